Context: an optimization exercise on an open-source flow, tuned for small area, a short achievable clock period and few clock cycles per item. The choices shown serve that exercise and are no tape-out recipe.
RTL that was checked went through simulation tests only; none was proved equivalent to the original.
The runs stand in the order in which they began. Some may have run side by side, so a run need not build on the results above it, and the first need not be the original design.
The series may have gaps, and a smaller design here may also do less where the tests do not look.
Function not checked in runs 2, 3 and 6 to 9: the RTL went through the layout flow alone.

==> flow/design.v <==
package sha256_pkg;
  localparam int unsigned WordW   = 32;
  localparam int unsigned BlkWds  = 16;
  localparam int unsigned HashWds = 8;
  localparam logic VAR_SHA256 = 1'b0;
  localparam logic VAR_SHA224 = 1'b1;
  typedef enum logic [2:0] {
    ST_IDLE, ST_GO, ST_WAIT, ST_PAD, ST_FILL, ST_CLR, ST_LEN, ST_OUT
  } state_t;
  typedef enum logic [1:0] {
    C_IDLE, C_RUN, C_ADD
  } core_state_t;
  typedef struct packed {
    logic start;
    logic load_iv;
    logic variant;
  } core_cmd_t;
  function automatic logic [31:0] ror(input logic [31:0] x, input int unsigned n);
    ror = (x >> n) | (x << (32 - n));
  endfunction
  function automatic logic [31:0] bsig0(input logic [31:0] x);
    bsig0 = ror(x, 2) ^ ror(x, 13) ^ ror(x, 22);
  endfunction
  function automatic logic [31:0] bsig1(input logic [31:0] x);
    bsig1 = ror(x, 6) ^ ror(x, 11) ^ ror(x, 25);
  endfunction
  function automatic logic [31:0] ssig0(input logic [31:0] x);
    ssig0 = ror(x, 7) ^ ror(x, 18) ^ (x >> 3);
  endfunction
  function automatic logic [31:0] ssig1(input logic [31:0] x);
    ssig1 = ror(x, 17) ^ ror(x, 19) ^ (x >> 10);
  endfunction
  function automatic logic [31:0] iv_word(input logic variant, input logic [2:0] i);
    logic [31:0] r;
    r = '0;
    if (variant == VAR_SHA224) begin
      case (i)
        3'd0: r = 32'hc1059ed8;
        3'd1: r = 32'h367cd507;
        3'd2: r = 32'h3070dd17;
        3'd3: r = 32'hf70e5939;
        3'd4: r = 32'hffc00b31;
        3'd5: r = 32'h68581511;
        3'd6: r = 32'h64f98fa7;
        default: r = 32'hbefa4fa4;
      endcase
    end else begin
      case (i)
        3'd0: r = 32'h6a09e667;
        3'd1: r = 32'hbb67ae85;
        3'd2: r = 32'h3c6ef372;
        3'd3: r = 32'ha54ff53a;
        3'd4: r = 32'h510e527f;
        3'd5: r = 32'h9b05688c;
        3'd6: r = 32'h1f83d9ab;
        default: r = 32'h5be0cd19;
      endcase
    end
    iv_word = r;
  endfunction
  function automatic logic [31:0] k_const(input logic [5:0] t);
    logic [31:0] r;
    case (t)
      6'd0: r = 32'h428a2f98;  6'd1: r = 32'h71374491;  6'd2: r = 32'hb5c0fbcf;
      6'd3: r = 32'he9b5dba5;  6'd4: r = 32'h3956c25b;  6'd5: r = 32'h59f111f1;
      6'd6: r = 32'h923f82a4;  6'd7: r = 32'hab1c5ed5;  6'd8: r = 32'hd807aa98;
      6'd9: r = 32'h12835b01;  6'd10: r = 32'h243185be; 6'd11: r = 32'h550c7dc3;
      6'd12: r = 32'h72be5d74; 6'd13: r = 32'h80deb1fe; 6'd14: r = 32'h9bdc06a7;
      6'd15: r = 32'hc19bf174; 6'd16: r = 32'he49b69c1; 6'd17: r = 32'hefbe4786;
      6'd18: r = 32'h0fc19dc6; 6'd19: r = 32'h240ca1cc; 6'd20: r = 32'h2de92c6f;
      6'd21: r = 32'h4a7484aa; 6'd22: r = 32'h5cb0a9dc; 6'd23: r = 32'h76f988da;
      6'd24: r = 32'h983e5152; 6'd25: r = 32'ha831c66d; 6'd26: r = 32'hb00327c8;
      6'd27: r = 32'hbf597fc7; 6'd28: r = 32'hc6e00bf3; 6'd29: r = 32'hd5a79147;
      6'd30: r = 32'h06ca6351; 6'd31: r = 32'h14292967; 6'd32: r = 32'h27b70a85;
      6'd33: r = 32'h2e1b2138; 6'd34: r = 32'h4d2c6dfc; 6'd35: r = 32'h53380d13;
      6'd36: r = 32'h650a7354; 6'd37: r = 32'h766a0abb; 6'd38: r = 32'h81c2c92e;
      6'd39: r = 32'h92722c85; 6'd40: r = 32'ha2bfe8a1; 6'd41: r = 32'ha81a664b;
      6'd42: r = 32'hc24b8b70; 6'd43: r = 32'hc76c51a3; 6'd44: r = 32'hd192e819;
      6'd45: r = 32'hd6990624; 6'd46: r = 32'hf40e3585; 6'd47: r = 32'h106aa070;
      6'd48: r = 32'h19a4c116; 6'd49: r = 32'h1e376c08; 6'd50: r = 32'h2748774c;
      6'd51: r = 32'h34b0bcb5; 6'd52: r = 32'h391c0cb3; 6'd53: r = 32'h4ed8aa4a;
      6'd54: r = 32'h5b9cca4f; 6'd55: r = 32'h682e6ff3; 6'd56: r = 32'h748f82ee;
      6'd57: r = 32'h78a5636f; 6'd58: r = 32'h84c87814; 6'd59: r = 32'h8cc70208;
      6'd60: r = 32'h90befffa; 6'd61: r = 32'ha4506ceb; 6'd62: r = 32'hbef9a3f7;
      default: r = 32'hc67178f2;
    endcase
    k_const = r;
  endfunction
endpackage
module sha256_core (
  input  logic                  clk,
  input  logic                  rst,
  input  sha256_pkg::core_cmd_t cmd,
  input  logic [15:0][31:0]      blk,
  output logic [7:0][31:0]       hash,
  output logic                  done
);
  sha256_pkg::core_state_t state, state_next;
  logic [5:0]  rnd;
  logic [7:0][31:0] v;
  logic [15:0][31:0] w;
  logic [31:0] t1, t2, w_new, ch, maj;
  always_comb begin
    state_next = state;
    case (state)
      sha256_pkg::C_IDLE: if (cmd.start) state_next = sha256_pkg::C_RUN;
      sha256_pkg::C_RUN:  if (rnd == 6'd63) state_next = sha256_pkg::C_ADD;
      sha256_pkg::C_ADD:  state_next = sha256_pkg::C_IDLE;
      default:            state_next = sha256_pkg::C_IDLE;
    endcase
  end
  always_comb begin
    done = (state == sha256_pkg::C_ADD);
  end
  always_comb begin
    ch    = (v[4] & v[5]) ^ (~v[4] & v[6]);
    maj   = (v[0] & v[1]) ^ (v[0] & v[2]) ^ (v[1] & v[2]);
    t1    = v[7] + sha256_pkg::bsig1(v[4]) + ch + sha256_pkg::k_const(rnd) + w[0];
    t2    = sha256_pkg::bsig0(v[0]) + maj;
    w_new = sha256_pkg::ssig1(w[14]) + w[9] + sha256_pkg::ssig0(w[1]) + w[0];
  end
  always_ff @(posedge clk) begin
    if (rst) begin
      state <= sha256_pkg::C_IDLE;
      rnd   <= '0;
    end else begin
      state <= state_next;
      if (state == sha256_pkg::C_RUN) rnd <= rnd + 6'd1;
      else rnd <= '0;
    end
  end
  always_ff @(posedge clk) begin
    if (state == sha256_pkg::C_IDLE && cmd.start) begin
      for (int i = 0; i < 16; i++) w[i] <= blk[i];
      for (int i = 0; i < 8; i++) v[i] <= hash[i];
    end else if (state == sha256_pkg::C_RUN) begin
      for (int i = 0; i < 15; i++) w[i] <= w[i+1];
      w[15] <= w_new;
      v[7] <= v[6]; v[6] <= v[5]; v[5] <= v[4]; v[4] <= v[3] + t1;
      v[3] <= v[2]; v[2] <= v[1]; v[1] <= v[0]; v[0] <= t1 + t2;
    end
  end
  always_ff @(posedge clk) begin
    if (rst) begin
      for (int i = 0; i < 8; i++) hash[i] <= sha256_pkg::iv_word(sha256_pkg::VAR_SHA256, 3'(i));
    end else if (cmd.load_iv) begin
      for (int i = 0; i < 8; i++) hash[i] <= sha256_pkg::iv_word(cmd.variant, 3'(i));
    end else if (state == sha256_pkg::C_ADD) begin
      for (int i = 0; i < 8; i++) hash[i] <= hash[i] + v[i];
    end
  end
endmodule
module sha256_hash_engine_top (
  input  logic        clk,
  input  logic        rst,
  input  logic        cfg_valid,
  output logic        cfg_ready,
  input  logic        cfg_data,
  input  logic        s_axis_tvalid,
  output logic        s_axis_tready,
  input  logic [39:0] s_axis_tdata,    
  input  logic        s_axis_tlast,
  output logic        m_axis_tvalid,
  input  logic        m_axis_tready,
  output logic [39:0] m_axis_tdata,    
  output logic        m_axis_tlast
);
  sha256_pkg::state_t    state, state_next, ret_state, ret_next;
  sha256_pkg::core_cmd_t cmd;
  logic [15:0][31:0] buffer;
  logic [7:0][31:0] hash;
  logic        done;
  logic        variant;
  logic [3:0]  fill;
  logic [63:0] bit_length;
  logic [31:0] pad_word, pad_calc;
  logic [2:0]  out_idx;
  logic [2:0]  cnt;
  logic        in_beat, out_beat, cfg_beat, out_end;
  logic [31:0] in_word;
  assign in_word  = s_axis_tdata[31:0];
  assign cnt      = (s_axis_tdata[34:32] > 3'd4) ? 3'd4 : s_axis_tdata[34:32];
  assign in_beat  = s_axis_tvalid && s_axis_tready;
  assign out_beat = m_axis_tvalid && m_axis_tready;
  assign cfg_beat = cfg_valid && cfg_ready;
  assign out_end  = (out_idx == ((variant == sha256_pkg::VAR_SHA224) ? 3'd6 : 3'd7));
  always_comb begin
    case (cnt)
      3'd0:    pad_calc = 32'h8000_0000;
      3'd1:    pad_calc = {in_word[31:24], 24'h80_0000};
      3'd2:    pad_calc = {in_word[31:16], 16'h8000};
      3'd3:    pad_calc = {in_word[31:8], 8'h80};
      default: pad_calc = 32'h8000_0000;
    endcase
  end
  always_comb begin
    state_next = state;
    ret_next   = ret_state;
    case (state)
      sha256_pkg::ST_IDLE: begin
        if (in_beat) begin
          if (!s_axis_tlast) begin
            if (fill == 4'd15) begin
              state_next = sha256_pkg::ST_GO;
              ret_next   = sha256_pkg::ST_IDLE;
            end
          end else if (cnt == 3'd4 && fill == 4'd15) begin
            state_next = sha256_pkg::ST_GO;
            ret_next   = sha256_pkg::ST_PAD;
          end else begin
            state_next = sha256_pkg::ST_PAD;
          end
        end
      end
      sha256_pkg::ST_GO:   state_next = sha256_pkg::ST_WAIT;
      sha256_pkg::ST_WAIT: if (done) state_next = ret_state;
      sha256_pkg::ST_PAD: begin
        if (fill == 4'd15) begin
          state_next = sha256_pkg::ST_GO;
          ret_next   = sha256_pkg::ST_CLR;
        end else begin
          state_next = sha256_pkg::ST_FILL;
        end
      end
      sha256_pkg::ST_FILL: begin
        if (fill == 4'd15) begin
          state_next = sha256_pkg::ST_GO;
          ret_next   = sha256_pkg::ST_CLR;
        end else begin
          state_next = sha256_pkg::ST_LEN;
        end
      end
      sha256_pkg::ST_CLR: state_next = sha256_pkg::ST_LEN;
      sha256_pkg::ST_LEN: begin
        state_next = sha256_pkg::ST_GO;
        ret_next   = sha256_pkg::ST_OUT;
      end
      sha256_pkg::ST_OUT: if (out_beat && out_end) state_next = sha256_pkg::ST_IDLE;
      default: state_next = sha256_pkg::ST_IDLE;
    endcase
  end
  always_comb begin
    s_axis_tready = (state == sha256_pkg::ST_IDLE);
    cfg_ready     = 1'b1;
    m_axis_tvalid = (state == sha256_pkg::ST_OUT);
    m_axis_tdata  = {5'd0, out_idx, hash[out_idx]};
    m_axis_tlast  = out_end;
    cmd.start     = (state == sha256_pkg::ST_GO);
    cmd.load_iv   = cfg_beat || (out_beat && out_end);
    cmd.variant   = cfg_beat ? cfg_data : variant;
  end
  always_ff @(posedge clk) begin
    if (rst) begin
      state      <= sha256_pkg::ST_IDLE;
      ret_state  <= sha256_pkg::ST_IDLE;
      variant    <= sha256_pkg::VAR_SHA256;
      fill       <= '0;
      bit_length <= '0;
      out_idx    <= '0;
    end else begin
      state     <= state_next;
      ret_state <= ret_next;
      if (cfg_beat) variant <= cfg_data;
      if (cmd.load_iv) begin
        fill       <= '0;
        bit_length <= '0;
        out_idx    <= '0;
      end else begin
        if (in_beat) begin
          if (!s_axis_tlast) bit_length <= bit_length + 64'd32;
          else bit_length <= bit_length + {58'd0, cnt, 3'd0};
          if (!s_axis_tlast || cnt == 3'd4) fill <= fill + 4'd1;
        end
        if (state == sha256_pkg::ST_PAD) fill <= fill + 4'd1;
        if (out_beat) out_idx <= out_idx + 3'd1;
      end
    end
  end
  always_ff @(posedge clk) begin
    if (in_beat) pad_word <= pad_calc;
  end
  always_ff @(posedge clk) begin
    if (in_beat && (!s_axis_tlast || cnt == 3'd4)) begin
      buffer[fill] <= in_word;
    end else if (state == sha256_pkg::ST_PAD) begin
      buffer[fill] <= pad_word;
    end else if (state == sha256_pkg::ST_FILL) begin
      for (int i = 0; i < 16; i++) if (4'(i) >= fill) buffer[i] <= '0;
    end else if (state == sha256_pkg::ST_CLR) begin
      for (int i = 0; i < 16; i++) buffer[i] <= '0;
    end else if (state == sha256_pkg::ST_LEN) begin
      buffer[14] <= bit_length[63:32];
      buffer[15] <= bit_length[31:0];
    end
  end
  sha256_core u_core (
    .clk  (clk),
    .rst  (rst),
    .cmd  (cmd),
    .blk  (buffer),
    .hash (hash),
    .done (done)
  );
endmodule
==> flow/run.sh <==
#!/bin/bash
# synth_recipe.tcl (not shown) runs the flow's synth.tcl, then flattens the netlist and writes it again
# the make line also repeats each setting of config.mk as NAME=value (left out here)
make -C /OpenROAD-flow-scripts/flow DESIGN_CONFIG=/design/flow/config.mk WORK_HOME=/design/flow/orfs CLKGATE_MAP_FILE= SYNTH_SCRIPT=/design/flow/synth_recipe.tcl finish
==> flow/config.mk <==
export PLATFORM = sky130hd
export DESIGN_NAME = sha256_hash_engine_top
export DESIGN_NICKNAME = sha256_hash_engine_top
export VERILOG_FILES = /design/flow/design.v
export SDC_FILE = /design/flow/constraint.sdc
export NUM_CORES = 4
export LEC_CHECK = 0
export CAP_MARGIN = 20
export CORE_MARGIN = 2
export CORE_UTILIZATION = 40
export SLEW_MARGIN = 20
==> flow/constraint.sdc <==
create_clock -name core_clock -period 8.5 [get_ports {clk}]
set_input_delay 1.7000 -clock core_clock [delete_from_list [all_inputs] [get_ports {clk}]]
set_output_delay 1.7000 -clock core_clock [all_outputs]
set_load 0.01 [all_outputs]
==> results by group, run 1 <==
Run status
  – Status: finished clean

Floorplan
  – Core area: 0.248 mm^2
  – Row Count: 183
  – Die width: 503 um
  – Area of the die: 0.253 mm^2
  – Top Ports: 91
  – Die Ht: 503 um
  – Initial Util: 40.2%

Final layout
  – Final net count: 11000
  – Register Area: 0.0466 mm^2
  – Proportion of layout cells with a drive suffix above 1: 6.85%
  – Layout area overhead: 11.0%
  – Commonest non-fill, non-tap cell in the layout: nand2_1
  – Fillers: 23900
  – Non-Filler Instances: 13900
  – Multi-input gate area: 0.0501 mm^2
  – Most frequent cells in the layout: nand2_1, edfxtp_1, nor2_1, a21oi_1, o21ai_0

Yosys
  – Post-Syn Instances: 10600
  – Syn Std Cell Area: 0.0997 mm^2
  – Post-synth cell types: 98
  – Share of the yosys chip area belonging to registers: 46.7%
  – Primary FF master, synth: edfxtp_1
  – Number of flops mapped to enable cells by yosys: 1305
  – Synth warn: 2
  – Yosys reg bits: 1676
  – Mean post-synth cell area: 9.43 um^2
  – Post-synth ARST share: 0%

Critical path
  – Crit Path Class: flop to flop
  – Flop-to-flop setup slack: 390 ps
  – Slowest stage delay, CP: 560 ps
  – Reg2reg end: u_core.v[31]
  – Crit end category: flop
  – Reg-to-reg startpoint: u_core.v[140]
  – CP arrival: 8660 ps
  – Worst path required time: 9050 ps
  – Cells on worst reg2reg path: 30
  – CP max-delay cell: edfxtp_1
  – Startpoint Class: flop
  – CP max FO: 6

GRT
  – Layer with the highest usage: met2
  – Initial antenna violation count: 26
  – Met3 usage: 4.41%
  – Largest net degree at the start of global routing: 202
  – GRT Resource Usage Total: 29.2%
  – Overflow after GRT: 0
  – Vias in the first global route: 77400
  – Met1 Use GR: 38.2%
  – First-pass GRT wire length: 544 mm
  – Met2 GRT Util: 46.7%

Detailed routing
  – Drt first pass iters: 9
  – Routed vias: 82300
  – Vias/cell: 5.92
  – Initial DRC Count: 10700
  – ANT nets after route: 0
  – DR DRC count: 0
  – Routed wire per std cell: 27.3 um
  – Routed WL: 379 mm

Placement
  – Number of port buffers: 79
  – Gp weighted congestion: 0.988
  – Placed wire-length estimate: 268 mm
  – Dpl cells: 13500

Clock tree
  – CTS root buf: clkbuf_16
  – Reg clk slew, reported paths: 60 ps
  – Worst skew pair latency: 890 ps
  – H-tree levels: 4
  – Max clock buf depth: 3
  – Clock Sink Count: 1676
  – CTS tree: done
  – CTS Buf Count: 188

Job
  – Max-cap violations: 0

Min path
  – Hold depth: 2
  – Worst Hold Launch: u_core.w[401]
  – Hold Path End: u_core.w[369]
  – Min-delay worst type: flop to flop

STA
  – Final Cycle Share: 95.4%
  – Worst-margin pin slew: 1270 ps
  – Endpoints failing setup: 0
  – RSZ-0062 raised after global routing: no
  – Slew Limit Fails: 0
  – Worst clock skew: 70.5 ps
  – Fmax: 123 MHz
  – Setup TNS: 0 ps
  – Rel. slew slack: 14.8%
  – Endpoints failing hold: 0
  – Post-layout minimum cycle time: 8110 ps
==> per-stage QoR <==
step                util [%]  hold WS (ps)  area, um^2  setup WS (ps)
finish                  44.6           485      111000            387
global route            44.6           501      111000           3.78
CTS                     44.6           476      111000            264
detailed placement      42.1           483      104000            315
global placement        42.0           471      104000            388
floorplan                  -           454       99700           1050
==> worst max-delay path, delay by kind of cell, from the launching register on <==
family                   cells  cell delay, ps
AND/OR/NAND/NOR              4             910
AO/OA/AOI/OAI               13            2640
buffers and inverters        3             330
XOR/XNOR                     4             840
flip-flops                   1             560
adder cells (fa/ha/maj)      6            2500
==> worst max-delay path by stage <==
stage / from / end / slack, ps / cells after the start
5_1_grt: u_core.v[140] / u_core.v[31] / 4 / 34
6_report: u_core.v[140] / u_core.v[31] / 390 / 30
3_5_place_dp: u_core.v[140] / u_core.v[31] / 320 / 29
4_1_cts: u_core.v[140] / u_core.v[31] / 260 / 29
2_1_floorplan: s_axis_tdata[34] / buffer[320] / 1050 / 7
3_3_place_gp: u_core.v[140] / u_core.v[31] / 390 / 30
==> cell families (layout without fill, tap and decap cells) <==
kind of cell | after synthesis | after routing | share of synthesized area, %
other | 2 | 15 | 0.00753
AND/OR/NAND/NOR | 4205 | 4205 | 17.3
buffers and inverters | 933 | 914 | 3.54
XOR/XNOR | 627 | 627 | 5.51
flip-flops | 1676 | 1676 | 46.7
multiplexers | 159 | 159 | 2.48
AO/OA/AOI/OAI | 2354 | 2354 | 15.3
adder cells (fa/ha/maj) | 617 | 617 | 9.16
==> layer usage <==
layer / part of all wire (%) / up-vias
met5: 0.0034 / -
met4: 6.3 / 2
met3: 8.4 / 806
met2: 46 / 4203
met1: 39 / 40400
li1: - / 36900
==> flip-flops by register name, summed over array words and instances (netlist names), named ones only <==
| name | count |
|---|---|
| buffer | 512 |
| u_core.rnd | 6 |
| ret_state | 3 |
| u_core.v | 256 |
| fill | 4 |
| u_core.w | 512 |
| state | 3 |
| u_core.hash | 256 |
| out_idx | 3 |
| pad_word | 25 |
| variant | 1 |
| bit_length | 61 |
| u_core.state | 2 |
==> synth_stat cells (62+ instances only) <==
| cell | number | area share (%) |
|---|---|---|
| nand2_1 | 2680 | 10 |
| edfxtp_1 | 1305 | 39 |
| nor2_1 | 864 | 3.3 |
| a21oi_1 | 664 | 3.3 |
| clkbuf_1 | 583 | 2.2 |
| o21ai_0 | 472 | 2.4 |
| xnor2_1 | 420 | 3.7 |
| ha_1 | 398 | 5.0 |
| dfxtp_1 | 371 | 7.4 |
| inv_1 | 288 | 1.1 |
| a22oi_1 | 220 | 1.7 |
| a211oi_1 | 211 | 1.6 |
| xor2_1 | 207 | 1.8 |
| a21o_1 | 206 | 1.6 |
| fa_1 | 196 | 3.9 |
| nand3_1 | 154 | 0.77 |
| nor3_1 | 100 | 0.50 |
| and3_1 | 76 | 0.48 |
| o211ai_1 | 75 | 0.56 |
| mux4_2 | 65 | 1.5 |
| a31oi_1 | 62 | 0.39 |
==> final cells by class <==
cell class	count	share of cell area [%]
multi-input cells	7968	45.3
clock buffers	249	4.64
inverters	293	0.993
repair buffers	270	2.16
flip-flops and latches	1676	42.1
clock inverters	102	1.05
well taps	3330	3.76
diodes	9	0.0203
==> repair_timing <==
action / CTS / global route
setup endpoints to repair: 0 / 2
gates resized for setup: 0 / 1
hold buffers: 0 / 0
setup buffers: 0 / 0
Testbench counts, summed over its fixed seeds: cycles 68,662, bytes 42,816.
Power of run 1 is left out: the tool's default activity adds up to more than one toggle a clock period on the data nets, which glitch-free logic cannot reach.
==> inputs of run 2 (changes only) <==
==> flow/design.v (replaced) <==
package sha256_pkg;
  localparam int unsigned WordW   = 32;
  localparam int unsigned BlkWds  = 16;
  localparam int unsigned HashWds = 8;
  localparam logic VAR_SHA256 = 1'b0;
  localparam logic VAR_SHA224 = 1'b1;
  function automatic logic [31:0] ror(input logic [31:0] x, input int unsigned n);
    ror = (x >> n) | (x << (32 - n));
  endfunction
  function automatic logic [31:0] bsig0(input logic [31:0] x);
    bsig0 = ror(x, 2) ^ ror(x, 13) ^ ror(x, 22);
  endfunction
  function automatic logic [31:0] bsig1(input logic [31:0] x);
    bsig1 = ror(x, 6) ^ ror(x, 11) ^ ror(x, 25);
  endfunction
  function automatic logic [31:0] ssig0(input logic [31:0] x);
    ssig0 = ror(x, 7) ^ ror(x, 18) ^ (x >> 3);
  endfunction
  function automatic logic [31:0] ssig1(input logic [31:0] x);
    ssig1 = ror(x, 17) ^ ror(x, 19) ^ (x >> 10);
  endfunction
  function automatic logic [31:0] iv_word(input logic variant, input logic [2:0] i);
    logic [31:0] r;
    r = '0;
    if (variant == VAR_SHA224) begin
      case (i)
        3'd0: r = 32'hc1059ed8;
        3'd1: r = 32'h367cd507;
        3'd2: r = 32'h3070dd17;
        3'd3: r = 32'hf70e5939;
        3'd4: r = 32'hffc00b31;
        3'd5: r = 32'h68581511;
        3'd6: r = 32'h64f98fa7;
        default: r = 32'hbefa4fa4;
      endcase
    end else begin
      case (i)
        3'd0: r = 32'h6a09e667;
        3'd1: r = 32'hbb67ae85;
        3'd2: r = 32'h3c6ef372;
        3'd3: r = 32'ha54ff53a;
        3'd4: r = 32'h510e527f;
        3'd5: r = 32'h9b05688c;
        3'd6: r = 32'h1f83d9ab;
        default: r = 32'h5be0cd19;
      endcase
    end
    iv_word = r;
  endfunction
  function automatic logic [31:0] k_const(input logic [5:0] t);
    logic [31:0] r;
    case (t)
      6'd0: r = 32'h428a2f98;  6'd1: r = 32'h71374491;  6'd2: r = 32'hb5c0fbcf;
      6'd3: r = 32'he9b5dba5;  6'd4: r = 32'h3956c25b;  6'd5: r = 32'h59f111f1;
      6'd6: r = 32'h923f82a4;  6'd7: r = 32'hab1c5ed5;  6'd8: r = 32'hd807aa98;
      6'd9: r = 32'h12835b01;  6'd10: r = 32'h243185be; 6'd11: r = 32'h550c7dc3;
      6'd12: r = 32'h72be5d74; 6'd13: r = 32'h80deb1fe; 6'd14: r = 32'h9bdc06a7;
      6'd15: r = 32'hc19bf174; 6'd16: r = 32'he49b69c1; 6'd17: r = 32'hefbe4786;
      6'd18: r = 32'h0fc19dc6; 6'd19: r = 32'h240ca1cc; 6'd20: r = 32'h2de92c6f;
      6'd21: r = 32'h4a7484aa; 6'd22: r = 32'h5cb0a9dc; 6'd23: r = 32'h76f988da;
      6'd24: r = 32'h983e5152; 6'd25: r = 32'ha831c66d; 6'd26: r = 32'hb00327c8;
      6'd27: r = 32'hbf597fc7; 6'd28: r = 32'hc6e00bf3; 6'd29: r = 32'hd5a79147;
      6'd30: r = 32'h06ca6351; 6'd31: r = 32'h14292967; 6'd32: r = 32'h27b70a85;
      6'd33: r = 32'h2e1b2138; 6'd34: r = 32'h4d2c6dfc; 6'd35: r = 32'h53380d13;
      6'd36: r = 32'h650a7354; 6'd37: r = 32'h766a0abb; 6'd38: r = 32'h81c2c92e;
      6'd39: r = 32'h92722c85; 6'd40: r = 32'ha2bfe8a1; 6'd41: r = 32'ha81a664b;
      6'd42: r = 32'hc24b8b70; 6'd43: r = 32'hc76c51a3; 6'd44: r = 32'hd192e819;
      6'd45: r = 32'hd6990624; 6'd46: r = 32'hf40e3585; 6'd47: r = 32'h106aa070;
      6'd48: r = 32'h19a4c116; 6'd49: r = 32'h1e376c08; 6'd50: r = 32'h2748774c;
      6'd51: r = 32'h34b0bcb5; 6'd52: r = 32'h391c0cb3; 6'd53: r = 32'h4ed8aa4a;
      6'd54: r = 32'h5b9cca4f; 6'd55: r = 32'h682e6ff3; 6'd56: r = 32'h748f82ee;
      6'd57: r = 32'h78a5636f; 6'd58: r = 32'h84c87814; 6'd59: r = 32'h8cc70208;
      6'd60: r = 32'h90befffa; 6'd61: r = 32'ha4506ceb; 6'd62: r = 32'hbef9a3f7;
      default: r = 32'hc67178f2;
    endcase
    k_const = r;
  endfunction
endpackage
module sha256_core (
  input  logic        clk,
  input  logic        rst,
  input  logic        variant,
  input  logic        src_valid,
  input  logic [31:0] src_word,
  input  logic        src_len2,     
  output logic        want,         
  output logic        take,
  output logic        out_valid,
  input  logic        out_ready,
  output logic [31:0] out_word,
  output logic [2:0]  out_idx,
  output logic        out_last
);
  logic [15:0][31:0] w;
  logic [31:0] a, b, c, d, e, f, g, p;
  logic [3:0][31:0] ha, he;
  logic [5:0] r;
  logic       run, fin;
  logic       cur_first, cur_last;
  logic       have0;        
  logic [31:0] w_new, s1, s0, ch, mj, a_new, e_new, sum_a, sum_e, hsel_a, hsel_e;
  logic [31:0] px, p_new;
  logic        stall, adv, need, opt, start, new_first, fold, shift;
  logic [1:0]  fidx;
  always_comb begin
    need      = run && (r <= 6'd13);
    opt       = !have0 && (run ? (r >= 6'd62) : 1'b1);
    stall     = run && ((need && !src_valid) || (r == 6'd61 && out_valid));
    adv       = run && !stall;
    start     = !run && have0 && src_valid;
    new_first = !fin || cur_last;
    fold      = (adv && r >= 6'd61) || (fin && (cur_last || start));
    want      = need || opt || (!run && have0);
    take      = want && src_valid;
    shift     = take || (adv && r >= 6'd14 && r <= 6'd61);
  end
  assign w_new = sha256_pkg::ssig1(w[14]) + w[9] + sha256_pkg::ssig0(w[1]) + w[0];
  always_ff @(posedge clk) begin
    if (shift) begin
      for (int i = 0; i < 15; i++) w[i] <= w[i+1];
      w[15] <= take ? src_word : w_new;
    end
  end
  always_comb begin
    if (run) fidx = (r == 6'd61) ? 2'd3 : (r == 6'd62) ? 2'd2 : 2'd1;
    else     fidx = 2'd0;
    hsel_a = cur_first ? sha256_pkg::iv_word(variant, {1'b0, fidx}) : ha[3];
    hsel_e = cur_first ? sha256_pkg::iv_word(variant, {1'b1, fidx}) : he[3];
    sum_a  = hsel_a + a;
    sum_e  = hsel_e + e;
  end
  always_ff @(posedge clk) begin
    if (fold) begin
      ha <= {ha[2:0], sum_a};
      he <= {he[2:0], sum_e};
    end
  end
  always_comb begin
    s1    = sha256_pkg::bsig1(e);
    s0    = sha256_pkg::bsig0(a);
    ch    = (e & f) ^ (~e & g);
    mj    = (a & b) ^ (a & c) ^ (b & c);
    a_new = p + s1 + ch + s0 + mj;
    e_new = d + p + s1 + ch;
    px    = run ? g : (new_first ? sha256_pkg::iv_word(variant, 3'd7) : he[2]);
    p_new = px + sha256_pkg::k_const(r + 6'd1) + w[15];
  end
  always_ff @(posedge clk) begin
    if (adv) begin
      a <= a_new; b <= a; c <= b; d <= c;
      e <= e_new; f <= e; g <= f;
      p <= p_new;
    end else if (start) begin
      if (new_first) begin
        a <= sha256_pkg::iv_word(variant, 3'd0);
        b <= sha256_pkg::iv_word(variant, 3'd1);
        c <= sha256_pkg::iv_word(variant, 3'd2);
        d <= sha256_pkg::iv_word(variant, 3'd3);
        e <= sha256_pkg::iv_word(variant, 3'd4);
        f <= sha256_pkg::iv_word(variant, 3'd5);
        g <= sha256_pkg::iv_word(variant, 3'd6);
      end else begin
        a <= sum_a; b <= ha[0]; c <= ha[1]; d <= ha[2];
        e <= sum_e; f <= he[0]; g <= he[1];
      end
      p <= p_new;
    end
  end
  always_ff @(posedge clk) begin
    if (rst) begin
      run       <= 1'b0;
      fin       <= 1'b0;
      r         <= 6'd63;
      cur_first <= 1'b1;
      cur_last  <= 1'b0;
      have0     <= 1'b0;
    end else begin
      if (opt && src_valid) have0 <= 1'b1;
      else if (start) have0 <= 1'b0;
      if (adv) begin
        if (r == 6'd63) begin
          run <= 1'b0;
          fin <= 1'b1;
        end else begin
          r <= r + 6'd1;
        end
      end else if (start) begin
        run       <= 1'b1;
        fin       <= 1'b0;
        r         <= 6'd0;
        cur_first <= new_first;
        cur_last  <= 1'b0;
      end else if (fin && cur_last) begin
        fin <= 1'b0;
      end
      if (adv && need && src_len2) cur_last <= 1'b1;
    end
  end
  always_comb begin
    out_word = out_idx[2] ? he[out_idx[1:0]] : ha[out_idx[1:0]];
    out_last = (out_idx == ((variant == sha256_pkg::VAR_SHA224) ? 3'd6 : 3'd7));
  end
  always_ff @(posedge clk) begin
    if (rst) begin
      out_valid <= 1'b0;
      out_idx   <= '0;
    end else if (fin && cur_last) begin
      out_valid <= 1'b1;
      out_idx   <= '0;
    end else if (out_valid && out_ready) begin
      out_idx <= out_idx + 3'd1;
      if (out_last) out_valid <= 1'b0;
    end
  end
endmodule
module sha256_hash_engine_top (
  input  logic        clk,
  input  logic        rst,
  input  logic        cfg_valid,
  output logic        cfg_ready,
  input  logic        cfg_data,
  input  logic        s_axis_tvalid,
  output logic        s_axis_tready,
  input  logic [39:0] s_axis_tdata,    
  input  logic        s_axis_tlast,
  output logic        m_axis_tvalid,
  input  logic        m_axis_tready,
  output logic [39:0] m_axis_tdata,    
  output logic        m_axis_tlast
);
  localparam logic [1:0] S_DATA = 2'd0, S_P80 = 2'd1, S_ZERO = 2'd2, S_LEN2 = 2'd3;
  logic [1:0]  src_st;
  logic [3:0]  pos;         
  logic [58:0] words;       
  logic [1:0]  tail;        
  logic        variant;
  logic [2:0]  cnt;
  logic [31:0] in_word, pad_calc, gen_word, out_word;
  logic        gen_valid, fill;
  logic        buf_valid, buf_len2;
  logic [31:0] buf_word;
  logic [2:0]  out_idx;
  logic        want, take, out_valid, out_last;
  assign in_word = s_axis_tdata[31:0];
  assign cnt     = (s_axis_tdata[34:32] > 3'd4) ? 3'd4 : s_axis_tdata[34:32];
  always_comb begin
    case (cnt)
      3'd1:    pad_calc = {in_word[31:24], 24'h80_0000};
      3'd2:    pad_calc = {in_word[31:16], 16'h8000};
      3'd3:    pad_calc = {in_word[31:8], 8'h80};
      default: pad_calc = 32'h8000_0000;
    endcase
  end
  always_comb begin
    gen_valid = (src_st != S_DATA) || s_axis_tvalid;
    case (src_st)
      S_DATA:  gen_word = (!s_axis_tlast || cnt == 3'd4) ? in_word : pad_calc;
      S_P80:   gen_word = 32'h8000_0000;
      S_ZERO:  gen_word = (pos == 4'd14) ? words[58:27] : 32'd0;
      default: gen_word = {words[26:0], tail, 3'd0};
    endcase
  end
  assign fill = !buf_valid || take;
  always_ff @(posedge clk) begin
    if (rst) begin
      buf_valid <= 1'b0;
      src_st    <= S_DATA;
      pos       <= '0;
      words     <= '0;
      tail      <= '0;
      variant   <= sha256_pkg::VAR_SHA256;
    end else begin
      if (cfg_valid) variant <= cfg_data;
      if (fill) buf_valid <= gen_valid;
      if (fill && gen_valid) begin
        pos <= pos + 4'd1;
        case (src_st)
          S_DATA: begin
            if (!s_axis_tlast || cnt == 3'd4) words <= words + 59'd1;
            if (s_axis_tlast) begin
              tail   <= cnt[1:0];
              src_st <= (cnt == 3'd4) ? S_P80 : S_ZERO;
            end
          end
          S_P80:  src_st <= S_ZERO;
          S_ZERO: if (pos == 4'd14) src_st <= S_LEN2;
          default: begin
            src_st <= S_DATA;
            words  <= '0;
            tail   <= '0;
          end
        endcase
      end
    end
  end
  always_ff @(posedge clk) begin
    if (fill) begin
      buf_word <= gen_word;
      buf_len2 <= (src_st == S_LEN2);
    end
  end
  always_comb begin
    cfg_ready     = 1'b1;
    s_axis_tready = fill && (src_st == S_DATA);
    m_axis_tvalid = out_valid;
    m_axis_tdata  = {5'd0, out_idx, out_word};
    m_axis_tlast  = out_last;
  end
  sha256_core u_core (
    .clk       (clk),
    .rst       (rst),
    .variant   (variant),
    .src_valid (buf_valid),
    .src_word  (buf_word),
    .src_len2  (buf_len2),
    .want      (want),
    .take      (take),
    .out_valid (out_valid),
    .out_ready (m_axis_tready),
    .out_word  (out_word),
    .out_idx   (out_idx),
    .out_last  (out_last)
  );
endmodule
--- a/flow/config.mk
+++ b/flow/config.mk
@@ -8,4 +8,6 @@
 export CAP_MARGIN = 20
 export CORE_MARGIN = 2
 export CORE_UTILIZATION = 40
+export SETUP_SLACK_MARGIN = 3.0
 export SLEW_MARGIN = 20
+export TNS_END_PERCENT = 100
==> run 2 against run 1 <==
  * Core utilization rose by 1.7 points
  * Critical path depth fell by 11
  * Synthesized cell count fell by 47%
  * Hold slack got worse by 76 ps
  * Largest cell class is now sequential cells
  * Highest routed layer is now met4
==> results by group, run 2 <==
Detailed routing
  – Routed WL: 213 mm
  – DR DRC count: 0
  – Routed wire per std cell: 26.5 um
  – Vias/cell: 5.69
  – ANT nets after route: 0
  – Initial DRC Count: 4932
  – Drt first pass iters: 6
  – Routed vias: 45600

Final layout
  – Register Area: 0.0335 mm^2
  – Most frequent cells in the layout: edfxtp_1, nand2_1, inv_1, nor2_1, a21oi_1
  – Multi-input gate area: 0.0292 mm^2
  – Fillers: 14800
  – # diodes: 0
  – Largest register FFs: 512
  – Commonest non-fill, non-tap cell in the layout: edfxtp_1
  – Final net count: 6275
  – Proportion of layout cells with a drive suffix above 1: 12.6%
  – Layout area overhead: 15.1%
  – Largest regs: u_core.w (512), u_core.ha (128), u_core.he (128)
  – Biggest register: u_core.w

Critical path
  – Slowest stage delay, CP: 590 ps
  – Startpoint Class: flop
  – Reg2reg end: u_core.a[31]
  – Flop-to-flop setup slack: 2940 ps
  – Reg-to-reg startpoint: u_core.r[4]
  – CP max FO: 9
  – Worst path required time: 9120 ps
  – Crit Path Class: flop to flop
  – Cells on worst reg2reg path: 19
  – Crit end category: flop
  – CP Cell Sequence: and4_4 > nand2_1 > buf_4 > nand2_2 > nand2_1 > nand3_2 > o21ai_0 > ha_1 > a211oi_1 > nor2_1 > o21ai_0 > o31a_1 > buf_4 > nor2_1 > o21a_1 > a31oi_1 > nor2b_1 > nor4b_1 > o32a_1
  – CP arrival: 6180 ps
  – CP max-delay cell: o21ai_0

Yosys
  – Synth warn: 2
  – Post-synth cell types: 92
  – Number of flops mapped to enable cells by yosys: 1057
  – Post-synth ARST share: 0%
  – Yosys reg bits: 1141
  – Post-Syn Instances: 5596
  – Synth area leaders: edfxtp_1, fa_1, ha_1
  – Share of the synthesized area in the top cell type: 49.2%
  – Synth area leader: edfxtp_1
  – Primary FF master, synth: edfxtp_1
  – Share of the yosys chip area belonging to registers: 51.8%
  – Mean post-synth cell area: 11.5 um^2
  – Leading post-synthesis cells by instance count: edfxtp_1, nand2_1, inv_1
  – Syn Std Cell Area: 0.0645 mm^2
  – Count leader, synth: edfxtp_1

Clock tree
  – Reg clk slew, reported paths: 60 ps
  – Worst skew pair latency: 800 ps
  – Clock Sink Count: 1141
  – Max clock buf depth: 3
  – CTS Buf Count: 119
  – CTS tree: done
  – CTS root buf: clkbuf_16
  – H-tree levels: 3
  – Post-CTS Hold Fix Bufs: 0

STA
  – Post-layout minimum cycle time: 5560 ps
  – Fmax: 180 MHz
  – Worst clock skew: 64.9 ps
  – Endpoints failing setup: 0
  – Rel. slew slack: 23.1%
  – RSZ-0062 raised after global routing: yes
  – Final Cycle Share: 65.4%
  – Setup ws final: 2940 ps
  – Endpoints failing hold: 0
  – Slew Limit Fails: 0
  – Worst-margin pin slew: 1150 ps

Placement
  – Number of port buffers: 79
  – Dpl ws: 1740 ps
  – Gp weighted congestion: 0.998
  – Placed wire-length estimate: 151 mm

Min path
  – Min-delay worst type: flop to flop
  – Hold depth: 0
  – Hold Path End: u_core.w[411]
  – Worst Hold Launch: u_core.w[443]

GRT
  – Initial antenna violation count: 1
  – Largest net degree at the start of global routing: 159
  – GRT Resource Usage Total: 25.4%
  – Overflow after GRT: 0
  – Vias in the first global route: 43600
  – First-pass GRT wire length: 303 mm

Run status
  – Status: finished clean

Floorplan
  – Area of the die: 0.164 mm^2
  – Die Ht: 405 um
  – Initial Util: 40.2%
  – Core area: 0.160 mm^2
  – Row Count: 147
  – Die width: 405 um
  – Top Ports: 91

Job
  – Max-cap violations: 0
-- run 2: timing repair --
item	CTS	global route
pin swaps	36	39
resized for setup	104	114
gates cloned	4	6
setup endpoints to repair	75	40
setup buffers	82	55
-- run 2: cells by family (layout without fill, tap and decap cells) --
family	after synthesis	in the layout	synth area share (%)
other	2	6	0.0116
AND/OR/NAND/NOR	1299	1299	9.00
XOR/XNOR	477	477	6.48
flip-flops	1141	1141	51.8
adder cells (fa/ha/maj)	503	503	12.6
AO/OA/AOI/OAI	1275	1275	12.0
buffers and inverters	756	1014	4.50
multiplexers	143	143	3.58
-- run 2: worst max-delay path: cells and delay by family, from the launching register on --
kind | cells | cell delay [ps]
buffers and inverters | 2 | 380
adder cells (fa/ha/maj) | 1 | 350
AO/OA/AOI/OAI | 7 | 2070
flip-flops | 1 | 560
AND/OR/NAND/NOR | 9 | 2030
-- run 2: final cells by class --
type,instances,share of cell area [%]
well taps,2160,3.64
clock inverters,81,1.08
clock buffers,145,4.22
repair buffers,340,4.40
flip-flops and latches,1141,45.1
multi-input cells,3703,39.3
inverters,448,2.27
-- run 2: through the flow --
step	instances	setup TNS, ps	hold WS, ps	area [um^2]	util, %
after global placement	7644	0	400	67900	42.4
after CTS	7957	0	402	73100	45.6
after floorplan	5600	-1343510	400	64600	-
after global routing	8018	0	416	74200	46.3
final	8018	0	410	74200	46.3
after detailed placement	7645	0	405	67900	42.4
-- run 2: worst max path at each step --
| stage | startpoint | end | slack [ps] | depth (start not counted) |
|---|---|---|---|---|
| final | u_core.r[4] | u_core.a[31] | 2940 | 19 |
| after global routing | u_core.a[1] | u_core.a[25] | 2820 | 22 |
| after CTS | u_core.r[3] | u_core.p[31] | 2870 | 22 |
| after detailed placement | u_core.r[0] | u_core.p[30] | 1740 | 24 |
| after global placement | u_core.r[0] | u_core.p[30] | 1710 | 24 |
| after floorplan | u_core.r[1] | u_core.w[0] | -2250 | 12 |
-- run 2: per-layer routing --
metal,GRT usage (%),wire length [um],vias up
li1,-,-,20300
met3,4.03,15700,501
met4,12.5,12700,0
met5,0,0,-
met1,33.6,86000,22700
met2,40.6,98100,2137
Power of run 2 is left out for the same reason.
==> inputs of run 3 (changes only) <==
--- a/flow/design.v
+++ b/flow/design.v
@@ -19,6 +19,30 @@
   function automatic logic [31:0] ssig1(input logic [31:0] x);
     ssig1 = ror(x, 17) ^ ror(x, 19) ^ (x >> 10);
   endfunction
+  function automatic logic [31:0] csa_s(input logic [31:0] x, input logic [31:0] y,
+                                        input logic [31:0] z);
+    csa_s = x ^ y ^ z;
+  endfunction
+  function automatic logic [31:0] csa_c(input logic [31:0] x, input logic [31:0] y,
+                                        input logic [31:0] z);
+    logic [31:0] m;
+    m = (x & y) | (x & z) | (y & z);
+    csa_c = {m[30:0], 1'b0};
+  endfunction
+  function automatic logic [31:0] add_ks(input logic [31:0] x, input logic [31:0] y);
+    logic [31:0] gg, pp, g2, p2;
+    gg = x & y;
+    pp = x ^ y;
+    for (int l = 1; l < 32; l = l * 2) begin
+      g2 = gg; p2 = pp;
+      for (int i = l; i < 32; i++) begin
+        g2[i] = gg[i] | (pp[i] & gg[i-l]);
+        p2[i] = pp[i] & pp[i-l];
+      end
+      gg = g2; pp = p2;
+    end
+    add_ks = x ^ y ^ {gg[30:0], 1'b0};
+  endfunction
   function automatic logic [31:0] iv_word(input logic variant, input logic [2:0] i);
     logic [31:0] r;
     r = '0;
@@ -100,6 +124,7 @@
   logic       have0;        
   logic [31:0] w_new, s1, s0, ch, mj, a_new, e_new, sum_a, sum_e, hsel_a, hsel_e;
   logic [31:0] px, p_new;
+  logic [31:0] t1s, t1c, e1s, e1c, a1s, a1c, a2s, a2c;
   logic        stall, adv, need, opt, start, new_first, fold, shift;
   logic [1:0]  fidx;
   always_comb begin
@@ -140,8 +165,16 @@
     s0    = sha256_pkg::bsig0(a);
     ch    = (e & f) ^ (~e & g);
     mj    = (a & b) ^ (a & c) ^ (b & c);
-    a_new = p + s1 + ch + s0 + mj;
-    e_new = d + p + s1 + ch;
+    t1s   = sha256_pkg::csa_s(p, ch, s1);
+    t1c   = sha256_pkg::csa_c(p, ch, s1);
+    e1s   = sha256_pkg::csa_s(t1s, t1c, d);
+    e1c   = sha256_pkg::csa_c(t1s, t1c, d);
+    a1s   = sha256_pkg::csa_s(t1s, t1c, mj);
+    a1c   = sha256_pkg::csa_c(t1s, t1c, mj);
+    a2s   = sha256_pkg::csa_s(a1s, a1c, s0);
+    a2c   = sha256_pkg::csa_c(a1s, a1c, s0);
+    a_new = sha256_pkg::add_ks(a2s, a2c);
+    e_new = sha256_pkg::add_ks(e1s, e1c);
     px    = run ? g : (new_first ? sha256_pkg::iv_word(variant, 3'd7) : he[2]);
     p_new = px + sha256_pkg::k_const(r + 6'd1) + w[15];
   end
==> run 3 against run 2 <==
  * Still clean on timing, DRC and antenna
  * Clock-buffer cell count up 11
  * Worst setup slack got worse by 36 ps
  * Flip-flop and latch count is the same
  * Fmax shrank 0.64%
  * Synthesized cell count is 1.3% lower
  * Critical endpoint unchanged
==> results by group, run 3 <==
Critical path
  – Slowest stage delay, CP: 580 ps
  – Crit Path Class: flop to flop
  – Reg-to-reg startpoint: u_core.e[12]
  – Cells on worst reg2reg path: 20
  – Flop-to-flop setup slack: 2910 ps
  – CP arrival: 6120 ps
  – Startpoint Class: flop
  – CP max-delay cell: fa_1
  – CP startpoint: u_core.e[12]
  – Worst path required time: 9030 ps
  – Reg2reg end: u_core.a[31]
  – CP Cell Sequence: buf_6 > xor2_2 > xnor2_2 > fa_1 > inv_2 > fa_1 > fa_1 > ha_4 > inv_2 > fa_2 > nor2b_1 > o31a_1 > o21a_4 > a2111o_1 > a21oi_2 > o31a_1 > o21ai_1 > a21oi_2 > xnor2_1 > o21ai_1
  – Crit end category: flop
  – CP most frequent cell: fa_1
  – WP buf/inv: 3
  – CP max FO: 4
  – Top delay family on crit path: compound AO/OA/AOI/OAI gates

Yosys
  – Mean post-synth cell area: 11.5 um^2
  – Post-Syn Instances: 5526
  – Syn Std Cell Area: 0.0636 mm^2
  – Synth warn: 2
  – Largest family of logic cells by synthesized area: compound AO/OA/AOI/OAI gates
  – Primary FF master, synth: edfxtp_1
  – Adder-Cell Fraction of Synth Area: 11.3%
  – Leading post-synthesis cells by instance count: edfxtp_1, nand2_1, a21oi_1
  – Simple-Gate Fraction of Synth Area: 8.91%
  – Count leader, synth: edfxtp_1
  – XOR/XNOR Fraction of Synth Area: 6.66%
  – Number of flops mapped to enable cells by yosys: 1057
  – Synth area leaders: edfxtp_1, fa_1, ha_1
  – Post-synth ARST share: 0%
  – Share of the synthesized area in the top cell type: 49.9%
  – Mux contribution to synthesized area: 3.58%
  – Yosys reg bits: 1141
  – Share of the yosys chip area belonging to registers: 52.5%
  – Post-synthesis compound-gate area fraction: 12.7%
  – Synth area leader: edfxtp_1
  – Post-synth cell types: 102

Min path
  – Hold Path End: u_core.w[295]
  – Min-delay worst type: flop to flop
  – Hold depth: 0
  – Worst Hold Launch: u_core.w[327]

Final layout
  – Largest register FFs: 512
  – Biggest register: u_core.w
  – Multi-input gate area: 0.0285 mm^2
  – Final net count: 6138
  – Register Area: 0.0335 mm^2
  – Most frequent cells in the layout: edfxtp_1, nand2_1, a21oi_1, inv_1, nor2_1
  – Largest regs: u_core.w (512), u_core.ha (128), u_core.he (128)
  – Proportion of layout cells with a drive suffix above 1: 12.2%
  – Layout area overhead: 15.6%
  – Fillers: 14400
  – Commonest non-fill, non-tap cell in the layout: edfxtp_1

Run status
  – Status: finished clean

Clock tree
  – Worst skew pair latency: 800 ps
  – CTS tree: done
  – CTS Buf Count: 130
  – Post-CTS Hold Fix Bufs: 0
  – CTS root buf: clkbuf_16
  – H-tree levels: 4
  – Reg clk slew, reported paths: 60 ps
  – Max clock buf depth: 3
  – Clock Sink Count: 1141

Detailed routing
  – Routed vias: 45100
  – Drt first pass iters: 6
  – DR DRC count: 0
  – Vias/cell: 5.76
  – ANT nets after route: 0
  – Initial DRC Count: 5000
  – Routed wire per std cell: 26.5 um
  – Routed WL: 207 mm

STA
  – RSZ-0062 raised after global routing: yes
  – Slew Limit Fails: 0
  – Final hold slack: 392 ps
  – Worst-margin pin slew: 1130 ps
  – Fmax: 179 MHz
  – Rel. slew slack: 23.7%
  – Post-layout minimum cycle time: 5590 ps
  – Final Cycle Share: 65.8%
  – Worst clock skew: 50.5 ps
  – Endpoints failing hold: 0
  – Endpoints failing setup: 0

Floorplan
  – Initial Util: 40.2%
  – Row Count: 146
  – Core area: 0.158 mm^2
  – Top Ports: 91
  – Area of the die: 0.162 mm^2
  – Die width: 403 um
  – Die Ht: 403 um

Placement
  – Number of port buffers: 79
  – Placed wire-length estimate: 146 mm
  – Gp weighted congestion: 0.976

GRT
  – Vias in the first global route: 42700
  – First-pass GRT wire length: 296 mm
  – GRT Resource Usage Total: 25.0%
  – Largest net degree at the start of global routing: 197
  – Overflow after GRT: 0
  – Initial antenna violation count: 3

Job
  – Max-cap violations: 0
run 3: cell count changes in the layout (fill, tap and decap cells not counted), moves of 14 or more:
cell / change
a21o_1: +45
buf_4: -43
clkinv_2: -14
fa_1: -35
inv_1: -36
maj3_1: -22
nand3_1: -19
o21a_1: -14
xnor2_1: +14
run 3: cell type report:
| cell class | instances | area share (%) |
|---|---|---|
| diodes | 1 | 0.00340 |
| clock buffers | 156 | 4.61 |
| clock inverters | 79 | 1.46 |
| inverters | 413 | 2.14 |
| multi-input cells | 3668 | 38.8 |
| flip-flops and latches | 1141 | 45.5 |
| well taps | 2072 | 3.53 |
| repair buffers | 299 | 3.98 |
run 3: worst max path at each step:
stage | end | slack, ps | depth (start not counted)
2_1_floorplan | u_core.w[0] | -2000 | 11
3_3_place_gp | u_core.p[30] | 2140 | 21
3_5_place_dp | u_core.p[30] | 2090 | 22
4_1_cts | u_core.a[31] | 2910 | 19
5_1_grt | u_core.a[31] | 2820 | 20
6_report | u_core.a[31] | 2910 | 20
run 3: kinds of logic (layout without fill, tap and decap cells):
logic type	after synthesis	count (layout)
AOI/OAI and AO/OA	1316	1316
and+or+nand+nor	1278	1278
DFF	1141	1141
buffers and inverters	722	947
xor gates and xnor gates	484	485
adders and majority gates	442	442
muxes	141	141
other	2	7
run 3: repair_timing:
action | CTS | global route
setup endpoints to repair | 75 | 47
setup buffers | 47 | 66
gates cloned | 5 | 3
resized for setup | 120 | 111
pin swaps | 31 | 68
run 3: per-stage QoR:
stage               util, %  cells  worst slack (ps)  instance area, um^2  TNS [ps]
floorplan                 -   5530             -2000                63700  -1022230
global placement       42.3   7471              2140                66900         0
detailed placement     42.3   7471              2090                66900         0
CTS                    45.7   7758              2910                72300         0
global route           46.5   7828              2820                73500         0
finish                 46.5   7829              2910                73500         0
run 3: metal layers:
| layer | vias up | global-route usage, % | routed length, um |
|---|---|---|---|
| met5 | - | 0 | 30 |
| met4 | 4 | 11.1 | 10400 |
| met3 | 398 | 5.10 | 17500 |
| met2 | 2052 | 38.0 | 91900 |
| met1 | 22600 | 34.5 | 87600 |
| li1 | 20000 | - | - |
Power of run 3 is left out for the same reason.
==> inputs of run 4 (changes only) <==
--- a/flow/design.v
+++ b/flow/design.v
@@ -122,22 +122,27 @@
   logic       run, fin;
   logic       cur_first, cur_last;
   logic       have0;        
+  logic       f_need, f_comp, f_61, f_62, f_63;
+  logic [5:0] r_next;
   logic [31:0] w_new, s1, s0, ch, mj, a_new, e_new, sum_a, sum_e, hsel_a, hsel_e;
   logic [31:0] px, p_new;
   logic [31:0] t1s, t1c, e1s, e1c, a1s, a1c, a2s, a2c;
   logic        stall, adv, need, opt, start, new_first, fold, shift;
   logic [1:0]  fidx;
   always_comb begin
-    need      = run && (r <= 6'd13);
-    opt       = !have0 && (run ? (r >= 6'd62) : 1'b1);
-    stall     = run && ((need && !src_valid) || (r == 6'd61 && out_valid));
+    need      = run && f_need;
+    opt       = !have0 && (run ? (f_62 || f_63) : 1'b1);
+    stall     = run && ((need && !src_valid) || (f_61 && out_valid));
     adv       = run && !stall;
     start     = !run && have0 && src_valid;
     new_first = !fin || cur_last;
-    fold      = (adv && r >= 6'd61) || (fin && (cur_last || start));
+    fold      = (adv && (f_61 || f_62 || f_63)) || (fin && (cur_last || start));
     want      = need || opt || (!run && have0);
     take      = want && src_valid;
-    shift     = take || (adv && r >= 6'd14 && r <= 6'd61);
+    shift     = take || (adv && f_comp);
+    if (adv) r_next = f_63 ? r : r + 6'd1;
+    else if (start) r_next = 6'd0;
+    else r_next = r;
   end
   assign w_new = sha256_pkg::ssig1(w[14]) + w[9] + sha256_pkg::ssig0(w[1]) + w[0];
   always_ff @(posedge clk) begin
@@ -147,8 +152,7 @@
     end
   end
   always_comb begin
-    if (run) fidx = (r == 6'd61) ? 2'd3 : (r == 6'd62) ? 2'd2 : 2'd1;
-    else     fidx = 2'd0;
+    fidx = {f_61 || f_62, f_61 || (run && f_63)};
     hsel_a = cur_first ? sha256_pkg::iv_word(variant, {1'b0, fidx}) : ha[3];
     hsel_e = cur_first ? sha256_pkg::iv_word(variant, {1'b1, fidx}) : he[3];
     sum_a  = hsel_a + a;
@@ -204,23 +208,31 @@
       run       <= 1'b0;
       fin       <= 1'b0;
       r         <= 6'd63;
+      f_need    <= 1'b0;
+      f_comp    <= 1'b0;
+      f_61      <= 1'b0;
+      f_62      <= 1'b0;
+      f_63      <= 1'b1;
       cur_first <= 1'b1;
       cur_last  <= 1'b0;
       have0     <= 1'b0;
     end else begin
+      r      <= r_next;
+      f_need <= (r_next <= 6'd13);
+      f_comp <= (r_next >= 6'd14) && (r_next <= 6'd61);
+      f_61   <= (r_next == 6'd61);
+      f_62   <= (r_next == 6'd62);
+      f_63   <= (r_next == 6'd63);
       if (opt && src_valid) have0 <= 1'b1;
       else if (start) have0 <= 1'b0;
       if (adv) begin
-        if (r == 6'd63) begin
+        if (f_63) begin
           run <= 1'b0;
           fin <= 1'b1;
-        end else begin
-          r <= r + 6'd1;
         end
       end else if (start) begin
         run       <= 1'b1;
         fin       <= 1'b0;
-        r         <= 6'd0;
         cur_first <= new_first;
         cur_last  <= 1'b0;
       end else if (fin && cur_last) begin
--- a/flow/config.mk
+++ b/flow/config.mk
@@ -8,6 +8,6 @@
 export CAP_MARGIN = 20
 export CORE_MARGIN = 2
 export CORE_UTILIZATION = 40
-export SETUP_SLACK_MARGIN = 3.0
+export SETUP_SLACK_MARGIN = 4.0
 export SLEW_MARGIN = 20
 export TNS_END_PERCENT = 100
==> run 4 against run 3 <==
  * Still clean
  * Clock-buffer cell count fell by 12
  * First-iteration DRC count rose by 16%
  * Global-route usage rose by 0.85 points
  * Critical path depth fell by 2
  * Via count rose by 3.3%
  * Synthesized cell count rose by 0.16%
  * Flip-flop and latch count rose by 5
  * Wire length rose by 3.0%
  * Final area rose by 4.7%
  * Critical path type unchanged
==> results by group, run 4 <==
Detailed routing
  – DR DRC count: 0
  – Routed wire per std cell: 26.7 um
  – Routed vias: 46600
  – Vias/cell: 5.83
  – Initial DRC Count: 5786
  – ANT nets after route: 0
  – Drt first pass iters: 6
  – Routed WL: 214 mm

Yosys
  – Synth warn: 2
  – Post-synth cell types: 98
  – Share of the yosys chip area belonging to registers: 52.5%
  – Number of flops mapped to enable cells by yosys: 1057
  – Share of the synthesized area in the top cell type: 49.7%
  – Primary FF master, synth: edfxtp_1
  – Synth area leader: edfxtp_1
  – Mean post-synth cell area: 11.5 um^2
  – Synth area leaders: edfxtp_1, fa_1, ha_1
  – Yosys reg bits: 1146
  – Mux contribution to synthesized area: 3.56%
  – Leading post-synthesis cells by instance count: edfxtp_1, nand2_1, a21oi_1
  – Count leader, synth: edfxtp_1
  – Simple-Gate Fraction of Synth Area: 9.14%
  – XOR/XNOR Fraction of Synth Area: 6.62%
  – Post-synthesis compound-gate area fraction: 12.7%
  – Post-synth ARST share: 0%
  – Post-Syn Instances: 5535
  – Largest family of logic cells by synthesized area: compound AO/OA/AOI/OAI gates
  – Syn Std Cell Area: 0.0638 mm^2
  – Adder-Cell Fraction of Synth Area: 11.2%

GRT
  – First-pass GRT wire length: 307 mm
  – Initial antenna violation count: 4
  – Overflow after GRT: 0
  – GRT Resource Usage Total: 25.8%
  – Largest net degree at the start of global routing: 189
  – Vias in the first global route: 44700

Clock tree
  – Clock Sink Count: 1146
  – Max clock buf depth: 3
  – Post-CTS Hold Fix Bufs: 0
  – CTS tree: done
  – CTS Buf Count: 121
  – Reg clk slew, reported paths: 70 ps
  – Worst skew pair latency: 800 ps
  – CTS root buf: clkbuf_16
  – H-tree levels: 3

Critical path
  – CP arrival: 6070 ps
  – Crit Path Class: flop to flop
  – Top delay family on crit path: adder cells
  – Worst path required time: 9000 ps
  – CP Cell Sequence: buf_6 > xor2_2 > xnor2_2 > fa_2 > fa_2 > inv_2 > fa_2 > ha_4 > and4_1 > a21oi_2 > a21oi_1 > or4_4 > o311a_4 > o211ai_4 > o221ai_4 > a21oi_2 > xnor2_1 > a22o_1
  – CP max-delay cell: fa_2
  – CP max FO: 3
  – Crit path depth: 18
  – CP most frequent cell: fa_2
  – WP buf/inv: 2
  – Slowest stage delay, CP: 590 ps
  – Startpoint Class: flop
  – Crit end category: flop
  – Cells on worst reg2reg path: 18

Final layout
  – Multi-input gate area: 0.0305 mm^2
  – Non-Filler Instances: 7988
  – Register Area: 0.0336 mm^2
  – Fillers: 14000
  – Proportion of layout cells with a drive suffix above 1: 19.1%
  – Layout area overhead: 20.6%
  – Biggest register: u_core.w
  – Commonest non-fill, non-tap cell in the layout: edfxtp_1
  – Largest regs: u_core.w (512), u_core.ha (128), u_core.he (128)
  – Largest register FFs: 512
  – Most frequent cells in the layout: edfxtp_1, nand2_1, inv_1, nor2_1, a21oi_1
  – Final net count: 6293

Floorplan
  – Top Ports: 91
  – Initial Util: 40.3%
  – Die Ht: 403 um
  – Area of the die: 0.163 mm^2
  – Die width: 403 um
  – Core area: 0.158 mm^2
  – Row Count: 146

STA
  – Endpoints failing setup: 0
  – Setup TNS: 0 ps
  – Endpoints failing hold: 0
  – Fmax: 179 MHz
  – Worst-margin pin slew: 1200 ps
  – Rel. slew slack: 19.4%
  – Setup ws final: 2930 ps
  – Final hold slack: 354 ps
  – Slew Limit Fails: 0
  – Final Cycle Share: 65.6%
  – RSZ-0062 raised after global routing: yes
  – Post-layout minimum cycle time: 5570 ps
  – Worst clock skew: 87.1 ps

Run status
  – Status: finished clean

Job
  – Max-cap violations: 0

Placement
  – Dpl ws: 1710 ps
  – Gp weighted congestion: 0.952
  – Placed wire-length estimate: 146 mm
  – Number of port buffers: 79
  – Dpl cells: 7460

Min path
  – Min-delay worst type: flop to flop
  – Hold depth: 0
[run 4: changes by cell type in the layout (fill, tap and decap cells not counted), sizes merged, moves of 21 or more]
cell and delta:
buf +143, nor2 -30, dlygate4sd2 +31, clkdlybuf4s50 -33
o21ai -21, nand3 +35, a21o -21
[run 4: cells by family after synthesis]
family,after synthesis
AOI/OAI and AO/OA,1308
xor gates and xnor gates,482
adders and majority gates,440
buffers and inverters,715
DFF,1146
muxes,142
other,2
and+or+nand+nor,1300
[run 4: repair_timing]
item,in CTS,in global routing
gates cloned,17,0
endpoints found under the setup margin,171,96
setup buffers,196,85
gates resized for setup,499,199
pin swaps,197,153
[run 4: path summary, 6_finish.rpt]
check / from / to / slack, ps
setup reg to reg: u_core.e[12] / u_core.a[28] / 2930
hold / removal: u_core.w[266] / u_core.w[234] / 350
setup / recovery: u_core.e[12] / u_core.a[28] / 2930
hold reg to reg: u_core.w[266] / u_core.w[234] / 350
[run 4: layer usage]
layer / vias up / share of wire (%) / GRT usage (%)
li1: 20400 / - / -
met1: 23400 / 42 / 36.4
met2: 2300 / 44 / 38.9
met3: 430 / 9.4 / 5.28
met4: 0 / 4.7 / 10.6
met5: - / 0 / 0
[run 4: worst register-to-register path: cells and delay by family, from the launching register on]
family / cells / cell delay [ps]
simple gates: 2 / 750
xor+xnor: 3 / 590
flops: 1 / 440
compound gates: 7 / 1350
fa+ha+maj: 4 / 1930
buf+inv: 2 / 200
[run 4: layout make-up]
type                       count  share of cell area [%]
timing repair buffer         450                    5.98
multi-input combinational   3680                    39.6
tap                         2072                    3.37
clock inverter                84                    1.29
clock buffer                 144                    4.09
sequential                  1146                    43.6
inverter                     411                    2.06
antenna                        1                 0.00325
[run 4: stage by stage]
stage | utilization [%] | instance area [um^2]
after detailed placement | 42.3 | 67000
after global routing | 48.6 | 77000
after floorplan | - | 64100
after global placement | 42.3 | 67000
final | 48.6 | 77000
after CTS | 47.5 | 75300
Testbench counts for the RTL of run 4, summed over its fixed seeds: cycles 55,304, bytes 42,816.
Power of run 4 is left out for the same reason.
==> inputs of run 5 (changes only) <==
--- a/flow/config.mk
+++ b/flow/config.mk
@@ -8,6 +8,6 @@
 export CAP_MARGIN = 20
 export CORE_MARGIN = 2
 export CORE_UTILIZATION = 40
-export SETUP_SLACK_MARGIN = 4.0
+export SETUP_SLACK_MARGIN = 3.0
 export SLEW_MARGIN = 20
 export TNS_END_PERCENT = 100
==> run 5 against run 4 <==
  * First-iteration DRC count decreased by 5.6%
  * Global-route usage shrank 0.83 points
  * Hold slack worse by 6.2 ps
  * Clock-buffer cell count is 16 higher
  * Largest cell class unchanged
  * Fmax down 0.64%
  * Synthesized cell count unchanged
  * Cell count decreased by 2.3%
  * Non-clock buffer count shrank 191
  * Wire length is 3.0% lower
==> results by group, run 5 <==
Placement
  – Number of port buffers: 79
  – Gp weighted congestion: 0.983
  – Placed wire-length estimate: 144 mm
  – Dpl cells: 7463

Critical path
  – CP max FO: 6
  – Reg-to-reg startpoint: u_core.e[12]
  – CP max-delay cell: fa_2
  – Slowest stage delay, CP: 570 ps
  – Reg2reg end: u_core.a[24]
  – Worst path required time: 8970 ps
  – CP arrival: 6080 ps
  – CP Cell Sequence: buf_4 > xor2_1 > xnor2_2 > fa_2 > fa_1 > inv_1 > fa_1 > ha_4 > and4_1 > a21oi_2 > a21oi_1 > or4_4 > o311a_4 > o211ai_4 > nand2b_1 > a21oi_2 > xor2_1 > mux2i_1
  – WP buf/inv: 2
  – Crit Path Class: flop to flop
  – Crit end category: flop
  – Top delay family on crit path: adder cells
  – Startpoint Class: flop
  – Flop-to-flop setup slack: 2890 ps
  – Cells on worst reg2reg path: 18

Min path
  – Hold depth: 0
  – Min-delay worst type: flop to flop
  – Hold Path End: u_core.w[391]
  – Worst Hold Launch: u_core.w[423]

STA
  – Rel. slew slack: 17.6%
  – Final Cycle Share: 66.0%
  – RSZ-0062 raised after global routing: yes
  – Post-layout minimum cycle time: 5610 ps
  – Worst-margin pin slew: 1220 ps
  – Slew Limit Fails: 0
  – Endpoints failing setup: 0
  – Setup TNS: 0 ps
  – Fmax: 178 MHz
  – Worst clock skew: 100 ps
  – Endpoints failing hold: 0

Floorplan
  – Core area: 0.158 mm^2
  – Area of the die: 0.163 mm^2
  – Top Ports: 91
  – Die width: 403 um
  – Die Ht: 403 um
  – Initial Util: 40.3%
  – Row Count: 146

Detailed routing
  – Drt first pass iters: 6
  – DR DRC count: 0
  – Routed WL: 207 mm
  – ANT nets after route: 0
  – Vias/cell: 5.82
  – Routed vias: 45400
  – Initial DRC Count: 5463
  – Routed wire per std cell: 26.5 um

Clock tree
  – CTS tree: done
  – Max clock buf depth: 3
  – Post-CTS Hold Fix Bufs: 0
  – CTS root buf: clkbuf_16
  – Reg clk slew, reported paths: 60 ps
  – Worst skew pair latency: 800 ps
  – Clock Sink Count: 1146
  – CTS Buf Count: 131
  – H-tree levels: 4

GRT
  – Overflow after GRT: 0
  – Vias in the first global route: 43400
  – Largest net degree at the start of global routing: 128
  – Initial antenna violation count: 3
  – GRT Resource Usage Total: 25.0%
  – First-pass GRT wire length: 298 mm

Final layout
  – Most frequent cells in the layout: edfxtp_1, nand2_1, inv_1, a21oi_1, nor2_1
  – # diodes: 0
  – Final Util: 46.5%
  – Non-Filler Instances: 7807
  – Final net count: 6111
  – Layout area overhead: 15.4%
  – Largest register FFs: 512
  – Commonest non-fill, non-tap cell in the layout: edfxtp_1
  – Proportion of layout cells with a drive suffix above 1: 12.4%
  – Largest regs: u_core.w (512), u_core.ha (128), u_core.he (128)
  – Biggest register: u_core.w

Yosys
  – Synth area leaders: edfxtp_1, fa_1, ha_1
  – Yosys reg bits: 1146
  – Primary FF master, synth: edfxtp_1
  – Post-synth ARST share: 0%
  – Synth warn: 2
  – Post-Syn Instances: 5535
  – Leading post-synthesis cells by instance count: edfxtp_1, nand2_1, a21oi_1
  – Number of flops mapped to enable cells by yosys: 1057
  – Share of the yosys chip area belonging to registers: 52.5%
  – Share of the synthesized area in the top cell type: 49.7%
  – Mean post-synth cell area: 11.5 um^2
  – Count leader, synth: edfxtp_1
  – Synth area leader: edfxtp_1
  – Post-synth cell types: 98
  – Syn Std Cell Area: 0.0638 mm^2

Job
  – Max-cap violations: 0

Run status
  – Status: finished clean
-- run 5: final cells by class --
cell class,instances,area [um^2]
Fill cell,14300,84800
Sequential cell,1146,33600
Multi-Input combinational cell,3679,28800
Clock buffer,160,3400
Timing Repair Buffer,259,2650
Tap cell,2072,2590
Inverter,411,1570
Clock inverter,80,1070
-- run 5: metrics by stage --
step | setup WS [ps] | hold slack, ps | area [um^2]
floorplan | 3000 | 400 | 63900
global placement | 1860 | 400 | 66800
detailed placement | 1840 | 405 | 66800
CTS | 2970 | 343 | 72700
global route | 2800 | 359 | 73600
finish | 2890 | 348 | 73600
-- run 5: logic make-up after synthesis --
group                      after synthesis  share of synthesized area (%)
AOI/OAI and AO/OA                     1308                           12.7
and+or+nand+nor                       1300                           9.14
DFF                                   1146                           52.5
buffers and inverters                  715                           4.26
xor gates and xnor gates               482                           6.62
adders and majority gates              440                           11.2
muxes                                  142                           3.56
other                                    2                         0.0118
-- run 5: timing repair --
item	in CTS	in global routing
gates resized for setup	148	119
pin swaps	54	58
gates cloned	6	7
setup endpoints to repair	73	37
setup buffers	65	25
endpoints found under the hold margin	0	0
-- run 5: routing by layer --
| layer | track usage, % | routed length [um] | vias up |
|---|---|---|---|
| met4 | 10.4 | 9500 | 4 |
| met5 | 0 | 23 | - |
| met1 | 35.1 | 87400 | 22800 |
| li1 | - | - | 20000 |
| met2 | 37.8 | 91500 | 2217 |
| met3 | 5.08 | 18800 | 392 |
-- run 5: worst max-delay path by stage --
stage	startpoint	to	slack, ps	depth (start not counted)
detailed placement	u_core.e[7]	u_core.a[29]	1840	19
floorplan	buf_valid	u_core.ha[0]	3000	6
global route	u_core.e[11]	u_core.a[25]	2800	20
finish	u_core.e[12]	u_core.a[24]	2890	18
global placement	u_core.e[7]	u_core.a[29]	1860	19
CTS	variant	u_core.a[30]	2970	15
Power of run 5 is left out for the same reason.
==> inputs of run 6 (changes only) <==
--- a/flow/design.v
+++ b/flow/design.v
@@ -281,9 +281,7 @@
   logic        variant;
   logic [2:0]  cnt;
   logic [31:0] in_word, pad_calc, gen_word, out_word;
-  logic        gen_valid, fill;
-  logic        buf_valid, buf_len2;
-  logic [31:0] buf_word;
+  logic        gen_valid;
   logic [2:0]  out_idx;
   logic        want, take, out_valid, out_last;
   assign in_word = s_axis_tdata[31:0];
@@ -305,10 +303,8 @@
       default: gen_word = {words[26:0], tail, 3'd0};
     endcase
   end
-  assign fill = !buf_valid || take;
   always_ff @(posedge clk) begin
     if (rst) begin
-      buf_valid <= 1'b0;
       src_st    <= S_DATA;
       pos       <= '0;
       words     <= '0;
@@ -316,8 +312,7 @@
       variant   <= sha256_pkg::VAR_SHA256;
     end else begin
       if (cfg_valid) variant <= cfg_data;
-      if (fill) buf_valid <= gen_valid;
-      if (fill && gen_valid) begin
+      if (take) begin
         pos <= pos + 4'd1;
         case (src_st)
           S_DATA: begin
@@ -338,15 +333,9 @@
       end
     end
   end
-  always_ff @(posedge clk) begin
-    if (fill) begin
-      buf_word <= gen_word;
-      buf_len2 <= (src_st == S_LEN2);
-    end
-  end
   always_comb begin
     cfg_ready     = 1'b1;
-    s_axis_tready = fill && (src_st == S_DATA);
+    s_axis_tready = want && (src_st == S_DATA);
     m_axis_tvalid = out_valid;
     m_axis_tdata  = {5'd0, out_idx, out_word};
     m_axis_tlast  = out_last;
@@ -355,9 +344,9 @@
     .clk       (clk),
     .rst       (rst),
     .variant   (variant),
-    .src_valid (buf_valid),
-    .src_word  (buf_word),
-    .src_len2  (buf_len2),
+    .src_valid (gen_valid),
+    .src_word  (gen_word),
+    .src_len2  (src_st == S_LEN2),
     .want      (want),
     .take      (take),
     .out_valid (out_valid),
==> run 6 against run 5 <==
  * First-iteration DRC count shrank 12%
  * Synthesized cell count shrank 2.9%
  * Hold slack gained 28 ps
  * Critical path type unchanged
  * Register-to-register slack gained 140 ps
==> results by group, run 6 <==
STA
  – Rel. slew slack: 18.9%
  – Endpoints failing setup: 0
  – Final Cycle Share: 64.4%
  – RSZ-0062 raised after global routing: yes
  – Setup TNS: 0 ps
  – Endpoints failing hold: 0
  – Fmax: 183 MHz
  – Worst-margin pin slew: 1200 ps
  – Post-layout minimum cycle time: 5470 ps
  – Slew Limit Fails: 0
  – Worst clock skew: 64.1 ps

Floorplan
  – Core area: 0.154 mm^2
  – Die width: 398 um
  – Top Ports: 91
  – Row Count: 144
  – Die Ht: 398 um
  – Initial Util: 40.3%
  – Area of the die: 0.159 mm^2

Critical path
  – Reg-to-reg startpoint: u_core.e[14]
  – Startpoint Class: flop
  – Top delay family on crit path: adder cells
  – Reg2reg end: u_core.a[24]
  – Crit end category: flop
  – CP most frequent cell: fa_1
  – Cells on worst reg2reg path: 17
  – CP arrival: 5910 ps
  – Flop-to-flop setup slack: 3030 ps
  – CP max-delay cell: fa_1
  – CP Cell Sequence: xor2_1 > xnor2_2 > fa_1 > fa_1 > fa_1 > inv_1 > ha_1 > nand3_1 > nor2_1 > o21ai_2 > nand3_4 > o311ai_4 > nand3b_1 > a221o_1 > a21oi_2 > xor2_1 > a22oi_1
  – CP max FO: 4
  – Crit path depth: 17
  – Crit Path Class: flop to flop
  – WP buf/inv: 1
  – Slowest stage delay, CP: 600 ps
  – Worst path required time: 8940 ps

Final layout
  – Final net count: 5954
  – Most frequent cells in the layout: edfxtp_1, nand2_1, a21oi_1, inv_1, nor2_1
  – Proportion of layout cells with a drive suffix above 1: 12.1%
  – Commonest non-fill, non-tap cell in the layout: edfxtp_1
  – Largest regs: u_core.w (512), u_core.ha (128), u_core.he (128)
  – Largest register FFs: 512
  – Biggest register: u_core.w
  – Layout area overhead: 15.0%

Clock tree
  – Clock Sink Count: 1112
  – CTS root buf: clkbuf_16
  – CTS Buf Count: 118
  – Max clock buf depth: 3
  – Worst skew pair latency: 780 ps
  – Post-CTS Hold Fix Bufs: 0
  – H-tree levels: 3
  – CTS tree: done
  – Reg clk slew, reported paths: 60 ps

Yosys
  – Syn Std Cell Area: 0.0622 mm^2
  – Leading post-synthesis cells by instance count: edfxtp_1, nand2_1, a21oi_1
  – Primary FF master, synth: edfxtp_1
  – Post-Syn Instances: 5374
  – Post-synth cell types: 87
  – Count leader, synth: edfxtp_1
  – Post-synth ARST share: 0%
  – Synth warn: 2
  – Share of the synthesized area in the top cell type: 49.5%
  – Synth area leaders: edfxtp_1, fa_1, ha_1
  – Number of flops mapped to enable cells by yosys: 1024
  – Synth area leader: edfxtp_1
  – Yosys reg bits: 1112
  – Mean post-synth cell area: 11.6 um^2
  – Share of the yosys chip area belonging to registers: 52.3%

Min path
  – Min-delay worst type: flop to flop
  – Hold depth: 0
  – Hold Path End: u_core.w[195]
  – Worst Hold Launch: u_core.w[227]

Job
  – Max-cap violations: 0

Placement
  – Placed wire-length estimate: 145 mm
  – Number of port buffers: 79
  – Gp weighted congestion: 0.990

Detailed routing
  – Routed WL: 204 mm
  – Routed wire per std cell: 26.8 um
  – Routed vias: 44100
  – DR DRC count: 0
  – ANT nets after route: 0
  – Vias/cell: 5.78
  – Initial DRC Count: 4834
  – Drt first pass iters: 6

GRT
  – Initial antenna violation count: 5
  – First-pass GRT wire length: 293 mm
  – GRT Resource Usage Total: 25.3%
  – Vias in the first global route: 41900
  – Overflow after GRT: 0
  – Largest net degree at the start of global routing: 172

Run status
  – Status: finished clean
run 6: worst reg2reg max path: stages (launching register included):
cell and delay (ps):
edfxtp_1 530, xor2_1 250, xnor2_2 430, fa_1 600, fa_1 510, fa_1 550, inv_1 40, ha_1 380
nand3_1 120, nor2_1 100, o21ai_2 190, nand3_4 140, o311ai_4 370, nand3b_1 190, a221o_1 340, a21oi_2 160
xor2_1 170, a22oi_1 100
run 6: final cells by class:
cell class / instances / area, um^2
clock inverter: 84 / 1060
antenna: 1 / 2.50
multi-input combinational: 3580 / 28100
clock buffer: 142 / 3170
fill: 14000 / 82700
inverter: 384 / 1470
tap: 2044 / 2560
timing repair buffer: 272 / 2650
sequential: 1112 / 32500
run 6: layer usage:
metal	routed length, um	vias up	GRT usage [%]
met5	46	-	0
met4	8870	8	9.72
met1	85800	22200	35.5
met3	17100	358	4.20
li1	-	19500	-
met2	92300	2010	39.3
run 6: logic make-up (layout without fill, tap and decap cells):
group                      after synthesis  after routing  synth area share, %
muxes                                  149            149                 3.79
other                                    2              7               0.0121
adders and majority gates              443            443                 11.5
and+or+nand+nor                       1233           1233                 8.91
buffers and inverters                  687            882                 4.19
xor gates and xnor gates               480            480                 6.76
DFF                                   1112           1112                 52.3
AOI/OAI and AO/OA                     1268           1269                 12.5
run 6: through the flow:
stage | setup slack [ps] | util (%) | hold WS (ps) | instance area, um^2 | cells
floorplan | 1840 | - | 400 | 62300 | 5378
global placement | 1950 | 42.4 | 400 | 65300 | 7283
detailed placement | 1980 | 42.4 | 405 | 65300 | 7283
CTS | 2930 | 45.8 | 351 | 70600 | 7559
global route | 2940 | 46.4 | 370 | 71500 | 7618
finish | 3030 | 46.4 | 376 | 71500 | 7619
run 6: worst max-delay path by stage:
stage,startpoint,end
after detailed placement,u_core.r[1],u_core.p[31]
final,u_core.e[14],u_core.a[24]
after floorplan,s_axis_tvalid,u_core.ha[0]
after global routing,u_core.r[1],u_core.p[31]
after CTS,u_core.r[1],u_core.p[31]
after global placement,u_core.r[1],u_core.p[31]
run 6: what timing repair did:
action | CTS | global route
gates resized for setup | 100 | 110
setup buffers | 45 | 58
pin swaps | 10 | 44
gates cloned | 5 | 1
setup endpoints to repair | 69 | 43
Power of run 6 is left out for the same reason.
==> inputs of run 7 (changes only) <==
--- a/flow/config.mk
+++ b/flow/config.mk
@@ -7,7 +7,7 @@
 export LEC_CHECK = 0
 export CAP_MARGIN = 20
 export CORE_MARGIN = 2
-export CORE_UTILIZATION = 40
+export CORE_UTILIZATION = 60
 export SETUP_SLACK_MARGIN = 3.0
 export SLEW_MARGIN = 20
 export TNS_END_PERCENT = 100
==> run 7 against run 6 <==
  * Flip-flop and latch count unchanged
  * Core utilization rose by 21 points
  * First-iteration DRC count increased by 33%
  * Critical path type unchanged
==> results by group, run 7 <==
GRT
  – Initial antenna violation count: 14
  – Overflow after GRT: 0
  – Vias in the first global route: 42400
  – Largest net degree at the start of global routing: 194
  – First-pass GRT wire length: 286 mm
  – Met3 usage: 8.51%
  – Layer with the highest usage: met1
  – Met1 Use GR: 54.5%
  – GRT Resource Usage Total: 36.9%
  – Met2 GRT Util: 53.0%

Floorplan
  – Initial Util: 60.3%
  – Core area: 0.103 mm^2
  – Top Ports: 91
  – Row Count: 118
  – Die Ht: 326 um
  – Area of the die: 0.106 mm^2
  – Die width: 326 um

Critical path
  – Startpoint Class: flop
  – CP max FO: 14
  – WP buf/inv: 0
  – Top delay family on crit path: compound AO/OA/AOI/OAI gates
  – Crit Path Class: flop to flop
  – CP arrival: 6230 ps
  – CP max-delay cell: dfxtp_2
  – CP Cell Sequence: a21o_2 > ha_1 > nand2_1 > nand3_1 > o21ai_0 > ha_1 > fa_1 > a211oi_1 > o21ai_1 > a21oi_1 > o31ai_2 > a31oi_2 > a31oi_2 > a21o_1 > a21oi_1 > xnor2_1 > a2bb2oi_1
  – Worst path required time: 9110 ps
  – Crit end category: flop
  – Slowest stage delay, CP: 550 ps

STA
  – Rel. slew slack: 22.4%
  – Endpoints failing hold: 0
  – Slew Limit Fails: 0
  – Worst clock skew: 86.1 ps
  – RSZ-0062 raised after global routing: yes
  – Fmax: 178 MHz
  – Endpoints failing setup: 0
  – Worst-margin pin slew: 1160 ps
  – Setup TNS: 0 ps
  – Final Cycle Share: 66.2%
  – Post-layout minimum cycle time: 5630 ps

Yosys
  – Synth area leaders: edfxtp_1, fa_1, ha_1
  – Post-synthesis compound-gate area fraction: 12.5%
  – Largest family of logic cells by synthesized area: compound AO/OA/AOI/OAI gates
  – Share of the synthesized area in the top cell type: 49.5%
  – Share of the yosys chip area belonging to registers: 52.3%
  – Count leader, synth: edfxtp_1
  – Mux contribution to synthesized area: 3.79%
  – Primary FF master, synth: edfxtp_1
  – Post-synth ARST share: 0%
  – Mean post-synth cell area: 11.6 um^2
  – Synth warn: 2
  – Simple-Gate Fraction of Synth Area: 8.91%
  – Synth area leader: edfxtp_1
  – Leading post-synthesis cells by instance count: edfxtp_1, nand2_1, a21oi_1
  – Post-Syn Instances: 5374
  – Post-synth cell types: 87
  – Number of flops mapped to enable cells by yosys: 1024
  – XOR/XNOR Fraction of Synth Area: 6.76%
  – Adder-Cell Fraction of Synth Area: 11.5%
  – Syn Std Cell Area: 0.0622 mm^2
  – Yosys reg bits: 1112

Clock tree
  – Worst skew pair latency: 770 ps
  – CTS tree: done
  – CTS root buf: clkbuf_16
  – Max clock buf depth: 3
  – Reg clk slew, reported paths: 60 ps
  – Clock Sink Count: 1112
  – H-tree levels: 3
  – CTS Buf Count: 116

Detailed routing
  – Drt first pass iters: 9
  – DR DRC count: 0
  – Routed WL: 199 mm
  – ANT nets after route: 0
  – Vias/cell: 6.51
  – Initial DRC Count: 6409
  – Routed vias: 45000
  – Routed wire per std cell: 28.7 um

Final layout
  – Proportion of layout cells with a drive suffix above 1: 11.1%
  – Commonest non-fill, non-tap cell in the layout: edfxtp_1
  – Largest register FFs: 512
  – Final Util: 67.8%
  – Biggest register: u_core.w
  – Fillers: 7606
  – Most frequent cells in the layout: edfxtp_1, nand2_1, a21oi_1, inv_1, nor2_1
  – Largest regs: u_core.w (512), u_core.ha (128), u_core.he (128)
  – Layout area overhead: 12.6%
  – Final net count: 5925

Run status
  – Status: finished clean

Placement
  – Gp weighted congestion: 1.01
  – Number of port buffers: 79
  – Placed wire-length estimate: 141 mm

Min path
  – Min-delay worst type: flop to flop

Job
  – Max-cap violations: 0
-- run 7: changes by cell type in the layout (fill, tap and decap cells not counted), sizes merged, moves of 3 or more --
| cell | change |
|---|---|
| buf | -30 |
| clkinvlp | -9 |
| clkbuf | +6 |
| bufinv | -5 |
| clkinv | -5 |
| inv | +3 |
-- run 7: through the flow --
stage / setup slack, ps / instance area, um^2 / instances / hold WS (ps)
after floorplan: 1840 / 62300 / 5378 / 400
after global placement: 2200 / 64500 / 6622 / 400
after detailed placement: 2210 / 64500 / 6622 / 405
after CTS: 3000 / 69200 / 6882 / 340
after global routing: 2830 / 70000 / 6915 / 357
final: 2870 / 70000 / 6916 / 346
-- run 7: repair_timing --
action | CTS | global route
cloned | 5 | 2
setup endpoints to repair | 43 | 52
gates resized for setup | 90 | 98
setup buffers | 42 | 29
hold buffers | 0 | 0
pin swaps | 14 | 43
-- run 7: logic make-up (layout without fill, tap and decap cells) --
kind of cell    Yosys count  count (layout)
compound gates         1268            1270
simple gates           1233            1234
flops                  1112            1112
buf+inv                 687             840
xor+xnor                480             480
fa+ha+maj               443             443
mux                     149             149
other cells               2               8
-- run 7: final cells by class --
cell class | instances | area [um^2] | share of cell area, %
clock inverter | 67 | 831 | 1.19
timing repair inverter | 1 | 7.51 | 0.0107
clock buffer | 146 | 3060 | 4.36
multi-input combinational | 3582 | 28100 | 40.1
tap | 1380 | 1730 | 2.47
inverter | 384 | 1450 | 2.08
timing repair buffer | 242 | 2330 | 3.33
sequential | 1112 | 32500 | 46.5
antenna | 2 | 5.00 | 0.00715
-- run 7: routing by layer --
metal,routed length (um),vias up
met1,81500,22300
met4,9750,11
met5,192,-
met2,84200,2747
met3,23000,528
li1,-,19500
-- run 7: worst paths after layout --
path | start | to | slack [ps] | cells past startpoint
max | u_core.run | u_core.e[24] | 2870 | 17
min | u_core.w[424] | u_core.w[392] | 350 | 0
max reg2reg | u_core.run | u_core.e[24] | 2870 | 17
min reg2reg | u_core.w[424] | u_core.w[392] | 350 | 0
-- run 7: worst register-to-register path, delay by kind of cell (launching register included) --
| family | cells | cell delay [ps] |
|---|---|---|
| XOR/XNOR | 1 | 250 |
| adder cells (fa/ha/maj) | 3 | 1190 |
| AO/OA/AOI/OAI | 11 | 2870 |
| flip-flops | 1 | 550 |
| AND/OR/NAND/NOR | 2 | 590 |
Power of run 7 is left out for the same reason.
==> inputs of run 8 (changes only) <==
--- a/flow/config.mk
+++ b/flow/config.mk
@@ -7,7 +7,8 @@
 export LEC_CHECK = 0
 export CAP_MARGIN = 20
 export CORE_MARGIN = 2
-export CORE_UTILIZATION = 60
+export CORE_UTILIZATION = 40
+export CTS_BUF_LIST = sky130_fd_sc_hd__clkbuf_4 sky130_fd_sc_hd__clkbuf_8
 export SETUP_SLACK_MARGIN = 3.0
 export SLEW_MARGIN = 20
 export TNS_END_PERCENT = 100
==> run 8 against run 7 <==
  * Still clean
  * Critical path depth did not move
  * Sequential share of layout area fell by 0.69 points
  * Via count decreased by 1.0%
  * Critical path type unchanged
  * Highest routed layer unchanged
==> results by group, run 8 <==
Run status
  – Status: finished clean

Floorplan
  – Die Ht: 398 um
  – Area of the die: 0.159 mm^2
  – Top Ports: 91
  – Die width: 398 um
  – Core area: 0.154 mm^2
  – Initial Util: 40.3%
  – Row Count: 144

Critical path
  – Reg-to-reg startpoint: u_core.e[14]
  – Startpoint Class: flop
  – Crit Path Class: flop to flop
  – Worst path required time: 9150 ps
  – Crit end category: flop
  – Cells on worst reg2reg path: 17
  – CP max FO: 4
  – Reg2reg end: u_core.a[24]
  – Flop-to-flop setup slack: 3070 ps
  – CP arrival: 6080 ps

STA
  – Worst clock skew: 98.9 ps
  – Worst-margin pin slew: 1130 ps
  – Setup TNS: 0 ps
  – Post-layout minimum cycle time: 5430 ps
  – Endpoints failing hold: 0
  – Fmax: 184 MHz
  – Final Cycle Share: 63.9%
  – Endpoints failing setup: 0
  – Slew Limit Fails: 0
  – Rel. slew slack: 23.7%
  – RSZ-0062 raised after global routing: yes

Job
  – Max-cap violations: 0

GRT
  – GRT Resource Usage Total: 25.5%
  – Overflow after GRT: 0
  – Vias in the first global route: 42600
  – First-pass GRT wire length: 294 mm
  – Initial antenna violation count: 3
  – Largest net degree at the start of global routing: 172

Final layout
  – Fillers: 14100
  – Largest register FFs: 512
  – Final net count: 6003
  – Commonest non-fill, non-tap cell in the layout: edfxtp_1
  – Largest regs: u_core.w (512), u_core.ha (128), u_core.he (128)
  – Most frequent cells in the layout: edfxtp_1, nand2_1, a21oi_1, inv_1, nor2_1
  – Biggest register: u_core.w
  – Layout area overhead: 14.3%
  – Proportion of layout cells with a drive suffix above 1: 13.5%

Clock tree
  – CTS tree: done
  – Max clock buf depth: 3
  – CTS Buf Count: 188
  – Post-CTS Hold Fix Bufs: 0
  – H-tree levels: 4
  – Worst skew pair latency: 990 ps
  – Clock Sink Count: 1112
  – Reg clk slew, reported paths: 60 ps
  – CTS root buf: clkbuf_8

Detailed routing
  – Vias/cell: 5.78
  – ANT nets after route: 0
  – Routed WL: 205 mm
  – DR DRC count: 0
  – Routed vias: 44600
  – Drt first pass iters: 6
  – Initial DRC Count: 4788
  – Routed wire per std cell: 26.6 um

Yosys
  – Share of the yosys chip area belonging to registers: 52.3%
  – Number of flops mapped to enable cells by yosys: 1024
  – Yosys reg bits: 1112
  – Post-Syn Instances: 5374
  – Post-synth cell types: 87
  – Count leader, synth: edfxtp_1
  – Mean post-synth cell area: 11.6 um^2
  – Leading post-synthesis cells by instance count: edfxtp_1, nand2_1, a21oi_1
  – Syn Std Cell Area: 0.0622 mm^2
  – Primary FF master, synth: edfxtp_1
  – Share of the synthesized area in the top cell type: 49.5%
  – Synth area leaders: edfxtp_1, fa_1, ha_1
  – Post-synth ARST share: 0%
  – Synth warn: 2
  – Synth area leader: edfxtp_1

Min path
  – Hold Path End: u_core.w[389]
  – Hold depth: 0
  – Worst Hold Launch: u_core.w[421]
  – Min-delay worst type: flop to flop

Placement
  – Gp weighted congestion: 0.990
  – Number of port buffers: 79
  – Placed wire-length estimate: 145 mm
## run 8: cell counts after synthesis
No cell type changed its count.
## run 8: cell families after synthesis
family,share of synthesized area (%)
compound gates,12.5
simple gates,8.91
flops,52.3
buf+inv,4.19
xor+xnor,6.76
fa+ha+maj,11.5
mux,3.79
other cells,0.0121
## run 8: routing by layer
layer / vias up / part of all wire (%) / track usage (%)
li1: 19600 / - / -
met1: 22400 / 42 / 35.1
met2: 2147 / 45 / 39.2
met3: 423 / 8.7 / 5.36
met4: 2 / 4.5 / 10.4
met5: - / 0.0034 / 0
## run 8: worst max-delay path, stage by stage (launching register included)
cell and delay [ps]:
edfxtp_1 530, xor2_1 240, xnor2_2 420, fa_2 590, fa_1 490, fa_1 550
inv_1 40, ha_1 380, nand3_1 140, nor2_2 60, o21ai_1 170, nand3_2 180
o311ai_4 370, nand3b_1 190, a221o_1 340, a21oi_2 160, xor2_1 170, a22oi_1 100
## run 8: how the worst max path moves through the flow
stage	from	endpoint	slack [ps]	cells after the start
finish	u_core.e[14]	u_core.a[24]	3070	17
global route	u_core.r[1]	u_core.p[31]	2870	27
detailed placement	u_core.r[1]	u_core.p[31]	1980	23
CTS	u_core.r[1]	u_core.p[31]	2850	24
floorplan	s_axis_tvalid	u_core.ha[0]	1840	5
global placement	u_core.r[1]	u_core.p[31]	1950	21
## run 8: timing repair
action	CTS	global route
setup buffers	48	33
resized for setup	96	104
endpoints found under the setup margin	96	41
pin swaps	16	45
gates cloned	4	3
## run 8: cell type report
cell class	instances	area, um^2	share of cell area [%]
well taps	2044	2560	3.60
repair buffers	251	2500	3.52
inverters	384	1460	2.06
flip-flops and latches	1112	32500	45.8
multi-input cells	3580	28100	39.5
clock inverters	86	818	1.15
diodes	2	5.00	0.00704
clock buffers	256	3130	4.40
## run 8: metrics by stage
stage / cells / setup slack, ps / hold WS, ps / utilization, % / cell area (um^2)
after floorplan: 5378 / 1840 / 400 / - / 62300
after CTS: 7677 / 2850 / 350 / 45.6 / 70300
after global placement: 7283 / 1950 / 400 / 42.4 / 65300
after global routing: 7714 / 2870 / 341 / 46.1 / 71100
after detailed placement: 7283 / 1980 / 405 / 42.4 / 65300
final: 7715 / 3070 / 362 / 46.1 / 71100
Power of run 8 is left out for the same reason.
==> inputs of run 9 (changes only) <==
--- a/flow/config.mk
+++ b/flow/config.mk
@@ -9,6 +9,7 @@
 export CORE_MARGIN = 2
 export CORE_UTILIZATION = 40
 export CTS_BUF_LIST = sky130_fd_sc_hd__clkbuf_4 sky130_fd_sc_hd__clkbuf_8
+export PLACE_DENSITY = 0.75
 export SETUP_SLACK_MARGIN = 3.0
 export SLEW_MARGIN = 20
 export TNS_END_PERCENT = 100
==> run 9 against run 8 <==
  * Wire length shrank 4.2%
  * Flip-flop and latch count is the same
  * First-iteration DRC count grew 18%
  * Cell count about the same
  * Die area unchanged
  * Final area decreased by 0.51%
==> results by group, run 9 <==
STA
  – Fmax: 180 MHz
  – Rel. slew slack: 23.6%
  – Setup TNS: 0 ps
  – Worst clock skew: 94.9 ps
  – Endpoints failing hold: 0
  – Final hold slack: 356 ps
  – Setup ws final: 2930 ps
  – RSZ-0062 raised after global routing: yes
  – Post-layout minimum cycle time: 5570 ps
  – Endpoints failing setup: 0
  – Worst-margin pin slew: 1130 ps
  – Final Cycle Share: 65.5%
  – Slew Limit Fails: 0

Critical path
  – Crit Path Class: flop to flop
  – Slowest stage delay, CP: 580 ps
  – CP arrival: 6190 ps
  – CP Cell Sequence: buf_4 > xor2_1 > xnor2_2 > fa_2 > buf_4 > fa_1 > inv_1 > ha_1 > inv_1 > o311a_1 > a21oi_1 > nand4_1 > a21oi_1 > or4_1 > a31oi_2 > o21ai_1 > xnor2_1 > o22ai_1
  – Crit end category: flop
  – CP max FO: 4
  – Worst path required time: 9130 ps
  – CP max-delay cell: fa_2
  – Startpoint Class: flop

Final layout
  – Final net count: 5993
  – Layout area overhead: 13.7%
  – Proportion of layout cells with a drive suffix above 1: 13.0%
  – Biggest register: u_core.w
  – Non-Filler Instances: 7713
  – Fillers: 13900
  – Commonest non-fill, non-tap cell in the layout: edfxtp_1
  – Largest regs: u_core.w (512), u_core.ha (128), u_core.he (128)
  – Register Area: 0.0325 mm^2
  – Largest register FFs: 512
  – Most frequent cells in the layout: edfxtp_1, nand2_1, a21oi_1, inv_1, nor2_1
  – Multi-input gate area: 0.0279 mm^2

Min path
  – Min-delay worst type: flop to flop

Yosys
  – Synth area leader: edfxtp_1
  – Primary FF master, synth: edfxtp_1
  – Syn Std Cell Area: 0.0622 mm^2
  – Leading post-synthesis cells by instance count: edfxtp_1, nand2_1, a21oi_1
  – Post-synth ARST share: 0%
  – Post-synth cell types: 87
  – Mean post-synth cell area: 11.6 um^2
  – Synth area leaders: edfxtp_1, fa_1, ha_1
  – Number of flops mapped to enable cells by yosys: 1024
  – Synth warn: 2
  – Post-Syn Instances: 5374
  – Count leader, synth: edfxtp_1
  – Share of the yosys chip area belonging to registers: 52.3%
  – Share of the synthesized area in the top cell type: 49.5%
  – Yosys reg bits: 1112

Placement
  – Number of port buffers: 79
  – Dpl cells: 7280
  – Dpl ws: 1400 ps
  – Placed wire-length estimate: 140 mm
  – Gp weighted congestion: 1.01

GRT
  – GRT Resource Usage Total: 24.4%
  – First-pass GRT wire length: 285 mm
  – Initial antenna violation count: 4
  – Overflow after GRT: 0
  – Vias in the first global route: 43300
  – Largest net degree at the start of global routing: 129

Floorplan
  – Top Ports: 91
  – Area of the die: 0.159 mm^2
  – Die width: 398 um
  – Die Ht: 398 um
  – Core area: 0.154 mm^2
  – Initial Util: 40.3%
  – Row Count: 144

Detailed routing
  – Drt first pass iters: 8
  – Initial DRC Count: 5654
  – Routed vias: 44800
  – ANT nets after route: 0
  – Routed WL: 197 mm
  – Vias/cell: 5.81
  – DR DRC count: 0
  – Routed wire per std cell: 25.5 um

Clock tree
  – Post-CTS Hold Fix Bufs: 0
  – Max clock buf depth: 3
  – CTS root buf: clkbuf_8
  – CTS Buf Count: 185
  – CTS tree: done
  – Worst skew pair latency: 960 ps
  – Reg clk slew, reported paths: 70 ps
  – H-tree levels: 4
  – Clock Sink Count: 1112

Run status
  – Status: finished clean

Job
  – Max-cap violations: 0
run 9: layer usage:
metal,wire length (um),vias to the layer above,track usage [%]
met5,27,-,0
met3,20900,534,5.70
met2,85400,2600,36.5
met1,78200,22100,33.1
met4,12100,4,12.8
li1,-,19600,-
run 9: logic make-up after synthesis:
family                   Yosys count  share of synthesized area, %
AO/OA/AOI/OAI                   1268                          12.5
AND/OR/NAND/NOR                 1233                          8.91
flip-flops                      1112                          52.3
buffers and inverters            687                          4.19
XOR/XNOR                         480                          6.76
adder cells (fa/ha/maj)          443                          11.5
multiplexers                     149                          3.79
other                              2                        0.0121
run 9: final cells by class:
class                   instances  share of cell area (%)
diodes                          4                  0.0142
flip-flops and latches       1112                    46.0
repair buffers                244                    3.25
clock buffers                 253                    4.41
multi-input cells            3580                    39.5
well taps                    2044                    3.62
clock inverters                92                    1.16
inverters                     384                    2.07
run 9: timing repair:
item                                    CTS  global route
gates resized for setup                  82            91
setup buffers                            36            45
endpoints found under the setup margin   86            36
gates cloned                              2             0
pin swaps                                13            41
run 9: worst paths after layout:
check / from / to / slack (ps) / cells after the start
min: u_core.w[377] / u_core.w[345] / 360 / 0
min reg2reg: u_core.w[377] / u_core.w[345] / 360 / 0
max reg2reg: u_core.e[12] / u_core.e[31] / 2930 / 18
max: u_core.e[12] / u_core.e[31] / 2930 / 18
run 9: through the flow:
step           area (um^2)  utilization (%)
3_5_place_dp         65300             42.3
3_3_place_gp         65300             42.3
2_1_floorplan        62300                -
5_1_grt              70700             45.8
6_report             70700             45.8
4_1_cts              69900             45.4
run 9: worst max-delay path, delay by kind of cell, from the launching register on:
family	cells	cell delay [ps]
compound gates	6	1700
xor+xnor	3	640
fa+ha+maj	3	1370
buf+inv	4	500
flops	1	530
simple gates	2	520
Power of run 9 is left out for the same reason.
==> inputs of run 10 (changes only) <==
--- a/flow/design.v
+++ b/flow/design.v
@@ -116,19 +116,21 @@
   output logic        out_last
 );
   logic [15:0][31:0] w;
-  logic [31:0] a, b, c, d, e, f, g, p;
+  logic [31:0] ra, rb, rc, rd, re, rf, rg, q;
   logic [3:0][31:0] ha, he;
   logic [5:0] r;
-  logic       run, fin;
-  logic       cur_first, cur_last;
+  logic       run, fin, f0;
+  logic       cur_first, cur_last, prv_first, prv_last;
   logic       have0;        
-  logic       f_need, f_comp, f_61, f_62, f_63;
+  logic       f_zero, f_need, f_comp, f_61, f_62, f_63;
   logic [5:0] r_next;
+  logic [31:0] kq;          
   logic [31:0] w_new, s1, s0, ch, mj, a_new, e_new, sum_a, sum_e, hsel_a, hsel_e;
-  logic [31:0] px, p_new;
-  logic [31:0] t1s, t1c, e1s, e1c, a1s, a1c, a2s, a2c;
-  logic        stall, adv, need, opt, start, new_first, fold, shift;
-  logic [1:0]  fidx;
+  logic [31:0] qx, qy, q_new, ld_c;
+  logic [31:0] e1s, e1c, a1s, a1c, a2s, a2c, q1s, q1c, q2s, q2c;
+  logic        stall, adv, need, opt, start, new_first, fin_go, f0_go;
+  logic        fold_a, fold_e, afirst, shift;
+  logic [1:0]  aidx, eidx;
   always_comb begin
     need      = run && f_need;
     opt       = !have0 && (run ? (f_62 || f_63) : 1'b1);
@@ -136,7 +138,10 @@
     adv       = run && !stall;
     start     = !run && have0 && src_valid;
     new_first = !fin || cur_last;
-    fold      = (adv && (f_61 || f_62 || f_63)) || (fin && (cur_last || start));
+    fin_go    = fin && (cur_last || start);
+    f0_go     = f0 && (!run || adv);
+    fold_e    = (adv && (f_61 || f_62 || f_63)) || fin_go;
+    fold_a    = (adv && (f_62 || f_63)) || fin_go || f0_go;
     want      = need || opt || (!run && have0);
     take      = want && src_valid;
     shift     = take || (adv && f_comp);
@@ -152,62 +157,85 @@
     end
   end
   always_comb begin
-    fidx = {f_61 || f_62, f_61 || (run && f_63)};
-    hsel_a = cur_first ? sha256_pkg::iv_word(variant, {1'b0, fidx}) : ha[3];
-    hsel_e = cur_first ? sha256_pkg::iv_word(variant, {1'b1, fidx}) : he[3];
-    sum_a  = hsel_a + a;
-    sum_e  = hsel_e + e;
+    aidx   = {f_62 || (run && f_63), f_62 || fin};
+    eidx   = {f_61 || f_62, f_61 || (run && f_63)};
+    afirst = f0 ? prv_first : cur_first;
+    hsel_a = afirst ? sha256_pkg::iv_word(variant, {1'b0, aidx}) : ha[3];
+    hsel_e = cur_first ? sha256_pkg::iv_word(variant, {1'b1, eidx}) : he[3];
+    sum_a  = hsel_a + ra;
+    sum_e  = hsel_e + re;
   end
   always_ff @(posedge clk) begin
-    if (fold) begin
-      ha <= {ha[2:0], sum_a};
-      he <= {he[2:0], sum_e};
-    end
+    if (fold_a) ha <= {ha[2:0], sum_a};
+    if (fold_e) he <= {he[2:0], sum_e};
   end
   always_comb begin
-    s1    = sha256_pkg::bsig1(e);
-    s0    = sha256_pkg::bsig0(a);
-    ch    = (e & f) ^ (~e & g);
-    mj    = (a & b) ^ (a & c) ^ (b & c);
-    t1s   = sha256_pkg::csa_s(p, ch, s1);
-    t1c   = sha256_pkg::csa_c(p, ch, s1);
-    e1s   = sha256_pkg::csa_s(t1s, t1c, d);
-    e1c   = sha256_pkg::csa_c(t1s, t1c, d);
-    a1s   = sha256_pkg::csa_s(t1s, t1c, mj);
-    a1c   = sha256_pkg::csa_c(t1s, t1c, mj);
+    s1    = sha256_pkg::bsig1(re);
+    ch    = (re & rf) ^ (~re & rg);
+    s0    = sha256_pkg::bsig0(ra);
+    mj    = (ra & rb) ^ (ra & rc) ^ (rb & rc);
+    e1s   = sha256_pkg::csa_s(q, ch, s1);
+    e1c   = sha256_pkg::csa_c(q, ch, s1);
+    e_new = sha256_pkg::add_ks(e1s, e1c);
+    a1s   = sha256_pkg::csa_s(re, ~rd, mj);
+    a1c   = sha256_pkg::csa_c(re, ~rd, mj) | 32'd1;
     a2s   = sha256_pkg::csa_s(a1s, a1c, s0);
     a2c   = sha256_pkg::csa_c(a1s, a1c, s0);
     a_new = sha256_pkg::add_ks(a2s, a2c);
-    e_new = sha256_pkg::add_ks(e1s, e1c);
-    px    = run ? g : (new_first ? sha256_pkg::iv_word(variant, 3'd7) : he[2]);
-    p_new = px + sha256_pkg::k_const(r + 6'd1) + w[15];
+    ld_c  = cur_first ? sha256_pkg::iv_word(variant, 3'd2) : ha[1];
+    if (run) begin
+      qx = rg;
+      qy = f_zero ? ld_c : rb;
+    end else begin
+      qx = new_first ? sha256_pkg::iv_word(variant, 3'd7) : he[2];
+      qy = new_first ? sha256_pkg::iv_word(variant, 3'd3) : ha[1];
+    end
+    q1s   = sha256_pkg::csa_s(kq, w[15], qx);
+    q1c   = sha256_pkg::csa_c(kq, w[15], qx);
+    q2s   = sha256_pkg::csa_s(q1s, q1c, qy);
+    q2c   = sha256_pkg::csa_c(q1s, q1c, qy);
+    q_new = q2s + q2c;
+  end
+  always_ff @(posedge clk) begin
+    if (start) kq <= sha256_pkg::k_const(6'd1);
+    else if (!stall) kq <= sha256_pkg::k_const(f_63 ? 6'd0 : r + 6'd2);
   end
   always_ff @(posedge clk) begin
     if (adv) begin
-      a <= a_new; b <= a; c <= b; d <= c;
-      e <= e_new; f <= e; g <= f;
-      p <= p_new;
+      re <= e_new; rf <= re; rg <= rf;
+      q  <= q_new;
     end else if (start) begin
       if (new_first) begin
-        a <= sha256_pkg::iv_word(variant, 3'd0);
-        b <= sha256_pkg::iv_word(variant, 3'd1);
-        c <= sha256_pkg::iv_word(variant, 3'd2);
-        d <= sha256_pkg::iv_word(variant, 3'd3);
-        e <= sha256_pkg::iv_word(variant, 3'd4);
-        f <= sha256_pkg::iv_word(variant, 3'd5);
-        g <= sha256_pkg::iv_word(variant, 3'd6);
+        re <= sha256_pkg::iv_word(variant, 3'd4);
+        rf <= sha256_pkg::iv_word(variant, 3'd5);
+        rg <= sha256_pkg::iv_word(variant, 3'd6);
       end else begin
-        a <= sum_a; b <= ha[0]; c <= ha[1]; d <= ha[2];
-        e <= sum_e; f <= he[0]; g <= he[1];
+        re <= sum_e; rf <= he[0]; rg <= he[1];
       end
-      p <= p_new;
+      q <= q_new;
+    end
+  end
+  always_ff @(posedge clk) begin
+    if (adv && f_zero) begin
+      if (cur_first) begin
+        ra <= sha256_pkg::iv_word(variant, 3'd0);
+        rb <= sha256_pkg::iv_word(variant, 3'd1);
+        rc <= sha256_pkg::iv_word(variant, 3'd2);
+        rd <= sha256_pkg::iv_word(variant, 3'd3);
+      end else begin
+        ra <= sum_a; rb <= ha[0]; rc <= ha[1]; rd <= ha[2];
+      end
+    end else if (adv || fin_go) begin
+      ra <= a_new; rb <= ra; rc <= rb; rd <= rc;
     end
   end
   always_ff @(posedge clk) begin
     if (rst) begin
       run       <= 1'b0;
       fin       <= 1'b0;
+      f0        <= 1'b0;
       r         <= 6'd63;
+      f_zero    <= 1'b0;
       f_need    <= 1'b0;
       f_comp    <= 1'b0;
       f_61      <= 1'b0;
@@ -215,9 +243,12 @@
       f_63      <= 1'b1;
       cur_first <= 1'b1;
       cur_last  <= 1'b0;
+      prv_first <= 1'b1;
+      prv_last  <= 1'b0;
       have0     <= 1'b0;
     end else begin
       r      <= r_next;
+      f_zero <= (r_next == 6'd0);
       f_need <= (r_next <= 6'd13);
       f_comp <= (r_next >= 6'd14) && (r_next <= 6'd61);
       f_61   <= (r_next == 6'd61);
@@ -225,6 +256,13 @@
       f_63   <= (r_next == 6'd63);
       if (opt && src_valid) have0 <= 1'b1;
       else if (start) have0 <= 1'b0;
+      if (fin_go) begin
+        f0        <= 1'b1;
+        prv_first <= cur_first;
+        prv_last  <= cur_last;
+      end else if (f0_go) begin
+        f0 <= 1'b0;
+      end
       if (adv) begin
         if (f_63) begin
           run <= 1'b0;
@@ -235,7 +273,7 @@
         fin       <= 1'b0;
         cur_first <= new_first;
         cur_last  <= 1'b0;
-      end else if (fin && cur_last) begin
+      end else if (fin_go) begin
         fin <= 1'b0;
       end
       if (adv && need && src_len2) cur_last <= 1'b1;
@@ -249,7 +287,7 @@
     if (rst) begin
       out_valid <= 1'b0;
       out_idx   <= '0;
-    end else if (fin && cur_last) begin
+    end else if (f0_go && prv_last) begin
       out_valid <= 1'b1;
       out_idx   <= '0;
     end else if (out_valid && out_ready) begin
--- a/flow/config.mk
+++ b/flow/config.mk
@@ -9,7 +9,6 @@
 export CORE_MARGIN = 2
 export CORE_UTILIZATION = 40
 export CTS_BUF_LIST = sky130_fd_sc_hd__clkbuf_4 sky130_fd_sc_hd__clkbuf_8
-export PLACE_DENSITY = 0.75
 export SETUP_SLACK_MARGIN = 3.0
 export SLEW_MARGIN = 20
 export TNS_END_PERCENT = 100
==> run 10 against run 9 <==
  * Sequential share of layout area is 0.17 points lower
  * Critical path type unchanged
  * Clock skew is 6.2 ps higher
  * Via count is 2.2% higher
  * Non-clock buffer count is 83 lower
  * Still clean
==> results by group, run 10 <==
STA
  – Fmax: 185 MHz
  – Worst-margin pin slew: 1150 ps
  – Setup TNS: 0 ps
  – Endpoints failing hold: 0
  – Final Cycle Share: 63.5%
  – Post-layout minimum cycle time: 5390 ps
  – RSZ-0062 raised after global routing: yes
  – Worst clock skew: 101 ps
  – Rel. slew slack: 23.1%
  – Slew Limit Fails: 0
  – Endpoints failing setup: 0

Yosys
  – Largest family of logic cells by synthesized area: compound AO/OA/AOI/OAI gates
  – XOR/XNOR Fraction of Synth Area: 6.42%
  – Post-Syn Instances: 5802
  – Syn Std Cell Area: 0.0649 mm^2
  – Synth warn: 2
  – Simple-Gate Fraction of Synth Area: 9.19%
  – Leading post-synthesis cells by instance count: edfxtp_1, nand2_1, inv_1
  – Synth area leader: edfxtp_1
  – Count leader, synth: edfxtp_1
  – Mean post-synth cell area: 11.2 um^2
  – Post-synth ARST share: 0%
  – Mux contribution to synthesized area: 3.74%
  – Post-synth cell types: 93
  – Share of the yosys chip area belonging to registers: 51.2%
  – Synth area leaders: edfxtp_1, fa_1, ha_1
  – Adder-Cell Fraction of Synth Area: 11.6%
  – Post-synthesis compound-gate area fraction: 13.1%
  – Primary FF master, synth: edfxtp_1
  – Number of flops mapped to enable cells by yosys: 1024
  – Share of the synthesized area in the top cell type: 47.4%
  – Yosys reg bits: 1148

Detailed routing
  – DR DRC count: 0
  – ANT nets after route: 0
  – Routed WL: 203 mm
  – Routed vias: 45800
  – Initial DRC Count: 5177
  – Vias/cell: 5.62
  – Drt first pass iters: 6
  – Routed wire per std cell: 24.8 um

Final layout
  – Layout area overhead: 11.7%
  – Fillers: 14900
  – Final net count: 6325
  – Largest register FFs: 512
  – Most frequent cells in the layout: edfxtp_1, nand2_1, inv_1, a21oi_1, o21ai_0
  – Proportion of layout cells with a drive suffix above 1: 10.0%
  – Commonest non-fill, non-tap cell in the layout: edfxtp_1
  – Biggest register: u_core.w
  – Largest regs: u_core.w (512), u_core.ha (128), u_core.he (128)
  – Non-Filler Instances: 8157

Placement
  – Gp weighted congestion: 0.965
  – Dpl cells: 7782
  – Placed wire-length estimate: 148 mm
  – Number of port buffers: 79

Critical path
  – WP buf/inv: 4
  – Cells on worst reg2reg path: 18
  – CP arrival: 6170 ps
  – Crit end category: flop
  – Worst path required time: 9270 ps
  – Slowest stage delay, CP: 520 ps
  – CP max FO: 24
  – CP Cell Sequence: nor2b_4 > buf_12 > buf_4 > buf_4 > a21oi_1 > o21ai_0 > fa_1 > fa_1 > ha_1 > nand4_1 > nor2_1 > inv_1 > a211oi_2 > o41ai_2 > o21ai_1 > a21oi_2 > nor4bb_1 > a211o_1
  – Crit Path Class: flop to flop
  – Worst setup path end: u_core.q[29]
  – Startpoint Class: flop
  – CP max-delay cell: dfxtp_2
  – CP startpoint: u_core.fin
  – Reg-to-reg startpoint: u_core.fin
  – Crit path depth: 18
  – Top delay family on crit path: compound AO/OA/AOI/OAI gates
  – Flop-to-flop setup slack: 3110 ps
  – Reg2reg end: u_core.q[29]

GRT
  – Overflow after GRT: 0
  – Vias in the first global route: 43200
  – First-pass GRT wire length: 290 mm
  – Largest net degree at the start of global routing: 192
  – GRT Resource Usage Total: 23.9%
  – Initial antenna violation count: 9

Run status
  – Status: finished clean

Floorplan
  – Row Count: 147
  – Area of the die: 0.166 mm^2
  – Die Ht: 407 um
  – Initial Util: 40.3%
  – Top Ports: 91
  – Die width: 407 um
  – Core area: 0.161 mm^2

Clock tree
  – Clock Sink Count: 1148
  – Worst skew pair latency: 980 ps
  – Max clock buf depth: 3
  – CTS root buf: clkbuf_8
  – Reg clk slew, reported paths: 60 ps
  – CTS tree: done
  – H-tree levels: 4
  – CTS Buf Count: 193

Job
  – Max-cap violations: 0

Min path
  – Worst Hold Launch: u_core.w[184]
  – Min-delay worst type: flop to flop
-- run 10: timing repair --
action,in CTS,in global routing
gates cloned,1,1
hold buffers,0,0
pin swaps,0,1
setup endpoints to repair,35,31
setup buffers,5,6
gates resized for setup,19,29
-- run 10: worst min path at each step --
stage / endpoint / slack, ps / depth (start not counted)
after CTS: u_core.w[152] / 310 / 0
after detailed placement: u_core.w[100] / 400 / 0
after global routing: u_core.w[152] / 340 / 0
final: u_core.w[152] / 340 / 0
after floorplan: u_core.w[100] / 400 / 0
after global placement: u_core.w[198] / 400 / 0
-- run 10: stage by stage --
| stage | hold WS [ps] | cell area [um^2] | setup slack (ps) | utilization, % |
|---|---|---|---|---|
| final | 337 | 72500 | 3110 | 45.1 |
| after floorplan | 400 | 65000 | 2410 | - |
| after detailed placement | 405 | 67900 | 2260 | 42.2 |
| after global placement | 400 | 67900 | 2350 | 42.2 |
| after global routing | 343 | 72500 | 2910 | 45.1 |
| after CTS | 314 | 72300 | 2970 | 44.9 |
-- run 10: logic make-up (layout without fill, tap and decap cells) --
| group | after synthesis | count (layout) |
|---|---|---|
| AO/OA/AOI/OAI | 1382 | 1382 |
| AND/OR/NAND/NOR | 1351 | 1352 |
| flip-flops | 1148 | 1148 |
| buffers and inverters | 809 | 997 |
| adder cells (fa/ha/maj) | 477 | 477 |
| XOR/XNOR | 476 | 476 |
| multiplexers | 157 | 157 |
| other | 2 | 8 |
-- run 10: cell type report --
type	instances	area, um^2	area share, %
Sequential cell	1148	33300	45.8
Multi-Input combinational cell	3850	29000	39.9
Clock buffer	249	3080	4.25
Tap cell	2160	2700	3.73
Inverter	477	1790	2.47
Timing Repair Buffer	161	1550	2.14
Clock inverter	110	1180	1.63
Antenna cell	2	5.00	0.00690
-- run 10: routing by layer --
metal	vias to the layer above	global-route usage (%)	wire length [um]
li1	20700	-	-
met1	22900	34.2	89400
met2	1853	36.6	91400
met3	319	4.25	15200
met4	2	8.46	6720
met5	-	0	9
Testbench counts for the RTL of run 10, summed over its fixed seeds: cycles 55,304, bytes 42,816.
Power of run 10 is left out for the same reason.
==> inputs of run 11 (changes only) <==
--- a/flow/config.mk
+++ b/flow/config.mk
@@ -9,6 +9,6 @@
 export CORE_MARGIN = 2
 export CORE_UTILIZATION = 40
 export CTS_BUF_LIST = sky130_fd_sc_hd__clkbuf_4 sky130_fd_sc_hd__clkbuf_8
-export SETUP_SLACK_MARGIN = 3.0
+export SETUP_SLACK_MARGIN = 4.2
 export SLEW_MARGIN = 20
 export TNS_END_PERCENT = 100
==> run 11 against run 10 <==
  * Synthesized cell count stayed put
  * Non-clock buffer count is 377 higher
  * Highest routed layer unchanged
  * Die area stayed put
  * Largest cell class unchanged
  * Critical endpoint is now u_core.w[510]
  * Worst setup slack better by 470 ps
  * Register-to-register slack better by 470 ps
  * Area after synthesis stayed put
  * Final area is 8.8% higher
  * Still clean
==> results by group, run 11 <==
Detailed routing
  – Initial DRC Count: 5866
  – Routed vias: 48400
  – Routed WL: 217 mm
  – Drt first pass iters: 8
  – Vias/cell: 5.66
  – DR DRC count: 0
  – Routed wire per std cell: 25.5 um
  – ANT nets after route: 0

STA
  – Rel. slew slack: 21.3%
  – Final Cycle Share: 58.0%
  – Fmax: 203 MHz
  – Post-layout minimum cycle time: 4930 ps
  – Setup TNS: 0 ps
  – Worst-margin pin slew: 1180 ps
  – Slew Limit Fails: 0
  – Endpoints failing setup: 0
  – RSZ-0062 raised after global routing: yes
  – Endpoints failing hold: 0
  – Worst clock skew: 64.0 ps

Critical path
  – CP startpoint: u_core.w[469]
  – Top delay family on crit path: compound AO/OA/AOI/OAI gates
  – Crit path depth: 17
  – Flop-to-flop setup slack: 3570 ps
  – Reg-to-reg startpoint: u_core.w[469]
  – Worst path required time: 9160 ps
  – Crit end category: flop
  – Worst setup path end: u_core.w[510]
  – Crit Path Class: flop to flop
  – Reg2reg end: u_core.w[510]
  – WP buf/inv: 2
  – CP max-delay cell: edfxtp_1
  – Cells on worst reg2reg path: 17
  – Slowest stage delay, CP: 560 ps
  – Startpoint Class: flop
  – CP Cell Sequence: xnor2_1 > xnor2_1 > fa_1 > inv_1 > fa_1 > inv_2 > ha_4 > a21oi_4 > nand4b_1 > nand4_1 > a21oi_2 > o211ai_1 > a31oi_2 > a211oi_2 > o31a_1 > or3_1 > a31o_1
  – CP max FO: 3
  – CP arrival: 5590 ps

Final layout
  – Layout area overhead: 21.6%
  – Most frequent cells in the layout: edfxtp_1, nand2_1, inv_1, a21oi_1, nor2_1
  – Proportion of layout cells with a drive suffix above 1: 22.0%
  – Commonest non-fill, non-tap cell in the layout: edfxtp_1
  – Largest regs: u_core.w (512), u_core.ha (128), u_core.he (128)
  – Fillers: 14300
  – Final net count: 6706
  – Multi-input gate area: 0.0317 mm^2
  – Register Area: 0.0333 mm^2
  – Largest register FFs: 512
  – Final Instance Area: 0.0789 mm^2
  – Biggest register: u_core.w

Floorplan
  – Core area: 0.161 mm^2
  – Initial Util: 40.3%
  – Row Count: 147
  – Top Ports: 91
  – Area of the die: 0.166 mm^2
  – Die width: 407 um
  – Die Ht: 407 um

Yosys
  – Primary FF master, synth: edfxtp_1
  – Count leader, synth: edfxtp_1
  – Synth warn: 2
  – Post-synth ARST share: 0%
  – Mean post-synth cell area: 11.2 um^2
  – Synth area leader: edfxtp_1
  – Post-Syn Instances: 5802
  – Yosys reg bits: 1148
  – Leading post-synthesis cells by instance count: edfxtp_1, nand2_1, inv_1
  – Share of the synthesized area in the top cell type: 47.4%
  – Share of the yosys chip area belonging to registers: 51.2%
  – Number of flops mapped to enable cells by yosys: 1024
  – Syn Std Cell Area: 0.0649 mm^2
  – Post-synth cell types: 93
  – Synth area leaders: edfxtp_1, fa_1, ha_1

Min path
  – Min-delay worst type: flop to flop

GRT
  – Overflow after GRT: 0
  – Initial antenna violation count: 6
  – Largest net degree at the start of global routing: 194
  – Vias in the first global route: 46100
  – First-pass GRT wire length: 310 mm
  – GRT Resource Usage Total: 25.6%

Clock tree
  – CTS Buf Count: 196
  – H-tree levels: 4
  – CTS tree: done
  – Clock Sink Count: 1148
  – Reg clk slew, reported paths: 60 ps
  – CTS root buf: clkbuf_8
  – Worst skew pair latency: 970 ps
  – Max clock buf depth: 3

Job
  – Max-cap violations: 0

Placement
  – Placed wire-length estimate: 148 mm
  – Gp weighted congestion: 0.926
  – Area after DPL: 0.0679 mm^2
  – Number of port buffers: 79

Run status
  – Status: finished clean
[run 11: worst min-delay path by stage]
| stage | startpoint | to | slack (ps) | depth (start not counted) |
|---|---|---|---|---|
| floorplan | u_core.w[132] | u_core.w[100] | 400 | 0 |
| global placement | u_core.w[169] | u_core.w[137] | 400 | 0 |
| detailed placement | u_core.w[148] | u_core.w[116] | 400 | 0 |
| CTS | u_core.w[442] | u_core.w[410] | 340 | 0 |
| global route | u_core.w[380] | u_core.w[348] | 360 | 0 |
| finish | u_core.w[380] | u_core.w[348] | 360 | 0 |
[run 11: final cells by class]
cell class | count | area share [%]
Antenna cell | 2 | 0.00634
Timing Repair Buffer | 538 | 6.72
Multi-Input combinational cell | 3851 | 40.1
Inverter | 477 | 2.29
Clock buffer | 245 | 3.91
Tap cell | 2160 | 3.42
Clock inverter | 123 | 1.40
Sequential cell | 1148 | 42.1
[run 11: kinds of logic after synthesis]
group	synth area share (%)
muxes	3.74
other	0.0116
adders and majority gates	11.6
and+or+nand+nor	9.19
AOI/OAI and AO/OA	13.1
buffers and inverters	4.71
DFF	51.2
xor gates and xnor gates	6.42
[run 11: per-stage QoR]
stage | std cells | hold WS [ps] | worst slack, ps | utilization (%)
global route | 8544 | 364 | 3460 | 49.0
floorplan | 5806 | 400 | 3460 | -
finish | 8544 | 364 | 3570 | 49.0
CTS | 8420 | 344 | 3630 | 47.5
detailed placement | 7779 | 405 | 2190 | 42.2
global placement | 7779 | 400 | 2420 | 42.2
[run 11: what timing repair did]
action / CTS / global route
endpoints found under the setup margin: 191 / 118
pin swaps: 179 / 207
setup buffers: 260 / 118
gates cloned: 13 / 2
resized for setup: 597 / 322
hold buffers: 0 / 0
[run 11: per-layer routing]
layer	global-route usage (%)	part of all wire, %	wire (um)	vias up
li1	-	-	-	21500
met1	36.0	43	92700	24300
met2	39.2	45	98100	2186
met3	5.34	8.5	18500	386
met4	8.77	3.7	8130	2
met5	0	0.0060	13	-
Power of run 11 is left out for the same reason.
==> inputs of run 12 (changes only) <==
--- a/flow/config.mk
+++ b/flow/config.mk
@@ -9,6 +9,6 @@
 export CORE_MARGIN = 2
 export CORE_UTILIZATION = 40
 export CTS_BUF_LIST = sky130_fd_sc_hd__clkbuf_4 sky130_fd_sc_hd__clkbuf_8
-export SETUP_SLACK_MARGIN = 4.2
+export SETUP_SLACK_MARGIN = 3.7
 export SLEW_MARGIN = 20
 export TNS_END_PERCENT = 100
==> run 12 against run 11 <==
  * Clock-buffer cell count grew 24
  * Die area is the same
  * Critical path type unchanged
  * Sequential share of layout area grew 2.3 points
  * Largest cell class unchanged
  * Hold slack gained 15 ps
  * Critical path depth shrank 1
  * First-iteration DRC count shrank 11%
==> results by group, run 12 <==
Placement
  – Number of port buffers: 79
  – Placed wire-length estimate: 147 mm
  – Area after DPL: 0.0679 mm^2
  – Dpl cells: 7780
  – Gp weighted congestion: 0.923

Floorplan
  – Area of the die: 0.166 mm^2
  – Die Ht: 407 um
  – Top Ports: 91
  – Initial Util: 40.3%
  – Row Count: 147
  – Core area: 0.161 mm^2
  – Die width: 407 um

STA
  – Slew Limit Fails: 0
  – Worst-margin pin slew: 1050 ps
  – Rel. slew slack: 29.8%
  – Worst clock skew: 89.8 ps
  – Endpoints failing setup: 0
  – Final Cycle Share: 57.0%
  – Setup TNS: 0 ps
  – Fmax: 206 MHz
  – Post-layout minimum cycle time: 4850 ps
  – Endpoints failing hold: 0
  – RSZ-0062 raised after global routing: yes

Clock tree
  – CTS tree: done
  – Worst skew pair latency: 990 ps
  – Post-CTS Hold Fix Bufs: 0
  – CTS root buf: clkbuf_8
  – H-tree levels: 4
  – Max clock buf depth: 3
  – Reg clk slew, reported paths: 70 ps
  – Clock Sink Count: 1148
  – CTS Buf Count: 196

Critical path
  – CP max-delay cell: fa_1
  – WP buf/inv: 1
  – Slowest stage delay, CP: 510 ps
  – CP arrival: 5530 ps
  – Reg-to-reg startpoint: u_core.w[471]
  – Crit Path Class: flop to flop
  – Crit end category: flop
  – CP max FO: 5
  – CP Cell Sequence: buf_4 > xnor2_1 > xnor2_1 > fa_1 > fa_1 > ha_2 > and3_2 > a221oi_4 > a21oi_4 > o211ai_1 > a21oi_2 > o211a_1 > a311o_1 > a21oi_2 > xnor2_2 > mux2i_1
  – CP startpoint: u_core.w[471]
  – Top delay family on crit path: compound AO/OA/AOI/OAI gates
  – Startpoint Class: flop
  – Worst path required time: 9190 ps

Yosys
  – Share of the yosys chip area belonging to registers: 51.2%
  – Post-synth ARST share: 0%
  – Primary FF master, synth: edfxtp_1
  – Yosys reg bits: 1148
  – Synth area leaders: edfxtp_1, fa_1, ha_1
  – Share of the synthesized area in the top cell type: 47.4%
  – Syn Std Cell Area: 0.0649 mm^2
  – Synth area leader: edfxtp_1
  – Count leader, synth: edfxtp_1
  – Synth warn: 2
  – Leading post-synthesis cells by instance count: edfxtp_1, nand2_1, inv_1
  – Post-synth cell types: 93
  – Post-Syn Instances: 5802
  – Mean post-synth cell area: 11.2 um^2
  – Number of flops mapped to enable cells by yosys: 1024

Detailed routing
  – Drt first pass iters: 8
  – Initial DRC Count: 5201
  – Routed wire per std cell: 25.3 um
  – Routed vias: 46700
  – DR DRC count: 0
  – ANT nets after route: 0
  – Routed WL: 210 mm
  – Vias/cell: 5.62

GRT
  – Vias in the first global route: 44000
  – First-pass GRT wire length: 298 mm
  – Largest net degree at the start of global routing: 187
  – Initial antenna violation count: 6
  – GRT Resource Usage Total: 24.7%
  – Overflow after GRT: 0

Final layout
  – Layout area overhead: 15.3%
  – Most frequent cells in the layout: edfxtp_1, nand2_1, inv_1, a21oi_1, nor2_1
  – Commonest non-fill, non-tap cell in the layout: edfxtp_1
  – Proportion of layout cells with a drive suffix above 1: 14.5%
  – Largest regs: u_core.w (512), u_core.ha (128), u_core.he (128)
  – Fillers: 14700
  – Final net count: 6465
  – Biggest register: u_core.w
  – Non-Filler Instances: 8298
  – Largest register FFs: 512
  – Final Instance Area: 0.0748 mm^2

Min path
  – Min-delay worst type: flop to flop
  – Worst Hold Launch: u_core.w[286]

Job
  – Max-cap violations: 0

Run status
  – Status: finished clean
[run 12: repair_timing]
action	in CTS	in global routing
pin swaps	18	67
cloned	4	6
resized for setup	148	162
setup buffers	72	70
setup endpoints to repair	143	65
[run 12: routing by layer]
| layer | up-vias | wire [um] | part of all wire [%] | track usage (%) |
|---|---|---|---|---|
| li1 | 21000 | - | - | - |
| met1 | 23200 | 89100 | 43 | 34.5 |
| met2 | 2096 | 94200 | 45 | 37.8 |
| met3 | 341 | 18400 | 8.8 | 5.40 |
| met4 | 2 | 7830 | 3.7 | 8.88 |
| met5 | - | 12 | 0.0057 | 0 |
[run 12: cell type report]
type	count	area, um^2	share of cell area, %
Inverter	477	1800	2.41
Clock buffer	269	3320	4.44
Sequential cell	1148	33300	44.4
Multi-Input combinational cell	3849	29800	39.9
Antenna cell	5	12.5	0.0167
Clock inverter	91	891	1.19
Tap cell	2160	2700	3.61
Timing Repair Buffer	299	3020	4.03
[run 12: cell families after synthesis]
kind of cell	after synthesis	synth area share, %
compound gates	1382	13.1
other cells	2	0.0116
xor+xnor	476	6.42
buf+inv	809	4.71
simple gates	1351	9.19
fa+ha+maj	477	11.6
flops	1148	51.2
mux	157	3.74
[run 12: worst register-to-register path, cell delays in order (launching register included)]
cell and delay [ps]:
edfxtp_1 490, buf_4 200, xnor2_1 130, xnor2_1 230, fa_1 480, fa_1 510, ha_2 310, and3_2 260
a221oi_4 350, a21oi_4 110, o211ai_1 320, a21oi_2 130, o211a_1 250, a311o_1 340, a21oi_2 200, xnor2_2 180
mux2i_1 110
[run 12: path summary, 6_finish.rpt]
kind                    to  slack [ps]  cells after the start
min          u_core.w[254]         380                      0
max reg2reg  u_core.w[511]        3650                     16
max          u_core.w[511]        3650                     16
min reg2reg  u_core.w[254]         380                      0
[run 12: stage by stage]
step                      util (%)  hold WS, ps  worst slack [ps]
final                         46.5          379              3650
after detailed placement      42.2          405              2190
after floorplan                  -          400              3460
after global routing          46.5          390              3510
after CTS                     45.6          383              3580
after global placement        42.2          400              2250
Power of run 12 is left out for the same reason.
==> inputs of run 13 (changes only) <==
--- a/flow/config.mk
+++ b/flow/config.mk
@@ -8,7 +8,9 @@
 export CAP_MARGIN = 20
 export CORE_MARGIN = 2
 export CORE_UTILIZATION = 40
-export CTS_BUF_LIST = sky130_fd_sc_hd__clkbuf_4 sky130_fd_sc_hd__clkbuf_8
+export CTS_BUF_LIST = sky130_fd_sc_hd__clkbuf_8 sky130_fd_sc_hd__clkbuf_16
+export CTS_CLUSTER_DIAMETER = 60
+export CTS_CLUSTER_SIZE = 24
 export SETUP_SLACK_MARGIN = 3.7
 export SLEW_MARGIN = 20
 export TNS_END_PERCENT = 100
==> run 13 against run 12 <==
  * Still clean
  * Core utilization fell by 0.092 points
  * Hold slack improved by 2.2 ps
  * Via count fell by 0.99%
  * Clock skew rose by 5.8 ps
  * Worst setup slack got worse by 27 ps
  * Largest cell class unchanged
  * Highest routed layer unchanged
==> results by group, run 13 <==
Critical path
  – CP max FO: 6
  – Crit Path Class: flop to flop
  – CP arrival: 5350 ps
  – Startpoint Class: flop
  – Worst path required time: 8980 ps
  – Crit end category: flop

Floorplan
  – Die Ht: 407 um
  – Row Count: 147
  – Top Ports: 91
  – Initial Util: 40.3%
  – Core area: 0.161 mm^2
  – Area of the die: 0.166 mm^2
  – Die width: 407 um

Clock tree
  – CTS Buf Count: 104
  – Post-CTS Hold Fix Bufs: 0
  – H-tree levels: 3
  – Clock Sink Count: 1148
  – Reg clk slew, reported paths: 90 ps
  – CTS tree: done
  – Worst skew pair latency: 780 ps
  – CTS root buf: clkbuf_16
  – Max clock buf depth: 3

Yosys
  – Mean post-synth cell area: 11.2 um^2
  – Primary FF master, synth: edfxtp_1
  – Share of the synthesized area in the top cell type: 47.4%
  – Count leader, synth: edfxtp_1
  – Synth area leaders: edfxtp_1, fa_1, ha_1
  – Share of the yosys chip area belonging to registers: 51.2%
  – Post-Syn Instances: 5802
  – Post-synth cell types: 93
  – Post-synth ARST share: 0%
  – Syn Std Cell Area: 0.0649 mm^2
  – Synth warn: 2
  – Synth area leader: edfxtp_1
  – Yosys reg bits: 1148
  – Leading post-synthesis cells by instance count: edfxtp_1, nand2_1, inv_1
  – Number of flops mapped to enable cells by yosys: 1024

Detailed routing
  – Routed WL: 207 mm
  – Initial DRC Count: 5232
  – Routed vias: 46200
  – DR DRC count: 0
  – ANT nets after route: 0
  – Drt first pass iters: 6
  – Vias/cell: 5.68
  – Routed wire per std cell: 25.5 um

STA
  – Final Cycle Share: 57.3%
  – Fmax: 205 MHz
  – Setup ws final: 3630 ps
  – Post-layout minimum cycle time: 4870 ps
  – Setup TNS: 0 ps
  – Worst clock skew: 95.6 ps
  – RSZ-0062 raised after global routing: yes
  – Slew Limit Fails: 0
  – Worst-margin pin slew: 1110 ps
  – Rel. slew slack: 24.9%
  – Endpoints failing hold: 0
  – Endpoints failing setup: 0

Final layout
  – Multi-input gate area: 0.0300 mm^2
  – Final Instance Area: 0.0747 mm^2
  – Proportion of layout cells with a drive suffix above 1: 13.2%
  – Fillers: 14600
  – Most frequent cells in the layout: edfxtp_1, nand2_1, inv_1, a21oi_1, nor2_1
  – Register Area: 0.0333 mm^2
  – Final net count: 6380
  – Biggest register: u_core.w
  – Commonest non-fill, non-tap cell in the layout: edfxtp_1
  – Largest regs: u_core.w (512), u_core.ha (128), u_core.he (128)
  – Largest register FFs: 512
  – Layout area overhead: 15.1%

Placement
  – Number of port buffers: 79
  – Placed wire-length estimate: 147 mm
  – Dpl ws: 2190 ps
  – Area after DPL: 0.0679 mm^2
  – Gp weighted congestion: 0.923

Job
  – Max-cap violations: 0

GRT
  – GRT Resource Usage Total: 24.5%
  – First-pass GRT wire length: 296 mm
  – Initial antenna violation count: 3
  – Overflow after GRT: 0
  – Largest net degree at the start of global routing: 187
  – Vias in the first global route: 43300

Run status
  – Status: finished clean

Min path
  – Min-delay worst type: flop to flop
run 13: routing by layer:
metal,share of wire (%),vias up,track usage [%]
met4,3.7,2,8.56
met5,0.0063,-,0
li1,-,20800,-
met3,8.4,315,4.67
met2,45,1944,37.6
met1,43,23100,34.6
run 13: layout make-up:
class | instances | share of cell area [%]
antenna | 3 | 0.0100
clock buffer | 104 | 3.48
clock inverter | 91 | 1.79
inverter | 477 | 2.42
multi-input combinational | 3849 | 40.1
sequential | 1148 | 44.5
tap | 2160 | 3.62
timing repair buffer | 306 | 4.01
run 13: repair_timing:
item,4_1_cts,5_1_grt
setup buffers,92,60
resized for setup,173,146
pin swaps,65,69
endpoints found under the setup margin,144,53
endpoints found under the hold margin,0,0
cloned,4,3
run 13: kinds of logic (layout without fill, tap and decap cells):
kind of cell | Yosys count | in the layout | share of synthesized area [%]
XOR/XNOR | 476 | 476 | 6.42
adder cells (fa/ha/maj) | 477 | 477 | 11.6
buffers and inverters | 809 | 978 | 4.71
flip-flops | 1148 | 1148 | 51.2
AND/OR/NAND/NOR | 1351 | 1351 | 9.19
other | 2 | 9 | 0.0116
AO/OA/AOI/OAI | 1382 | 1382 | 13.1
multiplexers | 157 | 157 | 3.74
run 13: worst max-delay path, cell delays in order, from the launching register on:
cell	delay [ps]
edfxtp_1	630
xnor2_1	310
xnor2_1	120
fa_1	510
inv_1	50
fa_1	500
inv_1	50
ha_1	380
o21a_1	210
o21a_1	160
o21a_1	200
a31oi_1	240
nand2_1	110
o211a_1	250
a311o_1	380
a21oi_2	200
xnor2_2	170
mux2i_1	110
run 13: per-stage QoR:
step | cells | utilization [%] | hold slack [ps]
4_1_cts | 8071 | 45.7 | 375
3_3_place_gp | 7780 | 42.2 | 400
3_5_place_dp | 7780 | 42.2 | 405
5_1_grt | 8136 | 46.4 | 379
6_report | 8138 | 46.4 | 381
2_1_floorplan | 5806 | - | 400
run 13: worst paths after layout:
check                              startpoint       endpoint  slack (ps)  cells after the start
worst max register to register  u_core.w[475]  u_core.w[511]        3630                     17
worst min register to register  u_core.w[196]  u_core.w[164]         380                      0
worst max-delay path            u_core.w[475]  u_core.w[511]        3630                     17
worst min-delay path            u_core.w[196]  u_core.w[164]         380                      0
Power of run 13 is left out for the same reason.
==> inputs of run 14 (changes only) <==
--- a/flow/config.mk
+++ b/flow/config.mk
@@ -8,9 +8,7 @@
 export CAP_MARGIN = 20
 export CORE_MARGIN = 2
 export CORE_UTILIZATION = 40
-export CTS_BUF_LIST = sky130_fd_sc_hd__clkbuf_8 sky130_fd_sc_hd__clkbuf_16
-export CTS_CLUSTER_DIAMETER = 60
-export CTS_CLUSTER_SIZE = 24
-export SETUP_SLACK_MARGIN = 3.7
+export CTS_BUF_LIST = sky130_fd_sc_hd__clkbuf_4 sky130_fd_sc_hd__clkbuf_8
+export SETUP_SLACK_MARGIN = 3.9
 export SLEW_MARGIN = 20
 export TNS_END_PERCENT = 100
==> run 14 against run 13 <==
  * Global-route usage rose by 0.68 points
  * Core utilization increased by 1.1 points
  * Flip-flop and latch count is the same
  * Critical endpoint unchanged
  * Via count rose by 3.4%
  * Clock skew down 28 ps
  * First-iteration DRC count up 13%
  * Worst setup slack got worse by 14 ps
  * Critical path depth is 1 higher
  * Cell count grew 3.3%
==> results by group, run 14 <==
Detailed routing
  – Routed wire per std cell: 25.4 um
  – ANT nets after route: 0
  – Initial DRC Count: 5937
  – DR DRC count: 0
  – Drt first pass iters: 9
  – Routed WL: 214 mm
  – Routed vias: 47800
  – Vias/cell: 5.68

Yosys
  – Largest family of logic cells by synthesized area: compound AO/OA/AOI/OAI gates
  – Post-Syn Instances: 5802
  – Syn Std Cell Area: 0.0649 mm^2
  – XOR/XNOR Fraction of Synth Area: 6.42%
  – Synth area leader: edfxtp_1
  – Primary FF master, synth: edfxtp_1
  – Yosys reg bits: 1148
  – Mean post-synth cell area: 11.2 um^2
  – Share of the yosys chip area belonging to registers: 51.2%
  – Share of the synthesized area in the top cell type: 47.4%
  – Post-synth cell types: 93
  – Post-synthesis compound-gate area fraction: 13.1%
  – Synth area leaders: edfxtp_1, fa_1, ha_1
  – Leading post-synthesis cells by instance count: edfxtp_1, nand2_1, inv_1
  – Post-synth ARST share: 0%
  – Count leader, synth: edfxtp_1
  – Adder-Cell Fraction of Synth Area: 11.6%
  – Simple-Gate Fraction of Synth Area: 9.19%
  – Mux contribution to synthesized area: 3.74%
  – Synth warn: 2
  – Number of flops mapped to enable cells by yosys: 1024

STA
  – Post-layout minimum cycle time: 4890 ps
  – Endpoints failing setup: 0
  – Rel. slew slack: 18.6%
  – Worst clock skew: 67.9 ps
  – Endpoints failing hold: 0
  – Setup TNS: 0 ps
  – Fmax: 205 MHz
  – Final Cycle Share: 57.5%
  – Worst-margin pin slew: 1220 ps
  – RSZ-0062 raised after global routing: yes
  – Slew Limit Fails: 0

Final layout
  – Fillers: 14600
  – Most frequent cells in the layout: edfxtp_1, nand2_1, inv_1, a21oi_1, nor2_1
  – Layout area overhead: 17.7%
  – Final net count: 6567
  – Commonest non-fill, non-tap cell in the layout: edfxtp_1
  – Largest register FFs: 512
  – Largest regs: u_core.w (512), u_core.ha (128), u_core.he (128)
  – Biggest register: u_core.w
  – Proportion of layout cells with a drive suffix above 1: 17.5%

Clock tree
  – CTS root buf: clkbuf_8
  – CTS Buf Count: 196
  – H-tree levels: 4
  – CTS tree: done
  – Worst skew pair latency: 970 ps
  – Reg clk slew, reported paths: 60 ps
  – Max clock buf depth: 3
  – Clock Sink Count: 1148

Critical path
  – Top delay family on crit path: adder cells
  – Worst setup path end: u_core.w[511]
  – Reg-to-reg startpoint: u_core.w[467]
  – CP Cell Sequence: xnor2_1 > xnor2_1 > fa_1 > inv_1 > fa_1 > buf_4 > fa_2 > nand2b_4 > a211o_1 > a21oi_4 > o211ai_1 > buf_4 > a21oi_4 > o211a_1 > a311o_1 > a21oi_2 > xnor2_2 > mux2i_1
  – Reg2reg end: u_core.w[511]
  – Startpoint Class: flop
  – Slowest stage delay, CP: 560 ps
  – CP max-delay cell: edfxtp_1
  – CP arrival: 5550 ps
  – Crit path depth: 18
  – Worst path required time: 9170 ps
  – Crit end category: flop
  – CP max FO: 3
  – CP startpoint: u_core.w[467]
  – Cells on worst reg2reg path: 18
  – Flop-to-flop setup slack: 3610 ps
  – WP buf/inv: 3
  – Crit Path Class: flop to flop

GRT
  – Overflow after GRT: 0
  – Largest net degree at the start of global routing: 194
  – Initial antenna violation count: 4
  – GRT Resource Usage Total: 25.2%
  – Vias in the first global route: 45100
  – First-pass GRT wire length: 304 mm

Placement
  – Gp weighted congestion: 0.926
  – Number of port buffers: 79
  – Placed wire-length estimate: 148 mm

Min path
  – Min-delay worst type: flop to flop

Floorplan
  – Row Count: 147
  – Top Ports: 91
  – Core area: 0.161 mm^2
  – Die width: 407 um
  – Area of the die: 0.166 mm^2
  – Die Ht: 407 um
  – Initial Util: 40.3%

Run status
  – Status: finished clean

Job
  – Max-cap violations: 0
run 14: cell types whose count changed in the layout (fill, tap and decap cells not counted), moves of 33 or more:
cell / change
buf_4: +71
clkinv_2: +38
clkinv_1: +47
clkbuf_16: -103
clkbuf_4: +46
clkbuf_8: +199
clkdlybuf4s50_1: -33
run 14: timing repair:
action / in CTS / in global routing
hold buffers: 0 / 0
setup buffers: 141 / 99
endpoints found under the setup margin: 170 / 75
pin swaps: 65 / 108
gates cloned: 10 / 4
gates resized for setup: 303 / 250
run 14: stage by stage:
step	utilization [%]	area, um^2	std cells	hold WS (ps)	worst slack (ps)
after CTS	46.3	74500	8298	344	3620
after global routing	47.5	76400	8405	364	3480
after global placement	42.2	67900	7779	400	2420
after floorplan	-	65100	5806	400	3460
after detailed placement	42.2	67900	7779	405	2190
final	47.5	76400	8405	367	3610
run 14: how the worst min path moves through the flow:
| stage | start | slack, ps | to | cells after the start |
|---|---|---|---|---|
| CTS | u_core.w[442] | 340 | u_core.w[410] | 0 |
| floorplan | u_core.w[132] | 400 | u_core.w[100] | 0 |
| global route | u_core.w[380] | 360 | u_core.w[348] | 0 |
| global placement | u_core.w[169] | 400 | u_core.w[137] | 0 |
| finish | u_core.w[380] | 370 | u_core.w[348] | 0 |
| detailed placement | u_core.w[148] | 400 | u_core.w[116] | 0 |
run 14: routing by layer:
metal | track usage (%) | part of all wire (%) | wire length (um)
met1 | 35.6 | 43 | 91500
met2 | 38.4 | 45 | 96000
met3 | 5.24 | 8.7 | 18600
met4 | 8.45 | 3.5 | 7470
met5 | 0 | 0 | 0
run 14: logic make-up after synthesis:
logic type               Yosys count
AO/OA/AOI/OAI                   1382
AND/OR/NAND/NOR                 1351
flip-flops                      1148
buffers and inverters            809
adder cells (fa/ha/maj)          477
XOR/XNOR                         476
multiplexers                     157
other                              2
run 14: worst reg2reg max path: stages (launching register included):
cell and delay, ps:
edfxtp_1 560, xnor2_1 210, xnor2_1 170, fa_1 550, inv_1 50, fa_1 480
buf_4 170, fa_2 410, nand2b_4 160, a211o_1 330, a21oi_4 200, o211ai_1 130
buf_4 180, a21oi_4 160, o211a_1 210, a311o_1 190, a21oi_2 80, xnor2_2 270
mux2i_1 110
run 14: area by class of cell:
| type | count | area [um^2] | area share [%] |
|---|---|---|---|
| Antenna cell | 2 | 5.00 | 0.00655 |
| Clock buffer | 245 | 3080 | 4.04 |
| Clock inverter | 123 | 1110 | 1.45 |
| Inverter | 477 | 1800 | 2.36 |
| Multi-Input combinational cell | 3851 | 30600 | 40.0 |
| Sequential cell | 1148 | 33300 | 43.5 |
| Tap cell | 2160 | 2700 | 3.54 |
| Timing Repair Buffer | 399 | 3890 | 5.09 |
Power of run 14 is left out for the same reason.
==> inputs of run 15 (changes only) <==
--- a/flow/config.mk
+++ b/flow/config.mk
@@ -9,6 +9,6 @@
 export CORE_MARGIN = 2
 export CORE_UTILIZATION = 40
 export CTS_BUF_LIST = sky130_fd_sc_hd__clkbuf_4 sky130_fd_sc_hd__clkbuf_8
-export SETUP_SLACK_MARGIN = 3.9
+export SETUP_SLACK_MARGIN = 3.5
 export SLEW_MARGIN = 20
 export TNS_END_PERCENT = 100
==> run 15 against run 14 <==
  * Still clean on timing, DRC and antenna
  * Non-clock buffer count is 137 lower
  * Critical path depth decreased by 3
  * Global-route usage is 0.65 points lower
  * Clock-buffer cell count is 22 higher
  * Register-to-register slack lost 40 ps
  * Final area down 3.0%
  * Wire length decreased by 3.1%
  * Sequential share of layout area rose by 1.4 points
  * First-iteration DRC count is 11% lower
  * Fmax is 0.85% lower
  * Critical endpoint is now u_core.re[27]
  * Largest cell class unchanged
==> results by group, run 15 <==
Detailed routing
  – Routed vias: 46600
  – Routed WL: 207 mm
  – Initial DRC Count: 5256
  – ANT nets after route: 0
  – Drt first pass iters: 7
  – Vias/cell: 5.64
  – Routed wire per std cell: 25.0 um
  – DR DRC count: 0

GRT
  – Largest net degree at the start of global routing: 189
  – GRT Resource Usage Total: 24.5%
  – First-pass GRT wire length: 296 mm
  – Initial antenna violation count: 4
  – Overflow after GRT: 0
  – Vias in the first global route: 43700

Final layout
  – Proportion of layout cells with a drive suffix above 1: 13.0%
  – Largest regs: u_core.w (512), u_core.ha (128), u_core.he (128)
  – Largest register FFs: 512
  – Commonest non-fill, non-tap cell in the layout: edfxtp_1
  – Layout area overhead: 14.1%
  – Biggest register: u_core.w
  – Final net count: 6430
  – Most frequent cells in the layout: edfxtp_1, nand2_1, inv_1, a21oi_1

STA
  – Worst-margin pin slew: 1280 ps
  – Post-layout minimum cycle time: 4930 ps
  – Rel. slew slack: 14.8%
  – Endpoints failing setup: 0
  – Slew Limit Fails: 0
  – Final Cycle Share: 58.0%
  – Setup TNS: 0 ps
  – RSZ-0062 raised after global routing: yes
  – Fmax: 203 MHz
  – Endpoints failing hold: 0
  – Worst clock skew: 104 ps

Yosys
  – Syn Std Cell Area: 0.0649 mm^2
  – Share of the synthesized area in the top cell type: 47.4%
  – Synth warn: 2
  – Adder-Cell Fraction of Synth Area: 11.6%
  – Synth area leader: edfxtp_1
  – Post-synth ARST share: 0%
  – Post-synth cell types: 93
  – Leading post-synthesis cells by instance count: edfxtp_1, nand2_1, inv_1
  – Yosys reg bits: 1148
  – Count leader, synth: edfxtp_1
  – Post-Syn Instances: 5802
  – XOR/XNOR Fraction of Synth Area: 6.42%
  – Synth area leaders: edfxtp_1, fa_1, ha_1
  – Simple-Gate Fraction of Synth Area: 9.19%
  – Share of the yosys chip area belonging to registers: 51.2%
  – Mean post-synth cell area: 11.2 um^2
  – Post-synthesis compound-gate area fraction: 13.1%
  – Mux contribution to synthesized area: 3.74%
  – Largest family of logic cells by synthesized area: compound AO/OA/AOI/OAI gates
  – Number of flops mapped to enable cells by yosys: 1024
  – Primary FF master, synth: edfxtp_1

Clock tree
  – CTS Buf Count: 197
  – Max clock buf depth: 3
  – CTS root buf: clkbuf_8
  – Post-CTS Hold Fix Bufs: 0
  – Reg clk slew, reported paths: 70 ps
  – H-tree levels: 4
  – CTS tree: done
  – Worst skew pair latency: 980 ps
  – Clock Sink Count: 1148

Critical path
  – CP max FO: 7
  – Crit path depth: 15
  – Crit Path Class: flop to flop
  – WP buf/inv: 1
  – Startpoint Class: flop
  – Reg2reg end: u_core.re[27]
  – Flop-to-flop setup slack: 3570 ps
  – Cells on worst reg2reg path: 15
  – Crit end category: flop
  – CP max-delay cell: edfxtp_1
  – Slowest stage delay, CP: 750 ps
  – Reg-to-reg startpoint: u_core.re[9]
  – Worst path required time: 9150 ps
  – CP arrival: 5580 ps
  – Top delay family on crit path: compound AO/OA/AOI/OAI gates
  – CP Cell Sequence: xor2_1 > xnor2_2 > fa_1 > inv_1 > ha_1 > nor2b_1 > o21a_1 > o21ai_1 > a21boi_1 > or2_2 > a31oi_2 > o21bai_1 > a221o_1 > a221oi_1 > a21oi_1

Min path
  – Hold Path End: u_core.w[248]
  – Hold depth: 0
  – Min-delay worst type: flop to flop
  – Worst Hold Launch: u_core.w[280]

Run status
  – Status: finished clean

Floorplan
  – Area of the die: 0.166 mm^2
  – Initial Util: 40.3%
  – Top Ports: 91
  – Die Ht: 407 um
  – Row Count: 147
  – Die width: 407 um
  – Core area: 0.161 mm^2

Placement
  – Gp weighted congestion: 0.940
  – Placed wire-length estimate: 147 mm
  – Number of port buffers: 79

Job
  – Max-cap violations: 0
-- run 15: cell types whose count changed in the layout (fill, tap and decap cells not counted), sizes merged --
cell,before,now
bufbuf,3,2
clkinv,102,89
dlygate4sd2,13,0
nor2,373,372
clkdlybuf4s50,46,79
clkbuf,259,269
clkinvlp,2,4
buf,321,179
inv,483,478
bufinv,13,10
clkdlybuf4s15,2,0
-- run 15: layer usage --
layer  part of all wire [%]  GRT usage [%]
met1                     44           34.9
met2                     45           37.4
met3                    7.9           4.99
met4                    3.1           7.78
met5                  0.013              0
-- run 15: timing repair --
action / in CTS / in global routing
endpoints found under the setup margin: 104 / 44
setup buffers: 49 / 65
pin swaps: 10 / 47
resized for setup: 99 / 96
cloned: 3 / 2
-- run 15: layout make-up --
class / instances / area, um^2
inverter: 477 / 1800
fill: 14900 / 86800
multi-input combinational: 3850 / 29500
clock inverter: 104 / 966
tap: 2160 / 2700
antenna: 2 / 5.00
clock buffer: 267 / 3310
sequential: 1148 / 33300
timing repair buffer: 262 / 2520
-- run 15: worst max-delay path by stage --
stage | to | slack, ps | from
after floorplan | u_core.w[0] | 3460 | s_axis_tvalid
after global placement | u_core.q[29] | 2220 | u_core.fin
after detailed placement | u_core.q[29] | 2180 | u_core.fin
after CTS | u_core.q[29] | 3470 | u_core.fin
after global routing | u_core.q[29] | 3460 | u_core.fin
final | u_core.re[27] | 3570 | u_core.re[9]
-- run 15: worst reg2reg max path, cell delays in order, from the launching register on --
cell and delay [ps]:
edfxtp_1 750, xor2_1 200, xnor2_2 350, fa_1 470, inv_1 60, ha_1 260
nor2b_1 150, o21a_1 200, o21ai_1 290, a21boi_1 180, or2_2 370, a31oi_2 350
o21bai_1 180, a221o_1 420, a221oi_1 260, a21oi_1 120
-- run 15: metrics by stage --
step                worst slack (ps)  std cells  instance area (um^2)  utilization (%)  hold WS, ps
global placement                2220       7777                 67900             42.2          400
detailed placement              2180       7777                 67900             42.2          405
floorplan                       3460       5806                 65000                -          400
CTS                             3470       8200                 73100             45.4          332
global route                    3460       8269                 74100             46.0          327
finish                          3570       8270                 74100             46.0          346
-- run 15: cells by family after synthesis --
kind of cell / count (synthesis)
mux: 157
fa+ha+maj: 477
compound gates: 1382
simple gates: 1351
xor+xnor: 476
other cells: 2
flops: 1148
buf+inv: 809
Power of run 15 is left out for the same reason.
==> inputs of run 16 (changes only) <==
--- a/flow/config.mk
+++ b/flow/config.mk
@@ -8,7 +8,6 @@
 export CAP_MARGIN = 20
 export CORE_MARGIN = 2
 export CORE_UTILIZATION = 40
-export CTS_BUF_LIST = sky130_fd_sc_hd__clkbuf_4 sky130_fd_sc_hd__clkbuf_8
-export SETUP_SLACK_MARGIN = 3.5
+export SETUP_SLACK_MARGIN = 3.8
 export SLEW_MARGIN = 20
 export TNS_END_PERCENT = 100
==> run 16 against run 15 <==
  * Still clean
  * Wire length is 1.4% higher
  * Worst setup slack better by 130 ps
  * Clock-buffer cell count is 92 lower
  * Final area is 2.0% higher
  * Fmax is 2.7% higher
  * Flip-flop and latch count stayed put
==> results by group, run 16 <==
Yosys
  – Share of the yosys chip area belonging to registers: 51.2%
  – Yosys reg bits: 1148
  – Count leader, synth: edfxtp_1
  – Post-synth cell types: 93
  – Post-Syn Instances: 5802
  – Number of flops mapped to enable cells by yosys: 1024
  – Synth area leaders: edfxtp_1, fa_1, ha_1
  – Share of the synthesized area in the top cell type: 47.4%
  – Simple-Gate Fraction of Synth Area: 9.19%
  – Syn Std Cell Area: 0.0649 mm^2
  – Post-synth ARST share: 0%
  – Mux contribution to synthesized area: 3.74%
  – Synth warn: 2
  – XOR/XNOR Fraction of Synth Area: 6.42%
  – Primary FF master, synth: edfxtp_1
  – Largest family of logic cells by synthesized area: compound AO/OA/AOI/OAI gates
  – Adder-Cell Fraction of Synth Area: 11.6%
  – Synth area leader: edfxtp_1
  – Leading post-synthesis cells by instance count: edfxtp_1, nand2_1, inv_1
  – Mean post-synth cell area: 11.2 um^2
  – Post-synthesis compound-gate area fraction: 13.1%

STA
  – Endpoints failing hold: 0
  – Worst clock skew: 66.8 ps
  – Fmax: 208 MHz
  – Rel. slew slack: 22.2%
  – Slew Limit Fails: 0
  – Worst-margin pin slew: 1160 ps
  – Endpoints failing setup: 0
  – Setup TNS: 0 ps
  – RSZ-0062 raised after global routing: yes
  – Final Cycle Share: 56.4%
  – Post-layout minimum cycle time: 4800 ps

Final layout
  – Largest register FFs: 512
  – Final net count: 6460
  – Fillers: 14600
  – Proportion of layout cells with a drive suffix above 1: 14.0%
  – Layout area overhead: 16.4%
  – Commonest non-fill, non-tap cell in the layout: edfxtp_1
  – Largest regs: u_core.w (512), u_core.ha (128), u_core.he (128)
  – Biggest register: u_core.w
  – Most frequent cells in the layout: edfxtp_1, nand2_1, inv_1, a21oi_1, nor2_1

GRT
  – First-pass GRT wire length: 299 mm
  – GRT Resource Usage Total: 24.8%
  – Vias in the first global route: 43900
  – Overflow after GRT: 0
  – Largest net degree at the start of global routing: 167
  – Initial antenna violation count: 3

Clock tree
  – Reg clk slew, reported paths: 60 ps
  – CTS root buf: clkbuf_16
  – CTS tree: done
  – Clock Sink Count: 1148
  – CTS Buf Count: 130
  – Worst skew pair latency: 790 ps
  – H-tree levels: 4
  – Post-CTS Hold Fix Bufs: 0
  – Max clock buf depth: 3

Floorplan
  – Die width: 407 um
  – Core area: 0.161 mm^2
  – Area of the die: 0.166 mm^2
  – Row Count: 147
  – Die Ht: 407 um
  – Top Ports: 91
  – Initial Util: 40.3%

Critical path
  – Reg2reg end: u_core.w[511]
  – Flop-to-flop setup slack: 3700 ps
  – Crit Path Class: flop to flop
  – CP arrival: 5320 ps
  – CP Cell Sequence: xnor2_2 > xnor2_2 > fa_1 > inv_1 > fa_1 > inv_2 > ha_4 > inv_2 > fa_2 > nand2b_4 > a211o_1 > a21oi_4 > o211ai_1 > a21oi_2 > o211a_1 > a311o_1 > a21oi_2 > xnor2_2 > mux2i_1
  – Worst path required time: 9020 ps
  – Reg-to-reg startpoint: u_core.w[466]
  – CP most frequent cell: xnor2_2
  – Slowest stage delay, CP: 560 ps
  – Cells on worst reg2reg path: 19
  – Startpoint Class: flop
  – Crit end category: flop
  – CP max-delay cell: edfxtp_1
  – CP max FO: 3

Min path
  – Min-delay worst type: flop to flop
  – Hold depth: 0
  – Worst Hold Launch: u_core.w[68]
  – Hold Path End: u_core.w[36]

Detailed routing
  – DR DRC count: 0
  – Initial DRC Count: 5367
  – Routed WL: 210 mm
  – Routed wire per std cell: 25.5 um
  – Drt first pass iters: 6
  – ANT nets after route: 0
  – Routed vias: 46600
  – Vias/cell: 5.66

Run status
  – Status: finished clean

Placement
  – Number of port buffers: 79
  – Gp weighted congestion: 0.946
  – Placed wire-length estimate: 147 mm

Job
  – Max-cap violations: 0
[run 16: changes by cell type in the layout (fill, tap and decap cells not counted), moves of 15 or more]
| cell | before | now |
|---|---|---|
| o21ai_2 | 9 | 24 |
| clkbuf_1 | 0 | 37 |
| clkinv_1 | 53 | 22 |
| clkbuf_4 | 59 | 0 |
| ha_1 | 217 | 200 |
| a21oi_1 | 411 | 395 |
| clkbuf_16 | 2 | 135 |
| clkbuf_8 | 208 | 6 |
| buf_4 | 153 | 231 |
[run 16: critical path, delay by kind of cell (launching register included)]
family | cells | cell delay [ps]
compound gates | 7 | 1370
xor+xnor | 3 | 610
fa+ha+maj | 4 | 1530
buf+inv | 3 | 170
flops | 1 | 560
mux | 1 | 110
simple gates | 1 | 160
[run 16: per-layer routing]
metal / GRT usage [%] / share of wire [%] / vias to the layer above
li1: - / - / 21000
met1: 34.9 / 43 / 23400
met2: 38.0 / 45 / 1944
met3: 5.09 / 8.4 / 296
met4: 8.33 / 3.2 / 0
met5: 0 / 0 / -
[run 16: how the worst max path moves through the flow]
stage,from,to
after global placement,u_core.fin,u_core.q[29]
final,u_core.w[466],u_core.w[511]
after global routing,u_core.cur_last,u_core.q[29]
after detailed placement,u_core.fin,u_core.q[29]
after CTS,u_core.w[41],u_core.w[510]
after floorplan,s_axis_tvalid,u_core.w[0]
[run 16: through the flow]
| step | cells | area, um^2 | util [%] | hold WS (ps) | setup slack (ps) |
|---|---|---|---|---|---|
| 6_report | 8235 | 75600 | 47.0 | 400 | 3700 |
| 5_1_grt | 8235 | 75600 | 47.0 | 409 | 3570 |
| 4_1_cts | 8142 | 74000 | 46.0 | 396 | 3700 |
| 3_5_place_dp | 7782 | 67900 | 42.2 | 405 | 2130 |
| 3_3_place_gp | 7782 | 67900 | 42.2 | 400 | 2160 |
| 2_1_floorplan | 5806 | 65100 | - | 400 | 3460 |
[run 16: cells by family after synthesis]
group	Yosys count
multiplexers	157
adder cells (fa/ha/maj)	477
other	2
AND/OR/NAND/NOR	1351
AO/OA/AOI/OAI	1382
XOR/XNOR	476
flip-flops	1148
buffers and inverters	809
[run 16: area by class of cell]
| class | instances | area [um^2] | area share, % |
|---|---|---|---|
| Clock inverter | 65 | 696 | 0.921 |
| Timing Repair Buffer | 358 | 3410 | 4.52 |
| Timing Repair inverter | 1 | 5.00 | 0.00662 |
| Multi-Input combinational cell | 3850 | 30100 | 39.9 |
| Tap cell | 2160 | 2700 | 3.58 |
| Sequential cell | 1148 | 33300 | 44.0 |
| Inverter | 477 | 1810 | 2.39 |
| Antenna cell | 1 | 2.50 | 0.00331 |
| Clock buffer | 175 | 3520 | 4.66 |
[run 16: what timing repair did]
action                     CTS  global route
setup buffers              113            88
setup endpoints to repair  142            59
resized for setup          188           161
pin swaps                   51            94
gates cloned                 7             3
Power of run 16 is left out for the same reason.
==> inputs of run 17 (changes only) <==
--- a/flow/config.mk
+++ b/flow/config.mk
@@ -8,6 +8,8 @@
 export CAP_MARGIN = 20
 export CORE_MARGIN = 2
 export CORE_UTILIZATION = 40
-export SETUP_SLACK_MARGIN = 3.8
+export CTS_BUF_LIST = sky130_fd_sc_hd__clkbuf_4 sky130_fd_sc_hd__clkbuf_8
+export GPL_ROUTABILITY_DRIVEN = 0
+export SETUP_SLACK_MARGIN = 3.7
 export SLEW_MARGIN = 20
 export TNS_END_PERCENT = 100
==> run 17 against run 16 <==
  * Final area down 1.4%
  * Core utilization down 0.66 points
  * Synthesized cell count unchanged
  * Sequential share of layout area up 0.63 points
  * Critical path depth down 2
  * Via count up 0.43%
  * Hold slack worse by 5.8 ps
  * Cell count up 0.62%
  * Worst setup slack worse by 39 ps
  * Die area unchanged
  * Wire length down 3.7%
==> results by group, run 17 <==
Clock tree
  – Reg clk slew, reported paths: 70 ps
  – Max clock buf depth: 3
  – Worst skew pair latency: 940 ps
  – H-tree levels: 4
  – Clock Sink Count: 1148
  – CTS root buf: clkbuf_8
  – CTS Buf Count: 196
  – CTS tree: done

GRT
  – Vias in the first global route: 44000
  – First-pass GRT wire length: 289 mm
  – Overflow after GRT: 0
  – Initial antenna violation count: 3
  – GRT Resource Usage Total: 23.8%
  – Largest net degree at the start of global routing: 178

STA
  – Endpoints failing setup: 0
  – Setup TNS: 0 ps
  – Final Cycle Share: 56.9%
  – Rel. slew slack: 25.3%
  – Worst-margin pin slew: 1120 ps
  – Setup ws final: 3660 ps
  – Endpoints failing hold: 0
  – Fmax: 207 MHz
  – Worst clock skew: 67.7 ps
  – Post-layout minimum cycle time: 4840 ps
  – Slew Limit Fails: 0
  – RSZ-0062 raised after global routing: yes
  – Final hold slack: 395 ps

Yosys
  – Syn Std Cell Area: 0.0649 mm^2
  – Yosys reg bits: 1148
  – Leading post-synthesis cells by instance count: edfxtp_1, nand2_1, inv_1
  – Primary FF master, synth: edfxtp_1
  – Number of flops mapped to enable cells by yosys: 1024
  – Synth area leader: edfxtp_1
  – Count leader, synth: edfxtp_1
  – Synth warn: 2
  – Post-Syn Instances: 5802
  – Share of the synthesized area in the top cell type: 47.4%
  – Post-synth ARST share: 0%
  – Mean post-synth cell area: 11.2 um^2
  – Share of the yosys chip area belonging to registers: 51.2%
  – Post-synth cell types: 93
  – Synth area leaders: edfxtp_1, fa_1, ha_1

Floorplan
  – Row Count: 147
  – Area of the die: 0.166 mm^2
  – Initial Util: 40.3%
  – Top Ports: 91
  – Die width: 407 um
  – Core area: 0.161 mm^2
  – Die Ht: 407 um

Critical path
  – Startpoint Class: flop
  – Crit end category: flop
  – CP arrival: 5520 ps
  – Crit Path Class: flop to flop
  – Reg-to-reg startpoint: u_core.w[469]
  – Worst path required time: 9180 ps
  – CP startpoint: u_core.w[469]
  – CP max FO: 3

Detailed routing
  – Routed WL: 202 mm
  – Routed wire per std cell: 24.4 um
  – ANT nets after route: 0
  – Drt first pass iters: 8
  – DR DRC count: 0
  – Vias/cell: 5.65
  – Initial DRC Count: 6458
  – Routed vias: 46800

Final layout
  – Commonest non-fill, non-tap cell in the layout: edfxtp_1
  – Multi-input gate area: 0.0298 mm^2
  – Largest regs: u_core.w (512), u_core.ha (128), u_core.he (128)
  – Register Area: 0.0333 mm^2
  – Most frequent cells in the layout: edfxtp_1, nand2_1, inv_1, a21oi_1, nor2_1
  – Biggest register: u_core.w
  – Largest register FFs: 512
  – Proportion of layout cells with a drive suffix above 1: 14.2%
  – Final Util: 46.3%
  – Final net count: 6454
  – Layout area overhead: 14.7%
  – Fillers: 14800

Placement
  – Placed wire-length estimate: 142 mm
  – Number of port buffers: 79
  – Dpl ws: 2550 ps

Job
  – Max-cap violations: 0

Min path
  – Worst Hold Launch: u_core.w[274]
  – Min-delay worst type: flop to flop

Run status
  – Status: finished clean
-- run 17: area by class of cell --
class / instances / area share, %
Antenna cell: 1 / 0.00336
Clock buffer: 268 / 4.50
Clock inverter: 95 / 1.05
Inverter: 477 / 2.42
Multi-Input combinational cell: 3850 / 40.1
Sequential cell: 1148 / 44.6
Tap cell: 2160 / 3.63
Timing Repair Buffer: 287 / 3.69
-- run 17: worst max-delay path, stage by stage, from the launching register on --
cell	delay [ps]
edfxtp_1	530
xnor2_2	210
xnor2_2	180
fa_1	580
inv_2	50
fa_2	570
inv_2	50
ha_4	210
a21oi_4	190
nand4b_1	160
nand4_1	170
a21oi_2	240
o211ai_1	180
a31oi_2	330
a211oi_2	130
o31a_1	260
or3_1	310
a31o_1	210
-- run 17: logic make-up (layout without fill, tap and decap cells) --
family,after synthesis,in the layout,synth area share (%)
other,2,7,0.0116
AND/OR/NAND/NOR,1351,1352,9.19
adder cells (fa/ha/maj),477,477,11.6
multiplexers,157,157,3.74
AO/OA/AOI/OAI,1382,1382,13.1
flip-flops,1148,1148,51.2
XOR/XNOR,476,476,6.42
buffers and inverters,809,1127,4.71
-- run 17: routing by layer --
metal,global-route usage [%],part of all wire [%],vias to the layer above
met2,36.8,46,2314
met4,8.77,3.7,4
met5,0,0.013,-
met1,32.4,41,23100
li1,-,-,21000
met3,5.72,9.7,398
-- run 17: repair_timing --
item,4_1_cts,5_1_grt
gates cloned,3,3
pin swaps,32,67
setup buffers,65,78
endpoints found under the setup margin,131,71
gates resized for setup,140,132
hold buffers,0,0
-- run 17: path summary, 6_finish.rpt --
path / endpoint / slack [ps] / cells past startpoint
max: u_core.w[510] / 3660 / 17
max reg2reg: u_core.w[510] / 3660 / 17
min reg2reg: u_core.w[242] / 390 / 0
min: u_core.w[242] / 390 / 0
-- run 17: through the flow --
stage	area, um^2	instances
floorplan	65100	5806
global placement	67900	7773
global route	74500	8286
detailed placement	67900	7773
CTS	73200	8204
finish	74500	8286
Power of run 17 is left out for the same reason.
==> inputs of run 18 (changes only) <==
--- a/flow/config.mk
+++ b/flow/config.mk
@@ -7,7 +7,7 @@
 export LEC_CHECK = 0
 export CAP_MARGIN = 20
 export CORE_MARGIN = 2
-export CORE_UTILIZATION = 40
+export CORE_UTILIZATION = 50
 export CTS_BUF_LIST = sky130_fd_sc_hd__clkbuf_4 sky130_fd_sc_hd__clkbuf_8
 export GPL_ROUTABILITY_DRIVEN = 0
 export SETUP_SLACK_MARGIN = 3.7
==> run 18 against run 17 <==
  * Final area decreased by 0.35%
  * Worst setup slack got worse by 150 ps
  * Wire length grew 3.9%
  * Cell count is 4.8% lower
  * Flip-flop and latch count unchanged
  * Global-route usage is 7.3 points higher
  * Area after synthesis is the same
  * Critical endpoint is now u_core.w[511]
  * Core utilization grew 11 points
  * Register-to-register slack got worse by 150 ps
  * Largest cell class unchanged
==> results by group, run 18 <==
Floorplan
  – Die Ht: 364 um
  – Area of the die: 0.133 mm^2
  – Initial Util: 50.3%
  – Row Count: 132
  – Core area: 0.129 mm^2
  – Top Ports: 91
  – Die width: 364 um

GRT
  – First-pass GRT wire length: 299 mm
  – Initial antenna violation count: 7
  – Met3 usage: 8.86%
  – Largest net degree at the start of global routing: 170
  – Layer with the highest usage: met1
  – Overflow after GRT: 0
  – Met1 Use GR: 45.1%
  – GRT Resource Usage Total: 31.1%
  – Met2 GRT Util: 45.0%
  – Vias in the first global route: 43800

Detailed routing
  – Drt first pass iters: 7
  – Routed vias: 47300
  – DR DRC count: 0
  – Routed WL: 210 mm
  – Initial DRC Count: 6345
  – ANT nets after route: 0
  – Routed wire per std cell: 26.6 um
  – Vias/cell: 6.00

STA
  – Setup ws final: 3520 ps
  – Final hold slack: 384 ps
  – Fmax: 201 MHz
  – Final Cycle Share: 58.6%
  – Rel. slew slack: 25.5%
  – Worst clock skew: 105 ps
  – Setup TNS: 0 ps
  – Endpoints failing hold: 0
  – Worst-margin pin slew: 1110 ps
  – RSZ-0062 raised after global routing: yes
  – Slew Limit Fails: 0
  – Endpoints failing setup: 0
  – Post-layout minimum cycle time: 4980 ps

Critical path
  – Crit end category: flop
  – Worst path required time: 9140 ps
  – CP arrival: 5620 ps
  – Flop-to-flop setup slack: 3520 ps
  – CP max FO: 3
  – Crit Path Class: flop to flop
  – Startpoint Class: flop

Yosys
  – Count leader, synth: edfxtp_1
  – Synth area leaders: edfxtp_1, fa_1, ha_1
  – Post-synth cell types: 93
  – Synth warn: 2
  – Primary FF master, synth: edfxtp_1
  – Synth area leader: edfxtp_1
  – Share of the synthesized area in the top cell type: 47.4%
  – Yosys reg bits: 1148
  – Post-synth ARST share: 0%
  – Mean post-synth cell area: 11.2 um^2
  – Syn Std Cell Area: 0.0649 mm^2
  – Leading post-synthesis cells by instance count: edfxtp_1, nand2_1, inv_1
  – Share of the yosys chip area belonging to registers: 51.2%
  – Post-Syn Instances: 5802
  – Number of flops mapped to enable cells by yosys: 1024

Min path
  – Min-delay worst type: flop to flop

Clock tree
  – Post-CTS Hold Fix Bufs: 0
  – Max clock buf depth: 3
  – CTS Buf Count: 196
  – Clock Sink Count: 1148
  – CTS tree: done
  – CTS root buf: clkbuf_8
  – H-tree levels: 4
  – Worst skew pair latency: 980 ps
  – Reg clk slew, reported paths: 70 ps

Final layout
  – Largest regs: u_core.w (512), u_core.ha (128), u_core.he (128)
  – Most frequent cells in the layout: edfxtp_1, nand2_1, inv_1, a21oi_1, nor2_1
  – Fillers: 11100
  – Final net count: 6478
  – Biggest register: u_core.w
  – Proportion of layout cells with a drive suffix above 1: 14.7%
  – Largest register FFs: 512
  – Layout area overhead: 14.3%
  – Commonest non-fill, non-tap cell in the layout: edfxtp_1

Placement
  – Dpl ws: 2350 ps
  – Placed wire-length estimate: 147 mm
  – Number of port buffers: 79

Run status
  – Status: finished clean

Job
  – Max-cap violations: 0
run 18: cell counts after synthesis:
Identical to the previous run, type by type.
run 18: critical path, cell delays in order (launching register included):
cell and delay, ps:
edfxtp_1 550, xnor2_1 200, xnor2_1 170, fa_1 610
inv_2 50, fa_1 510, inv_2 100, ha_4 150
inv_1 60, fa_2 380, nand2b_4 150, a211o_1 310
a21oi_2 190, o211ai_1 190, a21oi_2 210, o211a_1 210
a311o_1 220, a21oi_2 80, xnor2_2 230, mux2i_1 140
run 18: area by class of cell:
cell class | count | area [um^2] | area share [%]
clock inverters | 85 | 788 | 1.06
flip-flops and latches | 1148 | 33300 | 44.8
well taps | 1742 | 2180 | 2.94
multi-input cells | 3850 | 29900 | 40.3
diodes | 5 | 12.5 | 0.0169
clock buffers | 268 | 3280 | 4.41
repair buffers | 311 | 2970 | 4.00
inverters | 477 | 1800 | 2.43
run 18: path summary, 6_finish.rpt:
| path | depth (start not counted) | endpoint | start |
|---|---|---|---|
| setup / recovery | 19 | u_core.w[511] | u_core.w[468] |
| hold / removal | 0 | u_core.w[448] | u_core.w[480] |
| setup reg to reg | 19 | u_core.w[511] | u_core.w[468] |
| hold reg to reg | 0 | u_core.w[448] | u_core.w[480] |
run 18: cells by family after synthesis:
family	count (synthesis)	share of synthesized area [%]
buffers and inverters	809	4.71
flip-flops	1148	51.2
other	2	0.0116
adder cells (fa/ha/maj)	477	11.6
multiplexers	157	3.74
AO/OA/AOI/OAI	1382	13.1
AND/OR/NAND/NOR	1351	9.19
XOR/XNOR	476	6.42
run 18: repair_timing:
action | in CTS | in global routing
setup buffers | 96 | 63
endpoints found under the setup margin | 132 | 55
cloned | 6 | 2
gates resized for setup | 171 | 148
pin swaps | 29 | 80
run 18: metal layers:
| layer | routed length [um] | up-vias |
|---|---|---|
| met2 | 90500 | 2497 |
| li1 | - | 21100 |
| met5 | 27 | - |
| met4 | 6480 | 4 |
| met3 | 24300 | 359 |
| met1 | 88400 | 23400 |
run 18: metrics by stage:
step	std cells	utilization, %	area [um^2]
after global routing	7885	57.5	74200
after detailed placement	7361	52.2	67400
after global placement	7361	52.2	67400
after CTS	7816	56.5	73000
after floorplan	5806	-	65100
final	7886	57.5	74200
Power of run 18 is left out for the same reason.
==> inputs of run 19 (changes only) <==
--- a/flow/config.mk
+++ b/flow/config.mk
@@ -7,9 +7,8 @@
 export LEC_CHECK = 0
 export CAP_MARGIN = 20
 export CORE_MARGIN = 2
-export CORE_UTILIZATION = 50
-export CTS_BUF_LIST = sky130_fd_sc_hd__clkbuf_4 sky130_fd_sc_hd__clkbuf_8
+export CORE_UTILIZATION = 40
 export GPL_ROUTABILITY_DRIVEN = 0
-export SETUP_SLACK_MARGIN = 3.7
+export SETUP_SLACK_MARGIN = 3.8
 export SLEW_MARGIN = 20
 export TNS_END_PERCENT = 100
==> run 19 against run 18 <==
  * First-iteration DRC count is essentially flat
  * Non-clock buffer count grew 26
  * Worst setup slack improved by 82 ps
  * Hold slack improved by 8.8 ps
  * Critical path depth is 2 higher
  * Cell count is 4.1% higher
  * Register-to-register slack better by 80 ps
  * Highest routed layer unchanged
==> results by group, run 19 <==
Final layout
  – Largest register FFs: 512
  – Layout area overhead: 16.3%
  – Biggest register: u_core.w
  – Most frequent cells in the layout: edfxtp_1, nand2_1, inv_1, a21oi_1, nor2_1
  – Final net count: 6442
  – Largest regs: u_core.w (512), u_core.ha (128), u_core.he (128)
  – Fillers: 14500
  – Commonest non-fill, non-tap cell in the layout: edfxtp_1
  – Proportion of layout cells with a drive suffix above 1: 13.7%

Clock tree
  – Reg clk slew, reported paths: 60 ps
  – CTS Buf Count: 132
  – Clock Sink Count: 1148
  – Worst skew pair latency: 790 ps
  – CTS tree: done
  – H-tree levels: 4
  – Max clock buf depth: 3
  – CTS root buf: clkbuf_16

Critical path
  – Worst path required time: 8960 ps
  – CP max-delay cell: fa_1
  – Crit Path Class: flop to flop
  – CP max FO: 35
  – Crit end category: flop
  – Reg-to-reg startpoint: u_core.cur_first
  – Reg2reg end: u_core.q[29]
  – CP arrival: 5360 ps
  – Flop-to-flop setup slack: 3600 ps
  – Top delay family on crit path: compound AO/OA/AOI/OAI gates
  – Cells on worst reg2reg path: 21
  – Startpoint Class: flop
  – WP buf/inv: 4
  – CP most frequent cell: a21oi_2
  – Slowest stage delay, CP: 460 ps
  – CP Cell Sequence: clkinv_8 > buf_12 > nor2_2 > buf_6 > a21oi_1 > nand2_1 > o21ai_0 > a21oi_2 > fa_1 > ha_1 > o21a_1 > o21ai_0 > nand2b_1 > a21oi_2 > a211oi_4 > buf_6 > o41ai_4 > o21ai_2 > a21oi_2 > nor4bb_1 > a211o_1

Yosys
  – Mean post-synth cell area: 11.2 um^2
  – Yosys reg bits: 1148
  – Synth warn: 2
  – Post-Syn Instances: 5802
  – Post-synth cell types: 93
  – Synth area leader: edfxtp_1
  – Synth area leaders: edfxtp_1, fa_1, ha_1
  – Number of flops mapped to enable cells by yosys: 1024
  – Leading post-synthesis cells by instance count: edfxtp_1, nand2_1, inv_1
  – Post-synth ARST share: 0%
  – Count leader, synth: edfxtp_1
  – Share of the yosys chip area belonging to registers: 51.2%
  – Share of the synthesized area in the top cell type: 47.4%
  – Primary FF master, synth: edfxtp_1
  – Syn Std Cell Area: 0.0649 mm^2

Floorplan
  – Area of the die: 0.166 mm^2
  – Die width: 407 um
  – Top Ports: 91
  – Die Ht: 407 um
  – Initial Util: 40.3%
  – Core area: 0.161 mm^2
  – Row Count: 147

GRT
  – Met2 GRT Util: 37.0%
  – First-pass GRT wire length: 291 mm
  – Met3 usage: 4.38%
  – GRT Resource Usage Total: 23.9%
  – Largest net degree at the start of global routing: 168
  – Met1 Use GR: 33.6%
  – Overflow after GRT: 0
  – Layer with the highest usage: met2
  – Vias in the first global route: 44300
  – Initial antenna violation count: 7

Detailed routing
  – Vias/cell: 5.72
  – DR DRC count: 0
  – ANT nets after route: 0
  – Initial DRC Count: 6344
  – Routed vias: 47000
  – Drt first pass iters: 6
  – Routed WL: 202 mm
  – Routed wire per std cell: 24.6 um

STA
  – Final Cycle Share: 57.7%
  – Fmax: 204 MHz
  – Worst-margin pin slew: 1170 ps
  – Endpoints failing setup: 0
  – Post-layout minimum cycle time: 4900 ps
  – Worst clock skew: 81.0 ps
  – Endpoints failing hold: 0
  – Slew Limit Fails: 0
  – Setup TNS: 0 ps
  – RSZ-0062 raised after global routing: yes
  – Rel. slew slack: 21.8%

Min path
  – Hold Path End: u_core.w[88]
  – Hold depth: 0
  – Worst Hold Launch: u_core.w[120]
  – Min-delay worst type: flop to flop

Placement
  – Number of port buffers: 79
  – Placed wire-length estimate: 142 mm

Run status
  – Status: finished clean

Job
  – Max-cap violations: 0
[run 19: cell count changes in the layout (fill, tap and decap cells not counted), sizes merged, moves of 3 or more]
cell,change
inv,+3
clkdlybuf4s50,+23
clkinv,-10
bufinv,+4
diode,-4
dlygate4sd2,-23
clkbuf,-114
buf,+29
[run 19: cell type report]
type	count	area, um^2	area share [%]
clock buffers	155	3400	4.50
diodes	1	2.50	0.00332
clock inverters	82	1010	1.34
flip-flops and latches	1148	33300	44.1
repair buffers	337	3170	4.20
repair inverters	2	16.3	0.0216
well taps	2160	2700	3.58
multi-input cells	3850	30100	39.9
inverters	477	1810	2.40
[run 19: metal layers]
metal  part of all wire [%]  routed length, um  vias to the layer above
met1                     42              85000                    23400
met5                 0.0059                 12                        -
met3                    8.7              17500                      364
li1                       -                  -                    21000
met2                     45              91700                     2258
met4                    3.8               7780                        2
[run 19: how the worst max path moves through the flow]
stage                         endpoint  slack [ps]              from  cells past startpoint
final                     u_core.q[29]        3600  u_core.cur_first                     21
after global placement    u_core.q[29]        2140           variant                     19
after global routing      u_core.q[29]        3440        u_core.fin                     25
after detailed placement  u_core.q[29]        2100           variant                     16
after CTS                 u_core.q[28]        3610   u_core.cur_last                     22
after floorplan            u_core.w[0]        3460     s_axis_tvalid                      9
[run 19: cells by family after synthesis]
kind of cell,share of synthesized area (%)
compound gates,13.1
simple gates,9.19
flops,51.2
buf+inv,4.71
fa+ha+maj,11.6
xor+xnor,6.42
mux,3.74
other cells,0.0116
[run 19: per-stage QoR]
step | hold WS, ps | worst slack, ps | utilization (%) | cell area, um^2 | std cells
final | 393 | 3600 | 46.9 | 75500 | 8212
after global routing | 394 | 3440 | 46.9 | 75500 | 8211
after CTS | 389 | 3610 | 46.1 | 74200 | 8127
after detailed placement | 405 | 2100 | 42.2 | 67900 | 7775
after global placement | 400 | 2140 | 42.2 | 67900 | 7775
after floorplan | 400 | 3460 | - | 65100 | 5806
[run 19: repair_timing]
item / in CTS / in global routing
endpoints found under the hold margin: 0 / 0
setup buffers: 109 / 81
pin swaps: 63 / 97
gates cloned: 6 / 2
endpoints found under the setup margin: 156 / 66
resized for setup: 191 / 144
hold buffers: 0 / 0
[run 19: worst reg2reg max path, cell delays in order (launching register included)]
cell	delay [ps]
dfxtp_4	450
clkinv_8	170
buf_12	220
nor2_2	210
buf_6	190
a21oi_1	80
nand2_1	70
o21ai_0	150
a21oi_2	360
fa_1	460
ha_1	360
o21a_1	200
o21ai_0	140
nand2b_1	100
a21oi_2	220
a211oi_4	70
buf_6	160
o41ai_4	370
o21ai_2	130
a21oi_2	200
nor4bb_1	80
a211o_1	230
Power of run 19 is left out for the same reason.

-- afterwards: timing with drivers on the ports --
The flow's constraints put no driver on any port. The routed layouts listed below were extracted and timed again, unchanged, in two steps. Step 1 (the two cells are an assumption about what drives the block):
set clk [get_ports {clk}]
set_driving_cell -lib_cell sky130_fd_sc_hd__clkbuf_16 $clk
set_driving_cell -lib_cell sky130_fd_sc_hd__buf_2 [delete_from_list [all_inputs] $clk]
Step 2 times the ports against the registers' clock, not the clock port: input delays grow and output delays shrink by t, the midpoint of the rising clock arrivals with the driver on. a / b / c = no drivers / after step 1 / after step 2; a / b = the first two.
| run | shift t [ns] | slack for setup (ns) | worst hold slack (ns) | worst setup path after step 2 | worst register clock-pin slew, ns |
|---|---|---|---|---|---|
| run 1 | 0.951 | 0.387 / 0.387 / 0.387 | 0.485 / 0.485 / 0.485 | register to register | 0.08 / 0.08 |
| run 2 | 0.851 | 2.944 / 2.944 / 2.944 | 0.410 / 0.410 / 0.410 | register to register | 0.07 / 0.07 |
| run 3 | 0.854 | 2.908 / 2.908 / 2.908 | 0.392 / 0.392 / 0.392 | register to register | 0.07 / 0.07 |
| run 4 | 0.825 | 2.927 / 2.927 / 2.927 | 0.354 / 0.354 / 0.354 | register to register | 0.07 / 0.07 |
| run 5 | 0.832 | 2.891 / 2.891 / 2.891 | 0.348 / 0.348 / 0.348 | register to register | 0.07 / 0.07 |
| run 6 | 0.824 | 3.028 / 3.028 / 3.028 | 0.376 / 0.376 / 0.376 | register to register | 0.09 / 0.09 |
| run 7 | 0.792 | 2.873 / 2.873 / 2.871 | 0.346 / 0.346 / 0.346 | input to register | 0.07 / 0.07 |
| run 8 | 1.018 | 3.068 / 3.068 / 3.068 | 0.362 / 0.362 / 0.362 | register to register | 0.08 / 0.08 |
| run 9 | 0.993 | 2.933 / 2.933 / 2.861 | 0.356 / 0.356 / 0.356 | input to register | 0.07 / 0.07 |
| run 10 | 1.004 | 3.106 / 3.106 / 3.106 | 0.337 / 0.337 / 0.337 | register to register | 0.07 / 0.07 |
| run 11 | 1.024 | 3.573 / 3.573 / 3.385 | 0.364 / 0.364 / 0.364 | input to register | 0.07 / 0.07 |
| run 12 | 1.007 | 3.654 / 3.654 / 3.190 | 0.379 / 0.379 / 0.379 | input to register | 0.08 / 0.08 |
| run 13 | 0.821 | 3.627 / 3.627 / 3.216 | 0.381 / 0.381 / 0.381 | input to register | 0.09 / 0.09 |
| run 14 | 1.022 | 3.613 / 3.613 / 3.249 | 0.367 / 0.367 / 0.367 | input to register | 0.07 / 0.07 |
| run 15 | 1.014 | 3.571 / 3.571 / 3.154 | 0.346 / 0.346 / 0.346 | input to register | 0.07 / 0.07 |
| run 16 | 0.839 | 3.703 / 3.703 / 3.157 | 0.400 / 0.400 / 0.400 | input to register | 0.07 / 0.07 |
| run 17 | 0.993 | 3.663 / 3.663 / 3.206 | 0.395 / 0.395 / 0.395 | input to register | 0.07 / 0.07 |
| run 18 | 1.001 | 3.517 / 3.517 / 2.908 | 0.384 / 0.384 / 0.384 | input to register | 0.07 / 0.07 |
| run 19 | 0.837 | 3.599 / 3.599 / 3.230 | 0.393 / 0.393 / 0.393 | input to register | 0.07 / 0.07 |
After both steps setup and hold are still met in every run listed. For run 18, which loses most, drivers alone change the setup slack by 0.000 ns; drivers and shift together by -0.609 ns.
